What follows belongs to an exercise in optimizing a design on an open flow for small area and a short achievable clock period; a production flow would make more cautious choices.
RTL that was checked went through simulation tests only; none was proved equivalent to the original.
The runs stand in the order in which they began. Some may have run side by side, so a run need not build on the results above it, and the first need not be the original design.
Some runs may be left out. An edit can pass the tests and still lose a function that they never use.
The RTL of runs 3 to 5, 9, 11 to 15, 18, 20 to 22 and 27 was laid out without a check of its function.
No driver is modelled on the clock port, so clock power and skew are understated where the tree is cut down; a real chip needs a root buffer or a tree.

==> flow/design.v <==
`default_nettype none
package coreSvcPkg;
	typedef struct packed {
		logic [3-1:0] size;
		logic [8-1:0]  tag;
		logic [64-1:0] data;
	} returnBeat_t;
	typedef struct packed {
		logic req;
		logic ena;
		logic ack;
	} intCtrl_t;
	typedef struct packed {
		logic empty;
		logic bkpt;
	} coreState_t;
endpackage
`default_nettype wire
`timescale 1ns/1ps
`default_nettype none
module returnFifo #(
	parameter int depth = 16
) (
	input  logic                    EXTCLK,
	input  logic                    rstN,
	input  logic                    wr,
	input  coreSvcPkg::returnBeat_t wrBeat,
	input  logic                    rd,
	output coreSvcPkg::returnBeat_t rdBeat,
	output logic                    empty,
	output logic                    full
);
	localparam int addrW = $clog2(depth);
	logic [3+8+64-1:0] mem [0:depth-1];
	logic [addrW-1:0] wrPtr;
	logic [addrW-1:0] rdPtr;
	logic [addrW:0]   count;
	logic             doWr;
	logic             doRd;
	assign doWr = wr & ~full;
	assign doRd = rd & ~empty;
	assign empty = (count == '0);
	assign full = (count == (addrW + 1)'(depth));
	assign rdBeat = mem[rdPtr];
	always_ff @(posedge EXTCLK)
	begin
		if (doWr)
			mem[wrPtr] <= wrBeat;
	end
	always_ff @(posedge EXTCLK or negedge rstN)
	begin
		if (!rstN)
		begin
			wrPtr <= '0;
			rdPtr <= '0;
			count <= '0;
		end
		else
		begin
			if (doWr)
				wrPtr <= wrPtr + 1'b1;
			if (doRd)
				rdPtr <= rdPtr + 1'b1;
			case ({doWr, doRd})
				2'b10: count <= count + 1'b1;
				2'b01: count <= count - 1'b1;
				default: count <= count;
			endcase
		end
	end
endmodule
`default_nettype wire
`timescale 1ns/1ps
`default_nettype none
module returnArbiter (
	input  logic                    EXTCLK,
	input  logic                    rstN,
	input  logic                    netEmpty,
	input  coreSvcPkg::returnBeat_t netBeat,
	output logic                    netRd,
	input  logic                    streamEmpty,
	input  coreSvcPkg::returnBeat_t streamBeat,
	output logic                    streamRd,
	input  logic                    localDrdy,
	input  coreSvcPkg::returnBeat_t localBeat,
	output logic                    localRd,
	output logic                    coreDrdy,
	output coreSvcPkg::returnBeat_t coreBeat
);
	coreSvcPkg::returnBeat_t nextBeat;
	logic        anyGrant;
	assign netRd = ~netEmpty;
	assign streamRd = netEmpty & ~streamEmpty;
	assign localRd = netEmpty & streamEmpty & localDrdy;
	assign anyGrant = netRd | streamRd | localRd;
	always_comb
	begin
		if (netRd)
			nextBeat = netBeat;
		else if (streamRd)
			nextBeat = streamBeat;
		else
			nextBeat = localBeat;
	end
	always_ff @(posedge EXTCLK or negedge rstN)
	begin
		if (!rstN)
			coreDrdy <= 1'b0;
		else
			coreDrdy <= anyGrant;
	end
	always_ff @(posedge EXTCLK)
	begin
		if (anyGrant)
			coreBeat <= nextBeat;
	end
endmodule
`default_nettype wire
`timescale 1ns/1ps
`default_nettype none
module tickGen #(
	parameter int scale = 20
) (
	input  logic EXTCLK,
	input  logic rstN,
	output logic tickPulse
);
	localparam int cntW = $clog2(scale);
	logic [cntW-1:0] cnt;
	logic            lastCycle;
	assign lastCycle = (cnt == cntW'(scale - 1));
	always_ff @(posedge EXTCLK or negedge rstN)
	begin
		if (!rstN)
		begin
			cnt <= '0;
			tickPulse <= 1'b0;
		end
		else
		begin
			cnt <= lastCycle ? '0 : cnt + 1'b1;
			tickPulse <= lastCycle;
		end
	end
endmodule
`default_nettype wire
`timescale 1ns/1ps
`default_nettype none
module intSequencer (
	input  logic                   EXTCLK,
	input  logic                   rstN,
	input  coreSvcPkg::intCtrl_t   intCtrl,
	input  coreSvcPkg::coreState_t coreState,
	output logic                   coreStop,
	output logic                   msgIntReq
);
	logic pendingReg;
	logic intPending;
	logic reqSent;
	logic fire;
	assign intPending = pendingReg & intCtrl.ena;
	assign coreStop = intPending;
	assign fire = intPending & coreState.empty & ~coreState.bkpt & ~reqSent;
	always_ff @(posedge EXTCLK or negedge rstN)
	begin
		if (!rstN)
		begin
			pendingReg <= 1'b0;
			reqSent <= 1'b0;
			msgIntReq <= 1'b0;
		end
		else
		begin
			pendingReg <= (intPending | intCtrl.req) & ~intCtrl.ack & intCtrl.ena;
			reqSent <= (reqSent | fire) & intPending;
			msgIntReq <= fire;
		end
	end
endmodule
`default_nettype wire
`timescale 1ns/1ps
`default_nettype none
module coreSvc (
	input  logic                    EXTCLK,
	input  logic                    rstN,
	input  logic                    streamWr,
	input  coreSvcPkg::returnBeat_t streamWrBeat,
	output logic                    streamFull,
	input  logic                    netWr,
	input  coreSvcPkg::returnBeat_t netWrBeat,
	output logic                    netFull,
	input  logic                    localDrdy,
	input  coreSvcPkg::returnBeat_t localBeat,
	output logic                    localRd,
	output logic                    coreDrdy,
	output coreSvcPkg::returnBeat_t coreBeat,
	output logic                    tickPulse,
	input  coreSvcPkg::intCtrl_t    intCtrl,
	input  coreSvcPkg::coreState_t  coreState,
	output logic                    coreStop,
	output logic                    msgIntReq
);
	coreSvcPkg::returnBeat_t streamBeat;
	coreSvcPkg::returnBeat_t netBeat;
	logic        streamEmpty;
	logic        netEmpty;
	logic        streamRd;
	logic        netRd;
	returnFifo streamFifo (.EXTCLK(EXTCLK), .rstN(rstN), .wr(streamWr), .wrBeat(streamWrBeat),
		.rd(streamRd), .rdBeat(streamBeat), .empty(streamEmpty), .full(streamFull));
	returnFifo netFifo (.EXTCLK(EXTCLK), .rstN(rstN), .wr(netWr), .wrBeat(netWrBeat),
		.rd(netRd), .rdBeat(netBeat), .empty(netEmpty), .full(netFull));
	returnArbiter arbiter (.EXTCLK(EXTCLK), .rstN(rstN),
		.netEmpty(netEmpty), .netBeat(netBeat), .netRd(netRd),
		.streamEmpty(streamEmpty), .streamBeat(streamBeat), .streamRd(streamRd),
		.localDrdy(localDrdy), .localBeat(localBeat), .localRd(localRd),
		.coreDrdy(coreDrdy), .coreBeat(coreBeat));
	tickGen tick (.EXTCLK(EXTCLK), .rstN(rstN), .tickPulse(tickPulse));
	intSequencer intSeq (.EXTCLK(EXTCLK), .rstN(rstN), .intCtrl(intCtrl),
		.coreState(coreState), .coreStop(coreStop), .msgIntReq(msgIntReq));
endmodule
`default_nettype wire
==> flow/run.sh <==
#!/bin/bash
# synth_recipe.tcl (not shown) runs the flow's synth.tcl, then flattens the netlist and writes it again
# the make line also repeats each setting of config.mk as NAME=value (left out here)
make -C /OpenROAD-flow-scripts/flow DESIGN_CONFIG=/design/flow/config.mk WORK_HOME=/design/flow/orfs CLKGATE_MAP_FILE= SYNTH_SCRIPT=/design/flow/synth_recipe.tcl finish
==> flow/config.mk <==
export PLATFORM = sky130hd
export DESIGN_NAME = coreSvc
export DESIGN_NICKNAME = coreSvc
export VERILOG_FILES = /design/flow/design.v
export SDC_FILE = /design/flow/constraint.sdc
export NUM_CORES = 4
export LEC_CHECK = 0
export CAP_MARGIN = 20
export CORE_MARGIN = 2
export CORE_UTILIZATION = 40
export SLEW_MARGIN = 20
==> flow/constraint.sdc <==
create_clock -name core_clock -period 4.0 [get_ports {EXTCLK}]
set_input_delay 0.8000 -clock core_clock [delete_from_list [all_inputs] [get_ports {EXTCLK}]]
set_output_delay 0.8000 -clock core_clock [all_outputs]
set_load 0.01 [all_outputs]
==> flow_metrics.py, run 1 <==
metrics = {
    "placement": {
        "place_area_um2": 106400,
        "port-buffer-count": 316,
        "place_hpwl_um": 160900,
        "gp_congestion": 0.8511,
    },
    "job": {
        "cap_violations": 0,
    },
    "clock_network": {
        "clock_latency_ns": 0.90,
        "clock_sinks": 2511,
        "clock_path_buffers": 3,
        "htree_levels": 4,
        "cts_tree": "built",
        "root_buffer": "clkbuf_16",
        "ctsResizeCount": 0,
        "cts_made_buffers": 237,
        "path_clk_slew_ns": 0.06,
    },
    "floorplan": {
        "start_util": 0.4019,
        "die_area_um2": 248100,
        "coreArea_um2": 243000,
        "row_count": 181,
        "dieWidth_um": 498.1,
        "die_h_um": 498.1,
        "io_pins": 317,
    },
    "yosys": {
        "synth_seq_cells": 2511,
        "avgSynthCellArea_um2": 19.74,
        "postSynthNetCount": 5202,
        "synthArstFlopShare": 0.01434,
        "synthTopCellsByCount": "edfxtp_1, mux2i_1, a22oi_1, mux4_2, mux2_2",
        "ys_top_cells_by_area": "edfxtp_1, mux2i_1, mux4_2",
        "yosysTopAreaCellShare": 0.7610,
        "syn_area_um2": 97660,
        "synth_top_area_cell": "edfxtp_1",
        "synth_most_common_cell": "edfxtp_1",
        "yosys_warnings": 4,
        "synth_edf_count": 2475,
        "syn_inst": 4947,
        "dominantRegCellSynth": "edfxtp_1",
        "synth.distinct_cells": 63,
        "yosysSeqAreaShare": 0.7702,
    },
    "route": {
        "remaining_drc_errors": 0,
        "drt-total-wl_um": 253800,
        "ant_nets": 0,
        "vias_per_cell": 5.629,
        "post_drt_wl_per_cell_um": 28.54,
        "num_vias": 50070,
        "first_pass_iters": 5,
        "first_iter_violations": 5190,
    },
    "worst_setup_path": {
        "critPathKind": "flop to output port",
        "path_max_fanout": 5,
        "endpoint_kind": "output port",
        "crit_arrival_ns": 2.96,
        "cp.required_ns": 3.20,
        "start_kind": "flop",
    },
    "sta": {
        "fmax_mhz": 266.0,
        "tightest_slew_ns": 1.083,
        "relSlewSlack": 0.2771,
        "finClkSkew_ns": 0.02770,
        "fin_crit_ns": 3.760,
        "rsz0062_at_grt": "no",
        "finalMaxSlewViolations": 0,
        "hold_viol": 0,
        "finalSetupViolCount": 0,
        "fin_crit_sh": 0.9400,
    },
    "grt": {
        "grt.total_usage": 0.2000,
        "grt_max_degree": 108,
        "overflow": 0,
        "grt_pass1_vias": 49100,
        "grt_first_pass_wirelength_um": 360600,
        "antenna_found_initial": 71,
    },
    "hold_path": {
        "hold_path_class": "input port to flop",
    },
    "run_status": {
        "outcome": "no timing/DRC/antenna violations",
    },
    "finish": {
        "areaGrowthSynthToFinish_pct": 17.06,
        "fillerInstances": 20030,
        "layout.nets": 5721,
        "drive_gt1_frac": 0.1766,
        "final_area_um2": 114300,
    },
}
-- cell families after synthesis --
kind of cell             count (synthesis)  synth area share
AO/OA/AOI/OAI                          709           0.05826
XOR/XNOR                                25          0.002242
adder cells (fa/ha/maj)                 20          0.002639
buffers and inverters                  318           0.01746
flip-flops                            2511            0.7702
multiplexers                          1088            0.1343
AND/OR/NAND/NOR                        276           0.01485
-- worst paths after layout --
path	startpoint	endpoint	slack, ns	cells past startpoint
min in group asynchronous	rstN	intSeq.msgIntReq	0.50	2
hold reg to reg	tick.cnt[0]	tick.cnt[0]	0.46	1
max in group asynchronous	rstN	netFifo.rdPtr[2]	2.68	3
hold / removal	intCtrl[0]	intSeq.pendingReg	0.46	2
setup reg to reg	streamFifo.rdPtr[1]	arbiter.coreBeat[52]	0.74	6
setup / recovery	netFifo.count[0]	localRd	0.24	4
-- timing repair --
action | 4_1_cts | 5_1_grt
hold buffers | 1 | 0
hold endpoints to repair | 18 | 0
setup endpoints to repair | 1 | 0
setup buffers | 1 | 0
-- worst max-delay path, stage by stage, from the launching register on --
cell and delay, ns:
dfrtp_1 0.45, nor4_4 0.35, and2_1 0.40, and3_1 0.31, clkdlybuf4s50_1 0.57
-- metrics by stage --
stage	utilization	hold slack [ns]	TNS (ns)	cells	setup slack [ns]
after floorplan	-	0.4109	-2068.69	4947	-1.020
after global placement	0.4379	0.4271	0	8427	0.7503
after detailed placement	0.4379	0.4540	0	8427	0.7516
after CTS	0.4702	0.3843	0	8875	0.1753
after global routing	0.4704	0.4281	0	8890	0.1622
final	0.4705	0.4586	0	8895	0.2399
-- layout by cell type, fill, tap and decap left out, drive strengths merged, types with 8 or more instances in the layout --
cell / synthesis / final
o31ai: 14 / 14
mux4: 166 / 166
nor2: 53 / 53
clkbuf: 102 / 288
o22ai: 14 / 14
xnor2: 15 / 15
nor3b: 23 / 23
o21ai: 17 / 17
a22oi: 309 / 309
dfrtp: 36 / 36
nand2b: 28 / 28
mux2: 119 / 119
clkinvlp: 0 / 14
a32oi: 69 / 69
xor2: 10 / 10
o211ai: 46 / 46
buf: 199 / 265
inv: 17 / 23
nor3: 12 / 12
a221oi: 61 / 61
a21oi: 35 / 35
a2bb2oi: 22 / 22
a22o: 57 / 57
bufinv: 0 / 26
nand3: 63 / 63
o221ai: 28 / 28
clkinv: 0 / 112
nand2: 61 / 61
and2: 11 / 11
edfxtp: 2475 / 2475
nor2b: 12 / 12
diode: 0 / 20
clkdlybuf4s50: 0 / 315
o21a: 8 / 8
o2111ai: 22 / 22
mux2i: 803 / 803
ha: 19 / 19
-- per-layer routing --
metal | global-route usage | routed length, um | vias up
li1 | - | - | 21540
met1 | 0.2823 | 109600 | 26350
met2 | 0.3117 | 119700 | 1714
met3 | 0.03397 | 16220 | 399
met4 | 0.07463 | 7980 | 58
met5 | 0 | 343 | -
-- final cells by class --
class / instances / area, um2 / share of cell area
flip-flops and latches: 2511 / 75250 / 0.6582
multi-input cells: 2118 / 21080 / 0.1844
clock buffers: 288 / 6195 / 0.05419
repair buffers: 581 / 6026 / 0.05271
well taps: 3202 / 4006 / 0.03504
clock inverters: 158 / 1654 / 0.01447
inverters: 17 / 66.31 / 0.0005801
diodes: 20 / 50.05 / 0.0004378
-- sequential cells by signal (all words and copies together) (netlist names), 4 cells and up --
name              count
netFifo.mem        1200
streamFifo.mem     1200
arbiter.coreBeat     75
netFifo.count         5
streamFifo.count      5
tick.cnt              5
netFifo.rdPtr         4
netFifo.wrPtr         4
streamFifo.rdPtr      4
streamFifo.wrPtr      4
Power of run 1 is not shown: the default activity estimate is doubtful for this run.
==> run 2: changes to the inputs <==
--- a/flow/design.v
+++ b/flow/design.v
@@ -28,4 +28,5 @@
 	input  logic                    rd,
-	output coreSvcPkg::returnBeat_t rdBeat,
-	output logic                    empty,
+	output logic [depth-1:0]        rdSel,
+	output logic [depth*(3+8+64)-1:0] memFlat,
+	output logic                    notEmpty,
 	output logic                    full
@@ -33,6 +34,6 @@
 	localparam int addrW = $clog2(depth);
-	logic [3+8+64-1:0] mem [0:depth-1];
+	localparam int beatW = 3 + 8 + 64;
+	logic [beatW-1:0] mem [0:depth-1];
 	logic [addrW-1:0] wrPtr;
 	logic [addrW-1:0] rdPtr;
-	logic [addrW:0]   count;
 	logic             doWr;
@@ -40,11 +41,15 @@
 	assign doWr = wr & ~full;
-	assign doRd = rd & ~empty;
-	assign empty = (count == '0);
-	assign full = (count == (addrW + 1)'(depth));
-	assign rdBeat = mem[rdPtr];
-	always_ff @(posedge EXTCLK)
-	begin
-		if (doWr)
-			mem[wrPtr] <= wrBeat;
-	end
+	assign doRd = rd;
+	genvar i;
+	generate
+		for (i = 0; i < depth; i++) begin : g_ent
+			assign rdSel[i] = (rdPtr == addrW'(i));
+			assign memFlat[i*beatW +: beatW] = mem[i];
+			always_ff @(posedge EXTCLK)
+			begin
+				if (doWr && wrPtr == addrW'(i))
+					mem[i] <= wrBeat;
+			end
+		end
+	endgenerate
 	always_ff @(posedge EXTCLK or negedge rstN)
@@ -55,3 +60,4 @@
 			rdPtr <= '0;
-			count <= '0;
+			notEmpty <= 1'b0;
+			full <= 1'b0;
 		end
@@ -64,5 +70,11 @@
 			case ({doWr, doRd})
-				2'b10: count <= count + 1'b1;
-				2'b01: count <= count - 1'b1;
-				default: count <= count;
+				2'b10: begin
+					notEmpty <= 1'b1;
+					full <= (addrW'(wrPtr + 1'b1) == rdPtr);
+				end
+				2'b01: begin
+					full <= 1'b0;
+					notEmpty <= (addrW'(rdPtr + 1'b1) != wrPtr);
+				end
+				default: ;
 			endcase
@@ -74,10 +86,13 @@
 `default_nettype none
-module returnArbiter (
+module returnArbiter #(
+	parameter int depth = 16
+) (
 	input  logic                    EXTCLK,
 	input  logic                    rstN,
-	input  logic                    netEmpty,
-	input  coreSvcPkg::returnBeat_t netBeat,
-	output logic                    netRd,
-	input  logic                    streamEmpty,
-	input  coreSvcPkg::returnBeat_t streamBeat,
+	input  logic                    netWr,
+	input  coreSvcPkg::returnBeat_t netWrBeat,
+	output logic                    netFull,
+	input  logic                    streamNotEmpty,
+	input  logic [depth-1:0]        streamSel,
+	input  logic [depth*(3+8+64)-1:0] streamMem,
 	output logic                    streamRd,
@@ -89,16 +104,25 @@
 );
-	coreSvcPkg::returnBeat_t nextBeat;
-	logic        anyGrant;
-	assign netRd = ~netEmpty;
-	assign streamRd = netEmpty & ~streamEmpty;
-	assign localRd = netEmpty & streamEmpty & localDrdy;
-	assign anyGrant = netRd | streamRd | localRd;
+	localparam int beatW = 3 + 8 + 64;
+	logic             netNotEmpty;
+	logic [beatW-1:0] netHead;
+	logic             localSel;
+	logic [beatW-1:0] nextBeat;
+	assign netFull = 1'b0;
+	always_ff @(posedge EXTCLK or negedge rstN)
+	begin
+		if (!rstN)
+			netNotEmpty <= 1'b0;
+		else
+			netNotEmpty <= netWr;
+	end
+	always_ff @(posedge EXTCLK)
+		netHead <= netWrBeat;
+	assign streamRd = ~netNotEmpty & streamNotEmpty;
+	assign localSel = ~netNotEmpty & ~streamNotEmpty;
+	assign localRd = localSel & localDrdy;
 	always_comb
 	begin
-		if (netRd)
-			nextBeat = netBeat;
-		else if (streamRd)
-			nextBeat = streamBeat;
-		else
-			nextBeat = localBeat;
+		nextBeat = ({beatW{netNotEmpty}} & netHead) | ({beatW{localSel}} & localBeat);
+		for (int i = 0; i < depth; i++)
+			nextBeat = nextBeat | ({beatW{streamRd & streamSel[i]}} & streamMem[i*beatW +: beatW]);
 	end
@@ -109,9 +133,6 @@
 		else
-			coreDrdy <= anyGrant;
+			coreDrdy <= netNotEmpty | streamNotEmpty | localDrdy;
 	end
 	always_ff @(posedge EXTCLK)
-	begin
-		if (anyGrant)
-			coreBeat <= nextBeat;
-	end
+		coreBeat <= nextBeat;
 endmodule
@@ -202,15 +223,15 @@
 );
-	coreSvcPkg::returnBeat_t streamBeat;
-	coreSvcPkg::returnBeat_t netBeat;
-	logic        streamEmpty;
-	logic        netEmpty;
-	logic        streamRd;
-	logic        netRd;
+	localparam int depth = 16;
+	localparam int beatW = 3 + 8 + 64;
+	logic [depth-1:0]       streamSel;
+	logic [depth*beatW-1:0] streamMem;
+	logic                   streamNotEmpty;
+	logic                   streamRd;
 	returnFifo streamFifo (.EXTCLK(EXTCLK), .rstN(rstN), .wr(streamWr), .wrBeat(streamWrBeat),
-		.rd(streamRd), .rdBeat(streamBeat), .empty(streamEmpty), .full(streamFull));
-	returnFifo netFifo (.EXTCLK(EXTCLK), .rstN(rstN), .wr(netWr), .wrBeat(netWrBeat),
-		.rd(netRd), .rdBeat(netBeat), .empty(netEmpty), .full(netFull));
+		.rd(streamRd), .rdSel(streamSel), .memFlat(streamMem), .notEmpty(streamNotEmpty),
+		.full(streamFull));
 	returnArbiter arbiter (.EXTCLK(EXTCLK), .rstN(rstN),
-		.netEmpty(netEmpty), .netBeat(netBeat), .netRd(netRd),
-		.streamEmpty(streamEmpty), .streamBeat(streamBeat), .streamRd(streamRd),
+		.netWr(netWr), .netWrBeat(netWrBeat), .netFull(netFull),
+		.streamNotEmpty(streamNotEmpty), .streamSel(streamSel), .streamMem(streamMem),
+		.streamRd(streamRd),
 		.localDrdy(localDrdy), .localBeat(localBeat), .localRd(localRd),
==> run 2 against run 1 <==
Compared with the run above:
- flip-flop and latch count is 1140 lower
- non-clock buffer count down 156
- die area fell by 50%
- critical path depth shrank 2
==> flow_metrics.py, run 2 <==
metrics = {
    "run_status": {
        "outcome": "no timing/DRC/antenna violations",
    },
    "sta": {
        "fin_crit_ns": 3.185,
        "fin_crit_sh": 0.7962,
        "tightest_slew_ns": 0.9135,
        "finalSetupViolCount": 0,
        "finalMaxSlewViolations": 0,
        "fmax_mhz": 314.0,
        "fin_setup_tns_ns": 0,
        "hold_viol": 0,
        "relSlewSlack": 0.3863,
        "whs_ns": 0.4184,
        "finClkSkew_ns": 0.02710,
        "rsz0062_at_grt": "no",
    },
    "worst_setup_path": {
        "critPathKind": "flop to output port",
        "crit_arrival_ns": 2.38,
        "start_kind": "flop",
        "cp.required_ns": 3.20,
        "path_max_fanout": 38,
        "endpoint_kind": "output port",
    },
    "finish": {
        "fillerInstances": 10000,
        "top_regs": "streamFifo.mem: 1200 flops, arbiter.coreBeat: 75 flops, arbiter.netHead: 75 flops",
        "final_common_cell": "edfxtp_1",
        "drive_gt1_frac": 0.1137,
        "areaGrowthSynthToFinish_pct": 21.66,
        "multi_input_area_um2": 8611,
        "layout.nets": 3377,
        "largest_reg_flops": 1200,
        "final_cell_mix": "edfxtp_1, a22oi_1, clkdlybuf4s50_1",
        "regArea_um2": 39570,
        "regMostFlops": "streamFifo.mem",
    },
    "floorplan": {
        "start_util": 0.4019,
        "coreArea_um2": 121600,
        "die_h_um": 353.5,
        "row_count": 128,
        "io_pins": 317,
        "die_area_um2": 124900,
        "dieWidth_um": 353.5,
    },
    "clock_network": {
        "ctsResizeCount": 0,
        "path_clk_slew_ns": 0.06,
        "clock_sinks": 1371,
        "post_cts_buffers": 0,
        "holdBufCountCts": 0,
        "clock_path_buffers": 3,
        "cts_tree": "built",
        "clock_latency_ns": 0.75,
        "root_buffer": "clkbuf_16",
        "cts_made_buffers": 144,
        "htree_levels": 4,
    },
    "route": {
        "first_pass_iters": 6,
        "post_drt_wl_per_cell_um": 29.81,
        "num_vias": 28450,
        "drt-total-wl_um": 145600,
        "vias_per_cell": 5.824,
        "remaining_drc_errors": 0,
        "first_iter_violations": 3168,
        "ant_nets": 0,
    },
    "yosys": {
        "yosysSeqAreaShare": 0.8099,
        "synthArstFlopShare": 0.01532,
        "syn_inst": 2722,
        "avgSynthCellArea_um2": 17.95,
        "synth_top_area_cell": "edfxtp_1",
        "dominantRegCellSynth": "edfxtp_1",
        "synth_edf_count": 1200,
        "synth.distinct_cells": 62,
        "synthTopCellsByCount": "edfxtp_1, a22oi_1, dfxtp_1, nand2_1, buf_2",
        "postSynthNetCount": 2967,
        "ys_top_cells_by_area": "edfxtp_1, a22oi_1, dfxtp_1",
        "syn_area_um2": 48850,
        "synth_most_common_cell": "edfxtp_1",
        "yosys_warnings": 5,
        "synth_seq_cells": 1371,
        "yosysTopAreaCellShare": 0.7376,
    },
    "placement": {
        "port-buffer-count": 315,
        "gp_congestion": 0.7786,
        "place_hpwl_um": 86650,
    },
    "hold_path": {
        "hold_path_class": "input port to asynchronous set/reset pin",
    },
    "grt": {
        "use_met1": 0.3168,
        "grt_use_met2": 0.3740,
        "grt.total_usage": 0.2303,
        "grt_max_degree": 66,
        "antenna_found_initial": 7,
        "grt_pass1_vias": 28240,
        "grt_first_pass_wirelength_um": 207000,
        "grt.busiest_layer": "met2",
        "met3_usage": 0.04928,
        "overflow": 0,
    },
    "job": {
        "cap_violations": 0,
    },
}
run 2: cell types whose count changed in the layout (fill, tap and decap cells not counted), sizes merged, moves of 76 or more:
cell	previous run	this run
dfxtp	0	150
buf	265	110
edfxtp	2475	1200
clkbuf	288	212
a22oi	309	419
mux2i	803	43
mux2	119	14
mux4	166	0
run 2: path summary, 6_finish.rpt:
| check | from | end | slack (ns) | cells after the start |
|---|---|---|---|---|
| max | streamFifo.notEmpty | localRd | 0.82 | 2 |
| min | rstN | intSeq.pendingReg | 0.42 | 1 |
| max reg2reg | streamFifo.rdPtr[0] | arbiter.coreBeat[12] | 0.98 | 8 |
| min reg2reg | intSeq.reqSent | intSeq.msgIntReq | 0.44 | 1 |
| max in group asynchronous | rstN | streamFifo.notEmpty | 2.96 | 2 |
| min in group core_clock | intSeq.reqSent | intSeq.msgIntReq | 0.44 | 1 |
run 2: layout make-up:
type,count,share of cell area
clock buffer,212,0.06752
inverter,14,0.0008842
tap,1625,0.03421
timing repair buffer,425,0.07642
sequential,1371,0.6659
clock inverter,56,0.009895
multi-input combinational,1176,0.1449
antenna,7,0.0002947
run 2: cells by family after synthesis:
group	synth area share
flops	0.8099
compound gates	0.1056
mux	0.01204
buf+inv	0.01678
xor+xnor	0.003048
simple gates	0.05000
fa+ha+maj	0.002561
other cells	0.00007676
run 2: layer usage:
| layer | wire, um | vias to the layer above |
|---|---|---|
| met5 | 17 | - |
| met4 | 3097 | 4 |
| met3 | 13420 | 191 |
| met2 | 69850 | 1488 |
| met1 | 59260 | 14750 |
| li1 | - | 12020 |
run 2: critical path, stage by stage (launching register included):
cell and delay (ns):
dfrtp_4 0.72, nor3b_1 0.30, clkdlybuf4s50_1 0.62
run 2: through the flow:
stage | setup WS (ns) | util | cells | instance area [um2]
finish | 0.8152 | 0.4889 | 4886 | 59430
global route | 0.7232 | 0.4888 | 4881 | 59420
CTS | 0.7601 | 0.4888 | 4879 | 59410
detailed placement | 0.6424 | 0.4509 | 4611 | 54810
global placement | 0.5522 | 0.4509 | 4611 | 54810
floorplan | 0.2344 | - | 2722 | 48850
Power of run 2 is not shown: the default activity estimate is doubtful for this run.
==> run 3: changes to the inputs <==
--- a/flow/design.v
+++ b/flow/design.v
@@ -31,2 +31,3 @@
 	output logic                    notEmpty,
+	output logic                    notEmptyNext,
 	output logic                    full
@@ -54,2 +55,10 @@
 	endgenerate
+	always_comb
+	begin
+		case ({doWr, doRd})
+			2'b10: notEmptyNext = 1'b1;
+			2'b01: notEmptyNext = (addrW'(rdPtr + 1'b1) != wrPtr);
+			default: notEmptyNext = notEmpty;
+		endcase
+	end
 	always_ff @(posedge EXTCLK or negedge rstN)
@@ -70,12 +79,7 @@
 			case ({doWr, doRd})
-				2'b10: begin
-					notEmpty <= 1'b1;
-					full <= (addrW'(wrPtr + 1'b1) == rdPtr);
-				end
-				2'b01: begin
-					full <= 1'b0;
-					notEmpty <= (addrW'(rdPtr + 1'b1) != wrPtr);
-				end
+				2'b10: full <= (addrW'(wrPtr + 1'b1) == rdPtr);
+				2'b01: full <= 1'b0;
 				default: ;
 			endcase
+			notEmpty <= notEmptyNext;
 		end
@@ -95,2 +99,3 @@
 	input  logic                    streamNotEmpty,
+	input  logic                    streamNotEmptyNext,
 	input  logic [depth-1:0]        streamSel,
@@ -108,2 +113,3 @@
 	logic             localSel;
+	logic             localSelReg;
 	logic [beatW-1:0] nextBeat;
@@ -113,5 +119,11 @@
 		if (!rstN)
+		begin
 			netNotEmpty <= 1'b0;
-		else
+			localSelReg <= 1'b1;
+		end
+		else
+		begin
 			netNotEmpty <= netWr;
+			localSelReg <= ~netWr & ~streamNotEmptyNext;
+		end
 	end
@@ -121,3 +133,3 @@
 	assign localSel = ~netNotEmpty & ~streamNotEmpty;
-	assign localRd = localSel & localDrdy;
+	assign localRd = localSelReg & localDrdy;
 	always_comb
@@ -228,2 +240,3 @@
 	logic                   streamNotEmpty;
+	logic                   streamNotEmptyNext;
 	logic                   streamRd;
@@ -231,2 +244,3 @@
 		.rd(streamRd), .rdSel(streamSel), .memFlat(streamMem), .notEmpty(streamNotEmpty),
+		.notEmptyNext(streamNotEmptyNext),
 		.full(streamFull));
@@ -234,3 +248,4 @@
 		.netWr(netWr), .netWrBeat(netWrBeat), .netFull(netFull),
-		.streamNotEmpty(streamNotEmpty), .streamSel(streamSel), .streamMem(streamMem),
+		.streamNotEmpty(streamNotEmpty),
+		.streamNotEmptyNext(streamNotEmptyNext), .streamSel(streamSel), .streamMem(streamMem),
 		.streamRd(streamRd),
--- a/flow/config.mk
+++ b/flow/config.mk
@@ -9,3 +9,5 @@
 export CORE_MARGIN = 2
-export CORE_UTILIZATION = 40
+export CORE_UTILIZATION = 60
+export CTS_BUF_LIST = sky130_fd_sc_hd__clkbuf_8
+export CTS_CLUSTER_SIZE = 25
 export SLEW_MARGIN = 20
==> run 3 against run 2 <==
Compared with the run above:
- non-clock buffer count down 11
- first-iteration DRC count up 16%
- setup slack worse by 0.027 ns
- largest cell class unchanged
- wire length down 6.9%
- global-route usage up 9.6 points
- final cell count down 9.8%
- cell area down 2.6%
- flip-flop and latch count up 1
- clock-buffer cell count up 10
==> flow_metrics.py, run 3 <==
metrics = {
    "route": {
        "drt-total-wl_um": 135500,
        "post_drt_wl_per_cell_um": 30.74,
        "remaining_drc_errors": 0,
        "first_iter_violations": 3669,
        "ant_nets": 0,
        "first_pass_iters": 6,
        "num_vias": 28740,
        "vias_per_cell": 6.519,
    },
    "yosys": {
        "dominantRegCellSynth": "edfxtp_1",
        "syn_area_um2": 48850,
        "synth_fa_ha_area_frac": 0.002817,
        "synthTopCellsByCount": "edfxtp_1, a22oi_1, dfxtp_1, nand2_1",
        "muxShareOfSynthArea": 0.01729,
        "yosysSeqAreaShare": 0.8104,
        "yosys.area_share.xor_xnor": 0.002689,
        "yosys_warnings": 5,
        "synth.distinct_cells": 65,
        "synth-compound-area-share": 0.1001,
        "synthArstFlopShare": 0.01603,
        "synth_comb_area_leader": "compound AO/OA/AOI/OAI gates",
        "synth_edf_count": 1200,
        "ys_top_cells_by_area": "edfxtp_1, dfxtp_1, a22oi_1",
        "syn_inst": 2701,
        "synth_most_common_cell": "edfxtp_1",
        "synth_seq_cells": 1372,
        "postSynthNetCount": 2947,
        "synth_top_area_cell": "edfxtp_1",
        "synth-simple-area-share": 0.05069,
        "avgSynthCellArea_um2": 18.09,
        "yosysTopAreaCellShare": 0.7376,
    },
    "hold_path": {
        "hold_path_class": "input port to flop",
        "hold_path_depth": 1,
    },
    "worst_setup_path": {
        "cp.required_ns": 4.80,
        "crit_arrival_ns": 4.01,
        "endpoint_kind": "flop",
        "path_max_fanout": 42,
        "start_kind": "flop",
        "r2r_cells": 6,
        "critPathKind": "flop to flop",
        "reg2reg_slack_ns": 0.79,
    },
    "grt": {
        "grt.total_usage": 0.3259,
        "grt_pass1_vias": 28690,
        "grt_max_degree": 72,
        "grt_first_pass_wirelength_um": 193600,
        "overflow": 0,
        "antenna_found_initial": 2,
    },
    "sta": {
        "finalSetupViolCount": 0,
        "fin_crit_ns": 3.211,
        "finalMaxSlewViolations": 0,
        "relSlewSlack": 0.3450,
        "hold_viol": 0,
        "tightest_slew_ns": 0.9794,
        "fin_setup_tns_ns": 0,
        "fin_crit_sh": 0.8029,
        "fmax_mhz": 311.4,
        "finClkSkew_ns": 0.05031,
        "worst_slack_ns": 0.7886,
        "rsz0062_at_grt": "no",
    },
    "clock_network": {
        "clock_sinks": 1372,
        "clock_latency_ns": 0.87,
        "cts_made_buffers": 205,
        "holdBufCountCts": 0,
        "post_cts_buffers": 0,
        "htree_levels": 4,
        "cts_tree": "built",
        "path_clk_slew_ns": 0.06,
        "clock_path_buffers": 3,
        "root_buffer": "clkbuf_8",
        "ctsResizeCount": 0,
    },
    "placement": {
        "pre_cts_ws_ns": 0.7804,
        "gp_congestion": 0.8523,
        "place_hpwl_um": 78510,
        "port-buffer-count": 315,
        "place_area_um2": 53980,
    },
    "floorplan": {
        "row_count": 104,
        "dieWidth_um": 289.3,
        "die_h_um": 289.3,
        "coreArea_um2": 80550,
        "start_util": 0.6065,
        "die_area_um2": 83720,
        "io_pins": 317,
    },
    "finish": {
        "final_area_um2": 57880,
        "layout.nets": 3409,
        "areaGrowthSynthToFinish_pct": 18.48,
        "drive_gt1_frac": 0.1282,
        "top_regs": "streamFifo.mem: 1200 flops, arbiter.coreBeat: 75 flops, arbiter.netHead: 75 flops",
        "regMostFlops": "streamFifo.mem",
        "largest_reg_flops": 1200,
        "final_common_cell": "edfxtp_1",
        "final_cell_mix": "edfxtp_1, a22oi_1, clkdlybuf4s50_1",
    },
    "job": {
        "cap_violations": 0,
    },
    "run_status": {
        "outcome": "no timing/DRC/antenna violations",
    },
}
[run 3: changes by cell type after synthesis, sizes merged, moves of 17 or more]
cell	previous run	this run
a211oi	20	3
nand2	97	80
nand3	47	29
o22ai	29	0
nand4	40	58
a221oi	39	76
mux2	14	35
a22oi	419	376
[run 3: final cells by class]
class,count,area [um2]
inverter,11,41.29
timing repair buffer,414,4392
tap,1060,1326
clock inverter,168,839.6
sequential,1372,39600
clock buffer,222,3055
antenna,2,5.005
multi-input combinational,1159,8616
fill,5073,22670
[run 3: worst paths after layout]
kind                                   endpoint                 from
max                        arbiter.coreBeat[52]  streamFifo.notEmpty
min                         arbiter.netHead[57]        netWrBeat[57]
min in group asynchronous        tick.tickPulse                 rstN
min reg2reg                    intSeq.msgIntReq       intSeq.reqSent
max in group asynchronous   streamFifo.notEmpty                 rstN
max reg2reg                arbiter.coreBeat[52]  streamFifo.notEmpty
[run 3: cell families (layout without fill, tap and decap cells)]
logic type               Yosys count  in the layout
AO/OA/AOI/OAI                    644            644
XOR/XNOR                          15             15
adder cells (fa/ha/maj)           11             11
buffers and inverters            170            815
flip-flops                      1372           1372
multiplexers                      80             80
other                              1              3
AND/OR/NAND/NOR                  408            408
[run 3: worst max-delay path, stage by stage (launching register included)]
cell and delay (ns):
dfrtp_4 0.86, nand3b_4 0.41, nor2_4 0.81, buf_4 0.54, a22oi_1 0.17, and4_1 0.26
nand4_1 0.07
[run 3: through the flow]
| step | std cells | utilization | hold WS, ns |
|---|---|---|---|
| finish | 4408 | 0.7186 | 0.3666 |
| global route | 4408 | 0.7186 | 0.3458 |
| CTS | 4406 | 0.7185 | 0.3068 |
| detailed placement | 4016 | 0.6701 | 0.4277 |
| global placement | 4015 | 0.6698 | 0.4271 |
| floorplan | 2701 | - | 0.4109 |
[run 3: routing by layer]
metal	wire, um	up-vias	GRT usage
li1	-	12120	-
met1	53940	14640	0.4674
met2	64520	1750	0.5162
met3	13700	231	0.05992
met4	3356	0	0.1005
met5	0	-	0
Power of run 3 is not shown: the default activity estimate is doubtful for this run.
==> run 4: changes to the inputs <==
--- a/flow/design.v
+++ b/flow/design.v
@@ -27,3 +27,3 @@
 	input  coreSvcPkg::returnBeat_t wrBeat,
-	input  logic                    rd,
+	input  logic                    rdNow,
 	output logic [depth-1:0]        rdSel,
@@ -34,11 +34,28 @@
 );
-	localparam int addrW = $clog2(depth);
 	localparam int beatW = 3 + 8 + 64;
+	localparam int cntW = $clog2(depth) + 1;
 	logic [beatW-1:0] mem [0:depth-1];
-	logic [addrW-1:0] wrPtr;
-	logic [addrW-1:0] rdPtr;
+	logic [depth-1:0] wrPtr;
+	logic [depth-1:0] rdPtr;
+	logic [depth-1:0] wrPtrNext;
+	logic [depth-1:0] rdPtrNext;
+	logic [cntW-1:0]  count;
+	logic [cntW-1:0]  countNext;
+	logic             oneLeft;
+	logic             fullNext;
 	logic             doWr;
-	logic             doRd;
 	assign doWr = wr & ~full;
-	assign doRd = rd;
+	assign wrPtrNext = doWr ? {wrPtr[depth-2:0], wrPtr[depth-1]} : wrPtr;
+	assign rdPtrNext = rdNow ? {rdPtr[depth-2:0], rdPtr[depth-1]} : rdPtr;
+	always_comb
+	begin
+		case ({doWr, rdNow})
+			2'b10: countNext = count + 1'b1;
+			2'b01: countNext = count - 1'b1;
+			default: countNext = count;
+		endcase
+	end
+	assign notEmptyNext = doWr | (notEmpty & ~(rdNow & oneLeft));
+	assign fullNext = (full & ~rdNow) | (doWr & ~rdNow & (count == cntW'(depth - 1)));
+	assign rdSel = rdPtr & {depth{rdNow}};
 	genvar i;
@@ -46,3 +63,2 @@
 		for (i = 0; i < depth; i++) begin : g_ent
-			assign rdSel[i] = (rdPtr == addrW'(i));
 			assign memFlat[i*beatW +: beatW] = mem[i];
@@ -50,3 +66,3 @@
 			begin
-				if (doWr && wrPtr == addrW'(i))
+				if (wrPtr[i] & ~full)
 					mem[i] <= wrBeat;
@@ -55,31 +71,21 @@
 	endgenerate
-	always_comb
-	begin
-		case ({doWr, doRd})
-			2'b10: notEmptyNext = 1'b1;
-			2'b01: notEmptyNext = (addrW'(rdPtr + 1'b1) != wrPtr);
-			default: notEmptyNext = notEmpty;
-		endcase
-	end
-	always_ff @(posedge EXTCLK or negedge rstN)
-	begin
-		if (!rstN)
-		begin
-			wrPtr <= '0;
-			rdPtr <= '0;
+	always_ff @(posedge EXTCLK or negedge rstN)
+	begin
+		if (!rstN)
+		begin
+			wrPtr <= depth'(1);
+			rdPtr <= depth'(1);
+			count <= '0;
 			notEmpty <= 1'b0;
 			full <= 1'b0;
-		end
-		else
-		begin
-			if (doWr)
-				wrPtr <= wrPtr + 1'b1;
-			if (doRd)
-				rdPtr <= rdPtr + 1'b1;
-			case ({doWr, doRd})
-				2'b10: full <= (addrW'(wrPtr + 1'b1) == rdPtr);
-				2'b01: full <= 1'b0;
-				default: ;
-			endcase
+			oneLeft <= 1'b0;
+		end
+		else
+		begin
+			wrPtr <= wrPtrNext;
+			rdPtr <= rdPtrNext;
+			count <= countNext;
 			notEmpty <= notEmptyNext;
+			full <= fullNext;
+			oneLeft <= (countNext == cntW'(1));
 		end
@@ -110,6 +116,6 @@
 	localparam int beatW = 3 + 8 + 64;
-	logic             netNotEmpty;
+	logic             netSel;
+	logic             localBusy;
+	logic             localSel;
 	logic [beatW-1:0] netHead;
-	logic             localSel;
-	logic             localSelReg;
 	logic [beatW-1:0] nextBeat;
@@ -120,9 +126,11 @@
 		begin
-			netNotEmpty <= 1'b0;
-			localSelReg <= 1'b1;
-		end
-		else
-		begin
-			netNotEmpty <= netWr;
-			localSelReg <= ~netWr & ~streamNotEmptyNext;
+			netSel <= 1'b0;
+			streamRd <= 1'b0;
+			localBusy <= 1'b0;
+		end
+		else
+		begin
+			netSel <= netWr;
+			streamRd <= ~netWr & streamNotEmptyNext;
+			localBusy <= netWr | streamNotEmptyNext;
 		end
@@ -131,10 +139,9 @@
 		netHead <= netWrBeat;
-	assign streamRd = ~netNotEmpty & streamNotEmpty;
-	assign localSel = ~netNotEmpty & ~streamNotEmpty;
-	assign localRd = localSelReg & localDrdy;
+	assign localRd = ~localBusy & localDrdy;
+	assign localSel = ~netSel & ~streamNotEmpty;
 	always_comb
 	begin
-		nextBeat = ({beatW{netNotEmpty}} & netHead) | ({beatW{localSel}} & localBeat);
+		nextBeat = ({beatW{netSel}} & netHead) | ({beatW{localSel}} & localBeat);
 		for (int i = 0; i < depth; i++)
-			nextBeat = nextBeat | ({beatW{streamRd & streamSel[i]}} & streamMem[i*beatW +: beatW]);
+			nextBeat = nextBeat | ({beatW{streamSel[i]}} & streamMem[i*beatW +: beatW]);
 	end
@@ -145,3 +152,3 @@
 		else
-			coreDrdy <= netNotEmpty | streamNotEmpty | localDrdy;
+			coreDrdy <= localBusy | localDrdy;
 	end
@@ -243,10 +250,8 @@
 	returnFifo streamFifo (.EXTCLK(EXTCLK), .rstN(rstN), .wr(streamWr), .wrBeat(streamWrBeat),
-		.rd(streamRd), .rdSel(streamSel), .memFlat(streamMem), .notEmpty(streamNotEmpty),
-		.notEmptyNext(streamNotEmptyNext),
-		.full(streamFull));
+		.rdNow(streamRd), .rdSel(streamSel), .memFlat(streamMem),
+		.notEmpty(streamNotEmpty), .notEmptyNext(streamNotEmptyNext), .full(streamFull));
 	returnArbiter arbiter (.EXTCLK(EXTCLK), .rstN(rstN),
 		.netWr(netWr), .netWrBeat(netWrBeat), .netFull(netFull),
-		.streamNotEmpty(streamNotEmpty),
-		.streamNotEmptyNext(streamNotEmptyNext), .streamSel(streamSel), .streamMem(streamMem),
-		.streamRd(streamRd),
+		.streamNotEmpty(streamNotEmpty), .streamNotEmptyNext(streamNotEmptyNext),
+		.streamSel(streamSel), .streamMem(streamMem), .streamRd(streamRd),
 		.localDrdy(localDrdy), .localBeat(localBeat), .localRd(localRd),
==> flow/flow/run.sh (new file) <==
#!/bin/bash
# The standard layout (standard.sh, unchanged synthesis) with two changes:
#  - port buffers made from buf_2 instead of the resizer's default pick
#  - clock tree sinks clustered by 25 within 200 um, without dummy loads
cp standard.sh standard_sh.txt.log
export BUFFER_PORTS_ARGS="-buffer_cell sky130_fd_sc_hd__buf_2"
export CTS_ARGS="-sink_clustering_enable -repair_clock_nets -sink_clustering_size 25 -sink_clustering_max_diameter 200 -dont_use_dummy_load"
bash standard.sh > standard.log 2>&1
==> flow/standard.sh (new file) <==
#!/bin/bash
# synth_recipe.tcl (not shown) runs the flow's synth.tcl, then flattens the netlist and writes it again
# the make line also repeats each setting of config.mk as NAME=value (left out here)
make -C /OpenROAD-flow-scripts/flow DESIGN_CONFIG=/design/flow/config.mk WORK_HOME=/design/flow/orfs CLKGATE_MAP_FILE= SYNTH_SCRIPT=/design/flow/synth_recipe.tcl "${@:-finish}"
--- a/flow/config.mk
+++ b/flow/config.mk
@@ -9,5 +9,3 @@
 export CORE_MARGIN = 2
-export CORE_UTILIZATION = 60
-export CTS_BUF_LIST = sky130_fd_sc_hd__clkbuf_8
-export CTS_CLUSTER_SIZE = 25
+export CORE_UTILIZATION = 40
 export SLEW_MARGIN = 20
removed: flow/run.sh
==> run 4 against run 3 <==
Compared with the run above:
- final cell count grew 2.3%
- hold slack lost 0.22 ns
- critical path depth shrank 1
- global-route usage shrank 11 points
- via count shrank 5.3%
- sequential share of layout area grew 6.2 points
- still clean
- utilization shrank 27 points
- non-clock buffer count shrank 32
- cell area shrank 6.4%
- first-iteration DRC count shrank 8.6%
==> flow_metrics.py, run 4 <==
metrics = {
    "run_status": {
        "outcome": "no timing/DRC/antenna violations",
    },
    "clock_network": {
        "clock_path_buffers": 3,
        "cts_made_buffers": 66,
        "clock_sinks": 1403,
        "holdBufCountCts": 0,
        "cts_tree": "built",
        "root_buffer": "clkbuf_16",
        "path_clk_slew_ns": 0.10,
        "htree_levels": 3,
        "ctsResizeCount": 0,
        "clock_latency_ns": 0.65,
        "post_cts_buffers": 0,
    },
    "floorplan": {
        "die_h_um": 353.3,
        "die_area_um2": 124800,
        "start_util": 0.4020,
        "io_pins": 317,
        "dieWidth_um": 353.3,
        "row_count": 128,
        "coreArea_um2": 121400,
    },
    "route": {
        "first_pass_iters": 6,
        "drt-total-wl_um": 137900,
        "post_drt_wl_per_cell_um": 30.56,
        "num_vias": 27200,
        "vias_per_cell": 6.030,
        "remaining_drc_errors": 0,
        "ant_nets": 0,
        "first_iter_violations": 3355,
    },
    "finish": {
        "layout.nets": 3127,
        "final_common_cell": "edfxtp_1",
        "largest_reg_flops": 1200,
        "drive_gt1_frac": 0.1745,
        "final_cell_mix": "edfxtp_1, a22oi_1, buf_2",
        "regMostFlops": "streamFifo.mem",
        "top_regs": "streamFifo.mem: 1200 flops, arbiter.coreBeat: 75 flops, arbiter.netHead: 75 flops",
        "areaGrowthSynthToFinish_pct": 10.99,
    },
    "sta": {
        "rsz0062_at_grt": "no",
        "fin_crit_sh": 0.6876,
        "finClkSkew_ns": 0.07361,
        "fin_crit_ns": 2.750,
        "hold_viol": 0,
        "tightest_slew_ns": 1.115,
        "relSlewSlack": 0.2566,
        "finalSetupViolCount": 0,
        "whs_ns": 0.1504,
        "finalMaxSlewViolations": 0,
        "fmax_mhz": 363.6,
    },
    "worst_setup_path": {
        "crit_path_max_incr_delay_ns": 0.81,
        "endpoint_kind": "flop",
        "crit_buf_inv": 0,
        "slowest_stage": "dfrtp_2",
        "r2r_cells": 5,
        "cpLargestDelayFamily": "simple AND/OR/NAND/NOR gates",
        "path_max_fanout": 24,
        "start_kind": "flop",
        "reg2reg_slack_ns": 1.25,
        "crit_arrival_ns": 3.29,
        "cp.required_ns": 4.54,
        "cp_cell_sequence": "ha_1 > ha_1 > or4b_2 > nand3_1 > and4b_1",
        "worst_r2r_endpoint": "streamFifo.oneLeft",
        "critPathKind": "flop to flop",
        "crit_top_cell": "ha_1",
        "r2r-start": "arbiter.streamRd",
    },
    "grt": {
        "grt_first_pass_wirelength_um": 197200,
        "grt_max_degree": 76,
        "grt_pass1_vias": 27450,
        "grt.total_usage": 0.2168,
        "overflow": 0,
        "antenna_found_initial": 12,
    },
    "placement": {
        "gp_congestion": 0.8026,
        "place_hpwl_um": 76460,
        "port-buffer-count": 315,
    },
    "yosys": {
        "yosysSeqAreaShare": 0.8273,
        "syn_area_um2": 48800,
        "synthTopCellsByCount": "edfxtp_1, a22oi_1, dfxtp_1, a22o_1, a221oi_1",
        "ys_top_cells_by_area": "edfxtp_1, dfxtp_1, a22oi_1",
        "dominantRegCellSynth": "edfxtp_1",
        "synthArstFlopShare": 0.03778,
        "yosysTopAreaCellShare": 0.7385,
        "synth_edf_count": 1200,
        "synth_most_common_cell": "edfxtp_1",
        "postSynthNetCount": 2846,
        "avgSynthCellArea_um2": 18.74,
        "synth_seq_cells": 1403,
        "yosys_warnings": 5,
        "synth_top_area_cell": "edfxtp_1",
        "syn_inst": 2604,
        "synth.distinct_cells": 49,
    },
    "hold_path": {
        "hold_path_class": "input port to asynchronous set/reset pin",
    },
    "job": {
        "cap_violations": 0,
    },
}
## run 4: cell count changes after synthesis, sizes merged, moves of 19 or more
cell	delta
dfrtp	+30
a41o	+52
o21ai	-25
nand3	+32
a21oi	-43
clkbuf	+29
and4	-26
mux2i	-43
nor2	-21
a221oi	+42
buf	-19
mux2	-30
nor3b	-74
a22o	+96
## run 4: through the flow
| step | cells | instance area [um2] | TNS [ns] | utilization | setup slack (ns) |
|---|---|---|---|---|---|
| floorplan | 2604 | 48800 | -542.88 | - | -0.5459 |
| global placement | 4442 | 52500 | 0 | 0.4325 | 1.068 |
| detailed placement | 4442 | 52500 | 0 | 0.4325 | 0.9767 |
| CTS | 4508 | 54150 | 0 | 0.4461 | 1.218 |
| global route | 4508 | 54150 | 0 | 0.4461 | 1.174 |
| finish | 4511 | 54160 | 0 | 0.4461 | 1.250 |
## run 4: final cells by class
class / instances / area (um2)
diodes: 3 / 7.507
clock buffers: 66 / 1652
fillers: 10510 / 67240
flip-flops and latches: 1403 / 40410
multi-input cells: 1021 / 7790
well taps: 1625 / 2033
inverters: 11 / 43.79
repair buffers: 382 / 2220
## run 4: worst max-delay path by stage
stage | startpoint | end | slack, ns | cells after the start
after floorplan | streamFifo.full | streamFifo.mem[0][0] | -0.55 | 2
after global routing | arbiter.streamRd | streamFifo.oneLeft | 1.17 | 5
after CTS | arbiter.streamRd | streamFifo.oneLeft | 1.22 | 5
after global placement | streamWr | streamFifo.oneLeft | 1.07 | 8
after detailed placement | streamWr | streamFifo.oneLeft | 0.98 | 8
final | arbiter.streamRd | streamFifo.oneLeft | 1.25 | 5
## run 4: routing by layer
metal,share of wire,up-vias,global-route usage
li1,-,11360,-
met1,0.41,14350,0.3001
met2,0.48,1302,0.3614
met3,0.079,173,0.03302
met4,0.024,10,0.05209
met5,0.00036,-,0
## run 4: kinds of logic after synthesis
logic type	share of synthesized area
flops	0.8273
compound gates	0.1242
simple gates	0.02813
buf+inv	0.01608
fa+ha+maj	0.001949
mux	0.001564
xor+xnor	0.0007181
other cells	0.00007685
Power of run 4 is not shown: the default activity estimate is doubtful for this run.
==> run 5: changes to the inputs <==
--- a/flow/config.mk
+++ b/flow/config.mk
@@ -10,2 +10,3 @@
 export CORE_UTILIZATION = 40
+export SETUP_SLACK_MARGIN = 1.9
 export SLEW_MARGIN = 20
==> run 5 against run 4 <==
Compared with the run above:
- clock skew shrank 0.023 ns
- synthesized cell count did not move
- final cell count grew 1.2%
- still clean
- first-iteration DRC count barely moved
- sequential share of layout area shrank 1.4 points
- wire length rose by 6.9%
- non-clock buffer count up 46
- setup slack better by 0.49 ns
- register-to-register slack improved by 0.49 ns
- hold slack lost 0.11 ns
==> flow_metrics.py, run 5 <==
metrics = {
    "yosys": {
        "dominantRegCellSynth": "edfxtp_1",
        "yosysTopAreaCellShare": 0.7385,
        "synth_top_area_cell": "edfxtp_1",
        "synth.distinct_cells": 49,
        "synthTopCellsByCount": "edfxtp_1, a22oi_1, dfxtp_1, a22o_1, a221oi_1",
        "synthArstFlopShare": 0.03778,
        "avgSynthCellArea_um2": 18.74,
        "muxShareOfSynthArea": 0.001564,
        "synth-compound-area-share": 0.1242,
        "yosys.area_share.xor_xnor": 0.0007180,
        "synth_most_common_cell": "edfxtp_1",
        "synth_edf_count": 1200,
        "syn_area_um2": 48800,
        "synth_fa_ha_area_frac": 0.001949,
        "ys_top_cells_by_area": "edfxtp_1, dfxtp_1, a22oi_1",
        "synth-simple-area-share": 0.02813,
        "synth_seq_cells": 1403,
        "yosys_warnings": 5,
        "syn_inst": 2604,
        "synth_comb_area_leader": "compound AO/OA/AOI/OAI gates",
        "yosysSeqAreaShare": 0.8273,
        "postSynthNetCount": 2846,
    },
    "finish": {
        "layout.nets": 3179,
        "largest_reg_flops": 1200,
        "regMostFlops": "streamFifo.mem",
        "regArea_um2": 40440,
        "drive_gt1_frac": 0.1980,
        "areaGrowthSynthToFinish_pct": 13.15,
        "fillerInstances": 10330,
        "multi_input_area_um2": 7970,
        "final_cell_mix": "edfxtp_1, a22oi_1, buf_2",
        "final_cells": 4564,
        "final_common_cell": "edfxtp_1",
        "top_regs": "streamFifo.mem: 1200 flops, arbiter.coreBeat: 75 flops, arbiter.netHead: 75 flops",
        "final_area_um2": 55210,
    },
    "sta": {
        "finalMaxSlewViolations": 0,
        "fin_crit_sh": 0.5646,
        "hold_viol": 0,
        "rsz0062_at_grt": "yes",
        "finalSetupViolCount": 0,
        "fin_crit_ns": 2.259,
        "finClkSkew_ns": 0.05079,
        "tightest_slew_ns": 1.007,
        "fmax_mhz": 442.8,
        "fin_setup_tns_ns": 0,
        "relSlewSlack": 0.3289,
        "whs_ns": 0.04504,
    },
    "route": {
        "vias_per_cell": 6.063,
        "ant_nets": 0,
        "drt-total-wl_um": 147300,
        "remaining_drc_errors": 0,
        "first_iter_violations": 3353,
        "post_drt_wl_per_cell_um": 32.28,
        "num_vias": 27670,
        "first_pass_iters": 9,
    },
    "worst_setup_path": {
        "slowest_stage": "or4b_4",
        "cp.required_ns": 4.53,
        "endpoint_kind": "flop",
        "path_max_fanout": 8,
        "cp_cell_sequence": "buf_4 > nand2b_4 > ha_4 > ha_4 > a21oi_1 > or4b_4 > nand3_2 > and4b_1",
        "start_kind": "flop",
        "critPathKind": "flop to flop",
        "cpLargestDelayFamily": "simple AND/OR/NAND/NOR gates",
        "crit_top_cell": "ha_4",
        "crit_buf_inv": 1,
        "crit_arrival_ns": 2.78,
        "crit_path_max_incr_delay_ns": 0.50,
    },
    "run_status": {
        "outcome": "no timing/DRC/antenna violations",
    },
    "placement": {
        "port-buffer-count": 315,
        "gp_congestion": 0.7626,
        "place_hpwl_um": 75420,
        "place_area_um2": 52550,
        "dp.cells": 4434,
    },
    "floorplan": {
        "coreArea_um2": 121400,
        "row_count": 128,
        "die_h_um": 353.3,
        "dieWidth_um": 353.3,
        "io_pins": 317,
        "start_util": 0.4020,
        "die_area_um2": 124800,
    },
    "hold_path": {
        "hold_path_class": "input port to asynchronous set/reset pin",
    },
    "grt": {
        "antenna_found_initial": 21,
        "overflow": 0,
        "grt_first_pass_wirelength_um": 205500,
        "grt.total_usage": 0.2292,
        "grt_pass1_vias": 27630,
        "grt_max_degree": 76,
    },
    "clock_network": {
        "root_buffer": "clkbuf_16",
        "clock_sinks": 1403,
        "clock_path_buffers": 3,
        "path_clk_slew_ns": 0.10,
        "clock_latency_ns": 0.67,
        "holdBufCountCts": 0,
        "cts_tree": "built",
        "htree_levels": 3,
        "cts_made_buffers": 66,
    },
    "job": {
        "cap_violations": 0,
    },
}
[run 5: changes by cell type in the layout (fill, tap and decap cells not counted), moves of 5 or more]
cell    delta
and2_4     +9
buf_12    +20
buf_16     +6
buf_4      -5
buf_6     +19
buf_8      +7
[run 5: final cells by class]
cell class	instances	share of cell area
diodes	4	0.0001813
clock buffers	66	0.02991
well taps	1625	0.03683
repair buffers	428	0.05545
flip-flops and latches	1403	0.7324
multi-input cells	1027	0.1444
inverters	11	0.0009065
[run 5: timing repair]
item | 4_1_cts | 5_1_grt
setup endpoints to repair | 186 | 173
pin swaps | 5 | 3
gates resized for setup | 36 | 33
setup buffers | 41 | 12
gates cloned | 5 | 1
[run 5: path summary, 6_finish.rpt]
kind                                  from             endpoint  slack, ns  cells past startpoint
max reg2reg                streamFifo.full   streamFifo.oneLeft       1.74                      8
max in group asynchronous             rstN  streamFifo.rdPtr[0]       3.12                      3
min                                   rstN       tick.tickPulse       0.05                      1
min reg2reg                 intSeq.reqSent     intSeq.msgIntReq       0.44                      1
min in group core_clock      netWrBeat[65]  arbiter.netHead[65]       0.23                      1
max                        streamFifo.full   streamFifo.oneLeft       1.74                      8
[run 5: per-stage QoR]
stage / setup slack [ns] / util
detailed placement: 0.8582 / 0.4329
CTS: 1.685 / 0.4526
global placement: 0.9589 / 0.4329
finish: 1.741 / 0.4548
floorplan: 1.522 / -
global route: 1.710 / 0.4547
[run 5: worst reg2reg max path, cell delays in order, from the launching register on]
cell and delay (ns):
dfrtp_4 0.49, buf_4 0.14, nand2b_4 0.15, ha_4 0.21, ha_4 0.28, a21oi_1 0.08
or4b_4 0.50, nand3_2 0.11, and4b_1 0.20
[run 5: kinds of logic (layout without fill, tap and decap cells)]
logic type | after synthesis | in the layout
XOR/XNOR | 4 | 4
buffers and inverters | 180 | 505
AND/OR/NAND/NOR | 253 | 259
multiplexers | 7 | 7
AO/OA/AOI/OAI | 749 | 749
other | 1 | 5
adder cells (fa/ha/maj) | 7 | 7
flip-flops | 1403 | 1403
[run 5: routing by layer]
layer | track usage | part of all wire | up-vias
met5 | 0 | 0.00094 | -
met4 | 0.06409 | 0.028 | 22
met3 | 0.03793 | 0.083 | 240
met2 | 0.3962 | 0.50 | 1310
met1 | 0.2988 | 0.39 | 14610
li1 | - | - | 11490
Power of run 5 is not shown: the default activity estimate is doubtful for this run.
==> run 6: changes to the inputs <==
--- a/flow/design.v
+++ b/flow/design.v
@@ -32,3 +32,4 @@
 	output logic                    notEmptyNext,
-	output logic                    full
+	output logic                    full,
+	output logic                    fullOut
 );
@@ -44,2 +45,3 @@
 	logic             oneLeft;
+	logic             oneLeftNext;
 	logic             fullNext;
@@ -59,2 +61,10 @@
 	assign fullNext = (full & ~rdNow) | (doWr & ~rdNow & (count == cntW'(depth - 1)));
+	always_comb
+	begin
+		case ({doWr, rdNow})
+			2'b10: oneLeftNext = ~notEmpty;
+			2'b01: oneLeftNext = (count == cntW'(2));
+			default: oneLeftNext = oneLeft;
+		endcase
+	end
 	assign rdSel = rdPtr & {depth{rdNow}};
@@ -81,2 +91,3 @@
 			oneLeft <= 1'b0;
+			fullOut <= 1'b0;
 		end
@@ -89,3 +100,4 @@
 			full <= fullNext;
-			oneLeft <= (countNext == cntW'(1));
+			oneLeft <= oneLeftNext;
+			fullOut <= (countNext == cntW'(depth));
 		end
@@ -251,3 +263,3 @@
 		.rdNow(streamRd), .rdSel(streamSel), .memFlat(streamMem),
-		.notEmpty(streamNotEmpty), .notEmptyNext(streamNotEmptyNext), .full(streamFull));
+		.notEmpty(streamNotEmpty), .notEmptyNext(streamNotEmptyNext), .full(), .fullOut(streamFull));
 	returnArbiter arbiter (.EXTCLK(EXTCLK), .rstN(rstN),
==> run 6 against run 5 <==
Compared with the run above:
- via count down 0.21%
- highest routed layer unchanged
- critical endpoint is now arbiter.coreBeat[56]
- largest cell class unchanged
- cell area about the same
- sequential share of layout area about the same
- first-iteration DRC count up 9.5%
==> flow_metrics.py, run 6 <==
metrics = {
    "run_status": {
        "outcome": "no timing/DRC/antenna violations",
    },
    "sta": {
        "fin_crit_sh": 0.5716,
        "tightest_slew_ns": 1.103,
        "rsz0062_at_grt": "yes",
        "fin_setup_tns_ns": 0,
        "finClkSkew_ns": 0.08154,
        "finalMaxSlewViolations": 0,
        "hold_viol": 0,
        "fin_crit_ns": 2.286,
        "fmax_mhz": 437.4,
        "relSlewSlack": 0.2613,
        "finalSetupViolCount": 0,
    },
    "clock_network": {
        "htree_levels": 3,
        "root_buffer": "clkbuf_16",
        "cts_made_buffers": 66,
        "path_clk_slew_ns": 0.10,
        "clock_sinks": 1404,
        "clock_path_buffers": 3,
        "cts_tree": "built",
        "holdBufCountCts": 0,
        "clock_latency_ns": 0.69,
    },
    "worst_setup_path": {
        "critPathKind": "flop to flop",
        "crit_arrival_ns": 2.84,
        "crit_path_max_incr_delay_ns": 0.85,
        "start_kind": "flop",
        "slowest_stage": "and2_4",
        "endpoint_kind": "flop",
        "path_max_fanout": 35,
        "cp_cell_sequence": "and2_4 > a22o_1 > a221oi_1 > nand4_1",
        "cp.required_ns": 4.56,
    },
    "placement": {
        "port-buffer-count": 315,
        "gp_congestion": 0.7766,
        "place_hpwl_um": 75160,
        "place_area_um2": 52830,
    },
    "finish": {
        "final_cell_mix": "edfxtp_1, a22oi_1, buf_2",
        "areaGrowthSynthToFinish_pct": 12.53,
        "final_area_um2": 55210,
        "final_common_cell": "edfxtp_1",
        "regMostFlops": "streamFifo.mem",
        "drive_gt1_frac": 0.2047,
        "largest_reg_flops": 1200,
        "layout.nets": 3151,
        "fillerInstances": 10270,
        "top_regs": "streamFifo.mem: 1200 flops, arbiter.coreBeat: 75 flops, arbiter.netHead: 75 flops",
    },
    "yosys": {
        "dominantRegCellSynth": "edfxtp_1",
        "yosysSeqAreaShare": 0.8232,
        "synth_top_area_cell": "edfxtp_1",
        "yosysTopAreaCellShare": 0.7345,
        "synth_most_common_cell": "edfxtp_1",
        "synth_edf_count": 1200,
        "synthArstFlopShare": 0.03846,
        "syn_area_um2": 49060,
        "synthTopCellsByCount": "edfxtp_1, a22oi_1, a22o_1, dfxtp_1, a221oi_1",
        "synth_seq_cells": 1404,
        "yosys_warnings": 5,
        "syn_inst": 2575,
        "postSynthNetCount": 2817,
        "ys_top_cells_by_area": "edfxtp_1, dfxtp_1, a22oi_1",
        "synth.distinct_cells": 49,
        "avgSynthCellArea_um2": 19.05,
    },
    "route": {
        "num_vias": 27620,
        "vias_per_cell": 6.091,
        "remaining_drc_errors": 0,
        "post_drt_wl_per_cell_um": 31.89,
        "drt-total-wl_um": 144600,
        "ant_nets": 0,
        "routed.top_layer": "met5",
        "wl_met3_um": 13200,
        "wl_met2_um": 68830,
        "first_iter_violations": 3670,
        "first_pass_iters": 5,
        "wl_met1_um": 58950,
    },
    "floorplan": {
        "start_util": 0.4031,
        "die_h_um": 354.2,
        "row_count": 128,
        "coreArea_um2": 121700,
        "die_area_um2": 125500,
        "dieWidth_um": 354.2,
        "io_pins": 317,
    },
    "grt": {
        "grt_max_degree": 76,
        "antenna_found_initial": 13,
        "grt_first_pass_wirelength_um": 201500,
        "overflow": 0,
        "grt_pass1_vias": 27370,
        "grt.total_usage": 0.2239,
    },
    "hold_path": {
        "hold_path_class": "input port to flop",
    },
    "job": {
        "cap_violations": 0,
    },
}
run 6: cell types whose count changed after synthesis, sizes merged, moves of 7 or more:
cell,change
buf,+16
nand3,-55
a221oi,+47
a22oi,-39
and3,-8
nand2,-7
a222oi,-23
o21ai,-10
clkbuf,-12
nand4b,+9
a22o,+39
run 6: worst paths after layout:
path                                       from              endpoint  slack (ns)  depth (start not counted)
setup / recovery           streamFifo.rdPtr[14]  arbiter.coreBeat[56]        1.71                          4
hold / removal                    netWrBeat[55]   arbiter.netHead[55]        0.21                          1
setup reg to reg           streamFifo.rdPtr[14]  arbiter.coreBeat[56]        1.71                          4
hold reg to reg                  intSeq.reqSent      intSeq.msgIntReq        0.44                          1
max in group asynchronous                  rstN   streamFifo.wrPtr[0]        2.86                          2
min in group asynchronous                  rstN           tick.cnt[2]        0.22                          1
run 6: per-layer routing:
| layer | track usage | vias up |
|---|---|---|
| li1 | - | 11420 |
| met1 | 0.3121 | 14490 |
| met2 | 0.3672 | 1497 |
| met3 | 0.03743 | 194 |
| met4 | 0.05619 | 10 |
| met5 | 0 | - |
run 6: cells by family (layout without fill, tap and decap cells):
logic type / count (synthesis) / in the layout / synth area share
XOR/XNOR: 4 / 4 / 0.0007142
multiplexers: 8 / 8 / 0.001760
AND/OR/NAND/NOR: 192 / 197 / 0.02234
buffers and inverters: 183 / 510 / 0.01793
flip-flops: 1404 / 1404 / 0.8232
AO/OA/AOI/OAI: 776 / 776 / 0.1320
other: 1 / 3 / 0.00007643
adder cells (fa/ha/maj): 7 / 7 / 0.001938
run 6: layout make-up:
class	count	area, um2	share of cell area
tap	1625	2033	0.03683
multi-input combinational	993	8029	0.1454
sequential	1404	40450	0.7327
antenna	2	5.005	0.00009065
timing repair buffer	434	3000	0.05435
clock buffer	66	1652	0.02991
inverter	10	40.04	0.0007252
run 6: repair_timing:
item	in CTS	in global routing
gates resized for setup	26	12
gates cloned	5	0
pin swaps	2	1
setup endpoints to repair	466	236
setup buffers	26	14
run 6: per-stage QoR:
step	hold WS, ns	utilization	std cells	worst slack (ns)
floorplan	0.4109	-	2575	1.095
global placement	0.4207	0.4340	4421	0.9720
detailed placement	0.4306	0.4340	4421	0.9482
CTS	0.1715	0.4516	4518	1.656
global route	0.1780	0.4536	4533	1.681
finish	0.2065	0.4536	4534	1.714
run 6: worst max-delay path: cells and delay by family, from the launching register on:
family | cells | cell delay, ns
AOI/OAI and AO/OA | 2 | 0.33
DFF | 1 | 0.79
and+or+nand+nor | 2 | 1.01
Power of run 6 is not shown: the default activity estimate is doubtful for this run.
==> run 7: changes to the inputs <==
==> flow/flow/run.sh (replaced) <==
#!/bin/bash
# The standard layout (standard.sh, unchanged synthesis) with two changes:
#  - port buffers made from buf_1 instead of the resizer's default pick
#  - clock tree sinks clustered by 25 within 200 um, without dummy loads
cp standard.sh standard_sh.txt.log
export BUFFER_PORTS_ARGS="-buffer_cell sky130_fd_sc_hd__buf_1"
export CTS_ARGS="-sink_clustering_enable -repair_clock_nets -sink_clustering_size 25 -sink_clustering_max_diameter 200 -dont_use_dummy_load"
bash standard.sh > standard.log 2>&1
--- a/flow/config.mk
+++ b/flow/config.mk
@@ -9,4 +9,4 @@
 export CORE_MARGIN = 2
-export CORE_UTILIZATION = 40
-export SETUP_SLACK_MARGIN = 1.9
+export CORE_UTILIZATION = 60
+export SETUP_SLACK_MARGIN = 2.0
 export SLEW_MARGIN = 20
==> run 7 against run 6 <==
Compared with the run above:
- setup slack worse by 0.0066 ns
- via count up 1.9%
- sequential share of layout area up 0.44 points
- clock-buffer cell count unchanged
- final cell count down 12%
- utilization up 23 points
- maximum frequency down 0.29%
- critical path type unchanged
- critical endpoint is now streamFifo.fullOut
==> flow_metrics.py, run 7 <==
metrics = {
    "yosys": {
        "synth_top_area_cell": "edfxtp_1",
        "synth_comb_area_leader": "compound AO/OA/AOI/OAI gates",
        "synthTopCellsByCount": "edfxtp_1, a22oi_1, a22o_1, dfxtp_1, a221oi_1",
        "postSynthNetCount": 2817,
        "synth.distinct_cells": 49,
        "synthArstFlopShare": 0.03846,
        "yosysSeqAreaShare": 0.8232,
        "yosys.area_share.xor_xnor": 0.0007140,
        "synth-simple-area-share": 0.02234,
        "ys_top_cells_by_area": "edfxtp_1, dfxtp_1, a22oi_1",
        "synth_seq_cells": 1404,
        "muxShareOfSynthArea": 0.001760,
        "synth-compound-area-share": 0.1320,
        "synth_most_common_cell": "edfxtp_1",
        "syn_inst": 2575,
        "dominantRegCellSynth": "edfxtp_1",
        "synth_edf_count": 1200,
        "yosys_warnings": 5,
        "avgSynthCellArea_um2": 19.05,
        "synth_fa_ha_area_frac": 0.001938,
        "syn_area_um2": 49060,
        "yosysTopAreaCellShare": 0.7345,
    },
    "finish": {
        "largest_reg_flops": 1200,
        "final_common_cell": "edfxtp_1",
        "areaGrowthSynthToFinish_pct": 11.90,
        "top_regs": "streamFifo.mem: 1200 flops, arbiter.coreBeat: 75 flops, arbiter.netHead: 75 flops",
        "final_cell_mix": "edfxtp_1, a22oi_1, buf_1",
        "drive_gt1_frac": 0.1215,
        "regMostFlops": "streamFifo.mem",
        "layout.nets": 3182,
        "final_cells": 3999,
    },
    "route": {
        "first_pass_iters": 5,
        "post_drt_wl_per_cell_um": 34.87,
        "remaining_drc_errors": 0,
        "drt-total-wl_um": 139400,
        "vias_per_cell": 7.035,
        "num_vias": 28130,
        "ant_nets": 0,
        "first_iter_violations": 3500,
    },
    "worst_setup_path": {
        "r2r_cells": 10,
        "slowest_stage": "or4b_4",
        "critPathKind": "flop to flop",
        "endpoint_kind": "flop",
        "r2r-start": "streamFifo.full",
        "path_max_fanout": 6,
        "startpoint": "streamFifo.full",
        "crit_path_max_incr_delay_ns": 0.54,
        "start_kind": "flop",
        "crit_arrival_ns": 2.79,
        "worst_r2r_endpoint": "streamFifo.fullOut",
        "cp_cell_sequence": "buf_6 > nand2b_4 > buf_6 > ha_4 > buf_6 > ha_4 > a21oi_4 > or4b_4 > nand3_4 > a211oi_2",
        "reg2reg_slack_ns": 1.71,
        "crit_top_cell": "buf_6",
        "cp.required_ns": 4.49,
    },
    "grt": {
        "overflow": 0,
        "grt.total_usage": 0.3222,
        "grt_pass1_vias": 27360,
        "grt_first_pass_wirelength_um": 194500,
        "grt_max_degree": 76,
        "antenna_found_initial": 7,
    },
    "sta": {
        "finalMaxSlewViolations": 0,
        "relSlewSlack": 0.3635,
        "fmax_mhz": 436.1,
        "fin_crit_ns": 2.293,
        "hold_viol": 0,
        "finalSetupViolCount": 0,
        "tightest_slew_ns": 0.9547,
        "fin_setup_tns_ns": 0,
        "finClkSkew_ns": 0.05364,
        "whs_ns": 0.2301,
        "rsz0062_at_grt": "yes",
        "worst_slack_ns": 1.707,
        "fin_crit_sh": 0.5732,
    },
    "placement": {
        "place_hpwl_um": 68820,
        "dp.cells": 3850,
        "port-buffer-count": 315,
        "gp_congestion": 0.7984,
        "pre_cts_ws_ns": 1.119,
    },
    "clock_network": {
        "cts_made_buffers": 66,
        "clock_sinks": 1404,
        "cts_tree": "built",
        "clock_path_buffers": 3,
        "clock_latency_ns": 0.65,
        "root_buffer": "clkbuf_16",
        "path_clk_slew_ns": 0.10,
        "holdBufCountCts": 0,
        "htree_levels": 3,
    },
    "run_status": {
        "outcome": "no timing/DRC/antenna violations",
    },
    "hold_path": {
        "holdPathEnd": "arbiter.netHead[33]",
        "hold_path_class": "input port to flop",
        "hold_path_depth": 1,
        "hold_start": "netWrBeat[33]",
    },
    "floorplan": {
        "row_count": 104,
        "die_h_um": 290.0,
        "die_area_um2": 84080,
        "start_util": 0.6072,
        "io_pins": 317,
        "dieWidth_um": 290.0,
        "coreArea_um2": 80810,
    },
    "job": {
        "cap_violations": 0,
    },
}
==> run 7: critical path: cells and delay by family (launching register included) <==
| family | cells | cell delay, ns |
|---|---|---|
| DFF | 1 | 0.49 |
| AOI/OAI and AO/OA | 2 | 0.10 |
| and+or+nand+nor | 3 | 0.76 |
| buffers and inverters | 3 | 0.37 |
| adders and majority gates | 2 | 0.46 |
==> run 7: how the worst max path moves through the flow <==
stage	end	slack (ns)	cells past startpoint
6_report	streamFifo.fullOut	1.71	10
4_1_cts	streamFifo.fullOut	1.71	10
3_3_place_gp	streamFifo.fullOut	1.13	9
5_1_grt	streamFifo.fullOut	1.62	10
2_1_floorplan	streamFifo.fullOut	1.51	10
3_5_place_dp	streamFifo.fullOut	1.12	9
==> run 7: logic make-up (layout without fill, tap and decap cells) <==
group | count (synthesis) | after routing
AO/OA/AOI/OAI | 776 | 776
buffers and inverters | 183 | 543
multiplexers | 8 | 8
XOR/XNOR | 4 | 4
adder cells (fa/ha/maj) | 7 | 7
other | 1 | 2
flip-flops | 1404 | 1404
AND/OR/NAND/NOR | 192 | 195
==> run 7: per-layer routing <==
metal  vias to the layer above  global-route usage  wire length (um)
met4                        12             0.07851              3245
met5                         -                   0                81
met1                     14820              0.4674             55160
met2                      1620              0.5270             67310
li1                      11480                   -                 -
met3                       200             0.04335             13640
==> run 7: repair_timing <==
action                     in CTS  in global routing
gates resized for setup        78                 86
setup endpoints to repair     607                457
gates cloned                    3                 10
setup buffers                  41                 28
pin swaps                       5                 16
==> run 7: final cells by class <==
class | count | area (um2)
diodes | 1 | 2.502
clock buffers | 66 | 1652
flip-flops and latches | 1404 | 40460
well taps | 1060 | 1326
inverters | 10 | 41.29
fillers | 5339 | 25910
repair buffers | 467 | 3226
multi-input cells | 991 | 8190
==> run 7: metrics by stage <==
| step | instance area, um2 | utilization |
|---|---|---|
| 6_report | 54900 | 0.6794 |
| 5_1_grt | 54900 | 0.6794 |
| 4_1_cts | 54170 | 0.6704 |
| 3_5_place_dp | 51770 | 0.6407 |
| 3_3_place_gp | 51770 | 0.6407 |
| 2_1_floorplan | 49240 | - |
Power of run 7 is not shown: the default activity estimate is doubtful for this run.
==> run 8: changes to the inputs <==
==> flow/flow/run.sh (replaced) <==
#!/bin/bash
# The standard layout (standard.sh, unchanged synthesis) with two changes:
#  - port buffers made from buf_2 instead of the resizer's default pick
#  - clock tree sinks clustered by 25 within 200 um, without dummy loads
cp standard.sh standard_sh.txt.log
export BUFFER_PORTS_ARGS="-buffer_cell sky130_fd_sc_hd__buf_2"
export CTS_ARGS="-sink_clustering_enable -repair_clock_nets -sink_clustering_size 25 -sink_clustering_max_diameter 200 -dont_use_dummy_load"
bash standard.sh > standard.log 2>&1
--- a/flow/config.mk
+++ b/flow/config.mk
@@ -9,3 +9,3 @@
 export CORE_MARGIN = 2
-export CORE_UTILIZATION = 60
+export CORE_UTILIZATION = 70
 export SETUP_SLACK_MARGIN = 2.0
==> run 8 against run 7 <==
Compared with the run above:
- still clean on timing, DRC and antenna
- maximum frequency is 6.3% higher
- flip-flop and latch count unchanged
- cell area increased by 0.43%
- highest routed layer unchanged
==> flow_metrics.py, run 8 <==
metrics = {
    "finish": {
        "areaGrowthSynthToFinish_pct": 12.38,
        "final_common_cell": "edfxtp_1",
        "regMostFlops": "streamFifo.mem",
        "drive_gt1_frac": 0.2200,
        "regArea_um2": 40440,
        "layout.nets": 3190,
        "largest_reg_flops": 1200,
        "top_regs": "streamFifo.mem: 1200 flops, arbiter.coreBeat: 75 flops, arbiter.netHead: 75 flops",
        "final_cell_mix": "edfxtp_1, a22oi_1, buf_2",
        "multi_input_area_um2": 8202,
        "fillerInstances": 3736,
    },
    "grt": {
        "overflow": 0,
        "grt_max_degree": 76,
        "grt.total_usage": 0.3624,
        "antenna_found_initial": 7,
        "grt_first_pass_wirelength_um": 184600,
        "grt_pass1_vias": 27350,
    },
    "sta": {
        "finClkSkew_ns": 0.05272,
        "finalMaxSlewViolations": 0,
        "fmax_mhz": 463.7,
        "relSlewSlack": 0.4221,
        "fin_crit_ns": 2.157,
        "fin_crit_sh": 0.5392,
        "fin_setup_tns_ns": 0,
        "rsz0062_at_grt": "yes",
        "finalSetupViolCount": 0,
        "tightest_slew_ns": 0.8668,
        "hold_viol": 0,
    },
    "yosys": {
        "yosysTopAreaCellShare": 0.7345,
        "synth_edf_count": 1200,
        "synth.distinct_cells": 49,
        "postSynthNetCount": 2817,
        "syn_inst": 2575,
        "synthTopCellsByCount": "edfxtp_1, a22oi_1, a22o_1, dfxtp_1, a221oi_1",
        "synth_top_area_cell": "edfxtp_1",
        "dominantRegCellSynth": "edfxtp_1",
        "synth_seq_cells": 1404,
        "syn_area_um2": 49060,
        "synthArstFlopShare": 0.03846,
        "synth_most_common_cell": "edfxtp_1",
        "avgSynthCellArea_um2": 19.05,
        "ys_top_cells_by_area": "edfxtp_1, dfxtp_1, a22oi_1",
        "yosys_warnings": 5,
        "yosysSeqAreaShare": 0.8232,
    },
    "worst_setup_path": {
        "crit_path_max_incr_delay_ns": 0.55,
        "cp.required_ns": 4.51,
        "endpoint_kind": "flop",
        "cp_cell_sequence": "nand2b_4 > buf_6 > ha_4 > ha_1 > a21oi_2 > or4b_4 > nand3_4 > a211oi_2",
        "path_max_fanout": 6,
        "crit_arrival_ns": 2.67,
        "start_kind": "flop",
        "slowest_stage": "or4b_4",
        "startpoint": "streamFifo.full",
        "r2r-start": "streamFifo.full",
        "critPathKind": "flop to flop",
    },
    "clock_network": {
        "holdBufCountCts": 0,
        "cts_made_buffers": 66,
        "clock_path_buffers": 3,
        "clock_sinks": 1404,
        "cts_tree": "built",
        "path_clk_slew_ns": 0.10,
        "clock_latency_ns": 0.65,
        "root_buffer": "clkbuf_16",
        "htree_levels": 3,
    },
    "job": {
        "cap_violations": 0,
    },
    "floorplan": {
        "coreArea_um2": 69660,
        "row_count": 97,
        "io_pins": 317,
        "die_h_um": 268.7,
        "die_area_um2": 72220,
        "start_util": 0.7043,
        "dieWidth_um": 268.7,
    },
    "placement": {
        "place_hpwl_um": 66350,
        "port-buffer-count": 315,
        "gp_congestion": 0.7985,
    },
    "route": {
        "post_drt_wl_per_cell_um": 33.81,
        "ant_nets": 0,
        "first_pass_iters": 6,
        "num_vias": 28450,
        "remaining_drc_errors": 0,
        "first_iter_violations": 4222,
        "vias_per_cell": 7.316,
        "drt-total-wl_um": 131500,
    },
    "hold_path": {
        "hold_path_class": "input port to asynchronous set/reset pin",
    },
    "run_status": {
        "outcome": "no timing/DRC/antenna violations",
    },
}
==> run 8: per-stage QoR <==
stage | hold slack [ns] | cells | utilization | setup slack (ns) | instance area, um2
floorplan | 0.4109 | 2575 | - | 1.505 | 49240
global placement | 0.4210 | 3734 | 0.7473 | 1.177 | 52060
detailed placement | 0.4447 | 3734 | 0.7473 | 1.122 | 52060
CTS | 0.2227 | 3859 | 0.7836 | 1.766 | 54590
global route | 0.1794 | 3887 | 0.7914 | 1.773 | 55130
finish | 0.1585 | 3889 | 0.7915 | 1.843 | 55140
==> run 8: metal layers <==
| layer | wire length, um | GRT usage |
|---|---|---|
| met4 | 5077 | 0.1356 |
| met5 | 38 | 0 |
| met1 | 48000 | 0.5226 |
| met2 | 62590 | 0.5750 |
| met3 | 15770 | 0.05507 |
==> run 8: worst paths after layout <==
kind | endpoint | slack [ns] | cells past startpoint
max | streamFifo.fullOut | 1.84 | 8
min | tick.cnt[2] | 0.16 | 1
max reg2reg | streamFifo.fullOut | 1.84 | 8
min reg2reg | arbiter.coreBeat[33] | 0.43 | 2
max in group asynchronous | streamFifo.rdPtr[0] | 3.12 | 2
min in group core_clock | arbiter.netHead[65] | 0.25 | 1
==> run 8: kinds of logic after synthesis <==
group | count (synthesis) | synth area share
flops | 1404 | 0.8232
compound gates | 776 | 0.1320
simple gates | 192 | 0.02234
buf+inv | 183 | 0.01793
mux | 8 | 0.001760
fa+ha+maj | 7 | 0.001938
xor+xnor | 4 | 0.0007142
other cells | 1 | 0.00007643
==> run 8: area by class of cell <==
cell class,count,share of cell area
Sequential cell,1404,0.7335
Multi-Input combinational cell,996,0.1488
Timing Repair Buffer,470,0.06563
Clock buffer,66,0.02995
Tap cell,940,0.02133
Inverter,10,0.0007489
Antenna cell,3,0.0001362
==> run 8: repair_timing <==
item                                    4_1_cts  5_1_grt
endpoints found under the setup margin      629      452
cloned                                        6        4
gates resized for setup                      49       65
pin swaps                                     2        7
hold endpoints to repair                      0        0
setup buffers                                53       23
==> run 8: worst max-delay path: cells and delay by family (launching register included) <==
family,cells,cell delay [ns]
compound gates,2,0.13
flops,1,0.49
buf+inv,1,0.12
simple gates,3,0.80
fa+ha+maj,2,0.50
Power of run 8 is not shown: the default activity estimate is doubtful for this run.
==> run 9: changes to the inputs <==
--- a/flow/design.v
+++ b/flow/design.v
@@ -36,3 +36,2 @@
 	localparam int beatW = 3 + 8 + 64;
-	localparam int cntW = $clog2(depth) + 1;
 	logic [beatW-1:0] mem [0:depth-1];
@@ -42,4 +41,4 @@
 	logic [depth-1:0] rdPtrNext;
-	logic [cntW-1:0]  count;
-	logic [cntW-1:0]  countNext;
+	logic             fifteen;
+	logic             two;
 	logic             oneLeft;
@@ -51,12 +50,6 @@
 	assign rdPtrNext = rdNow ? {rdPtr[depth-2:0], rdPtr[depth-1]} : rdPtr;
-	always_comb
-	begin
-		case ({doWr, rdNow})
-			2'b10: countNext = count + 1'b1;
-			2'b01: countNext = count - 1'b1;
-			default: countNext = count;
-		endcase
-	end
+	assign fifteen = |({wrPtr[depth-2:0], wrPtr[depth-1]} & rdPtr);
+	assign two = |({rdPtr[depth-3:0], rdPtr[depth-1:depth-2]} & wrPtr);
 	assign notEmptyNext = doWr | (notEmpty & ~(rdNow & oneLeft));
-	assign fullNext = (full & ~rdNow) | (doWr & ~rdNow & (count == cntW'(depth - 1)));
+	assign fullNext = (full & ~rdNow) | (doWr & ~rdNow & fifteen);
 	always_comb
@@ -65,3 +58,3 @@
 			2'b10: oneLeftNext = ~notEmpty;
-			2'b01: oneLeftNext = (count == cntW'(2));
+			2'b01: oneLeftNext = two;
 			default: oneLeftNext = oneLeft;
@@ -87,3 +80,2 @@
 			rdPtr <= depth'(1);
-			count <= '0;
 			notEmpty <= 1'b0;
@@ -97,3 +89,2 @@
 			rdPtr <= rdPtrNext;
-			count <= countNext;
 			notEmpty <= notEmptyNext;
@@ -101,3 +92,3 @@
 			oneLeft <= oneLeftNext;
-			fullOut <= (countNext == cntW'(depth));
+			fullOut <= (fullOut & ~rdNow) | (doWr & ~rdNow & fifteen);
 		end
--- a/flow/config.mk
+++ b/flow/config.mk
@@ -9,4 +9,4 @@
 export CORE_MARGIN = 2
-export CORE_UTILIZATION = 70
-export SETUP_SLACK_MARGIN = 2.0
+export CORE_UTILIZATION = 60
+export SETUP_SLACK_MARGIN = 1.9
 export SLEW_MARGIN = 20
==> run 9 against run 8 <==
Compared with the run above:
- clock-buffer cell count down 5
- area after synthesis about the same
- sequential share of layout area up 1.2 points
- utilization down 12 points
- wire length up 3.5%
- register-to-register slack better by 0.08 ns
- critical path type is now flop to output port
- clock skew down 0.011 ns
- global-route usage down 4.5 points
- still clean
- cell area down 1.9%
==> flow_metrics.py, run 9 <==
metrics = {
    "run_status": {
        "outcome": "no timing/DRC/antenna violations",
    },
    "placement": {
        "place_hpwl_um": 69800,
        "dp.cells": 3836,
        "gp_congestion": 0.8187,
        "port-buffer-count": 315,
    },
    "finish": {
        "regMostFlops": "streamFifo.mem",
        "areaGrowthSynthToFinish_pct": 10.29,
        "drive_gt1_frac": 0.2017,
        "final_cells": 3946,
        "regArea_um2": 40320,
        "top_regs": "streamFifo.mem: 1200 flops, arbiter.coreBeat: 75 flops, arbiter.netHead: 75 flops",
        "final_cell_mix": "edfxtp_1, a22oi_1, buf_2",
        "diodes": 0,
        "multi_input_area_um2": 7884,
        "fillerInstances": 5417,
        "layout.nets": 3126,
        "final_core_util": 0.6703,
        "final_common_cell": "edfxtp_1",
        "largest_reg_flops": 1200,
    },
    "yosys": {
        "yosysTopAreaCellShare": 0.7349,
        "synth_edf_count": 1200,
        "yosysSeqAreaShare": 0.8212,
        "synth_seq_cells": 1399,
        "postSynthNetCount": 2792,
        "synth_fa_ha_area_frac": 0.0007655,
        "dominantRegCellSynth": "edfxtp_1",
        "synth_most_common_cell": "edfxtp_1",
        "yosys.area_share.xor_xnor": 0.0003572,
        "synth_top_area_cell": "edfxtp_1",
        "syn_inst": 2554,
        "synth.distinct_cells": 44,
        "yosys_warnings": 5,
        "avgSynthCellArea_um2": 19.20,
        "synthArstFlopShare": 0.03503,
        "synth-compound-area-share": 0.1329,
        "synth_comb_area_leader": "compound AO/OA/AOI/OAI gates",
        "ys_top_cells_by_area": "edfxtp_1, dfxtp_1, a22oi_1",
        "syn_area_um2": 49040,
        "synthTopCellsByCount": "edfxtp_1, a22oi_1, a22o_1, a221oi_1, dfxtp_1",
        "synth-simple-area-share": 0.02177,
        "muxShareOfSynthArea": 0.001352,
    },
    "worst_setup_path": {
        "crit_path_max_incr_delay_ns": 0.46,
        "r2r_cells": 3,
        "r2r-start": "streamFifo.full",
        "cp_cell_sequence": "nor2b_1 > buf_2",
        "worst_r2r_endpoint": "streamFifo.mem[12][42]",
        "cp.required_ns": 3.20,
        "endpoint_kind": "output port",
        "startpoint": "arbiter.localBusy",
        "critPathKind": "flop to output port",
        "slowest_stage": "dfrtp_1",
        "path_max_fanout": 2,
        "cpLargestDelayFamily": "flip-flops",
        "start_kind": "flop",
        "reg2reg_slack_ns": 1.92,
        "crit_buf_inv": 1,
        "crit_arrival_ns": 1.38,
    },
    "route": {
        "routed.top_layer": "met5",
        "remaining_drc_errors": 0,
        "vias_per_cell": 6.998,
        "wl_met1_um": 54400,
        "drt-total-wl_um": 136100,
        "ant_nets": 0,
        "post_drt_wl_per_cell_um": 34.48,
        "wl_met3_um": 13140,
        "first_pass_iters": 5,
        "first_iter_violations": 3369,
        "wl_met2_um": 64870,
        "num_vias": 27610,
    },
    "floorplan": {
        "die_area_um2": 84030,
        "die_h_um": 289.9,
        "io_pins": 317,
        "coreArea_um2": 80680,
        "row_count": 104,
        "start_util": 0.6078,
        "dieWidth_um": 289.9,
    },
    "sta": {
        "hold_viol": 0,
        "finalMaxSlewViolations": 0,
        "finalSetupViolCount": 0,
        "fin_setup_tns_ns": 0,
        "fmax_mhz": 459.5,
        "finClkSkew_ns": 0.04198,
        "relSlewSlack": 0.3229,
        "fin_crit_ns": 2.176,
        "tightest_slew_ns": 1.016,
        "rsz0062_at_grt": "yes",
        "whs_ns": 0.1204,
        "fin_crit_sh": 0.5440,
    },
    "grt": {
        "grt_max_degree": 53,
        "overflow": 0,
        "grt_pass1_vias": 27070,
        "antenna_found_initial": 8,
        "grt_first_pass_wirelength_um": 192100,
        "grt.total_usage": 0.3179,
    },
    "clock_network": {
        "clock_sinks": 1399,
        "root_buffer": "clkbuf_16",
        "cts_tree": "built",
        "path_clk_slew_ns": 0.10,
        "htree_levels": 2,
        "cts_made_buffers": 61,
        "clock_path_buffers": 3,
        "clock_latency_ns": 0.69,
    },
    "hold_path": {
        "hold_path_class": "input port to asynchronous set/reset pin",
    },
    "job": {
        "cap_violations": 0,
    },
}
[run 9: cell families (layout without fill, tap and decap cells)]
logic type / count (synthesis) / count (layout)
AOI/OAI and AO/OA: 784 / 784
xor gates and xnor gates: 2 / 2
adders and majority gates: 3 / 3
buffers and inverters: 180 / 510
DFF: 1399 / 1399
muxes: 6 / 6
other: 1 / 1
and+or+nand+nor: 179 / 181
[run 9: how the worst max path moves through the flow]
stage	endpoint	slack, ns	cells after the start
floorplan	streamFifo.mem[10][0]	1.11	1
global placement	streamFifo.full	1.28	5
detailed placement	streamFifo.full	1.19	5
CTS	localRd	1.81	2
finish	localRd	1.82	2
global route	localRd	1.80	2
[run 9: repair_timing]
| item | CTS | global route |
|---|---|---|
| pin swaps | 3 | 2 |
| hold buffers | 0 | 0 |
| gates cloned | 2 | 0 |
| endpoints found under the setup margin | 507 | 180 |
| setup buffers | 26 | 21 |
| hold endpoints to repair | 0 | 0 |
| gates resized for setup | 30 | 6 |
[run 9: layer usage]
metal	up-vias	global-route usage
met5	-	0
met4	12	0.07520
met3	211	0.05116
met2	1458	0.5126
met1	14570	0.4632
li1	11360	-
[run 9: area by class of cell]
cell class	instances	area share
flip-flops and latches	1399	0.7456
multi-input cells	977	0.1458
repair buffers	441	0.05523
clock buffers	61	0.02823
well taps	1060	0.02452
inverters	8	0.0006709
[run 9: metrics by stage]
step                instance area [um2]  setup WS [ns]
finish                            54080          1.824
floorplan                         49140          1.112
CTS                               53810          1.812
global placement                  51900          1.285
global route                      54080          1.801
detailed placement                51900          1.192
Power of run 9 is not shown: the default activity estimate is doubtful for this run.
==> run 10: changes to the inputs <==
--- a/flow/design.v
+++ b/flow/design.v
@@ -36,2 +36,3 @@
 	localparam int beatW = 3 + 8 + 64;
+	localparam int cntW = $clog2(depth) + 1;
 	logic [beatW-1:0] mem [0:depth-1];
@@ -41,4 +42,4 @@
 	logic [depth-1:0] rdPtrNext;
-	logic             fifteen;
-	logic             two;
+	logic [cntW-1:0]  count;
+	logic [cntW-1:0]  countNext;
 	logic             oneLeft;
@@ -50,6 +51,12 @@
 	assign rdPtrNext = rdNow ? {rdPtr[depth-2:0], rdPtr[depth-1]} : rdPtr;
-	assign fifteen = |({wrPtr[depth-2:0], wrPtr[depth-1]} & rdPtr);
-	assign two = |({rdPtr[depth-3:0], rdPtr[depth-1:depth-2]} & wrPtr);
+	always_comb
+	begin
+		case ({doWr, rdNow})
+			2'b10: countNext = count + 1'b1;
+			2'b01: countNext = count - 1'b1;
+			default: countNext = count;
+		endcase
+	end
 	assign notEmptyNext = doWr | (notEmpty & ~(rdNow & oneLeft));
-	assign fullNext = (full & ~rdNow) | (doWr & ~rdNow & fifteen);
+	assign fullNext = (full & ~rdNow) | (doWr & ~rdNow & (count == cntW'(depth - 1)));
 	always_comb
@@ -58,3 +65,3 @@
 			2'b10: oneLeftNext = ~notEmpty;
-			2'b01: oneLeftNext = two;
+			2'b01: oneLeftNext = (count == cntW'(2));
 			default: oneLeftNext = oneLeft;
@@ -80,2 +87,3 @@
 			rdPtr <= depth'(1);
+			count <= '0;
 			notEmpty <= 1'b0;
@@ -89,2 +97,3 @@
 			rdPtr <= rdPtrNext;
+			count <= countNext;
 			notEmpty <= notEmptyNext;
@@ -92,3 +101,3 @@
 			oneLeft <= oneLeftNext;
-			fullOut <= (fullOut & ~rdNow) | (doWr & ~rdNow & fifteen);
+			fullOut <= (countNext == cntW'(depth));
 		end
==> run 10 against run 9 <==
Compared with the run above:
- setup slack better by 0.086 ns
- global-route usage shrank 1.3 points
- hold slack better by 0.064 ns
- wire length is 4.4% lower
- clock-buffer cell count grew 5
- largest cell class unchanged
- first-iteration DRC count down 8.8%
- critical path depth increased by 1
- utilization about the same
- maximum frequency increased by 4.1%
- synthesized cell count is 0.82% higher
==> flow_metrics.py, run 10 <==
metrics = {
    "worst_setup_path": {
        "worst_r2r_endpoint": "streamFifo.mem[9][14]",
        "cpLargestDelayFamily": "flip-flops",
        "crit_path_max_incr_delay_ns": 0.41,
        "r2r-start": "streamFifo.full",
        "r2r_cells": 3,
        "critPathKind": "flop to output port",
        "cp.required_ns": 3.20,
        "slowest_stage": "dfrtp_1",
        "path_max_fanout": 2,
        "start_kind": "flop",
        "crit_arrival_ns": 1.29,
        "cp_cell_sequence": "nand2_2 > inv_2 > buf_6",
        "reg2reg_slack_ns": 1.93,
        "endpoint_kind": "output port",
        "crit_buf_inv": 2,
    },
    "floorplan": {
        "start_util": 0.6072,
        "io_pins": 317,
        "row_count": 104,
        "die_area_um2": 84080,
        "coreArea_um2": 80810,
        "die_h_um": 290.0,
        "dieWidth_um": 290.0,
    },
    "route": {
        "ant_nets": 0,
        "remaining_drc_errors": 0,
        "post_drt_wl_per_cell_um": 33.03,
        "num_vias": 27470,
        "drt-total-wl_um": 130100,
        "vias_per_cell": 6.972,
        "first_iter_violations": 3073,
        "first_pass_iters": 5,
    },
    "grt": {
        "antenna_found_initial": 9,
        "grt_first_pass_wirelength_um": 185500,
        "grt_max_degree": 76,
        "grt_pass1_vias": 27130,
        "grt.total_usage": 0.3046,
        "overflow": 0,
    },
    "finish": {
        "final_cell_mix": "edfxtp_1, a22oi_1, buf_2",
        "areaGrowthSynthToFinish_pct": 10.41,
        "layout.nets": 3122,
        "drive_gt1_frac": 0.1967,
        "regArea_um2": 40430,
        "largest_reg_flops": 1200,
        "final_common_cell": "edfxtp_1",
        "multi_input_area_um2": 8009,
        "regMostFlops": "streamFifo.mem",
        "top_regs": "streamFifo.mem: 1200 flops, arbiter.coreBeat: 75 flops, arbiter.netHead: 75 flops",
        "fillerInstances": 5401,
    },
    "sta": {
        "finClkSkew_ns": 0.05962,
        "fin_crit_ns": 2.090,
        "tightest_slew_ns": 1.090,
        "fmax_mhz": 478.4,
        "fin_crit_sh": 0.5226,
        "finalMaxSlewViolations": 0,
        "rsz0062_at_grt": "yes",
        "relSlewSlack": 0.2733,
        "hold_viol": 0,
        "finalSetupViolCount": 0,
        "fin_setup_tns_ns": 0,
    },
    "run_status": {
        "outcome": "no timing/DRC/antenna violations",
    },
    "clock_network": {
        "cts_tree": "built",
        "htree_levels": 3,
        "clock_latency_ns": 0.66,
        "root_buffer": "clkbuf_16",
        "cts_made_buffers": 66,
        "clock_path_buffers": 3,
        "clock_sinks": 1404,
        "path_clk_slew_ns": 0.10,
    },
    "placement": {
        "place_hpwl_um": 66760,
        "gp_congestion": 0.7903,
        "port-buffer-count": 315,
    },
    "yosys": {
        "avgSynthCellArea_um2": 19.05,
        "syn_area_um2": 49060,
        "synth_seq_cells": 1404,
        "yosysSeqAreaShare": 0.8232,
        "ys_top_cells_by_area": "edfxtp_1, dfxtp_1, a22oi_1",
        "syn_inst": 2575,
        "yosys_warnings": 5,
        "synth.distinct_cells": 49,
        "postSynthNetCount": 2817,
        "dominantRegCellSynth": "edfxtp_1",
        "yosysTopAreaCellShare": 0.7345,
        "synthArstFlopShare": 0.03846,
        "synthTopCellsByCount": "edfxtp_1, a22oi_1, a22o_1, dfxtp_1, a221oi_1",
        "synth_edf_count": 1200,
        "synth_top_area_cell": "edfxtp_1",
        "synth_most_common_cell": "edfxtp_1",
    },
    "hold_path": {
        "hold_path_class": "input port to asynchronous set/reset pin",
    },
    "job": {
        "cap_violations": 0,
    },
}
[run 10: changes by cell type in the layout (fill, tap and decap cells not counted), moves of 20 or more]
cell / delta
nand4b_1: -20
a22oi_1: +30
a22o_1: -22
a221oi_1: -24
nand4_1: +22
buf_4: -27
[run 10: cell families (layout without fill, tap and decap cells)]
logic type,after synthesis,in the layout,synth area share
simple gates,192,194,0.02234
xor+xnor,4,4,0.0007142
other cells,1,3,0.00007643
fa+ha+maj,7,7,0.001938
buf+inv,183,484,0.01793
flops,1404,1404,0.8232
compound gates,776,776,0.1320
mux,8,8,0.001760
[run 10: per-stage QoR]
stage / instance area [um2] / worst slack [ns] / std cells / util / hold slack (ns)
floorplan: 49180 / 1.095 / 2575 / - / 0.4109
global placement: 52150 / 1.290 / 3853 / 0.6453 / 0.4179
detailed placement: 52150 / 1.257 / 3853 / 0.6453 / 0.4364
CTS: 54010 / 1.895 / 3929 / 0.6684 / 0.1881
global route: 54170 / 1.855 / 3940 / 0.6704 / 0.2243
finish: 54170 / 1.910 / 3940 / 0.6704 / 0.1845
[run 10: worst max-delay path by stage]
stage	slack [ns]	start	cells past startpoint	end
2_1_floorplan	1.09	streamWr	10	streamFifo.fullOut
6_report	1.91	intSeq.pendingReg	3	coreStop
5_1_grt	1.86	arbiter.localBusy	2	localRd
3_3_place_gp	1.29	streamWr	9	streamFifo.fullOut
4_1_cts	1.90	intSeq.pendingReg	3	coreStop
3_5_place_dp	1.26	streamWr	9	streamFifo.fullOut
[run 10: area by class of cell]
type,count,area share
multi-input combinational,990,0.1478
inverter,10,0.0007622
tap,1060,0.02448
clock buffer,66,0.03049
sequential,1404,0.7464
antenna,2,0.00009239
timing repair buffer,408,0.04994
[run 10: routing by layer]
layer | GRT usage | vias to the layer above | wire (um)
met2 | 0.4945 | 1436 | 62620
li1 | - | 11350 | -
met3 | 0.05430 | 180 | 12300
met4 | 0.07800 | 10 | 3226
met1 | 0.4343 | 14490 | 51930
met5 | 0 | - | 64
[run 10: what timing repair did]
item | 4_1_cts | 5_1_grt
pin swaps | 4 | 6
cloned | 1 | 1
setup endpoints to repair | 184 | 26
setup buffers | 9 | 8
gates resized for setup | 23 | 14
hold buffers | 0 | 0
Power of run 10 is not shown: the default activity estimate is doubtful for this run.
==> run 11: changes to the inputs <==
--- a/flow/design.v
+++ b/flow/design.v
@@ -36,3 +36,2 @@
 	localparam int beatW = 3 + 8 + 64;
-	localparam int cntW = $clog2(depth) + 1;
 	logic [beatW-1:0] mem [0:depth-1];
@@ -42,4 +41,4 @@
 	logic [depth-1:0] rdPtrNext;
-	logic [cntW-1:0]  count;
-	logic [cntW-1:0]  countNext;
+	logic             fifteen;
+	logic             two;
 	logic             oneLeft;
@@ -49,14 +48,18 @@
 	assign doWr = wr & ~full;
-	assign wrPtrNext = doWr ? {wrPtr[depth-2:0], wrPtr[depth-1]} : wrPtr;
+	always_comb
+	begin
+		if (fullNext)
+			wrPtrNext = '0;
+		else if (full)
+			wrPtrNext = rdPtr;
+		else if (doWr)
+			wrPtrNext = {wrPtr[depth-2:0], wrPtr[depth-1]};
+		else
+			wrPtrNext = wrPtr;
+	end
 	assign rdPtrNext = rdNow ? {rdPtr[depth-2:0], rdPtr[depth-1]} : rdPtr;
-	always_comb
-	begin
-		case ({doWr, rdNow})
-			2'b10: countNext = count + 1'b1;
-			2'b01: countNext = count - 1'b1;
-			default: countNext = count;
-		endcase
-	end
+	assign fifteen = |({wrPtr[depth-2:0], wrPtr[depth-1]} & rdPtr);
+	assign two = |({rdPtr[depth-3:0], rdPtr[depth-1:depth-2]} & wrPtr);
 	assign notEmptyNext = doWr | (notEmpty & ~(rdNow & oneLeft));
-	assign fullNext = (full & ~rdNow) | (doWr & ~rdNow & (count == cntW'(depth - 1)));
+	assign fullNext = (full & ~rdNow) | (doWr & ~rdNow & fifteen);
 	always_comb
@@ -65,3 +68,3 @@
 			2'b10: oneLeftNext = ~notEmpty;
-			2'b01: oneLeftNext = (count == cntW'(2));
+			2'b01: oneLeftNext = two;
 			default: oneLeftNext = oneLeft;
@@ -76,3 +79,3 @@
 			begin
-				if (wrPtr[i] & ~full)
+				if (wrPtr[i])
 					mem[i] <= wrBeat;
@@ -87,3 +90,2 @@
 			rdPtr <= depth'(1);
-			count <= '0;
 			notEmpty <= 1'b0;
@@ -97,3 +99,2 @@
 			rdPtr <= rdPtrNext;
-			count <= countNext;
 			notEmpty <= notEmptyNext;
@@ -101,3 +102,3 @@
 			oneLeft <= oneLeftNext;
-			fullOut <= (countNext == cntW'(depth));
+			fullOut <= (fullOut & ~rdNow) | (doWr & ~rdNow & fifteen);
 		end
==> run 11 against run 10 <==
Compared with the run above:
- flip-flop and latch count decreased by 5
- register-to-register slack lost 0.04 ns
- highest routed layer unchanged
- synthesized cell count decreased by 1.0%
- sequential share of layout area increased by 0.38 points
- still clean on timing, DRC and antenna
- maximum frequency down 5.7%
==> flow_metrics.py, run 11 <==
metrics = {
    "run_status": {
        "outcome": "no timing/DRC/antenna violations",
    },
    "sta": {
        "relSlewSlack": 0.4180,
        "fin_crit_sh": 0.5544,
        "fmax_mhz": 451.0,
        "finClkSkew_ns": 0.02396,
        "worst_slack_ns": 1.783,
        "hold_viol": 0,
        "rsz0062_at_grt": "yes",
        "fin_setup_tns_ns": 0,
        "fin_crit_ns": 2.217,
        "finalMaxSlewViolations": 0,
        "finalSetupViolCount": 0,
        "tightest_slew_ns": 0.8730,
    },
    "floorplan": {
        "dieWidth_um": 289.5,
        "coreArea_um2": 80550,
        "die_h_um": 289.5,
        "start_util": 0.6070,
        "io_pins": 317,
        "row_count": 104,
        "die_area_um2": 83790,
    },
    "finish": {
        "final_common_cell": "edfxtp_1",
        "drive_gt1_frac": 0.1904,
        "final_core_util": 0.6682,
        "layout.nets": 3082,
        "areaGrowthSynthToFinish_pct": 10.07,
        "final_area_um2": 53820,
        "regMostFlops": "streamFifo.mem",
        "fillerInstances": 5390,
        "final_cell_mix": "edfxtp_1, a22oi_1, buf_2",
        "largest_reg_flops": 1200,
        "top_regs": "streamFifo.mem: 1200 flops, arbiter.coreBeat: 75 flops, arbiter.netHead: 75 flops",
    },
    "placement": {
        "place_area_um2": 51580,
        "place_hpwl_um": 69130,
        "gp_congestion": 0.7683,
        "port-buffer-count": 315,
        "pre_cts_ws_ns": 1.415,
    },
    "clock_network": {
        "path_clk_slew_ns": 0.10,
        "clock_sinks": 1399,
        "cts_tree": "built",
        "holdBufCountCts": 0,
        "clock_path_buffers": 3,
        "htree_levels": 2,
        "cts_made_buffers": 61,
        "clock_latency_ns": 0.67,
        "root_buffer": "clkbuf_16",
    },
    "yosys": {
        "yosysSeqAreaShare": 0.8235,
        "ys_top_cells_by_area": "edfxtp_1, dfxtp_1, a22oi_1",
        "yosys_warnings": 5,
        "yosys.area_share.xor_xnor": 0.0003583,
        "synth.distinct_cells": 45,
        "syn_inst": 2549,
        "dominantRegCellSynth": "edfxtp_1",
        "synth_top_area_cell": "edfxtp_1",
        "avgSynthCellArea_um2": 19.18,
        "muxShareOfSynthArea": 0.001356,
        "synth_comb_area_leader": "compound AO/OA/AOI/OAI gates",
        "synth_seq_cells": 1399,
        "syn_area_um2": 48890,
        "synth_fa_ha_area_frac": 0.0007677,
        "postSynthNetCount": 2787,
        "synthArstFlopShare": 0.03503,
        "synthTopCellsByCount": "edfxtp_1, a22oi_1, a22o_1, a221oi_1, dfxtp_1",
        "yosysTopAreaCellShare": 0.7370,
        "synth_edf_count": 1200,
        "synth-compound-area-share": 0.1394,
        "synth-simple-area-share": 0.01617,
        "synth_most_common_cell": "edfxtp_1",
    },
    "route": {
        "vias_per_cell": 7.177,
        "drt-total-wl_um": 140600,
        "ant_nets": 0,
        "first_iter_violations": 3803,
        "remaining_drc_errors": 0,
        "num_vias": 28050,
        "post_drt_wl_per_cell_um": 35.98,
        "first_pass_iters": 5,
    },
    "worst_setup_path": {
        "reg2reg_slack_ns": 1.89,
        "path_max_fanout": 2,
        "crit_arrival_ns": 1.42,
        "cp.required_ns": 3.20,
        "critPathKind": "flop to output port",
        "endpoint_kind": "output port",
        "r2r-start": "streamFifo.rdPtr[6]",
        "r2r_cells": 5,
        "worst_r2r_endpoint": "arbiter.coreBeat[15]",
        "start_kind": "flop",
    },
    "grt": {
        "grt_max_degree": 54,
        "grt_pass1_vias": 27000,
        "overflow": 0,
        "grt_first_pass_wirelength_um": 195200,
        "antenna_found_initial": 9,
        "grt.total_usage": 0.3314,
    },
    "job": {
        "cap_violations": 0,
    },
    "hold_path": {
        "hold_path_class": "input port to asynchronous set/reset pin",
    },
}
## run 11: cell types whose count changed in the layout (fill, tap and decap cells not counted), sizes merged, moves of 7 or more
cell | before | now
a221oi | 165 | 172
a22o | 166 | 175
a22oi | 345 | 356
a2bb2oi | 0 | 16
a31oi | 18 | 26
a41o | 57 | 49
and3 | 3 | 10
nand2 | 55 | 4
nand4 | 55 | 41
nand4b | 18 | 27
nor2b | 18 | 2
o21ai | 3 | 17
## run 11: through the flow
step / instances / hold WS, ns
after floorplan: 2549 / 0.4109
after global placement: 3805 / 0.4186
after detailed placement: 3805 / 0.4350
after CTS: 3888 / 0.1946
after global routing: 3904 / 0.1346
final: 3909 / 0.1141
## run 11: layout make-up
class | count | area, um2 | share of cell area
Inverter | 7 | 31.28 | 0.0005812
Multi-Input combinational cell | 967 | 7821 | 0.1453
Timing Repair Buffer | 408 | 2719 | 0.05052
Tap cell | 1060 | 1326 | 0.02464
Sequential cell | 1399 | 40380 | 0.7502
Clock buffer | 61 | 1526 | 0.02836
Antenna cell | 7 | 17.52 | 0.0003255
## run 11: cells by family after synthesis
group	Yosys count
other cells	1
xor+xnor	2
flops	1399
mux	6
compound gates	832
fa+ha+maj	3
simple gates	119
buf+inv	187
## run 11: worst max-delay path by stage
stage                               startpoint                    to  slack (ns)  depth (start not counted)
after floorplan                       streamWr   streamFifo.wrPtr[7]        1.93                          8
after global placement    streamFifo.rdPtr[14]  streamFifo.wrPtr[14]        1.46                          4
after global routing         arbiter.localBusy               localRd        1.78                          2
after detailed placement      arbiter.streamRd  arbiter.coreBeat[42]        1.42                          5
after CTS                    arbiter.localBusy               localRd        1.76                          2
final                        arbiter.localBusy               localRd        1.78                          2
## run 11: timing repair
item | 4_1_cts | 5_1_grt
setup buffers | 19 | 13
endpoints found under the setup margin | 546 | 36
pin swaps | 5 | 2
gates cloned | 3 | 1
resized for setup | 38 | 6
## run 11: worst max-delay path, cell delays in order (launching register included)
cell	delay, ns
dfrtp_1	0.45
nor2b_1	0.15
buf_2	0.14
## run 11: metal layers
layer  vias up  track usage  part of all wire
li1      11350            -                 -
met1     14700       0.4796              0.39
met2      1735       0.5246              0.47
met3       259      0.06378              0.11
met4        12      0.08879             0.031
met5         -            0           0.00054
Power of run 11 is not shown: the default activity estimate is doubtful for this run.
==> run 12: changes to the inputs <==
==> flow/flow/run.sh (replaced) <==
#!/bin/bash
# The standard layout (standard.sh, unchanged synthesis) with two changes:
#  - port buffers made from buf_1 instead of the resizer's default pick
#  - clock tree sinks clustered by 25 within 200 um, without dummy loads
cp standard.sh standard_sh.txt.log
export BUFFER_PORTS_ARGS="-buffer_cell sky130_fd_sc_hd__buf_1"
export CTS_ARGS="-sink_clustering_enable -repair_clock_nets -sink_clustering_size 25 -sink_clustering_max_diameter 200 -dont_use_dummy_load"
bash standard.sh > standard.log 2>&1
==> run 12 against run 11 <==
Compared with the run above:
- still clean on timing, DRC and antenna
- non-clock buffer count up 2
- area after synthesis unchanged
- hold slack better by 0.059 ns
- wire length down 1.3%
- final cell count unchanged
- synthesized cell count unchanged
- die area unchanged
- global-route usage down 0.63 points
- critical endpoint is now streamFifo.wrPtr[1]
==> flow_metrics.py, run 12 <==
metrics = {
    "run_status": {
        "outcome": "no timing/DRC/antenna violations",
    },
    "worst_setup_path": {
        "cp_cell_sequence": "buf_4 > a22o_1 > a221oi_4 > nand4_2 > o21ai_0",
        "start_kind": "flop",
        "worst_r2r_endpoint": "streamFifo.wrPtr[1]",
        "cp.required_ns": 4.60,
        "crit_buf_inv": 1,
        "path_max_fanout": 32,
        "endpoint_kind": "flop",
        "r2r-start": "streamFifo.rdPtr[13]",
        "slowest_stage": "dfrtp_2",
        "cpLargestDelayFamily": "compound AO/OA/AOI/OAI gates",
        "crit_arrival_ns": 2.75,
        "crit_path_max_incr_delay_ns": 0.48,
        "r2r_cells": 5,
        "reg2reg_slack_ns": 1.85,
        "critPathKind": "flop to flop",
    },
    "sta": {
        "fin_crit_ns": 2.146,
        "relSlewSlack": 0.3317,
        "tightest_slew_ns": 1.003,
        "finalMaxSlewViolations": 0,
        "hold_viol": 0,
        "finClkSkew_ns": 0.04318,
        "fin_setup_tns_ns": 0,
        "fmax_mhz": 466.1,
        "rsz0062_at_grt": "yes",
        "finalSetupViolCount": 0,
        "fin_crit_sh": 0.5364,
    },
    "placement": {
        "port-buffer-count": 315,
        "place_hpwl_um": 69390,
        "gp_congestion": 0.7859,
        "place_area_um2": 51180,
        "dp.cells": 3809,
    },
    "clock_network": {
        "cts_tree": "built",
        "path_clk_slew_ns": 0.10,
        "clock_latency_ns": 0.68,
        "cts_made_buffers": 61,
        "clock_sinks": 1399,
        "root_buffer": "clkbuf_16",
        "htree_levels": 2,
        "clock_path_buffers": 3,
    },
    "finish": {
        "final_cell_mix": "edfxtp_1, a22oi_1, buf_1",
        "largest_reg_flops": 1200,
        "areaGrowthSynthToFinish_pct": 9.235,
        "top_regs": "streamFifo.mem: 1200 flops, arbiter.coreBeat: 75 flops, arbiter.netHead: 75 flops",
        "drive_gt1_frac": 0.08158,
        "final_cells": 3909,
        "final_common_cell": "edfxtp_1",
        "final_core_util": 0.6631,
        "regMostFlops": "streamFifo.mem",
        "layout.nets": 3084,
        "final_area_um2": 53410,
    },
    "yosys": {
        "syn_area_um2": 48890,
        "synth_edf_count": 1200,
        "synth.distinct_cells": 45,
        "synthArstFlopShare": 0.03503,
        "syn_inst": 2549,
        "synth_seq_cells": 1399,
        "synth_most_common_cell": "edfxtp_1",
        "dominantRegCellSynth": "edfxtp_1",
        "yosysSeqAreaShare": 0.8235,
        "synthTopCellsByCount": "edfxtp_1, a22oi_1, a22o_1, a221oi_1, dfxtp_1",
        "avgSynthCellArea_um2": 19.18,
        "yosysTopAreaCellShare": 0.7370,
        "yosys_warnings": 5,
        "ys_top_cells_by_area": "edfxtp_1, dfxtp_1, a22oi_1",
        "synth_top_area_cell": "edfxtp_1",
        "postSynthNetCount": 2787,
    },
    "floorplan": {
        "coreArea_um2": 80550,
        "die_area_um2": 83790,
        "io_pins": 317,
        "row_count": 104,
        "die_h_um": 289.5,
        "start_util": 0.6070,
        "dieWidth_um": 289.5,
    },
    "grt": {
        "grt_first_pass_wirelength_um": 192300,
        "overflow": 0,
        "grt_max_degree": 57,
        "grt.total_usage": 0.3251,
        "antenna_found_initial": 6,
        "grt_pass1_vias": 26950,
    },
    "route": {
        "post_drt_wl_per_cell_um": 35.51,
        "num_vias": 27900,
        "vias_per_cell": 7.138,
        "first_pass_iters": 6,
        "remaining_drc_errors": 0,
        "drt-total-wl_um": 138800,
        "ant_nets": 0,
        "first_iter_violations": 3579,
    },
    "hold_path": {
        "hold_path_class": "input port to asynchronous set/reset pin",
    },
    "job": {
        "cap_violations": 0,
    },
}
## run 12: cells by family (layout without fill, tap and decap cells)
kind of cell | after synthesis | count (layout) | synth area share
xor gates and xnor gates | 2 | 2 | 0.0003583
and+or+nand+nor | 119 | 123 | 0.01617
adders and majority gates | 3 | 3 | 0.0007678
muxes | 6 | 6 | 0.001356
buffers and inverters | 187 | 478 | 0.01830
AOI/OAI and AO/OA | 832 | 832 | 0.1394
other | 1 | 6 | 0.00007670
DFF | 1399 | 1399 | 0.8235
## run 12: cell type report
class | instances | area [um2]
Tap cell | 1060 | 1326
Fill cell | 5428 | 27140
Multi-Input combinational cell | 967 | 7845
Inverter | 7 | 33.78
Clock buffer | 61 | 1526
Sequential cell | 1399 | 40380
Antenna cell | 5 | 12.51
Timing Repair Buffer | 410 | 2285
## run 12: worst max-delay path by stage
stage / start / end / slack, ns / cells after the start
final: streamFifo.rdPtr[13] / streamFifo.wrPtr[1] / 1.85 / 5
after global routing: arbiter.localBusy / localRd / 1.84 / 2
after CTS: arbiter.localBusy / localRd / 1.87 / 2
after detailed placement: arbiter.streamRd / arbiter.coreBeat[5] / 1.51 / 4
after global placement: arbiter.streamRd / arbiter.coreBeat[32] / 1.54 / 4
after floorplan: streamWr / streamFifo.wrPtr[7] / 1.93 / 8
## run 12: worst register-to-register path, cell delays in order, from the launching register on
cell      delay, ns
dfrtp_2        0.48
buf_4          0.35
a22o_1         0.35
a221oi_4       0.33
nand4_2        0.32
o21ai_0        0.24
## run 12: repair_timing
action	CTS	global route
setup endpoints to repair	499	32
gates resized for setup	36	7
hold buffers	0	0
setup buffers	16	14
gates cloned	3	1
pin swaps	4	0
## run 12: layer usage
metal  track usage  part of all wire  up-vias
met5             0           0.00017        -
met4       0.08299             0.027        4
met3       0.04787              0.10      223
met2        0.5170              0.48     1669
met1        0.4808              0.40    14640
li1              -                 -    11370
## run 12: per-stage QoR
step | hold WS, ns | worst slack [ns]
after floorplan | 0.4109 | 1.931
after global placement | 0.4203 | 1.541
after detailed placement | 0.4347 | 1.511
after CTS | 0.1574 | 1.865
after global routing | 0.1837 | 1.835
final | 0.1727 | 1.855
Power of run 12 is not shown: the default activity estimate is doubtful for this run.
==> run 13: changes to the inputs <==
--- a/flow/design.v
+++ b/flow/design.v
@@ -154,2 +154,4 @@
 	assign localSel = ~netSel & ~streamNotEmpty;
+	logic [beatW-1:0] pairBeat [0:depth/2-1];
+	logic [depth/2-1:0] pairSel;
 	always_comb
@@ -157,4 +159,8 @@
 		nextBeat = ({beatW{netSel}} & netHead) | ({beatW{localSel}} & localBeat);
-		for (int i = 0; i < depth; i++)
-			nextBeat = nextBeat | ({beatW{streamSel[i]}} & streamMem[i*beatW +: beatW]);
+		for (int i = 0; i < depth/2; i++)
+		begin
+			pairSel[i] = streamSel[2*i] | streamSel[2*i+1];
+			pairBeat[i] = streamSel[2*i+1] ? streamMem[(2*i+1)*beatW +: beatW] : streamMem[(2*i)*beatW +: beatW];
+			nextBeat = nextBeat | ({beatW{pairSel[i]}} & pairBeat[i]);
+		end
 	end
@@ -165,3 +171,3 @@
 		else
-			coreDrdy <= localBusy | localDrdy;
+			coreDrdy <= netSel | streamNotEmpty | localDrdy;
 	end
@@ -210,2 +216,3 @@
 	logic pendingReg;
+	logic pendingOut;
 	logic intPending;
@@ -214,3 +221,3 @@
 	assign intPending = pendingReg & intCtrl.ena;
-	assign coreStop = intPending;
+	assign coreStop = pendingOut & intCtrl.ena;
 	assign fire = intPending & coreState.empty & ~coreState.bkpt & ~reqSent;
@@ -221,2 +228,3 @@
 			pendingReg <= 1'b0;
+			pendingOut <= 1'b0;
 			reqSent <= 1'b0;
@@ -227,2 +235,3 @@
 			pendingReg <= (intPending | intCtrl.req) & ~intCtrl.ack & intCtrl.ena;
+			pendingOut <= (pendingOut & intCtrl.ena | intCtrl.req) & ~intCtrl.ack & intCtrl.ena;
 			reqSent <= (reqSent | fire) & intPending;
==> flow/flow/run.sh (replaced) <==
#!/bin/bash
# The standard layout (standard.sh, unchanged synthesis) with two changes:
#  - port buffers made from buf_2 instead of the resizer's default pick
#  - clock tree sinks clustered by 25 within 200 um, without dummy loads
cp standard.sh standard_sh.txt.log
export BUFFER_PORTS_ARGS="-buffer_cell sky130_fd_sc_hd__buf_2"
export CTS_ARGS="-sink_clustering_enable -repair_clock_nets -sink_clustering_size 25 -sink_clustering_max_diameter 200 -dont_use_dummy_load"
bash standard.sh > standard.log 2>&1
==> run 13 against run 12 <==
Compared with the run above:
- still clean
- hold slack improved by 0.035 ns
- cell area is 2.2% higher
- via count increased by 0.95%
- wire length down 3.7%
- die area increased by 1.1%
- critical path type is now flop to output port
- critical endpoint is now localRd
- highest routed layer unchanged
==> flow_metrics.py, run 13 <==
metrics = {
    "finish": {
        "top_regs": "streamFifo.mem: 1200 flops, arbiter.coreBeat: 75 flops, arbiter.netHead: 75 flops",
        "final_cell_mix": "edfxtp_1, buf_2, a22oi_1",
        "fillerInstances": 5527,
        "regMostFlops": "streamFifo.mem",
        "largest_reg_flops": 1200,
        "final_cells": 3968,
        "drive_gt1_frac": 0.1985,
        "areaGrowthSynthToFinish_pct": 10.39,
        "final_common_cell": "edfxtp_1",
        "layout.nets": 3136,
    },
    "sta": {
        "fmax_mhz": 466.9,
        "fin_crit_ns": 2.142,
        "tightest_slew_ns": 1.116,
        "finalMaxSlewViolations": 0,
        "finalSetupViolCount": 0,
        "fin_setup_tns_ns": 0,
        "fin_crit_sh": 0.5355,
        "rsz0062_at_grt": "yes",
        "finClkSkew_ns": 0.03252,
        "hold_viol": 0,
        "relSlewSlack": 0.2532,
    },
    "route": {
        "vias_per_cell": 7.099,
        "first_iter_violations": 3586,
        "remaining_drc_errors": 0,
        "first_pass_iters": 7,
        "post_drt_wl_per_cell_um": 33.71,
        "drt-total-wl_um": 133800,
        "num_vias": 28170,
        "ant_nets": 0,
    },
    "floorplan": {
        "io_pins": 317,
        "start_util": 0.6040,
        "die_area_um2": 84700,
        "row_count": 105,
        "coreArea_um2": 81850,
        "die_h_um": 291.0,
        "dieWidth_um": 291.0,
    },
    "worst_setup_path": {
        "crit_path_max_incr_delay_ns": 0.41,
        "cp_cell_sequence": "nor2b_1 > buf_2",
        "crit_arrival_ns": 1.34,
        "cp.required_ns": 3.20,
        "start_kind": "flop",
        "path_max_fanout": 1,
        "cp.depth": 2,
        "critPathKind": "flop to output port",
        "cpLargestDelayFamily": "flip-flops",
        "crit_buf_inv": 1,
        "endpoint_kind": "output port",
        "r2r_cells": 5,
        "slowest_stage": "dfrtp_1",
    },
    "placement": {
        "dp.cells": 3852,
        "place_hpwl_um": 68650,
        "port-buffer-count": 315,
        "gp_congestion": 0.7744,
    },
    "hold_path": {
        "hold_path_class": "input port to flop",
        "hold_path_depth": 1,
    },
    "yosys": {
        "postSynthNetCount": 2831,
        "yosys_warnings": 6,
        "avgSynthCellArea_um2": 19.06,
        "yosysSeqAreaShare": 0.8151,
        "synth_edf_count": 1200,
        "synthArstFlopShare": 0.03571,
        "synth.distinct_cells": 51,
        "synth_top_area_cell": "edfxtp_1",
        "synth_seq_cells": 1400,
        "ys_top_cells_by_area": "edfxtp_1, dfxtp_1, a22oi_1",
        "synth_most_common_cell": "edfxtp_1",
        "syn_area_um2": 49430,
        "synthTopCellsByCount": "edfxtp_1, a22oi_1, dfxtp_1, a22o_1, a221oi_1",
        "dominantRegCellSynth": "edfxtp_1",
        "syn_inst": 2593,
        "yosysTopAreaCellShare": 0.7290,
    },
    "clock_network": {
        "clock_path_buffers": 3,
        "cts_tree": "built",
        "holdBufCountCts": 0,
        "path_clk_slew_ns": 0.09,
        "clock_latency_ns": 0.69,
        "cts_made_buffers": 61,
        "root_buffer": "clkbuf_16",
        "clock_sinks": 1400,
        "htree_levels": 2,
    },
    "grt": {
        "grt_max_degree": 83,
        "overflow": 0,
        "grt_first_pass_wirelength_um": 191700,
        "antenna_found_initial": 5,
        "grt_pass1_vias": 27800,
        "grt.total_usage": 0.3114,
    },
    "job": {
        "cap_violations": 0,
    },
    "run_status": {
        "outcome": "no timing/DRC/antenna violations",
    },
}
[run 13: final cells by class]
class,count,area [um2],area share
multi-input cells,998,8299,0.1521
repair buffers,427,2970,0.05443
diodes,2,5.005,0.00009172
clock buffers,61,1526,0.02797
flip-flops and latches,1400,40390,0.7401
well taps,1070,1339,0.02453
inverters,10,40.04,0.0007337
[run 13: through the flow]
step           area (um2)    util  hold WS [ns]  setup WS, ns
4_1_cts             54370  0.6643        0.1760         1.825
5_1_grt             54570  0.6667        0.1793         1.757
6_report            54570  0.6667        0.2078         1.858
3_3_place_gp        52150  0.6372        0.4230         1.421
3_5_place_dp        52170  0.6374        0.4319         1.394
2_1_floorplan       49460       -        0.4109         1.915
[run 13: routing by layer]
metal	up-vias	share of wire	GRT usage
li1	11600	-	-
met1	14790	0.41	0.4583
met2	1585	0.47	0.5011
met3	190	0.096	0.04719
met4	4	0.023	0.06786
met5	-	0.00022	0
[run 13: worst register-to-register path, stage by stage (launching register included)]
cell and delay, ns:
dfrtp_4 0.72, nor2_4 0.16, buf_12 0.19, a32o_1 0.21
a221o_1 0.32, or3_1 0.38
[run 13: worst paths after layout]
| path | start | slack [ns] | to |
|---|---|---|---|
| worst min register to register | intSeq.reqSent | 0.44 | intSeq.msgIntReq |
| max in group asynchronous | rstN | 2.85 | streamFifo.rdPtr[0] |
| worst max-delay path | arbiter.localBusy | 1.86 | localRd |
| worst min-delay path | netWrBeat[29] | 0.21 | arbiter.netHead[29] |
| worst max register to register | arbiter.netSel | 1.91 | arbiter.coreBeat[0] |
| min in group asynchronous | rstN | 0.29 | arbiter.coreDrdy |
[run 13: cell families (layout without fill, tap and decap cells)]
family | count (synthesis) | in the layout | synth area share
compound gates | 798 | 798 | 0.1403
xor+xnor | 2 | 2 | 0.0003544
fa+ha+maj | 3 | 3 | 0.0007594
buf+inv | 199 | 498 | 0.02025
flops | 1400 | 1400 | 0.8151
mux | 13 | 13 | 0.002936
other cells | 1 | 3 | 0.00007586
simple gates | 177 | 181 | 0.02027
[run 13: repair_timing]
item | CTS | global route
pin swaps | 2 | 0
setup endpoints to repair | 460 | 67
endpoints found under the hold margin | 0 | 0
gates resized for setup | 34 | 14
cloned | 4 | 0
setup buffers | 38 | 11
Power of run 13 is not shown: the default activity estimate is doubtful for this run.
==> run 14: changes to the inputs <==
--- a/flow/design.v
+++ b/flow/design.v
@@ -171,3 +171,3 @@
 		else
-			coreDrdy <= netSel | streamNotEmpty | localDrdy;
+			coreDrdy <= localBusy | localDrdy;
 	end
@@ -216,3 +216,2 @@
 	logic pendingReg;
-	logic pendingOut;
 	logic intPending;
@@ -221,3 +220,3 @@
 	assign intPending = pendingReg & intCtrl.ena;
-	assign coreStop = pendingOut & intCtrl.ena;
+	assign coreStop = intPending;
 	assign fire = intPending & coreState.empty & ~coreState.bkpt & ~reqSent;
@@ -228,3 +227,2 @@
 			pendingReg <= 1'b0;
-			pendingOut <= 1'b0;
 			reqSent <= 1'b0;
@@ -235,3 +233,2 @@
 			pendingReg <= (intPending | intCtrl.req) & ~intCtrl.ack & intCtrl.ena;
-			pendingOut <= (pendingOut & intCtrl.ena | intCtrl.req) & ~intCtrl.ack & intCtrl.ena;
 			reqSent <= (reqSent | fire) & intPending;
==> run 14 against run 13 <==
Compared with the run above:
- final cell count shrank 2.5%
- synthesized cell count shrank 4.7%
- cell area shrank 1.5%
- via count shrank 2.9%
- still clean
- sequential share of layout area grew 1.1 points
- hold slack lost 0.11 ns
- flip-flop and latch count shrank 1
- wire length shrank 2.5%
- critical path type is now flop to flop
- critical endpoint is now arbiter.coreBeat[1]
==> flow_metrics.py, run 14 <==
metrics = {
    "clock_network": {
        "cts_made_buffers": 61,
        "holdBufCountCts": 0,
        "htree_levels": 2,
        "clock_path_buffers": 3,
        "clock_latency_ns": 0.68,
        "path_clk_slew_ns": 0.09,
        "clock_sinks": 1399,
        "root_buffer": "clkbuf_16",
        "cts_tree": "built",
    },
    "grt": {
        "overflow": 0,
        "grt.total_usage": 0.3122,
        "grt_pass1_vias": 27110,
        "antenna_found_initial": 0,
        "grt_max_degree": 57,
        "grt_first_pass_wirelength_um": 185300,
    },
    "yosys": {
        "synth_edf_count": 1200,
        "dominantRegCellSynth": "edfxtp_1",
        "muxShareOfSynthArea": 0.002289,
        "avgSynthCellArea_um2": 19.47,
        "ys_top_cells_by_area": "edfxtp_1, dfxtp_1, a222oi_1",
        "syn_area_um2": 48090,
        "yosys_warnings": 6,
        "synth_top_area_cell": "edfxtp_1",
        "synthArstFlopShare": 0.03503,
        "synth_fa_ha_area_frac": 0.0007805,
        "yosysSeqAreaShare": 0.8372,
        "synth_seq_cells": 1399,
        "synth_comb_area_leader": "compound AO/OA/AOI/OAI gates",
        "synth.distinct_cells": 40,
        "yosysTopAreaCellShare": 0.7493,
        "postSynthNetCount": 2708,
        "synth-simple-area-share": 0.02146,
        "synth_most_common_cell": "edfxtp_1",
        "syn_inst": 2470,
        "synth-compound-area-share": 0.1216,
        "synthTopCellsByCount": "edfxtp_1, a222oi_1, a22oi_1, dfxtp_1, nand3_1",
        "yosys.area_share.xor_xnor": 0.0003642,
    },
    "route": {
        "wl_met2_um": 62250,
        "wl_met3_um": 12620,
        "routed.top_layer": "met4",
        "ant_nets": 0,
        "first_iter_violations": 4494,
        "vias_per_cell": 7.075,
        "drt-total-wl_um": 130400,
        "post_drt_wl_per_cell_um": 33.71,
        "wl_met1_um": 52260,
        "remaining_drc_errors": 0,
        "first_pass_iters": 7,
        "num_vias": 27360,
    },
    "sta": {
        "rsz0062_at_grt": "yes",
        "whs_ns": 0.09708,
        "finClkSkew_ns": 0.04518,
        "fin_crit_sh": 0.5298,
        "tightest_slew_ns": 0.9865,
        "fin_setup_tns_ns": 0,
        "hold_viol": 0,
        "finalSetupViolCount": 0,
        "fmax_mhz": 471.8,
        "relSlewSlack": 0.3416,
        "fin_crit_ns": 2.119,
        "worst_slack_ns": 1.881,
        "finalMaxSlewViolations": 0,
    },
    "finish": {
        "areaGrowthSynthToFinish_pct": 11.73,
        "regMostFlops": "streamFifo.mem",
        "top_regs": "streamFifo.mem: 1200 flops, arbiter.coreBeat: 75 flops, arbiter.netHead: 75 flops",
        "largest_reg_flops": 1200,
        "drive_gt1_frac": 0.2091,
        "layout.nets": 3057,
        "diodes": 0,
        "fillerInstances": 5231,
        "final_cell_mix": "edfxtp_1, buf_2, a222oi_1",
        "final_common_cell": "edfxtp_1",
    },
    "worst_setup_path": {
        "cp.required_ns": 4.52,
        "path_max_fanout": 25,
        "critPathKind": "flop to flop",
        "r2r-start": "arbiter.streamRd",
        "startpoint": "arbiter.streamRd",
        "start_kind": "flop",
        "endpoint_kind": "flop",
        "crit_arrival_ns": 2.64,
    },
    "placement": {
        "pre_cts_ws_ns": 1.318,
        "place_hpwl_um": 67270,
        "port-buffer-count": 315,
        "gp_congestion": 0.7714,
    },
    "floorplan": {
        "start_util": 0.6078,
        "dieWidth_um": 287.1,
        "die_h_um": 287.1,
        "coreArea_um2": 79130,
        "io_pins": 317,
        "row_count": 103,
        "die_area_um2": 82440,
    },
    "run_status": {
        "outcome": "no timing/DRC/antenna violations",
    },
    "hold_path": {
        "hold_path_class": "input port to asynchronous set/reset pin",
    },
    "job": {
        "cap_violations": 0,
    },
}
==> run 14: cell type report <==
type	instances	area, um2	area share
timing repair buffer	449	3172	0.05903
sequential	1399	40350	0.7510
multi-input combinational	891	7297	0.1358
inverter	17	71.32	0.001327
tap	1050	1314	0.02445
clock buffer	61	1526	0.02841
==> run 14: through the flow <==
stage | instance area (um2) | instances | utilization
6_report | 53730 | 3867 | 0.6791
5_1_grt | 53730 | 3867 | 0.6791
4_1_cts | 53360 | 3850 | 0.6744
3_3_place_gp | 51040 | 3735 | 0.6450
3_5_place_dp | 51040 | 3735 | 0.6450
2_1_floorplan | 48140 | 2470 | -
==> run 14: routing by layer <==
metal  global-route usage  up-vias
met3              0.04016      173
met5                    0        -
li1                     -    11260
met4              0.07656        0
met2               0.5044     1580
met1               0.4604    14350
==> run 14: critical path, stage by stage, from the launching register on <==
cell      delay [ns]
dfrtp_1         0.37
buf_4           0.22
inv_8           0.24
nor2_4          0.11
buf_12          0.17
a222oi_1        0.70
nand3_1         0.14
==> run 14: logic make-up (layout without fill, tap and decap cells) <==
| kind of cell | after synthesis | count (layout) |
|---|---|---|
| AOI/OAI and AO/OA | 666 | 666 |
| xor gates and xnor gates | 2 | 2 |
| adders and majority gates | 3 | 3 |
| buffers and inverters | 182 | 527 |
| DFF | 1399 | 1399 |
| muxes | 10 | 10 |
| other | 1 | 1 |
| and+or+nand+nor | 207 | 209 |
==> run 14: repair_timing <==
item | CTS | global route
setup buffers | 52 | 16
gates cloned | 2 | 1
pin swaps | 8 | 16
gates resized for setup | 36 | 39
setup endpoints to repair | 664 | 99
==> run 14: path summary, 6_finish.rpt <==
path | end | slack, ns | cells after the start
setup / recovery | arbiter.coreBeat[1] | 1.88 | 6
hold / removal | tick.cnt[2] | 0.1 | 1
setup reg to reg | arbiter.coreBeat[1] | 1.88 | 6
hold reg to reg | arbiter.coreBeat[30] | 0.48 | 2
max in group asynchronous | streamFifo.wrPtr[0] | 3.17 | 2
min in group core_clock | arbiter.netHead[68] | 0.22 | 1
Power of run 14 is not shown: the default activity estimate is doubtful for this run.
==> run 15: changes to the inputs <==
--- a/flow/design.v
+++ b/flow/design.v
@@ -171,3 +171,3 @@
 		else
-			coreDrdy <= localBusy | localDrdy;
+			coreDrdy <= netSel | streamNotEmpty | localDrdy;
 	end
@@ -216,2 +216,3 @@
 	logic pendingReg;
+	logic pendingOut;
 	logic intPending;
@@ -220,3 +221,3 @@
 	assign intPending = pendingReg & intCtrl.ena;
-	assign coreStop = intPending;
+	assign coreStop = pendingOut & intCtrl.ena;
 	assign fire = intPending & coreState.empty & ~coreState.bkpt & ~reqSent;
@@ -227,2 +228,3 @@
 			pendingReg <= 1'b0;
+			pendingOut <= 1'b0;
 			reqSent <= 1'b0;
@@ -233,2 +235,3 @@
 			pendingReg <= (intPending | intCtrl.req) & ~intCtrl.ack & intCtrl.ena;
+			pendingOut <= (pendingOut & intCtrl.ena | intCtrl.req) & ~intCtrl.ack & intCtrl.ena;
 			reqSent <= (reqSent | fire) & intPending;
==> flow/flow/run.sh (replaced) <==
#!/bin/bash
# The standard layout (standard.sh, unchanged synthesis) with two changes:
#  - port buffers made from buf_1 instead of the resizer's default pick
#  - clock tree sinks clustered by 25 within 200 um, without dummy loads
cp standard.sh standard_sh.txt.log
export BUFFER_PORTS_ARGS="-buffer_cell sky130_fd_sc_hd__buf_1"
export CTS_ARGS="-sink_clustering_enable -repair_clock_nets -sink_clustering_size 25 -sink_clustering_max_diameter 200 -dont_use_dummy_load"
bash standard.sh > standard.log 2>&1
==> run 15 against run 14 <==
Compared with the run above:
- still clean on timing, DRC and antenna
- area after synthesis grew 2.8%
- maximum frequency decreased by 1.7%
- non-clock buffer count down 4
- hold slack improved by 0.10 ns
- flip-flop and latch count increased by 1
- critical path depth shrank 4
- critical endpoint is now localRd
==> flow_metrics.py, run 15 <==
metrics = {
    "yosys": {
        "synth.distinct_cells": 51,
        "ys_top_cells_by_area": "edfxtp_1, dfxtp_1, a22oi_1",
        "synthArstFlopShare": 0.03571,
        "syn_inst": 2593,
        "synth_edf_count": 1200,
        "synth-simple-area-share": 0.02027,
        "yosys_warnings": 6,
        "synth-compound-area-share": 0.1403,
        "synth_seq_cells": 1400,
        "dominantRegCellSynth": "edfxtp_1",
        "synthTopCellsByCount": "edfxtp_1, a22oi_1, dfxtp_1, a22o_1, a221oi_1",
        "avgSynthCellArea_um2": 19.06,
        "synth_most_common_cell": "edfxtp_1",
        "muxShareOfSynthArea": 0.002936,
        "yosysSeqAreaShare": 0.8151,
        "syn_area_um2": 49430,
        "synth_fa_ha_area_frac": 0.0007593,
        "synth_comb_area_leader": "compound AO/OA/AOI/OAI gates",
        "yosysTopAreaCellShare": 0.7290,
        "synth_top_area_cell": "edfxtp_1",
        "postSynthNetCount": 2831,
        "yosys.area_share.xor_xnor": 0.0003544,
    },
    "worst_setup_path": {
        "reg2reg_slack_ns": 1.93,
        "path_max_fanout": 1,
        "start_kind": "flop",
        "critPathKind": "flop to output port",
        "worst_r2r_endpoint": "arbiter.coreBeat[73]",
        "crit_buf_inv": 1,
        "endpoint_kind": "output port",
        "cp.depth": 2,
        "r2r-start": "streamFifo.rdPtr[4]",
        "slowest_stage": "dfrtp_1",
        "cp_cell_sequence": "nor2b_1 > buf_2",
        "cpLargestDelayFamily": "flip-flops",
        "cp.required_ns": 3.20,
        "crit_path_max_incr_delay_ns": 0.44,
        "crit_arrival_ns": 1.36,
        "r2r_cells": 5,
    },
    "sta": {
        "tightest_slew_ns": 0.9835,
        "fin_crit_sh": 0.5392,
        "finClkSkew_ns": 0.03933,
        "rsz0062_at_grt": "yes",
        "finalMaxSlewViolations": 0,
        "fin_crit_ns": 2.157,
        "hold_viol": 0,
        "finalSetupViolCount": 0,
        "fmax_mhz": 463.6,
        "relSlewSlack": 0.3444,
        "fin_setup_tns_ns": 0,
    },
    "floorplan": {
        "start_util": 0.6040,
        "row_count": 105,
        "io_pins": 317,
        "coreArea_um2": 81850,
        "die_area_um2": 84700,
        "die_h_um": 291.0,
        "dieWidth_um": 291.0,
    },
    "placement": {
        "port-buffer-count": 315,
        "gp_congestion": 0.7856,
        "place_hpwl_um": 66870,
    },
    "grt": {
        "grt_first_pass_wirelength_um": 193300,
        "grt.total_usage": 0.3150,
        "antenna_found_initial": 6,
        "grt_max_degree": 76,
        "overflow": 0,
        "grt_pass1_vias": 27830,
    },
    "clock_network": {
        "root_buffer": "clkbuf_16",
        "clock_sinks": 1400,
        "cts_tree": "built",
        "cts_made_buffers": 61,
        "htree_levels": 2,
        "clock_latency_ns": 0.69,
        "path_clk_slew_ns": 0.10,
        "clock_path_buffers": 3,
    },
    "finish": {
        "layout.nets": 3153,
        "final_cell_mix": "edfxtp_1, buf_1, a22oi_1",
        "regMostFlops": "streamFifo.mem",
        "areaGrowthSynthToFinish_pct": 10.16,
        "top_regs": "streamFifo.mem: 1200 flops, arbiter.coreBeat: 75 flops, arbiter.netHead: 75 flops",
        "drive_gt1_frac": 0.09887,
        "largest_reg_flops": 1200,
        "final_common_cell": "edfxtp_1",
    },
    "route": {
        "remaining_drc_errors": 0,
        "drt-total-wl_um": 135600,
        "first_iter_violations": 3815,
        "post_drt_wl_per_cell_um": 34.02,
        "first_pass_iters": 6,
        "ant_nets": 0,
        "vias_per_cell": 7.125,
        "num_vias": 28400,
    },
    "job": {
        "cap_violations": 0,
    },
    "hold_path": {
        "hold_start": "netWrBeat[36]",
        "hold_path_class": "input port to flop",
        "hold_path_depth": 1,
        "holdPathEnd": "arbiter.netHead[36]",
    },
    "run_status": {
        "outcome": "no timing/DRC/antenna violations",
    },
}
run 15: worst reg2reg max path, stage by stage, from the launching register on:
cell      delay (ns)
dfrtp_1         0.64
nor2b_4         0.59
buf_12          0.27
a22oi_1         0.13
and4_1          0.21
o211ai_1        0.18
run 15: logic make-up after synthesis:
kind of cell    after synthesis
compound gates              798
mux                          13
simple gates                177
other cells                   1
xor+xnor                      2
buf+inv                     199
fa+ha+maj                     3
flops                      1400
run 15: worst max path at each step:
stage	from	end	slack, ns
CTS	arbiter.localBusy	localRd	1.84
finish	arbiter.localBusy	localRd	1.84
floorplan	streamFifo.wrPtr[15]	streamFifo.wrPtr[14]	1.92
detailed placement	streamFifo.rdPtr[3]	arbiter.coreBeat[9]	1.31
global route	arbiter.localBusy	localRd	1.77
global placement	arbiter.netSel	arbiter.coreBeat[2]	1.17
run 15: repair_timing:
action	CTS	global route
endpoints found under the setup margin	572	71
pin swaps	1	1
setup buffers	54	19
resized for setup	41	14
hold buffers	0	0
gates cloned	2	1
run 15: area by class of cell:
cell class | instances | area, um2
Multi-Input combinational cell | 997 | 8327
Antenna cell | 3 | 7.507
Tap cell | 1070 | 1339
Sequential cell | 1400 | 40400
Timing Repair Buffer | 445 | 2808
Fill cell | 5508 | 27390
Clock buffer | 61 | 1526
Inverter | 10 | 50.05
run 15: through the flow:
| stage | instance area, um2 | hold slack [ns] | worst slack, ns | instances | utilization |
|---|---|---|---|---|---|
| finish | 54450 | 0.1993 | 1.843 | 3986 | 0.6653 |
| global placement | 51650 | 0.4243 | 1.167 | 3844 | 0.6310 |
| floorplan | 49460 | 0.4109 | 1.915 | 2593 | - |
| global route | 54450 | 0.1767 | 1.765 | 3985 | 0.6653 |
| CTS | 54150 | 0.1718 | 1.842 | 3963 | 0.6616 |
| detailed placement | 51690 | 0.4302 | 1.312 | 3846 | 0.6315 |
run 15: per-layer routing:
metal	GRT usage	wire length [um]	vias up
met1	0.4665	54380	14810
li1	-	-	11640
met2	0.4912	62910	1717
met3	0.05704	14680	225
met5	0	27	-
met4	0.08063	3614	4
Power of run 15 is not shown: the default activity estimate is doubtful for this run.
==> run 16: changes to the inputs <==
==> flow/design.v: back to that of run 6 <==
==> run 16 against run 15 <==
Compared with the run above:
- non-clock buffer count is 13 lower
- critical path type is now flop to flop
- via count fell by 2.5%
- clock skew rose by 0.014 ns
- largest cell class unchanged
==> flow_metrics.py, run 16 <==
metrics = {
    "finish": {
        "layout.nets": 3146,
        "regMostFlops": "streamFifo.mem",
        "areaGrowthSynthToFinish_pct": 10.46,
        "final_cell_mix": "edfxtp_1, a22oi_1, buf_1",
        "largest_reg_flops": 1200,
        "final_common_cell": "edfxtp_1",
        "final_area_um2": 54190,
        "drive_gt1_frac": 0.09580,
        "final_cells": 3965,
        "final_core_util": 0.6707,
        "top_regs": "streamFifo.mem: 1200 flops, arbiter.coreBeat: 75 flops, arbiter.netHead: 75 flops",
    },
    "worst_setup_path": {
        "cpLargestDelayFamily": "adder cells",
        "endpoint_kind": "flop",
        "cp_cell_sequence": "nand2b_4 > buf_6 > ha_4 > inv_4 > fa_2 > mux2i_1 > or3_1 > a211oi_2",
        "path_max_fanout": 8,
        "cp.required_ns": 4.54,
        "crit_path_max_incr_delay_ns": 0.52,
        "start_kind": "flop",
        "crit_arrival_ns": 2.67,
        "slowest_stage": "fa_2",
        "critPathKind": "flop to flop",
        "crit_buf_inv": 2,
    },
    "yosys": {
        "syn_inst": 2575,
        "synthTopCellsByCount": "edfxtp_1, a22oi_1, a22o_1, dfxtp_1, a221oi_1",
        "synth_seq_cells": 1404,
        "synth.distinct_cells": 49,
        "synth_most_common_cell": "edfxtp_1",
        "syn_area_um2": 49060,
        "avgSynthCellArea_um2": 19.05,
        "yosysSeqAreaShare": 0.8232,
        "ys_top_cells_by_area": "edfxtp_1, dfxtp_1, a22oi_1",
        "synthArstFlopShare": 0.03846,
        "postSynthNetCount": 2817,
        "yosys_warnings": 5,
        "yosysTopAreaCellShare": 0.7345,
        "dominantRegCellSynth": "edfxtp_1",
        "synth_top_area_cell": "edfxtp_1",
        "synth_edf_count": 1200,
    },
    "run_status": {
        "outcome": "no timing/DRC/antenna violations",
    },
    "route": {
        "remaining_drc_errors": 0,
        "first_pass_iters": 6,
        "drt-total-wl_um": 134300,
        "vias_per_cell": 6.987,
        "ant_nets": 0,
        "post_drt_wl_per_cell_um": 33.86,
        "first_iter_violations": 3003,
        "num_vias": 27700,
    },
    "job": {
        "cap_violations": 0,
    },
    "clock_network": {
        "clock_latency_ns": 0.65,
        "clock_path_buffers": 3,
        "root_buffer": "clkbuf_16",
        "holdBufCountCts": 0,
        "cts_tree": "built",
        "htree_levels": 3,
        "cts_made_buffers": 66,
        "path_clk_slew_ns": 0.10,
        "clock_sinks": 1404,
    },
    "floorplan": {
        "coreArea_um2": 80810,
        "die_area_um2": 84080,
        "dieWidth_um": 290.0,
        "row_count": 104,
        "io_pins": 317,
        "die_h_um": 290.0,
        "start_util": 0.6072,
    },
    "grt": {
        "antenna_found_initial": 6,
        "grt.total_usage": 0.3148,
        "grt_first_pass_wirelength_um": 190900,
        "overflow": 0,
        "grt_max_degree": 76,
        "grt_pass1_vias": 27060,
    },
    "sta": {
        "fmax_mhz": 468.1,
        "rsz0062_at_grt": "yes",
        "finalSetupViolCount": 0,
        "fin_setup_tns_ns": 0,
        "hold_viol": 0,
        "finClkSkew_ns": 0.05329,
        "relSlewSlack": 0.3459,
        "tightest_slew_ns": 0.9812,
        "fin_crit_ns": 2.136,
        "fin_crit_sh": 0.5341,
        "finalMaxSlewViolations": 0,
    },
    "placement": {
        "place_area_um2": 51870,
        "gp_congestion": 0.7835,
        "place_hpwl_um": 69350,
        "dp.cells": 3858,
        "port-buffer-count": 315,
    },
    "hold_path": {
        "hold_path_class": "input port to flop",
    },
}
[run 16: cells by family (layout without fill, tap and decap cells)]
kind of cell,count (synthesis),count (layout),share of synthesized area
xor+xnor,4,4,0.0007142
flops,1404,1404,0.8232
compound gates,776,776,0.1320
mux,8,8,0.001760
buf+inv,183,508,0.01793
other cells,1,4,0.00007643
simple gates,192,194,0.02234
fa+ha+maj,7,7,0.001938
[run 16: final cells by class]
cell class	instances	area (um2)
Sequential cell	1404	40440
Tap cell	1060	1326
Multi-Input combinational cell	990	8041
Clock buffer	66	1652
Antenna cell	3	7.507
Inverter	10	45.04
Fill cell	5390	26610
Timing Repair Buffer	432	2681
[run 16: final timing paths]
path | startpoint | end | slack (ns) | depth (start not counted)
max reg2reg | streamFifo.full | streamFifo.fullOut | 1.86 | 8
min reg2reg | intSeq.reqSent | intSeq.msgIntReq | 0.45 | 1
min in group asynchronous | rstN | tick.tickPulse | 0.27 | 1
min | netWrBeat[33] | arbiter.netHead[33] | 0.23 | 1
max in group asynchronous | rstN | streamFifo.rdPtr[6] | 2.83 | 2
max | streamFifo.full | streamFifo.fullOut | 1.86 | 8
[run 16: worst reg2reg max path, stage by stage (launching register included)]
cell and delay, ns:
dfrtp_4 0.43, nand2b_4 0.12, buf_6 0.10, ha_4 0.21
inv_4 0.06, fa_2 0.52, mux2i_1 0.08, or3_1 0.39
a211oi_2 0.15
[run 16: metrics by stage]
step | worst slack, ns | hold slack, ns
final | 1.864 | 0.2350
after global routing | 1.809 | 0.2134
after CTS | 1.725 | 0.1981
after detailed placement | 0.9337 | 0.4382
after global placement | 0.9738 | 0.4214
after floorplan | 1.095 | 0.4109
[run 16: timing repair]
action,CTS,global route
setup endpoints to repair,444,100
pin swaps,2,8
gates cloned,2,0
setup buffers,23,13
gates resized for setup,22,22
[run 16: metal layers]
layer,global-route usage,share of wire
met4,0.08422,0.028
met1,0.4559,0.41
met2,0.5131,0.48
met5,0,0.00038
met3,0.04151,0.085
Power of run 16 is not shown: the default activity estimate is doubtful for this run.
==> run 17: changes to the inputs <==
==> flow/flow/run.sh (replaced) <==
#!/bin/bash
# The standard layout (standard.sh, unchanged synthesis) with two changes:
#  - port buffers made from buf_2 instead of the resizer's default pick
#  - clock tree sinks clustered by 25 within 200 um, without dummy loads
cp standard.sh standard_sh.txt.log
export BUFFER_PORTS_ARGS="-buffer_cell sky130_fd_sc_hd__buf_2"
export CTS_ARGS="-sink_clustering_enable -repair_clock_nets -sink_clustering_size 25 -sink_clustering_max_diameter 200 -dont_use_dummy_load"
bash standard.sh > standard.log 2>&1
--- a/flow/config.mk
+++ b/flow/config.mk
@@ -10,2 +10,3 @@
 export CORE_UTILIZATION = 60
+export PLACE_DENSITY = 0.75
 export SETUP_SLACK_MARGIN = 1.9
==> run 17 against run 16 <==
Compared with the run above:
- still clean
- register-to-register slack worse by 0.07 ns
- setup slack lost 0.069 ns
- synthesized cell count unchanged
- via count up 1.4%
- utilization up 0.32 points
- critical endpoint unchanged
- largest cell class unchanged
==> flow_metrics.py, run 17 <==
metrics = {
    "worst_setup_path": {
        "cp_cell_sequence": "nand2b_1 > buf_6 > ha_4 > ha_2 > xor2_1 > o21ai_0 > or3_1 > a211oi_2",
        "start_kind": "flop",
        "path_max_fanout": 7,
        "crit_arrival_ns": 2.73,
        "slowest_stage": "dfrtp_2",
        "endpoint_kind": "flop",
        "crit_path_max_incr_delay_ns": 0.41,
        "critPathKind": "flop to flop",
        "cp.required_ns": 4.52,
    },
    "yosys": {
        "yosysSeqAreaShare": 0.8232,
        "synth_comb_area_leader": "compound AO/OA/AOI/OAI gates",
        "synth_top_area_cell": "edfxtp_1",
        "synth_edf_count": 1200,
        "syn_inst": 2575,
        "yosys_warnings": 5,
        "avgSynthCellArea_um2": 19.05,
        "synth-simple-area-share": 0.02234,
        "yosysTopAreaCellShare": 0.7345,
        "ys_top_cells_by_area": "edfxtp_1, dfxtp_1, a22oi_1",
        "synth_most_common_cell": "edfxtp_1",
        "dominantRegCellSynth": "edfxtp_1",
        "synth_fa_ha_area_frac": 0.001938,
        "synthTopCellsByCount": "edfxtp_1, a22oi_1, a22o_1, dfxtp_1, a221oi_1",
        "synth.distinct_cells": 49,
        "muxShareOfSynthArea": 0.001760,
        "synthArstFlopShare": 0.03846,
        "yosys.area_share.xor_xnor": 0.0007140,
        "synth_seq_cells": 1404,
        "synth-compound-area-share": 0.1320,
        "postSynthNetCount": 2817,
        "syn_area_um2": 49060,
    },
    "finish": {
        "fillerInstances": 5019,
        "drive_gt1_frac": 0.2036,
        "areaGrowthSynthToFinish_pct": 10.99,
        "final_area_um2": 54460,
        "final_cell_mix": "edfxtp_1, a22oi_1, buf_2",
        "layout.nets": 3142,
        "top_regs": "streamFifo.mem: 1200 flops, arbiter.coreBeat: 75 flops, arbiter.netHead: 75 flops",
        "regArea_um2": 40440,
        "regMostFlops": "streamFifo.mem",
        "final_common_cell": "edfxtp_1",
        "multi_input_area_um2": 8103,
        "largest_reg_flops": 1200,
    },
    "route": {
        "remaining_drc_errors": 0,
        "ant_nets": 0,
        "post_drt_wl_per_cell_um": 33.42,
        "vias_per_cell": 7.084,
        "drt-total-wl_um": 132500,
        "first_pass_iters": 5,
        "first_iter_violations": 3848,
        "num_vias": 28080,
    },
    "floorplan": {
        "die_h_um": 290.0,
        "coreArea_um2": 80810,
        "start_util": 0.6072,
        "die_area_um2": 84080,
        "row_count": 104,
        "dieWidth_um": 290.0,
        "io_pins": 317,
    },
    "sta": {
        "fmax_mhz": 453.4,
        "relSlewSlack": 0.1798,
        "fin_crit_sh": 0.5514,
        "finClkSkew_ns": 0.05580,
        "fin_crit_ns": 2.206,
        "tightest_slew_ns": 1.230,
        "hold_viol": 0,
        "rsz0062_at_grt": "yes",
        "fin_setup_tns_ns": 0,
        "finalSetupViolCount": 0,
        "finalMaxSlewViolations": 0,
    },
    "grt": {
        "antenna_found_initial": 17,
        "grt_first_pass_wirelength_um": 187100,
        "grt_pass1_vias": 27780,
        "grt.total_usage": 0.3061,
        "grt_max_degree": 76,
        "overflow": 0,
    },
    "clock_network": {
        "clock_path_buffers": 3,
        "htree_levels": 3,
        "cts_made_buffers": 66,
        "clock_sinks": 1404,
        "holdBufCountCts": 0,
        "root_buffer": "clkbuf_16",
        "clock_latency_ns": 0.65,
        "cts_tree": "built",
        "path_clk_slew_ns": 0.11,
    },
    "job": {
        "cap_violations": 0,
    },
    "placement": {
        "place_area_um2": 52090,
        "place_hpwl_um": 68880,
        "gp_congestion": 0.8072,
        "port-buffer-count": 315,
    },
    "run_status": {
        "outcome": "no timing/DRC/antenna violations",
    },
    "hold_path": {
        "hold_path_class": "input port to asynchronous set/reset pin",
    },
}
## run 17: cell counts after synthesis
Identical to the previous run, type by type.
## run 17: final timing paths
path                                        start              endpoint  slack (ns)  cells after the start
max reg2reg                       streamFifo.full    streamFifo.fullOut        1.79                      8
min reg2reg                streamFifo.mem[15][65]  arbiter.coreBeat[65]        0.43                      2
max                               streamFifo.full    streamFifo.fullOut        1.79                      8
min in group core_clock             netWrBeat[33]   arbiter.netHead[33]        0.24                      1
max in group asynchronous                    rstN   streamFifo.rdPtr[7]        2.83                      2
min                                          rstN   streamFifo.wrPtr[9]        0.24                      1
## run 17: kinds of logic (layout without fill, tap and decap cells)
logic type | count (synthesis) | in the layout
AOI/OAI and AO/OA | 776 | 776
xor gates and xnor gates | 4 | 4
adders and majority gates | 7 | 7
buffers and inverters | 183 | 498
DFF | 1404 | 1404
muxes | 8 | 8
other | 1 | 7
and+or+nand+nor | 192 | 200
## run 17: what timing repair did
action                                  in CTS  in global routing
endpoints found under the setup margin     458                239
gates cloned                                 5                  3
setup buffers                               21                 15
gates resized for setup                     14                 26
pin swaps                                    2                  6
## run 17: stage by stage
stage                       util  setup WS, ns  hold WS, ns  std cells
final                     0.6739         1.794       0.2361       3964
after CTS                 0.6697         1.637       0.2119       3940
after global placement    0.6446         1.054       0.4210       3848
after global routing      0.6738         1.740       0.2190       3962
after floorplan                -         1.095       0.4109       2575
after detailed placement  0.6446        0.9083       0.4537       3848
## run 17: critical path, delay by kind of cell (launching register included)
kind	cells	cell delay, ns
AOI/OAI and AO/OA	2	0.34
and+or+nand+nor	2	0.51
buffers and inverters	1	0.13
DFF	1	0.41
adders and majority gates	2	0.55
xor gates and xnor gates	1	0.19
## run 17: final cells by class
| class | instances | area share |
|---|---|---|
| well taps | 1060 | 0.02435 |
| flip-flops and latches | 1404 | 0.7426 |
| clock buffers | 66 | 0.03033 |
| multi-input cells | 996 | 0.1488 |
| repair buffers | 422 | 0.05289 |
| diodes | 6 | 0.0002757 |
| inverters | 10 | 0.0007812 |
## run 17: per-layer routing
metal / track usage / vias to the layer above / routed length [um]
li1: - / 11410 / -
met1: 0.4118 / 14240 / 46750
met2: 0.4978 / 2098 / 63650
met3: 0.06893 / 318 / 17090
met4: 0.1100 / 16 / 4867
met5: 0 / - / 102
Power of run 17 is not shown: the default activity estimate is doubtful for this run.
==> run 18: changes to the inputs <==
==> flow/design.v: back to that of run 13 <==
--- a/flow/config.mk
+++ b/flow/config.mk
@@ -10,4 +10,3 @@
 export CORE_UTILIZATION = 60
-export PLACE_DENSITY = 0.75
-export SETUP_SLACK_MARGIN = 1.9
+export SETUP_SLACK_MARGIN = 2.0
 export SLEW_MARGIN = 20
==> run 18 against run 17 <==
Compared with the run above:
- maximum frequency is 2.6% higher
- via count is 1.2% higher
- die area is 0.74% higher
- area after synthesis is 0.75% higher
- hold slack worse by 0.10 ns
- wire length is 2.3% higher
- register-to-register slack better by 0.22 ns
- utilization is 0.11 points higher
- still clean on timing, DRC and antenna
- non-clock buffer count is 42 higher
- flip-flop and latch count is 4 lower
- first-iteration DRC count is 4.9% lower
- largest cell class unchanged
==> flow_metrics.py, run 18 <==
metrics = {
    "route": {
        "remaining_drc_errors": 0,
        "vias_per_cell": 7.101,
        "first_iter_violations": 3658,
        "drt-total-wl_um": 135500,
        "ant_nets": 0,
        "wl_met3_um": 13990,
        "routed.top_layer": "met5",
        "wl_met2_um": 63930,
        "first_pass_iters": 6,
        "num_vias": 28430,
        "wl_met1_um": 54340,
        "post_drt_wl_per_cell_um": 33.86,
    },
    "yosys": {
        "synth_seq_cells": 1400,
        "synthArstFlopShare": 0.03571,
        "synth_fa_ha_area_frac": 0.0007593,
        "syn_area_um2": 49430,
        "dominantRegCellSynth": "edfxtp_1",
        "synth_most_common_cell": "edfxtp_1",
        "synth.distinct_cells": 51,
        "syn_inst": 2593,
        "postSynthNetCount": 2831,
        "synth-simple-area-share": 0.02027,
        "yosys.area_share.xor_xnor": 0.0003544,
        "synth-compound-area-share": 0.1403,
        "synth_top_area_cell": "edfxtp_1",
        "yosysTopAreaCellShare": 0.7290,
        "synthTopCellsByCount": "edfxtp_1, a22oi_1, dfxtp_1, a22o_1, a221oi_1",
        "ys_top_cells_by_area": "edfxtp_1, dfxtp_1, a22oi_1",
        "avgSynthCellArea_um2": 19.06,
        "yosys_warnings": 6,
        "yosysSeqAreaShare": 0.8151,
        "muxShareOfSynthArea": 0.002936,
        "synth_edf_count": 1200,
        "synth_comb_area_leader": "compound AO/OA/AOI/OAI gates",
    },
    "sta": {
        "relSlewSlack": 0.4444,
        "tightest_slew_ns": 0.8334,
        "fin_setup_tns_ns": 0,
        "fmax_mhz": 465.3,
        "fin_crit_sh": 0.5372,
        "hold_viol": 0,
        "finClkSkew_ns": 0.02504,
        "finalMaxSlewViolations": 0,
        "finalSetupViolCount": 0,
        "rsz0062_at_grt": "yes",
        "worst_slack_ns": 1.851,
        "fin_crit_ns": 2.149,
    },
    "floorplan": {
        "start_util": 0.6040,
        "die_area_um2": 84700,
        "io_pins": 317,
        "dieWidth_um": 291.0,
        "die_h_um": 291.0,
        "row_count": 105,
        "coreArea_um2": 81850,
    },
    "worst_setup_path": {
        "crit_arrival_ns": 1.35,
        "crit_buf_inv": 1,
        "path_max_fanout": 1,
        "slowest_stage": "dfrtp_1",
        "crit_path_max_incr_delay_ns": 0.44,
        "cpLargestDelayFamily": "flip-flops",
        "cp_cell_sequence": "nor2b_1 > buf_2",
        "critPathKind": "flop to output port",
        "endpoint_kind": "output port",
        "cp.required_ns": 3.20,
        "start_kind": "flop",
    },
    "clock_network": {
        "root_buffer": "clkbuf_16",
        "clock_latency_ns": 0.68,
        "htree_levels": 2,
        "cts_tree": "built",
        "cts_made_buffers": 61,
        "clock_path_buffers": 3,
        "path_clk_slew_ns": 0.09,
        "holdBufCountCts": 0,
        "clock_sinks": 1400,
    },
    "job": {
        "cap_violations": 0,
    },
    "finish": {
        "largest_reg_flops": 1200,
        "final_cells": 4003,
        "final_cell_mix": "edfxtp_1, buf_2, a22oi_1",
        "top_regs": "streamFifo.mem: 1200 flops, arbiter.coreBeat: 75 flops, arbiter.netHead: 75 flops",
        "final_common_cell": "edfxtp_1",
        "final_core_util": 0.6750,
        "multi_input_area_um2": 8322,
        "layout.nets": 3172,
        "drive_gt1_frac": 0.2186,
        "areaGrowthSynthToFinish_pct": 11.77,
        "fillerInstances": 5413,
        "regMostFlops": "streamFifo.mem",
        "regArea_um2": 40450,
    },
    "grt": {
        "overflow": 0,
        "antenna_found_initial": 3,
        "grt_first_pass_wirelength_um": 193900,
        "grt_pass1_vias": 27860,
        "grt_max_degree": 79,
        "grt.total_usage": 0.3167,
    },
    "run_status": {
        "outcome": "no timing/DRC/antenna violations",
    },
    "placement": {
        "place_hpwl_um": 66690,
        "gp_congestion": 0.7774,
        "pre_cts_ws_ns": 1.288,
        "dp.cells": 3846,
        "port-buffer-count": 315,
    },
    "hold_path": {
        "hold_path_class": "input port to asynchronous set/reset pin",
    },
}
## run 18: timing repair
item | CTS | global route
pin swaps | 4 | 3
resized for setup | 82 | 34
endpoints found under the setup margin | 744 | 84
setup buffers | 71 | 19
gates cloned | 3 | 1
endpoints found under the hold margin | 0 | 0
## run 18: through the flow
| stage | area [um2] | hold slack [ns] |
|---|---|---|
| floorplan | 49510 | 0.4109 |
| global placement | 52020 | 0.4213 |
| detailed placement | 52020 | 0.4430 |
| CTS | 54890 | 0.1886 |
| global route | 55250 | 0.1452 |
| finish | 55250 | 0.1324 |
## run 18: area by class of cell
class | instances | share of cell area
Sequential cell | 1400 | 0.7321
Multi-Input combinational cell | 997 | 0.1506
Timing Repair Buffer | 464 | 0.06445
Clock buffer | 61 | 0.02763
Tap cell | 1070 | 0.02423
Inverter | 10 | 0.0009738
Antenna cell | 1 | 0.00004529
## run 18: final timing paths
path	start	endpoint	slack [ns]	depth (start not counted)
max	arbiter.localBusy	localRd	1.85	2
min	rstN	arbiter.coreDrdy	0.13	1
max reg2reg	streamFifo.wrPtr[11]	streamFifo.mem[11][7]	2.01	1
min reg2reg	intSeq.reqSent	intSeq.msgIntReq	0.45	1
max in group asynchronous	rstN	streamFifo.wrPtr[0]	3.18	2
min in group core_clock	netWrBeat[39]	arbiter.netHead[39]	0.21	1
## run 18: per-layer routing
metal,up-vias,GRT usage
met1,14850,0.4657
met3,219,0.05436
met4,4,0.07418
met2,1677,0.5031
li1,11670,-
met5,-,0
## run 18: kinds of logic (layout without fill, tap and decap cells)
logic type               after synthesis  in the layout
XOR/XNOR                               2              2
adder cells (fa/ha/maj)                3              3
buffers and inverters                199            535
multiplexers                          13             13
AND/OR/NAND/NOR                      177            180
flip-flops                          1400           1400
AO/OA/AOI/OAI                        798            798
other                                  1              2
Power of run 18 is not shown: the default activity estimate is doubtful for this run.
==> run 19: changes to the inputs <==
==> flow/design.v: back to that of run 6 <==
==> flow/flow/run.sh (replaced) <==
#!/bin/bash
# The standard layout (standard.sh, unchanged synthesis) with these changes:
#  - port buffers made from buf_2 instead of the resizer's default pick
#  - clock tree sinks clustered by 25 within 200 um, without dummy loads
#  - after CTS (post_cts.tcl): the clock root buffer is removed and the clock
#    port drives the mid-level clock buffers directly, merged to 4 of them,
#    so registers get the clock through two balanced buffer levels
cp standard.sh standard_sh.txt.log
export BUFFER_PORTS_ARGS="-buffer_cell sky130_fd_sc_hd__buf_2"
export CTS_ARGS="-sink_clustering_enable -repair_clock_nets -sink_clustering_size 25 -sink_clustering_max_diameter 200 -dont_use_dummy_load"
export POST_CTS_TCL="$(pwd)/flow/post_cts.tcl"
bash standard.sh > standard.log 2>&1
==> flow/flow/flatroot.tcl (new file) <==
proc clk_is_buf {inst} { return [string match "sky130_fd_sc_hd__clkbuf_*" [[$inst getMaster] getName]] }
proc flatten_clock_root {max_port_pins} {
  set block [ord::get_db_block]
  set port_net [$block findNet EXTCLK]
  # root: the clock buffer on the port net
  set root ""
  foreach it [$port_net getITerms] { if {[clk_is_buf [$it getInst]]} { set root [$it getInst] } }
  if {$root eq ""} { puts "flatten_clock_root: no root"; return }
  set n0 [[$root findITerm X] getNet]
  set mids {}
  foreach it [$n0 getITerms] {
    if {[$it getInst] ne $root} { lappend mids [$it getInst] }
  }
  puts "flatten_clock_root: root [$root getName] drives [llength $mids] buffers"
  # merge mids pairwise by nearest neighbour until at most max_port_pins remain
  while {[llength $mids] > $max_port_pins} {
    set best ""; set bd 1e18
    for {set i 0} {$i < [llength $mids]} {incr i} {
      for {set j [expr $i+1]} {$j < [llength $mids]} {incr j} {
        set a [lindex $mids $i]; set b [lindex $mids $j]
        lassign [$a getLocation] ax ay; lassign [$b getLocation] bx by
        set d [expr {abs($ax-$bx)+abs($ay-$by)}]
        if {$d < $bd} { set bd $d; set best [list $i $j] }
      }
    }
    lassign $best i j
    set a [lindex $mids $i]; set b [lindex $mids $j]
    set na [[$a findITerm X] getNet]; set nb [[$b findITerm X] getNet]
    foreach it [$nb getITerms] {
      if {[$it getInst] eq $b} { continue }
      $it disconnect; $it connect $na
    }
    # move the kept buffer halfway towards the merged one
    lassign [$a getLocation] ax ay; lassign [$b getLocation] bx by
    $a setLocation [expr {($ax+$bx)/2}] [expr {($ay+$by)/2}]
    [$b findITerm A] disconnect; [$b findITerm X] disconnect
    odb::dbInst_destroy $b; odb::dbNet_destroy $nb
    set mids [lreplace $mids $j $j]
  }
  foreach m $mids { set it [$m findITerm A]; $it disconnect; $it connect $port_net }
  [$root findITerm A] disconnect; [$root findITerm X] disconnect
  odb::dbInst_destroy $root; odb::dbNet_destroy $n0
  puts "flatten_clock_root: port now drives [llength $mids] clock buffers"
}
==> flow/flow/post_cts.tcl (new file) <==
# Runs at the end of ORFS's cts.tcl (POST_CTS_TCL hook).
source [file join [file dirname [info script]] flatroot.tcl]
flatten_clock_root 4
detailed_placement
check_placement -verbose
estimate_parasitics -placement
report_clock_latency
--- a/flow/config.mk
+++ b/flow/config.mk
@@ -10,3 +10,3 @@
 export CORE_UTILIZATION = 60
-export SETUP_SLACK_MARGIN = 2.0
+export SETUP_SLACK_MARGIN = 1.9
 export SLEW_MARGIN = 20
==> run 19 against run 18 <==
Compared with the run above:
- still clean on timing, DRC and antenna
- cell area shrank 2.2%
- utilization fell by 0.62 points
- non-clock buffer count fell by 57
- maximum frequency increased by 2.2%
- hold slack better by 0.24 ns
- sequential share of layout area grew 1.6 points
- area after synthesis is 0.75% lower
- flip-flop and latch count rose by 4
- global-route usage down 1.3 points
- synthesized cell count fell by 0.69%
- critical path depth increased by 3
==> flow_metrics.py, run 19 <==
metrics = {
    "run_status": {
        "outcome": "no timing/DRC/antenna violations",
    },
    "floorplan": {
        "coreArea_um2": 80810,
        "io_pins": 317,
        "die_h_um": 290.0,
        "row_count": 104,
        "start_util": 0.6072,
        "dieWidth_um": 290.0,
        "die_area_um2": 84080,
    },
    "worst_setup_path": {
        "path_max_fanout": 26,
        "critPathKind": "flop to flop",
        "r2r_cells": 5,
        "worst_r2r_endpoint": "arbiter.coreBeat[20]",
        "reg2reg_slack_ns": 1.90,
        "cp.required_ns": 4.33,
        "crit_arrival_ns": 2.44,
        "start_kind": "flop",
        "r2r-start": "streamFifo.rdPtr[13]",
        "endpoint_kind": "flop",
    },
    "sta": {
        "whs_ns": 0.3735,
        "fmax_mhz": 475.4,
        "rsz0062_at_grt": "yes",
        "fin_crit_ns": 2.104,
        "fin_setup_tns_ns": 0,
        "finalSetupViolCount": 0,
        "relSlewSlack": 0.2814,
        "finClkSkew_ns": 0.06176,
        "worst_slack_ns": 1.896,
        "finalMaxSlewViolations": 0,
        "tightest_slew_ns": 1.078,
        "hold_viol": 0,
        "fin_crit_sh": 0.5259,
    },
    "route": {
        "wl_met1_um": 51910,
        "first_pass_iters": 8,
        "post_drt_wl_per_cell_um": 33.01,
        "wl_met2_um": 62760,
        "remaining_drc_errors": 0,
        "wl_met3_um": 11970,
        "vias_per_cell": 6.961,
        "ant_nets": 0,
        "drt-total-wl_um": 129900,
        "routed.top_layer": "met5",
        "first_iter_violations": 2972,
        "num_vias": 27390,
    },
    "grt": {
        "grt.total_usage": 0.3032,
        "grt_first_pass_wirelength_um": 185300,
        "overflow": 0,
        "grt_pass1_vias": 27090,
        "antenna_found_initial": 8,
        "grt_max_degree": 76,
    },
    "job": {
        "cap_violations": 0,
    },
    "clock_network": {
        "path_clk_slew_ns": 0.10,
        "clock_sinks": 1404,
        "clock_latency_ns": 0.50,
    },
    "yosys": {
        "synth.distinct_cells": 49,
        "yosys_warnings": 5,
        "postSynthNetCount": 2817,
        "syn_area_um2": 49060,
        "synthTopCellsByCount": "edfxtp_1, a22oi_1, a22o_1, dfxtp_1, a221oi_1",
        "synthArstFlopShare": 0.03846,
        "ys_top_cells_by_area": "edfxtp_1, dfxtp_1, a22oi_1",
        "avgSynthCellArea_um2": 19.05,
        "synth_seq_cells": 1404,
        "synth_most_common_cell": "edfxtp_1",
        "synth_edf_count": 1200,
        "dominantRegCellSynth": "edfxtp_1",
        "synth_top_area_cell": "edfxtp_1",
        "yosysSeqAreaShare": 0.8232,
        "syn_inst": 2575,
        "yosysTopAreaCellShare": 0.7345,
    },
    "finish": {
        "top_regs": "streamFifo.mem: 1200 flops, arbiter.coreBeat: 75 flops, arbiter.netHead: 75 flops",
        "final_cell_mix": "edfxtp_1, a22oi_1, buf_2",
        "drive_gt1_frac": 0.1950,
        "final_common_cell": "edfxtp_1",
        "fillerInstances": 5412,
        "regMostFlops": "streamFifo.mem",
        "largest_reg_flops": 1200,
        "areaGrowthSynthToFinish_pct": 10.15,
        "layout.nets": 3116,
    },
    "placement": {
        "port-buffer-count": 315,
        "gp_congestion": 0.7903,
        "place_hpwl_um": 66760,
        "pre_cts_ws_ns": 1.257,
    },
    "hold_path": {
        "hold_path_class": "input port to asynchronous set/reset pin",
    },
}
==> run 19: worst max path at each step <==
| stage | slack [ns] | to | cells after the start | from |
|---|---|---|---|---|
| finish | 1.90 | arbiter.coreBeat[20] | 5 | streamFifo.rdPtr[13] |
| floorplan | 1.09 | streamFifo.fullOut | 10 | streamWr |
| global placement | 1.29 | streamFifo.fullOut | 9 | streamWr |
| detailed placement | 1.26 | streamFifo.fullOut | 9 | streamWr |
| global route | 1.88 | streamFifo.count[4] | 7 | streamFifo.full |
==> run 19: logic make-up (layout without fill, tap and decap cells) <==
group	count (synthesis)	after routing	synth area share
xor gates and xnor gates	4	4	0.0007142
muxes	8	8	0.001760
and+or+nand+nor	192	194	0.02234
AOI/OAI and AO/OA	776	776	0.1320
DFF	1404	1404	0.8232
other	1	3	0.00007643
adders and majority gates	7	7	0.001938
buffers and inverters	183	478	0.01793
==> run 19: cell type report <==
type	instances	area [um2]	area share
Antenna cell	2	5.005	0.00009260
Timing Repair Buffer	407	2699	0.04994
Sequential cell	1404	40430	0.7481
Inverter	10	41.29	0.0007640
Clock buffer	61	1526	0.02824
Tap cell	1060	1326	0.02454
Multi-Input combinational cell	990	8015	0.1483
==> run 19: critical path, stage by stage, from the launching register on <==
cell,delay (ns)
dfrtp_2,0.58
buf_4,0.35
a22o_1,0.27
a221oi_1,0.29
a31oi_1,0.19
nand4b_1,0.20
==> run 19: per-layer routing <==
metal / global-route usage / vias up
li1: - / 11340
met2: 0.4946 / 1446
met4: 0.06936 / 10
met3: 0.05339 / 176
met1: 0.4342 / 14420
met5: 0 / -
==> run 19: stage by stage <==
stage | cells | cell area [um2] | util
floorplan | 2575 | 49180 | -
global placement | 3853 | 52150 | 0.6453
detailed placement | 3853 | 52150 | 0.6453
finish | 3934 | 54050 | 0.6688
global route | 3934 | 54050 | 0.6688
Power of run 19 is not shown: the default activity estimate is doubtful for this run.
==> run 20: changes to the inputs <==
==> flow/design.v: back to that of run 13 <==
==> run 20 against run 19 <==
Compared with the run above:
- flip-flop and latch count down 4
- hold slack better by 0.032 ns
- setup slack got worse by 0.0088 ns
==> flow_metrics.py, run 20 <==
metrics = {
    "yosys": {
        "yosysSeqAreaShare": 0.8151,
        "syn_inst": 2593,
        "yosysTopAreaCellShare": 0.7290,
        "syn_area_um2": 49430,
        "ys_top_cells_by_area": "edfxtp_1, dfxtp_1, a22oi_1",
        "yosys_warnings": 6,
        "synth_top_area_cell": "edfxtp_1",
        "synth_most_common_cell": "edfxtp_1",
        "dominantRegCellSynth": "edfxtp_1",
        "synth.distinct_cells": 51,
        "synth_edf_count": 1200,
        "avgSynthCellArea_um2": 19.06,
        "synthArstFlopShare": 0.03571,
        "postSynthNetCount": 2831,
        "synthTopCellsByCount": "edfxtp_1, a22oi_1, dfxtp_1, a22o_1, a221oi_1",
        "synth_seq_cells": 1400,
    },
    "worst_setup_path": {
        "reg2reg_slack_ns": 1.89,
        "cp.required_ns": 4.36,
        "crit_buf_inv": 1,
        "r2r-start": "streamFifo.notEmpty",
        "path_max_fanout": 11,
        "critPathKind": "flop to flop",
        "cpLargestDelayFamily": "flip-flops",
        "crit_path_max_incr_delay_ns": 0.70,
        "crit_arrival_ns": 2.48,
        "start_kind": "flop",
        "worst_r2r_endpoint": "arbiter.coreBeat[0]",
        "r2r_cells": 5,
        "endpoint_kind": "flop",
        "cp_cell_sequence": "nor2_4 > buf_12 > a32o_1 > a221o_1 > or3_1",
        "slowest_stage": "dfrtp_1",
    },
    "floorplan": {
        "die_area_um2": 84700,
        "coreArea_um2": 81850,
        "start_util": 0.6040,
        "dieWidth_um": 291.0,
        "die_h_um": 291.0,
        "io_pins": 317,
        "row_count": 105,
    },
    "route": {
        "first_pass_iters": 9,
        "remaining_drc_errors": 0,
        "drt-total-wl_um": 133600,
        "num_vias": 28100,
        "vias_per_cell": 7.084,
        "first_iter_violations": 3664,
        "post_drt_wl_per_cell_um": 33.69,
        "ant_nets": 0,
    },
    "placement": {
        "gp_congestion": 0.7744,
        "dp.cells": 3852,
        "pre_cts_ws_ns": 1.394,
        "port-buffer-count": 315,
        "place_hpwl_um": 68650,
    },
    "finish": {
        "regMostFlops": "streamFifo.mem",
        "fillerInstances": 5535,
        "final_cells": 3967,
        "final_core_util": 0.6660,
        "final_cell_mix": "edfxtp_1, buf_2, a22oi_1",
        "drive_gt1_frac": 0.1973,
        "final_common_cell": "edfxtp_1",
        "largest_reg_flops": 1200,
        "top_regs": "streamFifo.mem: 1200 flops, arbiter.coreBeat: 75 flops, arbiter.netHead: 75 flops",
        "areaGrowthSynthToFinish_pct": 10.27,
        "layout.nets": 3134,
    },
    "sta": {
        "finClkSkew_ns": 0.03439,
        "fmax_mhz": 473.4,
        "fin_setup_tns_ns": 0,
        "tightest_slew_ns": 1.141,
        "hold_viol": 0,
        "relSlewSlack": 0.2365,
        "finalSetupViolCount": 0,
        "fin_crit_sh": 0.5281,
        "finalMaxSlewViolations": 0,
        "fin_crit_ns": 2.112,
        "rsz0062_at_grt": "yes",
        "worst_slack_ns": 1.888,
    },
    "run_status": {
        "outcome": "no timing/DRC/antenna violations",
    },
    "clock_network": {
        "clock_sinks": 1400,
        "path_clk_slew_ns": 0.10,
        "clock_latency_ns": 0.49,
    },
    "grt": {
        "grt.total_usage": 0.3105,
        "overflow": 0,
        "grt_max_degree": 83,
        "antenna_found_initial": 4,
        "grt_first_pass_wirelength_um": 191500,
        "grt_pass1_vias": 27770,
    },
    "hold_path": {
        "hold_path_depth": 1,
        "holdPathEnd": "arbiter.netHead[29]",
        "hold_path_class": "input port to flop",
        "hold_start": "netWrBeat[29]",
    },
    "job": {
        "cap_violations": 0,
    },
}
## run 20: changes by cell type after synthesis, moves of 23 or more
cell and delta:
a222oi_1 +91, a22o_1 -28, a32oi_1 +35, nand4_1 -48, a221oi_1 -30, o211ai_1 +34, a32o_1 +23, a22oi_1 -154
a41o_1 -30, nor2_1 +25
## run 20: kinds of logic after synthesis
logic type / Yosys count / share of synthesized area
flip-flops: 1400 / 0.8151
AO/OA/AOI/OAI: 798 / 0.1403
buffers and inverters: 199 / 0.02025
AND/OR/NAND/NOR: 177 / 0.02027
multiplexers: 13 / 0.002936
adder cells (fa/ha/maj): 3 / 0.0007594
XOR/XNOR: 2 / 0.0003544
other: 1 / 0.00007586
## run 20: how the worst max path moves through the flow
stage / startpoint / endpoint / slack (ns) / depth (start not counted)
2_1_floorplan: streamFifo.wrPtr[15] / streamFifo.wrPtr[14] / 1.92 / 5
6_report: streamFifo.notEmpty / arbiter.coreBeat[0] / 1.89 / 5
5_1_grt: streamFifo.rdPtr[13] / streamFifo.wrPtr[0] / 1.87 / 6
3_3_place_gp: streamFifo.rdPtr[1] / arbiter.coreBeat[5] / 1.42 / 5
3_5_place_dp: streamFifo.rdPtr[15] / arbiter.coreBeat[22] / 1.39 / 6
## run 20: area by class of cell
type                            instances  area (um2)  area share
Tap cell                             1070        1339     0.02456
Timing Repair Buffer                  426        2943     0.05399
Multi-Input combinational cell        998        8293      0.1521
Sequential cell                      1400       40390      0.7409
Inverter                               10       40.04   0.0007345
Antenna cell                            3       7.507   0.0001377
Clock buffer                           60        1501     0.02754
## run 20: worst reg2reg max path, cell delays in order, from the launching register on
cell,delay (ns)
dfrtp_1,0.70
nor2_4,0.18
buf_12,0.20
a32o_1,0.21
a221o_1,0.32
or3_1,0.38
## run 20: routing by layer
layer  GRT usage  share of wire  up-vias
met1      0.4594           0.41    14800
met3     0.04474          0.096      185
met2      0.5004           0.47     1528
li1            -              -    11590
met4     0.06432          0.022        2
met5           0        0.00012        -
## run 20: per-stage QoR
stage / hold slack [ns] / area (um2)
floorplan: 0.4109 / 49460
global placement: 0.4230 / 52150
detailed placement: 0.4319 / 52170
global route: 0.3825 / 54510
finish: 0.4057 / 54510
Power of run 20 is not shown: the default activity estimate is doubtful for this run.
==> run 21: changes to the inputs <==
--- a/flow/config.mk
+++ b/flow/config.mk
@@ -10,3 +10,3 @@
 export CORE_UTILIZATION = 60
-export SETUP_SLACK_MARGIN = 1.9
+export SETUP_SLACK_MARGIN = 2.05
 export SLEW_MARGIN = 20
==> run 21 against run 20 <==
Compared with the run above:
- first-iteration DRC count grew 1.0%
- clock skew is 0.013 ns higher
- die area is the same
- still clean
- final cell count grew 1.0%
- highest routed layer is now met4
==> flow_metrics.py, run 21 <==
metrics = {
    "worst_setup_path": {
        "start_kind": "flop",
        "r2r-start": "streamFifo.rdPtr[9]",
        "slowest_stage": "dfrtp_4",
        "cp_cell_sequence": "buf_6 > a22o_1 > a221oi_1 > a41o_1 > o211ai_1",
        "r2r_cells": 5,
        "cp.required_ns": 4.35,
        "endpoint_kind": "flop",
        "crit_path_end": "arbiter.coreBeat[36]",
        "critPathKind": "flop to flop",
        "path_max_fanout": 45,
        "crit_buf_inv": 1,
        "crit_arrival_ns": 2.33,
        "cpLargestDelayFamily": "compound AO/OA/AOI/OAI gates",
        "crit_path_max_incr_delay_ns": 0.54,
        "reg2reg_slack_ns": 2.02,
        "startpoint": "streamFifo.rdPtr[9]",
        "worst_r2r_endpoint": "arbiter.coreBeat[36]",
        "cp.depth": 5,
    },
    "route": {
        "drt-total-wl_um": 136200,
        "wl_met2_um": 63780,
        "num_vias": 28410,
        "first_pass_iters": 6,
        "wl_met1_um": 54830,
        "wl_met3_um": 14020,
        "remaining_drc_errors": 0,
        "routed.top_layer": "met4",
        "ant_nets": 0,
        "post_drt_wl_per_cell_um": 33.99,
        "first_iter_violations": 3702,
        "vias_per_cell": 7.089,
    },
    "floorplan": {
        "coreArea_um2": 81850,
        "die_area_um2": 84700,
        "start_util": 0.6040,
        "io_pins": 317,
        "die_h_um": 291.0,
        "dieWidth_um": 291.0,
        "row_count": 105,
    },
    "sta": {
        "tightest_slew_ns": 0.9892,
        "fin_setup_tns_ns": 0,
        "fmax_mhz": 505.4,
        "relSlewSlack": 0.3405,
        "finalSetupViolCount": 0,
        "hold_viol": 0,
        "fin_crit_sh": 0.4947,
        "fin_crit_ns": 1.979,
        "rsz0062_at_grt": "yes",
        "finClkSkew_ns": 0.04757,
        "finalMaxSlewViolations": 0,
    },
    "yosys": {
        "postSynthNetCount": 2831,
        "syn_area_um2": 49430,
        "synthArstFlopShare": 0.03571,
        "synth.distinct_cells": 51,
        "syn_inst": 2593,
        "ys_top_cells_by_area": "edfxtp_1, dfxtp_1, a22oi_1",
        "avgSynthCellArea_um2": 19.06,
        "synth_edf_count": 1200,
        "synth_seq_cells": 1400,
        "yosysTopAreaCellShare": 0.7290,
        "yosysSeqAreaShare": 0.8151,
        "synth_top_area_cell": "edfxtp_1",
        "yosys_warnings": 6,
        "dominantRegCellSynth": "edfxtp_1",
        "synthTopCellsByCount": "edfxtp_1, a22oi_1, dfxtp_1, a22o_1, a221oi_1",
        "synth_most_common_cell": "edfxtp_1",
    },
    "grt": {
        "grt_max_degree": 59,
        "grt_pass1_vias": 28100,
        "overflow": 0,
        "antenna_found_initial": 6,
        "grt_first_pass_wirelength_um": 194500,
        "grt.total_usage": 0.3161,
    },
    "finish": {
        "fillerInstances": 5283,
        "largest_reg_flops": 1200,
        "layout.nets": 3175,
        "final_cell_mix": "edfxtp_1, buf_2, a22oi_1",
        "areaGrowthSynthToFinish_pct": 12.57,
        "top_regs": "streamFifo.mem: 1200 flops, arbiter.coreBeat: 75 flops, arbiter.netHead: 75 flops",
        "regMostFlops": "streamFifo.mem",
        "drive_gt1_frac": 0.2313,
        "final_common_cell": "edfxtp_1",
    },
    "hold_path": {
        "hold_path_class": "input port to flop",
    },
    "placement": {
        "place_hpwl_um": 68170,
        "gp_congestion": 0.7756,
        "port-buffer-count": 315,
    },
    "job": {
        "cap_violations": 0,
    },
    "clock_network": {
        "clock_sinks": 1400,
        "path_clk_slew_ns": 0.10,
        "clock_latency_ns": 0.49,
    },
    "run_status": {
        "outcome": "no timing/DRC/antenna violations",
    },
}
==> run 21: cell counts after synthesis <==
Identical to the previous run, type by type.
==> run 21: how the worst min path moves through the flow <==
stage	from	to	slack, ns	cells after the start
after global placement	intSeq.reqSent	intSeq.msgIntReq	0.42	1
after detailed placement	tick.cnt[0]	tick.cnt[0]	0.46	1
final	netWrBeat[73]	arbiter.netHead[73]	0.40	1
after floorplan	intSeq.reqSent	intSeq.msgIntReq	0.41	1
after global routing	netWrBeat[52]	arbiter.netHead[52]	0.39	1
==> run 21: kinds of logic after synthesis <==
logic type               Yosys count  synth area share
multiplexers                      13          0.002936
adder cells (fa/ha/maj)            3         0.0007594
AND/OR/NAND/NOR                  177           0.02027
AO/OA/AOI/OAI                    798            0.1403
XOR/XNOR                           2         0.0003544
flip-flops                      1400            0.8151
other                              1        0.00007586
buffers and inverters            199           0.02025
==> run 21: metal layers <==
| metal | GRT usage | vias up |
|---|---|---|
| met5 | 0 | - |
| met4 | 0.07734 | 0 |
| met3 | 0.04467 | 203 |
| met2 | 0.4993 | 1729 |
| met1 | 0.4732 | 14790 |
| li1 | - | 11680 |
==> run 21: stage by stage <==
stage                     hold WS [ns]  instance area, um2  utilization  worst slack (ns)  cells
final                           0.4040               55650       0.6799             2.021   4007
after detailed placement        0.4626               52120       0.6368             1.305   3852
after floorplan                 0.4109               49530            -             2.048   2593
after global placement          0.4198               52100       0.6366             1.281   3851
after global routing            0.3946               55650       0.6799             1.986   4007
==> run 21: area by class of cell <==
class	instances	area [um2]	share of cell area
diodes	2	5.005	0.00008994
clock buffers	60	1501	0.02698
inverters	10	50.05	0.0008994
multi-input cells	996	8483	0.1524
flip-flops and latches	1400	40450	0.7269
well taps	1070	1339	0.02406
repair buffers	469	3820	0.06865
==> run 21: worst reg2reg max path, cell delays in order, from the launching register on <==
cell	delay (ns)
dfrtp_4	0.54
buf_6	0.28
a22o_1	0.33
a221oi_1	0.32
a41o_1	0.28
o211ai_1	0.11
Power of run 21 is not shown: the default activity estimate is doubtful for this run.
==> run 22: changes to the inputs <==
--- a/flow/config.mk
+++ b/flow/config.mk
@@ -10,3 +10,3 @@
 export CORE_UTILIZATION = 60
-export SETUP_SLACK_MARGIN = 2.05
+export SETUP_SLACK_MARGIN = 2.0
 export SLEW_MARGIN = 20
==> run 22 against run 21 <==
Compared with the run above:
- still clean
- synthesized cell count is the same
- setup slack lost 0.049 ns
- global-route usage shrank 0.057 points
- area after synthesis is the same
- register-to-register slack lost 0.05 ns
==> flow_metrics.py, run 22 <==
metrics = {
    "sta": {
        "finClkSkew_ns": 0.01883,
        "finalSetupViolCount": 0,
        "finalMaxSlewViolations": 0,
        "rsz0062_at_grt": "yes",
        "fin_crit_sh": 0.5070,
        "hold_viol": 0,
        "tightest_slew_ns": 0.9186,
        "fin_crit_ns": 2.028,
        "fin_setup_tns_ns": 0,
        "relSlewSlack": 0.3876,
        "fmax_mhz": 493.1,
    },
    "yosys": {
        "dominantRegCellSynth": "edfxtp_1",
        "syn_area_um2": 49430,
        "synth.distinct_cells": 51,
        "syn_inst": 2593,
        "synthTopCellsByCount": "edfxtp_1, a22oi_1, dfxtp_1, a22o_1, a221oi_1",
        "muxShareOfSynthArea": 0.002936,
        "synth_edf_count": 1200,
        "synth_most_common_cell": "edfxtp_1",
        "avgSynthCellArea_um2": 19.06,
        "postSynthNetCount": 2831,
        "yosysTopAreaCellShare": 0.7290,
        "ys_top_cells_by_area": "edfxtp_1, dfxtp_1, a22oi_1",
        "synthArstFlopShare": 0.03571,
        "synth_comb_area_leader": "compound AO/OA/AOI/OAI gates",
        "yosys.area_share.xor_xnor": 0.0003544,
        "synth_top_area_cell": "edfxtp_1",
        "synth-compound-area-share": 0.1403,
        "synth-simple-area-share": 0.02027,
        "synth_fa_ha_area_frac": 0.0007593,
        "yosysSeqAreaShare": 0.8151,
        "yosys_warnings": 6,
        "synth_seq_cells": 1400,
    },
    "floorplan": {
        "coreArea_um2": 81850,
        "io_pins": 317,
        "die_area_um2": 84700,
        "die_h_um": 291.0,
        "dieWidth_um": 291.0,
        "start_util": 0.6040,
        "row_count": 105,
    },
    "grt": {
        "grt.total_usage": 0.3156,
        "antenna_found_initial": 2,
        "grt_pass1_vias": 27900,
        "grt_first_pass_wirelength_um": 193700,
        "overflow": 0,
        "grt_max_degree": 79,
    },
    "worst_setup_path": {
        "slowest_stage": "a222oi_1",
        "cp_cell_sequence": "buf_6 > a222oi_1 > o211ai_1",
        "crit_arrival_ns": 2.35,
        "cpLargestDelayFamily": "compound AO/OA/AOI/OAI gates",
        "crit_path_max_incr_delay_ns": 0.86,
        "crit_buf_inv": 1,
        "reg2reg_slack_ns": 1.97,
        "path_max_fanout": 29,
        "cp.required_ns": 4.32,
        "endpoint_kind": "flop",
        "start_kind": "flop",
        "critPathKind": "flop to flop",
    },
    "clock_network": {
        "clock_sinks": 1400,
        "path_clk_slew_ns": 0.10,
        "clock_latency_ns": 0.48,
    },
    "route": {
        "ant_nets": 0,
        "vias_per_cell": 7.080,
        "first_iter_violations": 3505,
        "first_pass_iters": 6,
        "drt-total-wl_um": 135400,
        "post_drt_wl_per_cell_um": 33.82,
        "num_vias": 28340,
        "remaining_drc_errors": 0,
    },
    "placement": {
        "port-buffer-count": 315,
        "place_hpwl_um": 66690,
        "gp_congestion": 0.7774,
    },
    "finish": {
        "final_cell_mix": "edfxtp_1, buf_2, a22oi_1",
        "top_regs": "streamFifo.mem: 1200 flops, arbiter.coreBeat: 75 flops, arbiter.netHead: 75 flops",
        "largest_reg_flops": 1200,
        "regMostFlops": "streamFifo.mem",
        "final_common_cell": "edfxtp_1",
        "layout.nets": 3171,
        "drive_gt1_frac": 0.2163,
        "areaGrowthSynthToFinish_pct": 11.61,
        "fillerInstances": 5434,
    },
    "job": {
        "cap_violations": 0,
    },
    "run_status": {
        "outcome": "no timing/DRC/antenna violations",
    },
    "hold_path": {
        "hold_path_class": "input port to asynchronous set/reset pin",
    },
}
run 22: routing by layer:
metal / GRT usage / vias to the layer above / part of all wire
li1: - / 11680 / -
met1: 0.4630 / 14790 / 0.40
met2: 0.4985 / 1636 / 0.47
met3: 0.05688 / 224 / 0.10
met4: 0.07785 / 2 / 0.027
met5: 0 / - / 0.00012
run 22: final timing paths:
path,from,endpoint,cells past startpoint
max in group asynchronous,rstN,streamFifo.wrPtr[0],2
worst min register to register,intSeq.reqSent,intSeq.msgIntReq,1
worst max register to register,arbiter.netSel,arbiter.coreBeat[3],3
min in group core_clock,netWrBeat[52],arbiter.netHead[52],1
worst min-delay path,rstN,tick.cnt[4],1
worst max-delay path,arbiter.netSel,arbiter.coreBeat[3],3
run 22: stage by stage:
stage          cell area [um2]    util  hold WS (ns)  setup slack [ns]  cells
2_1_floorplan            49510       -        0.4109             2.011   2593
3_3_place_gp             52020  0.6355        0.4213             1.323   3846
3_5_place_dp             52020  0.6355        0.4430             1.288   3846
5_1_grt                  55170  0.6741        0.3518             1.945   4002
6_report                 55170  0.6741        0.3368             1.972   4002
run 22: worst reg2reg max path, delay by kind of cell (launching register included):
family,cells,cell delay [ns]
buffers and inverters,1,0.24
DFF,1,0.56
AOI/OAI and AO/OA,2,1.07
run 22: logic make-up after synthesis:
kind of cell / count (synthesis)
flops: 1400
fa+ha+maj: 3
buf+inv: 199
xor+xnor: 2
mux: 13
compound gates: 798
other cells: 1
simple gates: 177
run 22: cell type report:
cell class / count / area (um2) / area share
Antenna cell: 1 / 2.502 / 0.00004536
Clock buffer: 60 / 1501 / 0.02721
Inverter: 10 / 53.80 / 0.0009752
Multi-Input combinational cell: 997 / 8299 / 0.1504
Sequential cell: 1400 / 40430 / 0.7328
Tap cell: 1070 / 1339 / 0.02427
Timing Repair Buffer: 464 / 3545 / 0.06425
Power of run 22 is not shown: the default activity estimate is doubtful for this run.
==> run 23: changes to the inputs <==
--- a/flow/design.v
+++ b/flow/design.v
@@ -28,2 +28,3 @@
 	input  logic                    rdNow,
+	input  logic                    rdNext,
 	output logic [depth-1:0]        rdSel,
@@ -72,3 +73,2 @@
 	end
-	assign rdSel = rdPtr & {depth{rdNow}};
 	genvar i;
@@ -94,2 +94,3 @@
 			fullOut <= 1'b0;
+			rdSel <= '0;
 		end
@@ -103,2 +104,3 @@
 			fullOut <= (fullOut & ~rdNow) | (doWr & ~rdNow & fifteen);
+			rdSel <= rdPtrNext & {depth{rdNext}};
 		end
@@ -122,2 +124,3 @@
 	output logic                    streamRd,
+	output logic                    streamRdNext,
 	input  logic                    localDrdy,
@@ -146,3 +149,3 @@
 			netSel <= netWr;
-			streamRd <= ~netWr & streamNotEmptyNext;
+			streamRd <= streamRdNext;
 			localBusy <= netWr | streamNotEmptyNext;
@@ -152,2 +155,3 @@
 		netHead <= netWrBeat;
+	assign streamRdNext = ~netWr & streamNotEmptyNext;
 	assign localRd = ~localBusy & localDrdy;
@@ -271,4 +275,5 @@
 	logic                   streamRd;
+	logic                   streamRdNext;
 	returnFifo streamFifo (.EXTCLK(EXTCLK), .rstN(rstN), .wr(streamWr), .wrBeat(streamWrBeat),
-		.rdNow(streamRd), .rdSel(streamSel), .memFlat(streamMem),
+		.rdNow(streamRd), .rdNext(streamRdNext), .rdSel(streamSel), .memFlat(streamMem),
 		.notEmpty(streamNotEmpty), .notEmptyNext(streamNotEmptyNext), .full(), .fullOut(streamFull));
@@ -278,2 +283,3 @@
 		.streamSel(streamSel), .streamMem(streamMem), .streamRd(streamRd),
+		.streamRdNext(streamRdNext),
 		.localDrdy(localDrdy), .localBeat(localBeat), .localRd(localRd),
==> run 23 against run 22 <==
Compared with the run above:
- via count fell by 0.33%
- area after synthesis shrank 0.26%
- final cell count fell by 0.55%
- critical path type unchanged
- sequential share of layout area increased by 1.2 points
- utilization fell by 0.36 points
- critical path depth fell by 2
- die area decreased by 0.26%
- wire length rose by 6.2%
- setup slack better by 0.026 ns
- cell area is 0.69% lower
- flip-flop and latch count is 16 higher
- clock-buffer cell count is 1 higher
==> flow_metrics.py, run 23 <==
metrics = {
    "clock_network": {
        "clock_sinks": 1416,
        "path_clk_slew_ns": 0.10,
        "clock_latency_ns": 0.50,
    },
    "sta": {
        "fin_crit_ns": 2.002,
        "finClkSkew_ns": 0.04229,
        "rsz0062_at_grt": "yes",
        "fin_setup_tns_ns": 0,
        "fin_crit_sh": 0.5005,
        "relSlewSlack": 0.2720,
        "tightest_slew_ns": 1.091,
        "fmax_mhz": 499.5,
        "finalSetupViolCount": 0,
        "whs_ns": 0.3856,
        "hold_viol": 0,
        "finalMaxSlewViolations": 0,
    },
    "hold_path": {
        "hold_start": "netWrBeat[2]",
        "hold_path_depth": 1,
        "hold_path_class": "input port to flop",
        "holdPathEnd": "arbiter.netHead[2]",
    },
    "worst_setup_path": {
        "r2r-start": "streamFifo.wrPtr[14]",
        "start_kind": "flop",
        "path_max_fanout": 41,
        "crit_path_max_incr_delay_ns": 0.81,
        "cp_cell_sequence": "buf_4",
        "critPathKind": "flop to flop",
        "crit_arrival_ns": 2.10,
        "cpLargestDelayFamily": "buffers and inverters",
        "r2r_cells": 1,
        "startpoint": "streamFifo.wrPtr[14]",
        "cp.required_ns": 4.10,
        "slowest_stage": "buf_4",
        "cp.depth": 1,
        "worst_r2r_endpoint": "streamFifo.mem[14][32]",
        "crit_buf_inv": 1,
        "reg2reg_slack_ns": 2.00,
        "endpoint_kind": "flop",
    },
    "yosys": {
        "avgSynthCellArea_um2": 19.14,
        "syn_inst": 2576,
        "dominantRegCellSynth": "edfxtp_1",
        "yosysSeqAreaShare": 0.8253,
        "synth_fa_ha_area_frac": 0.0007613,
        "muxShareOfSynthArea": 0.007106,
        "synth_edf_count": 1200,
        "synthArstFlopShare": 0.04661,
        "synth_comb_area_leader": "compound AO/OA/AOI/OAI gates",
        "synth-compound-area-share": 0.1095,
        "synthTopCellsByCount": "edfxtp_1, a22oi_1, dfxtp_1, a222oi_1, a22o_1",
        "syn_area_um2": 49300,
        "yosys_warnings": 6,
        "postSynthNetCount": 2814,
        "synth_top_area_cell": "edfxtp_1",
        "synth_seq_cells": 1416,
        "ys_top_cells_by_area": "edfxtp_1, dfxtp_1, a22oi_1",
        "synth_most_common_cell": "edfxtp_1",
        "synth.distinct_cells": 46,
        "synth-simple-area-share": 0.04106,
        "yosys.area_share.xor_xnor": 0.0003553,
        "yosysTopAreaCellShare": 0.7309,
    },
    "route": {
        "ant_nets": 0,
        "first_iter_violations": 3995,
        "remaining_drc_errors": 0,
        "num_vias": 28240,
        "first_pass_iters": 6,
        "vias_per_cell": 7.096,
        "post_drt_wl_per_cell_um": 36.11,
        "drt-total-wl_um": 143700,
    },
    "finish": {
        "final_core_util": 0.6705,
        "final_area_um2": 54790,
        "top_regs": "streamFifo.mem: 1200 flops, arbiter.coreBeat: 75 flops, arbiter.netHead: 75 flops",
        "final_cell_mix": "edfxtp_1, buf_2, a22oi_1",
        "areaGrowthSynthToFinish_pct": 11.13,
        "drive_gt1_frac": 0.1974,
        "multi_input_area_um2": 7958,
        "fillerInstances": 5481,
        "layout.nets": 3143,
        "regArea_um2": 40810,
        "largest_reg_flops": 1200,
        "regMostFlops": "streamFifo.mem",
        "final_common_cell": "edfxtp_1",
    },
    "grt": {
        "grt.total_usage": 0.3378,
        "grt_pass1_vias": 27530,
        "grt_max_degree": 54,
        "antenna_found_initial": 11,
        "grt_first_pass_wirelength_um": 202100,
        "overflow": 0,
    },
    "job": {
        "cap_violations": 0,
    },
    "floorplan": {
        "die_area_um2": 84480,
        "die_h_um": 290.7,
        "coreArea_um2": 81720,
        "row_count": 105,
        "dieWidth_um": 290.7,
        "start_util": 0.6033,
        "io_pins": 317,
    },
    "placement": {
        "gp_congestion": 0.7869,
        "place_hpwl_um": 68730,
        "place_area_um2": 52080,
        "port-buffer-count": 315,
    },
    "run_status": {
        "outcome": "no timing/DRC/antenna violations",
    },
}
-- run 23: changes by cell type in the layout (fill, tap and decap cells not counted), sizes merged, moves of 24 or more --
cell | before | now
buf | 463 | 429
a41o | 27 | 0
and3b | 1 | 67
o211ai | 34 | 0
a22o | 138 | 111
nand4 | 8 | 58
a221oi | 136 | 112
and3 | 0 | 94
o21ai | 40 | 1
a222oi | 91 | 139
nand2 | 52 | 5
a32oi | 35 | 0
a22oi | 191 | 216
-- run 23: how the worst max path moves through the flow --
stage / to / slack [ns]
final: streamFifo.mem[14][32] / 2.00
after global routing: arbiter.coreBeat[21] / 1.92
after detailed placement: arbiter.coreBeat[19] / 1.38
after global placement: arbiter.coreBeat[70] / 1.41
after floorplan: streamFifo.wrPtr[10] / 2.00
-- run 23: logic make-up (layout without fill, tap and decap cells) --
group / Yosys count / in the layout
AND/OR/NAND/NOR: 309 / 313
adder cells (fa/ha/maj): 3 / 3
flip-flops: 1416 / 1416
AO/OA/AOI/OAI: 638 / 638
multiplexers: 33 / 33
other: 1 / 8
XOR/XNOR: 2 / 2
buffers and inverters: 174 / 497
-- run 23: metal layers --
layer  vias up  wire length (um)  part of all wire  track usage
met5         -                41           0.00029            0
met4         6              3571             0.025      0.07443
met3       182             15990              0.11      0.06470
met2      1696             68640              0.48       0.5480
met1     14840             55470              0.39       0.4841
li1      11510                 -                 -            -
-- run 23: per-stage QoR --
| step | std cells | setup slack, ns |
|---|---|---|
| final | 3980 | 1.998 |
| after floorplan | 2576 | 2.001 |
| after global placement | 3843 | 1.414 |
| after detailed placement | 3843 | 1.382 |
| after global routing | 3975 | 1.922 |
-- run 23: final cells by class --
class / count / share of cell area
antenna: 7 / 0.0003197
clock buffer: 61 / 0.02786
sequential: 1416 / 0.7449
timing repair buffer: 429 / 0.05682
multi-input combinational: 990 / 0.1452
inverter: 7 / 0.0004796
tap: 1070 / 0.02443
Power of run 23 is not shown: the default activity estimate is doubtful for this run.
==> run 24: changes to the inputs <==
--- a/flow/config.mk
+++ b/flow/config.mk
@@ -10,3 +10,3 @@
 export CORE_UTILIZATION = 60
-export SETUP_SLACK_MARGIN = 2.0
+export SETUP_SLACK_MARGIN = 2.05
 export SLEW_MARGIN = 20
==> run 24 against run 23 <==
Compared with the run above:
- register-to-register slack better by 0.04 ns
- flip-flop and latch count is the same
- setup slack better by 0.039 ns
- clock skew up 0.0078 ns
- die area unchanged
- via count rose by 0.94%
- critical path depth unchanged
- cell area is 1.0% higher
- critical path type unchanged
- largest cell class unchanged
==> flow_metrics.py, run 24 <==
metrics = {
    "route": {
        "vias_per_cell": 7.127,
        "ant_nets": 0,
        "drt-total-wl_um": 144200,
        "remaining_drc_errors": 0,
        "wl_met2_um": 67750,
        "wl_met3_um": 16160,
        "first_iter_violations": 4219,
        "wl_met1_um": 56040,
        "post_drt_wl_per_cell_um": 36.05,
        "first_pass_iters": 8,
        "num_vias": 28510,
        "routed.top_layer": "met5",
    },
    "worst_setup_path": {
        "cpLargestDelayFamily": "flip-flops",
        "crit_arrival_ns": 2.06,
        "cp.required_ns": 4.10,
        "crit_path_max_incr_delay_ns": 0.92,
        "endpoint_kind": "flop",
        "slowest_stage": "dfrtp_4",
        "path_max_fanout": 45,
        "critPathKind": "flop to flop",
        "start_kind": "flop",
        "cp_cell_sequence": "buf_6",
        "crit_buf_inv": 1,
    },
    "yosys": {
        "avgSynthCellArea_um2": 19.14,
        "synth_seq_cells": 1416,
        "dominantRegCellSynth": "edfxtp_1",
        "ys_top_cells_by_area": "edfxtp_1, dfxtp_1, a22oi_1",
        "synth-compound-area-share": 0.1095,
        "syn_inst": 2576,
        "yosysTopAreaCellShare": 0.7309,
        "synthTopCellsByCount": "edfxtp_1, a22oi_1, dfxtp_1, a222oi_1, a22o_1",
        "synth_top_area_cell": "edfxtp_1",
        "yosys_warnings": 6,
        "yosys.area_share.xor_xnor": 0.0003553,
        "muxShareOfSynthArea": 0.007106,
        "synthArstFlopShare": 0.04661,
        "yosysSeqAreaShare": 0.8253,
        "postSynthNetCount": 2814,
        "synth_edf_count": 1200,
        "synth_fa_ha_area_frac": 0.0007613,
        "synth_comb_area_leader": "compound AO/OA/AOI/OAI gates",
        "synth_most_common_cell": "edfxtp_1",
        "syn_area_um2": 49300,
        "synth-simple-area-share": 0.04106,
        "synth.distinct_cells": 46,
    },
    "floorplan": {
        "start_util": 0.6033,
        "row_count": 105,
        "die_area_um2": 84480,
        "io_pins": 317,
        "die_h_um": 290.7,
        "dieWidth_um": 290.7,
        "coreArea_um2": 81720,
    },
    "sta": {
        "fin_setup_tns_ns": 0,
        "fin_crit_ns": 1.963,
        "rsz0062_at_grt": "yes",
        "finClkSkew_ns": 0.05014,
        "fin_crit_sh": 0.4908,
        "fmax_mhz": 509.4,
        "finalMaxSlewViolations": 0,
        "finalSetupViolCount": 0,
        "relSlewSlack": 0.4172,
        "hold_viol": 0,
        "tightest_slew_ns": 0.8742,
    },
    "clock_network": {
        "path_clk_slew_ns": 0.10,
        "clock_latency_ns": 0.50,
        "clock_sinks": 1416,
    },
    "grt": {
        "grt_max_degree": 76,
        "grt.total_usage": 0.3398,
        "overflow": 0,
        "grt_first_pass_wirelength_um": 203800,
        "grt_pass1_vias": 28370,
        "antenna_found_initial": 12,
    },
    "hold_path": {
        "hold_path_class": "input port to asynchronous set/reset pin",
    },
    "job": {
        "cap_violations": 0,
    },
    "finish": {
        "top_regs": "streamFifo.mem: 1200 flops, arbiter.coreBeat: 75 flops, arbiter.netHead: 75 flops",
        "regArea_um2": 40850,
        "final_core_util": 0.6775,
        "areaGrowthSynthToFinish_pct": 12.29,
        "fillerInstances": 5428,
        "largest_reg_flops": 1200,
        "layout.nets": 3165,
        "regMostFlops": "streamFifo.mem",
        "final_area_um2": 55360,
        "drive_gt1_frac": 0.2154,
        "final_common_cell": "edfxtp_1",
        "multi_input_area_um2": 8041,
        "final_cell_mix": "edfxtp_1, buf_2, a22oi_1",
        "final_cells": 4000,
    },
    "placement": {
        "gp_congestion": 0.7787,
        "port-buffer-count": 315,
        "place_area_um2": 52140,
        "dp.cells": 3853,
        "place_hpwl_um": 70290,
    },
    "run_status": {
        "outcome": "no timing/DRC/antenna violations",
    },
}
## run 24: cell counts after synthesis
Identical to the previous run, type by type.
## run 24: cell type report
| type | instances | share of cell area |
|---|---|---|
| Inverter | 7 | 0.0004746 |
| Timing Repair Buffer | 453 | 0.06439 |
| Antenna cell | 5 | 0.0002260 |
| Multi-Input combinational cell | 988 | 0.1452 |
| Tap cell | 1070 | 0.02418 |
| Sequential cell | 1416 | 0.7379 |
| Clock buffer | 61 | 0.02757 |
## run 24: final timing paths
kind	start	end	slack, ns	cells after the start
worst max-delay path	streamFifo.wrPtr[10]	streamFifo.mem[10][9]	2.04	1
worst min-delay path	rstN	streamFifo.rdSel[15]	0.29	1
worst max register to register	streamFifo.wrPtr[10]	streamFifo.mem[10][9]	2.04	1
worst min register to register	intSeq.reqSent	intSeq.msgIntReq	0.46	1
max in group asynchronous	rstN	streamFifo.rdSel[5]	2.80	2
min in group core_clock	netWrBeat[17]	arbiter.netHead[17]	0.39	1
## run 24: routing by layer
layer / vias to the layer above / GRT usage
met5: - / 0
met4: 12 / 0.09099
met3: 224 / 0.06546
met2: 1880 / 0.5386
met1: 14840 / 0.4916
li1: 11550 / -
## run 24: cells by family after synthesis
group / Yosys count
flip-flops: 1416
buffers and inverters: 174
other: 1
multiplexers: 33
AO/OA/AOI/OAI: 638
adder cells (fa/ha/maj): 3
XOR/XNOR: 2
AND/OR/NAND/NOR: 309
## run 24: through the flow
step | setup WS (ns) | hold slack [ns]
2_1_floorplan | 2.057 | 0.4109
3_3_place_gp | 1.294 | 0.4191
3_5_place_dp | 1.242 | 0.4388
5_1_grt | 2.039 | 0.3247
6_report | 2.037 | 0.2943
Power of run 24 is not shown: the default activity estimate is doubtful for this run.
==> run 25: changes to the inputs <==
--- a/flow/flow/run.sh
+++ b/flow/flow/run.sh
@@ -2,3 +2,3 @@
 # The standard layout (standard.sh, unchanged synthesis) with these changes:
-#  - port buffers made from buf_2 instead of the resizer's default pick
+#  - port buffers made from buf_1 instead of the resizer's default pick
 #  - clock tree sinks clustered by 25 within 200 um, without dummy loads
@@ -8,3 +8,3 @@
 cp standard.sh standard_sh.txt.log
-export BUFFER_PORTS_ARGS="-buffer_cell sky130_fd_sc_hd__buf_2"
+export BUFFER_PORTS_ARGS="-buffer_cell sky130_fd_sc_hd__buf_1"
 export CTS_ARGS="-sink_clustering_enable -repair_clock_nets -sink_clustering_size 25 -sink_clustering_max_diameter 200 -dont_use_dummy_load"
==> run 25 against run 24 <==
Compared with the run above:
- hold slack better by 0.086 ns
- clock-buffer cell count stayed put
- via count shrank 0.80%
==> flow_metrics.py, run 25 <==
metrics = {
    "run_status": {
        "outcome": "no timing/DRC/antenna violations",
    },
    "floorplan": {
        "start_util": 0.6033,
        "die_area_um2": 84480,
        "io_pins": 317,
        "die_h_um": 290.7,
        "dieWidth_um": 290.7,
        "coreArea_um2": 81720,
        "row_count": 105,
    },
    "route": {
        "post_drt_wl_per_cell_um": 36.08,
        "first_iter_violations": 4366,
        "ant_nets": 0,
        "drt-total-wl_um": 144700,
        "vias_per_cell": 7.052,
        "num_vias": 28280,
        "first_pass_iters": 8,
        "remaining_drc_errors": 0,
    },
    "sta": {
        "finalMaxSlewViolations": 0,
        "tightest_slew_ns": 0.9869,
        "fin_setup_tns_ns": 0,
        "finClkSkew_ns": 0.03681,
        "relSlewSlack": 0.3391,
        "finalSetupViolCount": 0,
        "fin_crit_ns": 2.043,
        "fin_crit_sh": 0.5108,
        "hold_viol": 0,
        "fmax_mhz": 489.4,
        "rsz0062_at_grt": "yes",
    },
    "grt": {
        "grt_first_pass_wirelength_um": 202100,
        "antenna_found_initial": 8,
        "grt_max_degree": 74,
        "grt_pass1_vias": 27690,
        "grt.total_usage": 0.3375,
        "overflow": 0,
    },
    "yosys": {
        "ys_top_cells_by_area": "edfxtp_1, dfxtp_1, a22oi_1",
        "synth.distinct_cells": 46,
        "synth_comb_area_leader": "compound AO/OA/AOI/OAI gates",
        "syn_inst": 2576,
        "synth-compound-area-share": 0.1095,
        "synth_seq_cells": 1416,
        "synth_most_common_cell": "edfxtp_1",
        "muxShareOfSynthArea": 0.007106,
        "avgSynthCellArea_um2": 19.14,
        "yosysTopAreaCellShare": 0.7309,
        "synthArstFlopShare": 0.04661,
        "synth-simple-area-share": 0.04106,
        "synth_fa_ha_area_frac": 0.0007613,
        "yosysSeqAreaShare": 0.8253,
        "yosys_warnings": 6,
        "yosys.area_share.xor_xnor": 0.0003553,
        "dominantRegCellSynth": "edfxtp_1",
        "syn_area_um2": 49300,
        "synth_top_area_cell": "edfxtp_1",
        "postSynthNetCount": 2814,
        "synthTopCellsByCount": "edfxtp_1, a22oi_1, dfxtp_1, a222oi_1, a22o_1",
        "synth_edf_count": 1200,
    },
    "clock_network": {
        "clock_latency_ns": 0.49,
        "clock_sinks": 1416,
        "path_clk_slew_ns": 0.10,
    },
    "placement": {
        "place_area_um2": 51710,
        "place_hpwl_um": 69700,
        "gp_congestion": 0.7779,
        "port-buffer-count": 315,
    },
    "finish": {
        "largest_reg_flops": 1200,
        "drive_gt1_frac": 0.1304,
        "final_cell_mix": "edfxtp_1, buf_1, a22oi_1",
        "layout.nets": 3176,
        "top_regs": "streamFifo.mem: 1200 flops, arbiter.coreBeat: 75 flops, arbiter.netHead: 75 flops",
        "regMostFlops": "streamFifo.mem",
        "final_area_um2": 55130,
        "final_common_cell": "edfxtp_1",
        "areaGrowthSynthToFinish_pct": 11.81,
    },
    "hold_path": {
        "hold_path_class": "input port to flop",
    },
    "worst_setup_path": {
        "endpoint_kind": "flop",
        "crit_buf_inv": 1,
        "slowest_stage": "dfrtp_4",
        "cp.required_ns": 4.34,
        "cpLargestDelayFamily": "flip-flops",
        "path_max_fanout": 54,
        "critPathKind": "flop to flop",
        "crit_arrival_ns": 2.39,
        "crit_path_max_incr_delay_ns": 0.63,
        "cp_cell_sequence": "nor2b_4 > buf_12 > a22o_1 > a221oi_1 > nand4_1",
        "start_kind": "flop",
    },
    "job": {
        "cap_violations": 0,
    },
}
-- run 25: kinds of logic (layout without fill, tap and decap cells) --
| family | after synthesis | in the layout |
|---|---|---|
| adders and majority gates | 3 | 3 |
| muxes | 33 | 33 |
| DFF | 1416 | 1416 |
| buffers and inverters | 174 | 530 |
| AOI/OAI and AO/OA | 638 | 638 |
| xor gates and xnor gates | 2 | 2 |
| other | 1 | 5 |
| and+or+nand+nor | 309 | 313 |
-- run 25: per-layer routing --
layer / vias up / global-route usage / wire length (um) / part of all wire
li1: 11580 / - / - / -
met1: 14680 / 0.4881 / 55110 / 0.38
met4: 8 / 0.09213 / 4701 / 0.032
met2: 1804 / 0.5268 / 66960 / 0.46
met3: 214 / 0.07502 / 17840 / 0.12
met5: - / 0 / 52 / 0.00036
-- run 25: layout make-up --
cell class	count	area, um2
multi-input cells	990	8109
inverters	7	26.28
flip-flops and latches	1416	40860
clock buffers	61	1526
fillers	5471	26590
diodes	4	10.01
well taps	1070	1339
repair buffers	462	3257
-- run 25: final timing paths --
path	from	endpoint	slack (ns)	depth (start not counted)
max	streamFifo.rdSel[0]	arbiter.coreBeat[31]	1.96	5
min	netWrBeat[69]	arbiter.netHead[69]	0.38	1
max reg2reg	streamFifo.rdSel[0]	arbiter.coreBeat[31]	1.96	5
min reg2reg	intSeq.reqSent	intSeq.msgIntReq	0.44	1
max in group asynchronous	rstN	streamFifo.rdPtr[0]	2.44	3
min in group asynchronous	rstN	tick.cnt[2]	0.44	1
-- run 25: metrics by stage --
stage | setup slack (ns) | hold WS (ns) | instances | util
finish | 1.957 | 0.3804 | 4010 | 0.6746
floorplan | 2.057 | 0.4109 | 2576 | -
detailed placement | 1.151 | 0.4325 | 3851 | 0.6328
global route | 2.002 | 0.3646 | 4006 | 0.6745
global placement | 1.210 | 0.4225 | 3851 | 0.6328
Power of run 25 is not shown: the default activity estimate is doubtful for this run.
==> run 26: changes to the inputs <==
==> flow/flow/run.sh (replaced) <==
#!/bin/bash
# The standard layout (standard.sh, unchanged synthesis) with these changes:
#  - port buffers made from buf_2 instead of the resizer's default pick
#  - clock tree sinks clustered by 30 within 200 um, without dummy loads
#  - after CTS (post_cts.tcl): the clock root buffer is removed and the clock
#    port drives the mid-level clock buffers directly, merged to 4 of them,
#    so registers get the clock through two balanced buffer levels
cp standard.sh standard_sh.txt.log
export BUFFER_PORTS_ARGS="-buffer_cell sky130_fd_sc_hd__buf_2"
export CTS_ARGS="-sink_clustering_enable -repair_clock_nets -sink_clustering_size 30 -sink_clustering_max_diameter 200 -dont_use_dummy_load"
export POST_CTS_TCL="$(pwd)/flow/post_cts.tcl"
bash standard.sh > standard.log 2>&1
==> run 26 against run 25 <==
Compared with the run above:
- still clean on timing, DRC and antenna
- clock skew grew 0.020 ns
- utilization grew 0.26 points
- sequential share of layout area fell by 0.26 points
- global-route usage shrank 0.23 points
- critical path depth unchanged
- die area stayed put
- largest cell class unchanged
- highest routed layer unchanged
==> flow_metrics.py, run 26 <==
metrics = {
    "yosys": {
        "yosysSeqAreaShare": 0.8253,
        "synth_most_common_cell": "edfxtp_1",
        "postSynthNetCount": 2814,
        "synthTopCellsByCount": "edfxtp_1, a22oi_1, dfxtp_1, a222oi_1, a22o_1",
        "yosysTopAreaCellShare": 0.7309,
        "avgSynthCellArea_um2": 19.14,
        "syn_area_um2": 49300,
        "syn_inst": 2576,
        "synth_top_area_cell": "edfxtp_1",
        "yosys_warnings": 6,
        "synthArstFlopShare": 0.04661,
        "synth_edf_count": 1200,
        "synth.distinct_cells": 46,
        "dominantRegCellSynth": "edfxtp_1",
        "synth_seq_cells": 1416,
        "ys_top_cells_by_area": "edfxtp_1, dfxtp_1, a22oi_1",
    },
    "job": {
        "cap_violations": 0,
    },
    "floorplan": {
        "dieWidth_um": 290.7,
        "coreArea_um2": 81720,
        "io_pins": 317,
        "row_count": 105,
        "start_util": 0.6033,
        "die_h_um": 290.7,
        "die_area_um2": 84480,
    },
    "clock_network": {
        "clock_sinks": 1416,
        "path_clk_slew_ns": 0.12,
        "clock_latency_ns": 0.49,
    },
    "worst_setup_path": {
        "crit_arrival_ns": 2.37,
        "cp.required_ns": 4.37,
        "endpoint_kind": "flop",
        "cp_cell_sequence": "buf_8 > buf_6 > a222oi_1 > and3_1 > nand4_1",
        "cpLargestDelayFamily": "flip-flops",
        "path_max_fanout": 19,
        "slowest_stage": "dfrtp_4",
        "start_kind": "flop",
        "crit_path_max_incr_delay_ns": 0.59,
        "critPathKind": "flop to flop",
        "crit_buf_inv": 2,
    },
    "finish": {
        "final_common_cell": "edfxtp_1",
        "fillerInstances": 5435,
        "largest_reg_flops": 1200,
        "regMostFlops": "streamFifo.mem",
        "drive_gt1_frac": 0.2207,
        "final_cells": 3997,
        "layout.nets": 3163,
        "areaGrowthSynthToFinish_pct": 12.24,
        "final_cell_mix": "edfxtp_1, buf_2, a22oi_1",
        "top_regs": "streamFifo.mem: 1200 flops, arbiter.coreBeat: 75 flops, arbiter.netHead: 75 flops",
    },
    "sta": {
        "relSlewSlack": 0.4133,
        "finalMaxSlewViolations": 0,
        "fin_crit_ns": 1.993,
        "finalSetupViolCount": 0,
        "finClkSkew_ns": 0.05700,
        "fin_crit_sh": 0.4983,
        "tightest_slew_ns": 0.8801,
        "rsz0062_at_grt": "yes",
        "fin_setup_tns_ns": 0,
        "worst_slack_ns": 2.007,
        "hold_viol": 0,
        "fmax_mhz": 501.7,
    },
    "route": {
        "num_vias": 28280,
        "remaining_drc_errors": 0,
        "ant_nets": 0,
        "first_iter_violations": 4233,
        "drt-total-wl_um": 143500,
        "post_drt_wl_per_cell_um": 35.90,
        "first_pass_iters": 6,
        "vias_per_cell": 7.076,
    },
    "grt": {
        "grt_first_pass_wirelength_um": 200900,
        "grt_pass1_vias": 28230,
        "grt.total_usage": 0.3353,
        "overflow": 0,
        "antenna_found_initial": 12,
        "grt_max_degree": 76,
    },
    "hold_path": {
        "hold_path_class": "input port to asynchronous set/reset pin",
    },
    "placement": {
        "place_hpwl_um": 70290,
        "pre_cts_ws_ns": 1.242,
        "gp_congestion": 0.7787,
        "dp.cells": 3853,
        "port-buffer-count": 315,
    },
    "run_status": {
        "outcome": "no timing/DRC/antenna violations",
    },
}
[run 26: cell counts after synthesis]
No cell type changed its count.
[run 26: cells by family (layout without fill, tap and decap cells)]
group | count (synthesis) | after routing | share of synthesized area
AOI/OAI and AO/OA | 638 | 638 | 0.1095
buffers and inverters | 174 | 519 | 0.01576
xor gates and xnor gates | 2 | 2 | 0.0003554
DFF | 1416 | 1416 | 0.8253
adders and majority gates | 3 | 3 | 0.0007614
and+or+nand+nor | 309 | 311 | 0.04106
other | 1 | 5 | 0.00007606
muxes | 33 | 33 | 0.007106
[run 26: metal layers]
metal	GRT usage	share of wire	vias up
li1	-	-	11530
met1	0.4715	0.38	14760
met2	0.5275	0.47	1767
met3	0.08015	0.12	214
met4	0.1039	0.030	14
met5	0	0.00068	-
[run 26: worst paths after layout]
| path | from | depth (start not counted) | to | slack, ns |
|---|---|---|---|---|
| worst min register to register | intSeq.reqSent | 1 | intSeq.msgIntReq | 0.45 |
| min in group core_clock | netWrBeat[35] | 1 | arbiter.netHead[35] | 0.39 |
| worst max register to register | streamFifo.rdSel[13] | 5 | arbiter.coreBeat[69] | 2.01 |
| worst min-delay path | rstN | 1 | streamFifo.rdSel[15] | 0.29 |
| worst max-delay path | streamFifo.rdSel[13] | 5 | arbiter.coreBeat[69] | 2.01 |
| max in group asynchronous | rstN | 2 | streamFifo.rdSel[7] | 2.81 |
[run 26: final cells by class]
class | count | area, um2 | area share
tap | 1070 | 1339 | 0.02419
clock buffer | 52 | 1301 | 0.02351
antenna | 4 | 10.01 | 0.0001809
inverter | 7 | 26.28 | 0.0004748
timing repair buffer | 460 | 3732 | 0.06744
multi-input combinational | 988 | 8056 | 0.1456
sequential | 1416 | 40870 | 0.7386
[run 26: through the flow]
step | area (um2) | utilization | hold slack (ns)
after floorplan | 49350 | - | 0.4109
after global routing | 55330 | 0.6771 | 0.3228
after global placement | 52140 | 0.6381 | 0.4191
final | 55340 | 0.6772 | 0.2927
after detailed placement | 52140 | 0.6381 | 0.4388
Power of run 26 is not shown: the default activity estimate is doubtful for this run.
==> run 27: changes to the inputs <==
--- a/flow/design.v
+++ b/flow/design.v
@@ -41,2 +41,4 @@
 	logic [depth-1:0] wrPtrNext;
+	logic [depth-1:0] wrSel;
+	logic [depth-1:0] wrSelNext;
 	logic [depth-1:0] rdPtrNext;
@@ -61,2 +63,13 @@
 	assign rdPtrNext = rdNow ? {rdPtr[depth-2:0], rdPtr[depth-1]} : rdPtr;
+	always_comb
+	begin
+		if (fullNext)
+			wrSelNext = '0;
+		else if (full)
+			wrSelNext = rdPtr;
+		else if (doWr)
+			wrSelNext = {wrSel[depth-2:0], wrSel[depth-1]};
+		else
+			wrSelNext = wrSel;
+	end
 	assign fifteen = |({wrPtr[depth-2:0], wrPtr[depth-1]} & rdPtr);
@@ -79,3 +92,3 @@
 			begin
-				if (wrPtr[i])
+				if (wrSel[i])
 					mem[i] <= wrBeat;
@@ -89,2 +102,3 @@
 			wrPtr <= depth'(1);
+			wrSel <= depth'(1);
 			rdPtr <= depth'(1);
@@ -99,2 +113,3 @@
 			wrPtr <= wrPtrNext;
+			wrSel <= wrSelNext;
 			rdPtr <= rdPtrNext;
--- a/flow/flow/run.sh
+++ b/flow/flow/run.sh
@@ -3,3 +3,3 @@
 #  - port buffers made from buf_2 instead of the resizer's default pick
-#  - clock tree sinks clustered by 30 within 200 um, without dummy loads
+#  - clock tree sinks clustered by 25 within 200 um, without dummy loads
 #  - after CTS (post_cts.tcl): the clock root buffer is removed and the clock
@@ -9,3 +9,3 @@
 export BUFFER_PORTS_ARGS="-buffer_cell sky130_fd_sc_hd__buf_2"
-export CTS_ARGS="-sink_clustering_enable -repair_clock_nets -sink_clustering_size 30 -sink_clustering_max_diameter 200 -dont_use_dummy_load"
+export CTS_ARGS="-sink_clustering_enable -repair_clock_nets -sink_clustering_size 25 -sink_clustering_max_diameter 200 -dont_use_dummy_load"
 export POST_CTS_TCL="$(pwd)/flow/post_cts.tcl"
==> run 27 against run 26 <==
Compared with the run above:
- still clean on timing, DRC and antenna
- register-to-register slack gained 0.04 ns
- setup slack gained 0.0061 ns
- area after synthesis grew 1.4%
- maximum frequency grew 0.31%
- die area grew 1.4%
- global-route usage shrank 0.43 points
- wire length shrank 0.39%
- critical path type is now input port to output port
- largest cell class unchanged
==> flow_metrics.py, run 27 <==
metrics = {
    "finish": {
        "regMostFlops": "streamFifo.mem",
        "fillerInstances": 5445,
        "final_cell_mix": "edfxtp_1, buf_2, a22oi_1",
        "top_regs": "streamFifo.mem: 1200 flops, arbiter.coreBeat: 75 flops, arbiter.netHead: 75 flops",
        "drive_gt1_frac": 0.2160,
        "multi_input_area_um2": 8240,
        "final_common_cell": "edfxtp_1",
        "areaGrowthSynthToFinish_pct": 11.63,
        "largest_reg_flops": 1200,
        "regArea_um2": 41250,
        "layout.nets": 3189,
    },
    "yosys": {
        "yosysTopAreaCellShare": 0.7209,
        "synth_most_common_cell": "edfxtp_1",
        "synth.distinct_cells": 44,
        "avgSynthCellArea_um2": 19.12,
        "yosys_warnings": 6,
        "synth_top_area_cell": "edfxtp_1",
        "dominantRegCellSynth": "edfxtp_1",
        "syn_area_um2": 49990,
        "ys_top_cells_by_area": "edfxtp_1, dfxtp_1, a22oi_1",
        "synth_seq_cells": 1432,
        "synthArstFlopShare": 0.05726,
        "synth_edf_count": 1200,
        "yosysSeqAreaShare": 0.8221,
        "postSynthNetCount": 2853,
        "syn_inst": 2615,
        "synthTopCellsByCount": "edfxtp_1, a22oi_1, a22o_1, dfxtp_1, a221oi_1",
    },
    "floorplan": {
        "coreArea_um2": 82240,
        "die_h_um": 292.6,
        "dieWidth_um": 292.6,
        "start_util": 0.6078,
        "row_count": 105,
        "die_area_um2": 85640,
        "io_pins": 317,
    },
    "sta": {
        "hold_viol": 0,
        "finClkSkew_ns": 0.05826,
        "fin_crit_ns": 1.987,
        "rsz0062_at_grt": "yes",
        "finalMaxSlewViolations": 0,
        "relSlewSlack": 0.2706,
        "whs_ns": 0.3714,
        "fmax_mhz": 503.3,
        "finalSetupViolCount": 0,
        "fin_setup_tns_ns": 0,
        "worst_slack_ns": 2.013,
        "fin_crit_sh": 0.4968,
        "tightest_slew_ns": 1.094,
    },
    "grt": {
        "grt_pass1_vias": 27840,
        "grt_first_pass_wirelength_um": 200900,
        "overflow": 0,
        "grt_max_degree": 83,
        "grt.total_usage": 0.3310,
        "antenna_found_initial": 16,
    },
    "worst_setup_path": {
        "worst_r2r_endpoint": "streamFifo.full",
        "startpoint": "intCtrl[1]",
        "endpoint_kind": "output port",
        "reg2reg_slack_ns": 2.05,
        "critPathKind": "input port to output port",
        "start_kind": "input port",
        "crit_arrival_ns": 1.19,
        "cp.required_ns": 3.20,
        "r2r_cells": 4,
        "path_max_fanout": 3,
        "r2r-start": "streamFifo.rdPtr[15]",
    },
    "route": {
        "post_drt_wl_per_cell_um": 35.49,
        "ant_nets": 0,
        "drt-total-wl_um": 142900,
        "first_pass_iters": 7,
        "num_vias": 28750,
        "vias_per_cell": 7.140,
        "remaining_drc_errors": 0,
        "first_iter_violations": 4334,
    },
    "placement": {
        "port-buffer-count": 315,
        "gp_congestion": 0.8082,
        "pre_cts_ws_ns": 1.436,
        "place_hpwl_um": 70730,
    },
    "job": {
        "cap_violations": 0,
    },
    "clock_network": {
        "clock_sinks": 1432,
        "path_clk_slew_ns": 0.11,
        "clock_latency_ns": 0.52,
    },
    "hold_path": {
        "hold_path_class": "input port to asynchronous set/reset pin",
    },
    "run_status": {
        "outcome": "no timing/DRC/antenna violations",
    },
}
## run 27: layout make-up
class,instances,area share
Antenna cell,8,0.0003588
Timing Repair Buffer,438,0.06050
Inverter,7,0.0004709
Tap cell,1070,0.02399
Sequential cell,1432,0.7392
Multi-Input combinational cell,1010,0.1477
Clock buffer,62,0.02780
## run 27: worst max path at each step
stage                           end  slack [ns]  cells after the start
2_1_floorplan  streamFifo.wrSel[15]        2.07                      8
3_3_place_gp     streamFifo.oneLeft        1.41                      8
3_5_place_dp     streamFifo.oneLeft        1.44                      8
5_1_grt             streamFifo.full        1.99                      4
6_report                   coreStop        2.01                      3
## run 27: worst max-delay path, stage by stage
cell and delay (ns):
buf_2 0.11, and2_1 0.14, buf_2 0.14
## run 27: cell families (layout without fill, tap and decap cells)
logic type,Yosys count,after routing,share of synthesized area
other cells,1,9,0.00007502
fa+ha+maj,3,3,0.0007510
xor+xnor,2,2,0.0003505
flops,1432,1432,0.8221
buf+inv,177,507,0.01730
mux,17,17,0.003805
simple gates,246,249,0.02964
compound gates,737,738,0.1260
## run 27: layer usage
layer	up-vias	track usage	part of all wire
li1	11730	-	-
met1	15120	0.4712	0.38
met3	195	0.04940	0.10
met5	-	0	0.00033
met4	8	0.07467	0.025
met2	1700	0.5500	0.49
## run 27: stage by stage
step	std cells	util	cell area (um2)
final	4027	0.6785	55800
after global routing	4022	0.6783	55790
after detailed placement	3895	0.6443	52990
after global placement	3893	0.6437	52940
after floorplan	2615	-	50050
Power of run 27 is not shown: the default activity estimate is doubtful for this run.

[what the ideal ports hide]
How much do the figures lean on ideal ports? The routed layouts below were timed once more, with nothing changed but the port constraints.
Step 1: set_driving_cell puts a clkbuf_16 on EXTCLK and a buf_2 on each other input, an assumption about the parent block.
Step 2 times the ports against the registers' clock, not the clock port: input delays grow and output delays shrink by t, the midpoint of the rising clock arrivals with the driver on.
a / b / c = no drivers / after step 1 / after step 2; a / b = the first two.
| run | shift t [ns] | setup WS [ns] | hold slack, ns | slew at the worst register clock pin (ns) | worst slew at a driven data input, ns |
|---|---|---|---|---|---|
| run 1 | 0.969 | 0.240 / 0.150 / 0.697 | 0.459 / 0.399 / 0.460 | 0.07 / 0.07 | 0.25 |
| run 2 | 0.816 | 0.815 / 0.740 / 0.655 | 0.418 / 0.366 / 0.444 | 0.07 / 0.07 | 0.16 |
| run 3 | 0.921 | 0.789 / 0.789 / 0.665 | 0.367 / 0.314 / 0.432 | 0.07 / 0.07 | 0.10 |
| run 4 | 0.696 | 1.250 / 1.250 / 0.962 | 0.150 / 0.098 / 0.452 | 0.11 / 0.11 | 0.15 |
| run 5 | 0.703 | 1.741 / 1.674 / 1.480 | 0.045 / -0.005 / 0.436 | 0.10 / 0.10 | 0.15 |
| run 6 | 0.727 | 1.714 / 1.714 / 1.221 | 0.206 / 0.155 / 0.437 | 0.10 / 0.10 | 0.16 |
| run 7 | 0.697 | 1.707 / 1.707 / 1.326 | 0.230 / 0.182 / 0.430 | 0.10 / 0.10 | 0.14 |
| run 8 | 0.688 | 1.843 / 1.843 / 1.399 | 0.158 / 0.116 / 0.432 | 0.10 / 0.10 | 0.11 |
| run 9 | 0.733 | 1.824 / 1.754 / 1.834 | 0.120 / 0.075 / 0.434 | 0.10 / 0.10 | 0.10 |
| run 10 | 0.695 | 1.910 / 1.840 / 1.494 | 0.184 / 0.139 / 0.455 | 0.10 / 0.10 | 0.13 |
| run 11 | 0.733 | 1.783 / 1.711 / 1.813 | 0.114 / 0.065 / 0.462 | 0.10 / 0.10 | 0.13 |
| run 12 | 0.726 | 1.854 / 1.824 / 1.786 | 0.173 / 0.124 / 0.443 | 0.10 / 0.10 | 0.13 |
| run 13 | 0.742 | 1.858 / 1.787 / 1.822 | 0.208 / 0.160 / 0.442 | 0.10 / 0.10 | 0.10 |
| run 14 | 0.729 | 1.881 / 1.831 / 1.402 | 0.097 / 0.073 / 0.482 | 0.11 / 0.11 | 0.09 |
| run 15 | 0.740 | 1.843 / 1.772 / 1.819 | 0.199 / 0.153 / 0.440 | 0.10 / 0.10 | 0.12 |
| run 16 | 0.693 | 1.864 / 1.864 / 1.415 | 0.235 / 0.186 / 0.448 | 0.10 / 0.10 | 0.14 |
| run 17 | 0.691 | 1.794 / 1.794 / 1.261 | 0.236 / 0.194 / 0.428 | 0.11 / 0.11 | 0.13 |
| run 18 | 0.739 | 1.851 / 1.781 / 1.837 | 0.132 / 0.086 / 0.450 | 0.10 / 0.10 | 0.11 |
| run 19 | 0.614 | 1.896 / 1.896 / 1.460 | 0.374 / 0.256 / 0.453 | 0.10 / 0.10 | 0.14 |
| run 20 | 0.603 | 1.888 / 1.888 / 1.801 | 0.406 / 0.295 / 0.439 | 0.10 / 0.10 | 0.09 |
| run 21 | 0.607 | 2.021 / 1.947 / 1.782 | 0.404 / 0.290 / 0.478 | 0.11 / 0.11 | 0.14 |
| run 22 | 0.604 | 1.972 / 1.917 / 1.844 | 0.337 / 0.227 / 0.449 | 0.10 / 0.10 | 0.11 |
| run 23 | 0.621 | 1.998 / 1.943 / 1.630 | 0.386 / 0.267 / 0.444 | 0.10 / 0.10 | 0.12 |
| run 24 | 0.617 | 2.037 / 1.948 / 1.623 | 0.294 / 0.191 / 0.456 | 0.10 / 0.10 | 0.13 |
| run 25 | 0.617 | 1.957 / 1.919 / 1.693 | 0.380 / 0.270 / 0.438 | 0.10 / 0.10 | 0.14 |
| run 26 | 0.604 | 2.007 / 1.955 / 1.754 | 0.293 / 0.194 / 0.449 | 0.12 / 0.12 | 0.14 |
| run 27 | 0.619 | 2.013 / 1.928 / 1.877 | 0.371 / 0.267 / 0.452 | 0.11 / 0.11 | 0.15 |
After both steps every run listed still meets setup and hold. The setup slack of run 17, which loses most, moves by 0.000 ns with the drivers and by -0.533 ns with both steps.
